Context: an optimization exercise on an open-source flow, tuned for small area and a short achievable clock period. The choices shown serve that exercise and are no tape-out recipe.
At most, simulation tests tie the RTL to the original design; equivalence was not proved.
Runs are listed by start time; runs that overlapped did not see each other's results, and the first one shown may already differ from the original design.
Some runs may be left out. An edit can pass the tests and still lose a function that they never use.
Only the layout flow was run in runs 3, 5 and 10; the RTL was not checked for function there.
Power figures rest on the tool's default switching activity, not on a simulated workload.

## constraint.sdc

```tcl
create_clock -name core_clock -period 4.0 [get_ports {clk}]
set_input_delay 0.8000 -clock core_clock [delete_from_list [all_inputs] [get_ports {clk}]]
set_output_delay 0.8000 -clock core_clock [all_outputs]
set_load 0.01 [all_outputs]
```

## config.mk

```make
export PLATFORM = sky130hd
export DESIGN_NAME = weight_stream_mem
export DESIGN_NICKNAME = weight_stream_mem
export VERILOG_FILES = /design/flow/design.v
export SDC_FILE = /design/flow/constraint.sdc
export NUM_CORES = 4
export LEC_CHECK = 0
export CAP_MARGIN = 20
export CORE_MARGIN = 2
export CORE_UTILIZATION = 40
export SLEW_MARGIN = 20
```

## design.v

```verilog
module weight_stream_mem #(
   parameter int DATA_W = 8,
   parameter int ADDR_W = 8,
   parameter int LANES  = 4,
   parameter int LEN_W  = ADDR_W - $clog2(LANES) + 1
) (
   input  logic                    clk,
   input  logic                    rst,
   input  logic                    trig_w,
   input  logic [ADDR_W-1:0]       abus_w,
   input  logic [DATA_W-1:0]       dbus_w,
   input  logic                    req,
   input  logic [ADDR_W-1:0]       base,
   input  logic [LEN_W-1:0]        len,
   output logic                    ack,
   output logic                    busy,
   output logic [DATA_W*LANES-1:0] dbus_r,
   output logic                    valid,
   input  logic                    ready,
   output logic                    last,
   output logic                    done
);
   localparam int LANE_B = $clog2(LANES);
   localparam int ROWS   = (1 << ADDR_W) / LANES;
   localparam int ROW_W  = (ADDR_W > LANE_B) ? ADDR_W - LANE_B : 1;
   typedef enum logic [1:0] {
      IDLE  = 2'd0,
      RUN   = 2'd1,
      FLUSH = 2'd2
   } state_t;
   state_t                  state;
   state_t                  state_nxt;
   logic [ROW_W-1:0]        row_p0;
   logic [ROW_W-1:0]        row_inc;
   logic [ROW_W-1:0]        base_row;
   logic [ROW_W-1:0]        wr_row;
   logic [ADDR_W-1:0]       wr_bank;
   logic [LEN_W-1:0]        remain;
   logic [DATA_W*LANES-1:0] rd_p0;
   logic                    accept;
   logic                    issue;
   logic                    fin;
   assign wr_bank  = abus_w & ADDR_W'(LANES - 1);
   assign wr_row   = ROW_W'(abus_w >> LANE_B);
   assign base_row = ROW_W'(base >> LANE_B);
   assign row_inc  = (row_p0 == ROW_W'(ROWS - 1)) ? '0 : row_p0 + ROW_W'(1);
   for (genvar b = 0; b < LANES; b++) begin : g_bank
      logic [DATA_W-1:0] mem [ROWS];
      always_ff @(posedge clk) begin
         if (trig_w && (wr_bank == ADDR_W'(b))) begin
            mem[wr_row] <= dbus_w;
         end
      end
      assign rd_p0[b*DATA_W +: DATA_W] = mem[row_p0];
   end
   always_ff @(posedge clk or negedge rst) begin
      if (!rst) begin
         state <= IDLE;
      end else begin
         state <= state_nxt;
      end
   end
   always_comb begin
      state_nxt = state;
      accept    = 1'b0;
      issue     = 1'b0;
      fin       = 1'b0;
      unique case (state)
         IDLE: begin
            if (req) begin
               accept    = 1'b1;
               state_nxt = (len == '0) ? FLUSH : RUN;
            end
         end
         RUN: begin
            if (!valid || ready) begin
               issue = 1'b1;
               if (remain == LEN_W'(1)) begin
                  state_nxt = FLUSH;
               end
            end
         end
         FLUSH: begin
            if (!valid || ready) begin
               fin       = 1'b1;
               state_nxt = IDLE;
            end
         end
         default: state_nxt = IDLE;
      endcase
   end
   always_ff @(posedge clk or negedge rst) begin
      if (!rst) begin
         ack    <= 1'b0;
         busy   <= 1'b0;
         done   <= 1'b0;
         row_p0 <= '0;
         remain <= '0;
      end else begin
         ack  <= accept;
         done <= fin;
         if (accept) begin
            busy <= 1'b1;
         end else if (fin) begin
            busy <= 1'b0;
         end
         if (accept) begin
            row_p0 <= base_row;
            remain <= len;
         end else if (issue) begin
            row_p0 <= row_inc;
            remain <= remain - LEN_W'(1);
         end
      end
   end
   always_ff @(posedge clk or negedge rst) begin
      if (!rst) begin
         dbus_r <= '0;
         valid  <= 1'b0;
         last   <= 1'b0;
      end else if (issue) begin
         dbus_r <= rd_p0;
         valid  <= 1'b1;
         last   <= (remain == LEN_W'(1));
      end else if (valid && ready) begin
         valid  <= 1'b0;
         last   <= 1'b0;
      end
   end
endmodule
```

## run.sh

```bash
#!/bin/bash
# synth_recipe.tcl (not shown) runs the flow's synth.tcl, then flattens the netlist and writes it again
# the make line also repeats each setting of config.mk as NAME=value (left out here)
make -C /OpenROAD-flow-scripts/flow DESIGN_CONFIG=/design/flow/config.mk WORK_HOME=/design/flow/orfs CLKGATE_MAP_FILE= SYNTH_SCRIPT=/design/flow/synth_recipe.tcl finish
```

==> results of run 1 <==
==> layer usage <==
| metal | share of wire (%) | GRT usage [%] |
|---|---|---|
| met1 | 41 | 26.7 |
| met2 | 50 | 32.9 |
| met3 | 6.6 | 3.50 |
| met4 | 2.3 | 4.94 |
| met5 | 0.031 | 0 |
==> worst max-delay path, delay by kind of cell (launching register included) <==
family	cells	cell delay [ps]
buf+inv	2	900
compound gates	3	760
mux	2	670
flops	1	660
==> synth_stat cells (4+ instances only) <==
library cell and number:
sky130_fd_sc_hd__clkbuf_1 114, sky130_fd_sc_hd__a22oi_1 64, sky130_fd_sc_hd__nand2b_1 4, sky130_fd_sc_hd__mux4_2 418
sky130_fd_sc_hd__buf_2 78, sky130_fd_sc_hd__o41ai_1 28, sky130_fd_sc_hd__nor3b_1 7, sky130_fd_sc_hd__a31oi_1 30
sky130_fd_sc_hd__o22ai_1 115, sky130_fd_sc_hd__o21ai_0 45, sky130_fd_sc_hd__nand3_1 12, sky130_fd_sc_hd__mux2i_1 241
sky130_fd_sc_hd__mux2_2 8, sky130_fd_sc_hd__buf_6 14, sky130_fd_sc_hd__nor2b_1 7, sky130_fd_sc_hd__nor2_1 341
sky130_fd_sc_hd__buf_4 23, sky130_fd_sc_hd__a32oi_1 4, sky130_fd_sc_hd__edfxtp_1 2048, sky130_fd_sc_hd__and3_1 4
sky130_fd_sc_hd__nand2_1 225, sky130_fd_sc_hd__and3b_1 4, sky130_fd_sc_hd__a21oi_1 126, sky130_fd_sc_hd__buf_1 15
sky130_fd_sc_hd__dfrtp_1 52, sky130_fd_sc_hd__nor3_1 11
==> registers in the layout, indices dropped and copies added (netlist names) <==
signal,count
ack,1
row_p0,6
g_bank.mem,2048
remain,7
valid,1
last,1
done,1
dbus_r,32
busy,1
state,2
==> cells in the final DEF (no fill, tap or decap), types with 40 or more instances in the layout <==
master and n:
sky130_fd_sc_hd__a21oi_1 125, sky130_fd_sc_hd__a22oi_1 64, sky130_fd_sc_hd__buf_4 357, sky130_fd_sc_hd__clkbuf_1 47, sky130_fd_sc_hd__clkbuf_16 205, sky130_fd_sc_hd__clkdlybuf4s50_1 61
sky130_fd_sc_hd__clkinv_1 53, sky130_fd_sc_hd__clkinv_2 40, sky130_fd_sc_hd__dfrtp_1 48, sky130_fd_sc_hd__edfxtp_1 2048, sky130_fd_sc_hd__mux2i_1 241, sky130_fd_sc_hd__mux4_2 418
sky130_fd_sc_hd__nand2_1 224, sky130_fd_sc_hd__nor2_1 338, sky130_fd_sc_hd__o21ai_0 45, sky130_fd_sc_hd__o22ai_1 115
==> layout make-up <==
cell class              instances  area [um^2]
inverters                       6         25.0
multi-input cells            1743        17300
repair buffers                463         4140
diodes                          3         7.51
flip-flops and latches       2100        62800
fillers                     16800       108000
clock buffers                 254         5330
well taps                    2672         3340
clock inverters               119          967
==> worst paths after layout <==
check,startpoint,endpoint,slack (ps)
worst max-delay path,row_p0[1],dbus_r[7],720
worst min-delay path,dbus_w[3],g_bank[0].mem[49][3],490
worst max register to register,row_p0[1],dbus_r[7],720
worst min register to register,last,last,490
max in group asynchronous,rst,state[1],2700
min in group asynchronous,rst,ack,520
==> power by group through the flow <==
stage	Sequential (mW)	Clock, mW	Combinational (mW)
2_1_floorplan	25.1	0	10.5
3_3_place_gp	25.5	0	16.4
3_5_place_dp	25.5	0	16.5
5_1_grt	25.0	19.5	17.4
4_1_cts	25.0	18.7	16.5
6_report	25.0	18.3	16.4
==> logic make-up (layout without fill, tap and decap cells) <==
| kind of cell | Yosys count | in the layout |
|---|---|---|
| simple gates | 632 | 632 |
| other cells | 0 | 3 |
| fa+ha+maj | 3 | 3 |
| xor+xnor | 1 | 1 |
| buf+inv | 250 | 842 |
| mux | 667 | 667 |
| flops | 2100 | 2100 |
| compound gates | 440 | 440 |
==> through the flow <==
| step | power (mW) | cells |
|---|---|---|
| floorplan | 35.7 | 4093 |
| global placement | 41.8 | 6983 |
| detailed placement | 41.9 | 6983 |
| CTS | 60.2 | 7357 |
| global route | 61.9 | 7359 |
| finish | 59.7 | 7360 |
==> metrics list, run 1 <==
- The run finished with no timing, DRC or antenna violations.
* Ys flop type: sky130_fd_sc_hd__edfxtp_1
- Post-synthesis compound-gate area fraction: 3.42%
- Post-synthesis cell type count: 54
- Buffers inserted to repair hold after CTS numbered 1.
- In this run the post-CTS setup repair buffer count came out at 0.
- Critical path start-end classification: register to register
- IR analysis of the VDD net gives a maximum drop of around 0.00047 V.
* Wire length of the first global-routing pass: 294 mm
- Num rows: 165
* Relative slew slack: 21.3%
- After synthesis the netlist holds a flip-flop and latch count of 2100.
* Post-route clock period utilization: 82.0%
- Global routing used between 10% and 20% of the available tracks.
* Number of buffers added on ports: 70
* Data arrival time of the worst path: 3970 ps
- Total Neg Setup Slack: 0 ps
- The clock reaches the later pin of the worst-skew pair after 840 ps.
- The post-route netlist has about a quarter of its cells at a drive strength greater than 1.
- Summing the areas of all fa, ha and maj instances in the mapped netlist gives 0.0462% of the synthesized area.
* Sequential fraction of the synthesis area: 77.2%
* Largest family of logic cells by synthesized area: multiplexers
- Average cell area after synthesis: 19.9 um^2
- Netlist area before placement: 81300 um^2
* Warnings, synthesis: 1
- Die X: between 400 and 500 um
- In the final design database the tool counted 4556 nets.
- Once detail routing completed, the nets flagged for antenna violations numbered 0.
- Along the worst hold path, the cell count comes to 1.
- Fraction of power consumed by combinational cells: 27.4%
* Initial core utilization: 40.2%
- TritonCTS built the clock tree.
* Via count of the first global-routing pass: 41.6k
* Global route overflow: 0
* Crit end category: register
- The synthesized design devotes to its leading area cell type 75.6% of total area.
- Longest Clk Path Bufs: 3
* Share of synthesized flip-flops with an asynchronous set or reset: 2.48%
* Peak clock frequency supported by timing: 305 MHz
* DIE AREA: 207000 um^2
* MaxCap Viol Count: 0
- For this design the static power due to leakage is 30.2 nW.
* Final setup slack of the worst path: 722 ps
- Xor-xnor portion of the synthesized cell area: 0.0108%
- The number of max-slew violations in the final report came to 0.
- In this run the worst path has a maximum fanout of between 70 and 80.
* Syn nets: 4132
- Cell count after synthesis: 4093
* Number of clock buffers inserted by TritonCTS: 203
- After layout, the minimum clock period comes to between 3000 and 4000 ps.
* Mean number of vias per cell: between 5 and 6
- Before CTS, the worst setup slack after placement is 369 ps.
* Setup violations, final: 0
* Min-delay worst type: primary input to register
* Core occupancy in the finished layout: 46.5%
* Sequential power share: 41.8%
- Count of unresolved DRC violations after routing: 0
- Most area-hungry cell type in the Yosys netlist: sky130_fd_sc_hd__edfxtp_1
- Layout Area Growth over Synthesis: 15.6%
- Counting every sink on the clock net gives 2100.
- Part of the total power dissipated in the clock network: 30.7%
- The final layout contains routed wiring with a total length of 204 mm.
- In this run the number of H-tree levels came out at 4.
- Detailed placement HPWL: 131 mm
* Cell-by-cell listing of the critical path: buf_12 > buf_12 > mux4_2 > mux2i_1 > o22ai_1 > a21oi_1 > o21ai_0
* Switch share: between 30 and 40%
- Worst EP required: 4690 ps
- Category of the worst setup path launch point: register
- Placed standard-cell area: 87600 um^2
- Summing the areas of all and, or, nand and nor instances in the mapped netlist gives 3.12% of the synthesized area.
- The first detailed-routing pass ran for 5 iterations.
* Non-Filler Cell Area, Final: 94000 um^2
- The final count of hold timing violations was 0.
* Iteration-0 DRC count of the detailed router: 4460
* Main area contributors after synthesis: sky130_fd_sc_hd__edfxtp_1, sky130_fd_sc_hd__mux4_2, sky130_fd_sc_hd__mux2i_1
- RSZ-0062 raised after global routing: false
- The synthesized design contains 2048 enable-type register cells.
* Maximum cell stage delay along the critical path: 660 ps
- The number of antenna violations at the first check in global routing came to 12.
* Core area: between 200000 and 250000 um^2
- Slowest CP cell: sky130_fd_sc_hd__dfrtp_4
* Power density over the cells: between 600 and 700 nW/um^2
- Internal power comes to 41.6 mW.
- Dividing the detail-routed wire length by the instance count gives 27.7 um.
- Worst Hold Slack: 486 ps
- Maximum number of pins on one net before global-route repair: between 100 and 150
* Die extent in y: 455 um
- Via count: slightly above 40k
- PostCTS Resize Cnt: 0
- Net switching power: about 18 mW
* Largest clock skew in the final design: 33.0 ps
- In this design, the critical path's most frequently occurring cell is sky130_fd_sc_hd__buf_12.
- Measured against the total synthesized area, the mux share comes to roughly 15%.
- Clock-pin slew was measured on the worst setup and hold paths at about 60 ps.
- IO Pins: 73
- At the pin with the least slew margin, the transition time is 1160 ps.
* Register-to-Register Path Depth: 7
- The root buffer cell chosen for the clock tree is sky130_fd_sc_hd__clkbuf_16.
- The congestion estimate from routability-driven global placement came to 0.836.
==> run 2: changes to the inputs <==
==> design.v (replaced) <==
module weight_stream_mem #(
   parameter int DATA_W = 8,
   parameter int ADDR_W = 8,
   parameter int LANES  = 4,
   parameter int LEN_W  = ADDR_W - $clog2(LANES) + 1
) (
   input  logic                    clk,
   input  logic                    rst,
   input  logic                    trig_w,
   input  logic [ADDR_W-1:0]       abus_w,
   input  logic [DATA_W-1:0]       dbus_w,
   input  logic                    req,
   input  logic [ADDR_W-1:0]       base,
   input  logic [LEN_W-1:0]        len,
   output logic                    ack,
   output logic                    busy,
   output logic [DATA_W*LANES-1:0] dbus_r,
   output logic                    valid,
   input  logic                    ready,
   output logic                    last,
   output logic                    done
);
   localparam int LANE_B = $clog2(LANES);
   localparam int ROWS   = (1 << ADDR_W) / LANES;
   localparam int ROW_W  = (ADDR_W > LANE_B) ? ADDR_W - LANE_B : 1;
   logic              wq_en;
   logic [ADDR_W-1:0] wq_a;
   logic [DATA_W-1:0] wq_d;
   always_ff @(posedge clk) begin
      wq_en <= trig_w;
      wq_a  <= abus_w;
      wq_d  <= dbus_w;
   end
   logic [ROW_W-1:0]        wq_row;
   logic [LANE_B-1:0]       wq_lane;
   assign wq_row  = ROW_W'(wq_a >> LANE_B);
   assign wq_lane = wq_a[LANE_B-1:0];
   logic                    run;       
   logic [ROW_W-1:0]        row_p0;
   logic [LEN_W-1:0]        remain;
   logic                    free;
   logic                    accept;
   logic                    issue;
   logic                    fin;
   logic [DATA_W*LANES-1:0] rd_p0;
   assign free   = !valid || ready;
   assign accept = !busy && req;
   assign issue  = run && free;
   assign fin    = busy && !run && free;
   always_ff @(posedge clk or negedge rst) begin
      if (!rst) begin
         ack    <= 1'b0;
         busy   <= 1'b0;
         done   <= 1'b0;
         run    <= 1'b0;
         row_p0 <= '0;
         remain <= '0;
      end else begin
         ack  <= accept;
         done <= fin;
         if (accept) begin
            busy <= 1'b1;
         end else if (fin) begin
            busy <= 1'b0;
         end
         if (accept) begin
            run <= (len != '0);
         end else if (issue && remain == LEN_W'(1)) begin
            run <= 1'b0;
         end
         if (accept) begin
            row_p0 <= ROW_W'(base >> LANE_B);
            remain <= len;
         end else if (issue) begin
            row_p0 <= row_p0 + ROW_W'(1);
            remain <= remain - LEN_W'(1);
         end
      end
   end
   for (genvar b = 0; b < LANES; b++) begin : g_bank
      logic [DATA_W-1:0] mem [ROWS];
      always_ff @(posedge clk) begin
         if (wq_en && (wq_lane == LANE_B'(b))) begin
            mem[wq_row] <= wq_d;
         end
      end
      assign rd_p0[b*DATA_W +: DATA_W] =
         (wq_en && wq_lane == LANE_B'(b) && wq_row == row_p0) ? wq_d : mem[row_p0];
   end
   always_ff @(posedge clk or negedge rst) begin
      if (!rst) begin
         dbus_r <= '0;
         valid  <= 1'b0;
         last   <= 1'b0;
      end else if (issue) begin
         dbus_r <= rd_p0;
         valid  <= 1'b1;
         last   <= (remain == LEN_W'(1));
      end else if (valid && ready) begin
         valid  <= 1'b0;
         last   <= 1'b0;
      end
   end
endmodule
==> run 2 against run 1 <==
  * Worst setup slack lost 230 ps
  * Count of clock-buffer cells in the layout rose by 26
  * Critical endpoint is now g_bank[1].mem[15][3]
  * Still clean
  * Sequential power is 2% higher
  * Cell area about the same
  * Final cell count fell by 3.7%
==> metrics list, run 2 <==
- Post-synthesis cell type count: 51 (was 54)
* Number of clock buffers inserted by TritonCTS: 211 (was 203)
- The setup slack of the critical path after layout was 491 ps (was 722 ps).
* Final routed wirelength across all metal layers: 214 mm (was 204 mm)
* IO Pins: 73 (unchanged)
- Count of state elements after synthesis: 2116 (was 2100)
- The most frequent cell after synthesis is sky130_fd_sc_hd__edfxtp_1 (unchanged).
- The final critical-path share of the clock period was 87.7% (was 82.0%).
* Xor-xnor portion of the synthesized cell area: 0.181% (was 0.0108%)
- The share of the synthesized area in the top cell type was 74.7% (was 75.6%).
- Top flop regs: g_bank.mem: 2048 flops, dbus_r: 32 flops (was g_bank.mem: 2048 flops, dbus_r: 32 flops, remain: 7 flops)
- Relative slew slack: 27.2% (was 21.3%)
- Most common cell after layout, fill and taps aside: sky130_fd_sc_hd__edfxtp_1 (unchanged)
- Worst EP required: 4480 ps (was 4690 ps)
- Max-slew violation count: 0 (unchanged)
- The area of the die is 209000 um^2 (was 207000 um^2).
* Share of synthesized flip-flops with an asynchronous set or reset: 2.41% (was 2.48%)
- The total iterations of the first detailed-routing run came to 6 (was 5).
- CP max FO: 8 (was 72)
* Max reg flops: 2048 (unchanged)
* Post-CTS setup buffers: 0 (unchanged)
- The register with the most flip-flops is g_bank.mem (unchanged).
- The multiplexer area fraction after synthesis is 16.3% (was 14.7%).
* Crit end category: register (unchanged)
* Mean number of vias per cell: 5.68 (was 5.57)
* Fraction of final layout cells with drive strength greater than 1: 23.2% (was 24.0%)
* Worst setup slack before clock tree synthesis: 632 ps (was 369 ps)
- The type of the setup path with the least slack is register to register (unchanged).
* Routed wire length per instance: 30.2 um (was 27.7 um)
- The clock latency on the worst-skew pair is 870 ps (was 840 ps).
- Wire length of the first global-routing pass: 303 mm (was 294 mm)
* Longest Clk Path Bufs: 3 (unchanged)
- The mean instance size in the synthesized netlist was 20.9 um^2 (was 19.9 um^2).
- The number of clock sinks is 2116 (was 2100).
- The element type at the critical path start is a register (unchanged).
* TritonCTS clock tree: done (unchanged)
- The final count of hold timing violations came to 0 (unchanged).
* Register clock-pin slew on the reported worst setup and hold paths: 60 ps (about the same)
- Num rows: 166 (was 165)
- Gate family responsible for the most delay along the worst path: simple AND/OR/NAND/NOR gates (was buffers and inverters)
* Via count: 40.2k (was 41.0k)
- Largest clock skew in the final design: 32.8 ps (was 33.0 ps)
* Main area contributors after synthesis: sky130_fd_sc_hd__edfxtp_1, sky130_fd_sc_hd__mux4_2, sky130_fd_sc_hd__mux2i_1 (unchanged)
- The final net count was 4268 (was 4556).
- The main flop type after synthesis is sky130_fd_sc_hd__edfxtp_1 (unchanged).
* Initial core utilization: 40.2% (about the same)
- The static power due to leakage came to 29.5 nW (was 30.2 nW).
- Cell count after synthesis: 3939 (was 4093)
- Total Neg Setup Slack: 0 ps (unchanged)
- The number of nets in the synthesized netlist is 3978 (was 4132).
* Netlist area before placement: 82300 um^2 (was 81300 um^2)
- MaxCap Viol Count: 0 (unchanged)
- The fraction of the mapped netlist area in simple logic gates is 2.66% (was 3.12%).
- Post-layout min period: 3510 ps (was 3280 ps)
* WP buf/inv: 1 (was 2)
* Iteration-0 DRC count of the detailed router: 4549 (was 4460)
- Maximum number of pins on one net before global-route repair: 137 (was 134)
- The transition time of the tightest slew-check pin was 1090 ps (was 1160 ps).
- Die X: 458 um (was 455 um)
- The vertical die dimension was 458 um (was 455 um).
* Final Wtd Congestion: 1.00 (was 0.836)
- The power density over the cells is 656 nW/um^2 (was 635 nW/um^2).
- Number of antenna violations at the first check in global routing: 7 (was 12)
- The all-layer global routing usage was 20.3% (was 19.6%).
* Global route overflow: 0 (unchanged)
- PostCTS Resize Cnt: 0 (unchanged)
* Result of the run: complete, no violations (unchanged)
* Number of buffers added on ports: 70 (unchanged)
* Post-synthesis compound-gate area fraction: 2.46% (was 3.42%)
- The peak supply drop came to 0.000544 V (was 0.000472 V).
- The number of global-route vias before repair is 40.4k (was 41.6k).
- Count of flip-flops with a built-in enable after synthesis: 2048 (unchanged)
- Most numerous cell types in the synthesized netlist: sky130_fd_sc_hd__edfxtp_1, sky130_fd_sc_hd__mux4_2, sky130_fd_sc_hd__nor2_1, sky130_fd_sc_hd__mux2i_1, sky130_fd_sc_hd__nand2_1 (unchanged)
- The area added between synthesis and finish is 14.1% (was 15.6%).
- Detailed placement HPWL: 137 mm (was 131 mm)
* Peak clock frequency supported by timing: 285 MHz (was 305 MHz)
- Slowest CP cell: sky130_fd_sc_hd__dfxtp_1 (was sky130_fd_sc_hd__dfrtp_4)
- The maximum level of the CTS H-tree is 4 (unchanged).
* RSZ-0062 raised after global routing: false (unchanged)
- The CTS root buffer was sky130_fd_sc_hd__clkbuf_16 (unchanged).
- Core area: 205000 um^2 (was 202000 um^2)
* Post-route antenna net violation count: 0 (unchanged)
* Largest family of logic cells by synthesized area: multiplexers (unchanged)
* Commonest non-fill, non-tap cells in the layout: sky130_fd_sc_hd__edfxtp_1, sky130_fd_sc_hd__mux4_2, sky130_fd_sc_hd__nor2_1 (was sky130_fd_sc_hd__edfxtp_1, sky130_fd_sc_hd__mux4_2, sky130_fd_sc_hd__buf_4)
- The proportion of synthesized chip area in sequential cells came to 76.7% (was 77.2%).
* Setup violations, final: 0 (unchanged)
* Min-delay worst type: primary input to async pin (was primary input to register)
- The count of warnings emitted by yosys was 1 (unchanged).
- The total of hold buffers inserted after clock tree synthesis was 0 (was 1).
- The number of remaining DRC errors is 0 (unchanged).
* Arithmetic-cell share of the synthesized area counting full adders, half adders and majority gates: 0.0456% (was 0.0462%)
- Cell-by-cell listing of the critical path: buf_4 > nor3b_1 > nand2_1 > nor2_1 (was buf_12 > buf_12 > mux4_2 > mux2i_1 > o22ai_1 > a21oi_1 > o21ai_0).
- The maximum single-stage delay on the critical path came to 840 ps (was 660 ps).
- The worst path arrival time was 3990 ps (was 3970 ps).
- Most area-hungry cell type in the Yosys netlist: sky130_fd_sc_hd__edfxtp_1 (unchanged)
## run 2: path summary, 6_finish.rpt
check                                             to  slack [ps]  depth (start not counted)  startpoint
worst max-delay path            g_bank[1].mem[15][3]         490                          4     wq_a[5]
worst min-delay path                      dbus_r[16]          80                          1         rst
worst max register to register  g_bank[1].mem[15][3]         490                          4     wq_a[5]
worst min register to register            dbus_r[10]         530                          2  dbus_r[10]
max in group asynchronous                  dbus_r[4]        3090                          2         rst
min in group core_clock                      wq_d[1]         380                          1   dbus_w[1]
## run 2: kinds of logic (layout without fill, tap and decap cells)
group                    count (synthesis)  in the layout
AO/OA/AOI/OAI                          293            293
adder cells (fa/ha/maj)                  3              3
flip-flops                            2116           2116
multiplexers                           744            744
other                                    0              2
AND/OR/NAND/NOR                        521            521
XOR/XNOR                                17             17
buffers and inverters                  245            701
## run 2: final cells by class
type | instances | area, um^2
fillers | 16900 | 111000
flip-flops and latches | 2116 | 63200
multi-input cells | 1578 | 17900
clock buffers | 280 | 5680
well taps | 2688 | 3360
repair buffers | 317 | 3030
clock inverters | 99 | 756
inverters | 5 | 18.8
diodes | 2 | 5.00
## run 2: power breakdown
part	internal, mW	total (mW)	switching, mW	leakage (nW)
clock	10.5	18.7	8.22	3.13
combinational	7.49	17.4	9.95	7.18
sequential	24.6	25.5	0.830	19.2
total	42.6	61.6	19.0	29.5
## run 2: stage by stage
| step | instance area [um^2] | power (mW) | hold WS, ps | std cells | util (%) |
|---|---|---|---|---|---|
| finish | 93900 | 61.6 | 77.7 | 7085 | 45.9 |
| detailed placement | 87500 | 43.4 | 500 | 6704 | 42.8 |
| CTS | 93900 | 62.0 | 41.7 | 7083 | 45.9 |
| global placement | 87500 | 43.4 | 492 | 6704 | 42.8 |
| global route | 93900 | 63.5 | 108 | 7084 | 45.9 |
| floorplan | 82400 | 36.7 | 482 | 3939 | - |
## run 2: worst register-to-register path: cells and delay by family (launching register included)
family	cells	cell delay, ps
and+or+nand+nor	3	1950
DFF	1	840
buffers and inverters	1	340
## run 2: metal layers
layer  vias to the layer above  track usage, %  share of wire (%)
li1                      16900               -                  -
met1                     21600            28.2                 42
met2                      1478            32.2                 48
met3                       333            3.48                6.4
met4                         4            7.94                3.9
met5                         -               0              0.011
==> run 3: changes to the inputs <==
--- a/design.v
+++ b/design.v
@@ -20,29 +20,25 @@
    output logic                    last,
    output logic                    done
 );
-   localparam int LANE_B = $clog2(LANES);
-   localparam int ROWS   = (1 << ADDR_W) / LANES;
-   localparam int ROW_W  = (ADDR_W > LANE_B) ? ADDR_W - LANE_B : 1;
-   logic              wq_en;
-   logic [ADDR_W-1:0] wq_a;
-   logic [DATA_W-1:0] wq_d;
+   localparam int ROW_B  = DATA_W * LANES;        
+   localparam int WORDS  = 1 << ADDR_W;
+   localparam int ROWS   = WORDS / LANES;         
+   localparam int G1     = ROWS / 4;              
+   localparam int G2     = G1 / 4;                
+   logic [WORDS*DATA_W-1:0] store;
    always_ff @(posedge clk) begin
-      wq_en <= trig_w;
-      wq_a  <= abus_w;
-      wq_d  <= dbus_w;
+      for (int w = 0; w < WORDS; w++) begin
+         if (trig_w && abus_w == ADDR_W'(w)) begin
+            store[w*DATA_W +: DATA_W] <= dbus_w;
+         end
+      end
    end
-   logic [ROW_W-1:0]        wq_row;
-   logic [LANE_B-1:0]       wq_lane;
-   assign wq_row  = ROW_W'(wq_a >> LANE_B);
-   assign wq_lane = wq_a[LANE_B-1:0];
-   logic                    run;       
-   logic [ROW_W-1:0]        row_p0;
-   logic [LEN_W-1:0]        remain;
-   logic                    free;
-   logic                    accept;
-   logic                    issue;
-   logic                    fin;
-   logic [DATA_W*LANES-1:0] rd_p0;
+   logic             run;       
+   logic [LEN_W-1:0] remain;
+   logic             free;
+   logic             accept;
+   logic             issue;
+   logic             fin;
    assign free   = !valid || ready;
    assign accept = !busy && req;
    assign issue  = run && free;
@@ -53,7 +49,6 @@
          busy   <= 1'b0;
          done   <= 1'b0;
          run    <= 1'b0;
-         row_p0 <= '0;
          remain <= '0;
       end else begin
          ack  <= accept;
@@ -69,24 +64,61 @@
             run <= 1'b0;
          end
          if (accept) begin
-            row_p0 <= ROW_W'(base >> LANE_B);
             remain <= len;
          end else if (issue) begin
-            row_p0 <= row_p0 + ROW_W'(1);
             remain <= remain - LEN_W'(1);
          end
       end
    end
-   for (genvar b = 0; b < LANES; b++) begin : g_bank
-      logic [DATA_W-1:0] mem [ROWS];
+   logic [5:0] row_p0;
+   logic [1:0] sel1 [G1];
+   logic [1:0] sel2 [G2];
+   always_ff @(posedge clk) begin
+      if (accept) begin
+         row_p0 <= base[7:2];
+      end else if (issue) begin
+         row_p0 <= row_p0 + 6'd1;
+      end
+   end
+   for (genvar g = 0; g < G1; g++) begin : g_sel1
       always_ff @(posedge clk) begin
-         if (wq_en && (wq_lane == LANE_B'(b))) begin
-            mem[wq_row] <= wq_d;
+         if (accept) begin
+            sel1[g] <= base[3:2];
+         end else if (issue) begin
+            sel1[g] <= sel1[g] + 2'd1;
          end
       end
-      assign rd_p0[b*DATA_W +: DATA_W] =
-         (wq_en && wq_lane == LANE_B'(b) && wq_row == row_p0) ? wq_d : mem[row_p0];
    end
+   for (genvar h = 0; h < G2; h++) begin : g_sel2
+      always_ff @(posedge clk) begin
+         if (accept) begin
+            sel2[h] <= base[5:4];
+         end else if (issue && row_p0[1:0] == 2'd3) begin
+            sel2[h] <= sel2[h] + 2'd1;
+         end
+      end
+   end
+   function automatic logic [ROW_B-1:0] mux4(input logic [1:0] s,
+                                             input logic [ROW_B-1:0] a0,
+                                             input logic [ROW_B-1:0] a1,
+                                             input logic [ROW_B-1:0] a2,
+                                             input logic [ROW_B-1:0] a3);
+      mux4 = s[1] ? (s[0] ? a3 : a2) : (s[0] ? a1 : a0);
+   endfunction
+   logic [ROW_B-1:0] lvl1 [G1];
+   logic [ROW_B-1:0] lvl2 [G2];
+   logic [ROW_B-1:0] rd_p0;
+   for (genvar g = 0; g < G1; g++) begin : g_lvl1
+      assign lvl1[g] = mux4(sel1[g], store[(4*g+0)*ROW_B +: ROW_B],
+                            store[(4*g+1)*ROW_B +: ROW_B],
+                            store[(4*g+2)*ROW_B +: ROW_B],
+                            store[(4*g+3)*ROW_B +: ROW_B]);
+   end
+   for (genvar h = 0; h < G2; h++) begin : g_lvl2
+      assign lvl2[h] = mux4(sel2[h], lvl1[4*h+0], lvl1[4*h+1],
+                            lvl1[4*h+2], lvl1[4*h+3]);
+   end
+   assign rd_p0 = mux4(row_p0[5:4], lvl2[0], lvl2[1], lvl2[2], lvl2[3]);
    always_ff @(posedge clk or negedge rst) begin
       if (!rst) begin
          dbus_r <= '0;
--- a/config.mk
+++ b/config.mk
@@ -7,5 +7,8 @@
 export LEC_CHECK = 0
 export CAP_MARGIN = 20
 export CORE_MARGIN = 2
-export CORE_UTILIZATION = 40
+export CORE_UTILIZATION = 50
+export CTS_CLUSTER_DIAMETER = 70
+export CTS_CLUSTER_SIZE = 25
+export SETUP_SLACK_MARGIN = 1.9
 export SLEW_MARGIN = 20
==> run 3 against run 2 <==
  * Synthesized cell count rose by 1.4%
  * Clock power fell by 21%
  * Wire length rose by 8.6%
  * Via count rose by 7.3%
  * Register-to-register slack improved by 950 ps
  * Critical endpoint is now dbus_r[21]
==> metrics list, run 3 <==
- Setup violations, final: 0 (unchanged)
- The TritonCTS clock tree is done (unchanged).
- Post-layout min period: 2560 ps (was 3510 ps)
- Number of buffers added on ports: 70 (unchanged)
* Count of placed standard cells in the final layout, fillers left out: 6827 (was 7085)
- RSZ-0062 raised after global routing: true (was false)
- The element type at the critical path start is a register (unchanged).
- Main area contributors after synthesis: sky130_fd_sc_hd__edfxtp_1, sky130_fd_sc_hd__mux4_2, sky130_fd_sc_hd__mux2i_1 (unchanged).
- The cell taking the most area after synthesis is sky130_fd_sc_hd__edfxtp_1 (unchanged).
- The peak supply drop came to 0.000573 V (was 0.000544 V).
- The number of antenna violations at the first check in global routing is 5 (was 7).
- The pre-CTS worst setup slack came to 443 ps (was 632 ps).
* Wire length of the first global-routing pass: 325 mm (was 303 mm)
- DR pass1 iterations: 5 (was 6)
- Count of flip-flops with a built-in enable after synthesis: 2094 (was 2048)
- Worst Hold Slack: 164 ps (was 77.7 ps)
- The transition time of the tightest slew-check pin is 1040 ps (was 1090 ps).
- Final routed wirelength across all metal layers: 233 mm (was 214 mm)
- Cell count after synthesis: 3996 (was 3939)
- The most common cell after layout, fill and taps aside is sky130_fd_sc_hd__edfxtp_1 (unchanged).
- Post-route antenna net violation count: 0 (unchanged)
* Count of unresolved DRC violations after routing: 0 (unchanged)
- Netlist area before placement: 83100 um^2 (was 82300 um^2)
* Warnings, synthesis: 5 (was 1)
* Routed wire length per instance: 34.1 um (was 30.2 um)
* # H-tree levels: 4 (unchanged)
- Detailed placement HPWL: 147 mm (was 137 mm)
* Mean number of vias per cell: 6.33 (was 5.68)
- The clock latency on the worst-skew pair was 810 ps (was 870 ps).
- Data arrival time of the worst path: 3240 ps (was 3990 ps)
- The overall via count from detail_route is 43.2k (was 40.2k).
- Total Power Consumption: 64.4 mW (was 61.6 mW)
- Power density over the cells: 647 nW/um^2 (was 656 nW/um^2)
* Final nets: 4583 (was 4268)
* Multi-input combinational cell area: 21100 um^2 (was 17900 um^2)
- Number of clock buffers inserted by TritonCTS: 130 (was 211)
- Count of state elements after synthesis: 2139 (was 2116)
- The worst slew margin relative to its limit was 30.7% (was 27.2%).
- Total Neg Setup Slack: 0 ps (unchanged)
- Ys flop type: sky130_fd_sc_hd__edfxtp_1 (unchanged)
- Share of synthesized flip-flops with an asynchronous set or reset: 2.10% (was 2.41%)
- The required time of the worst setup path came to 4670 ps (was 4480 ps).
* Die extent in y: 412 um (was 458 um)
* Fraction of final layout cells with drive strength greater than 1: 39.1% (was 23.2%)
* DIE AREA: 170000 um^2 (was 209000 um^2)
* Non-Filler Cell Area, Final: 99500 um^2 (was 93900 um^2)
* Register clock-pin slew on the reported worst setup and hold paths: 100 ps (was 60 ps)
- Maximum number of pins on one net before global-route repair: 108 (was 137)
* Final setup slack of the worst path: 1440 ps (was 491 ps)
- Sequential fraction of the synthesis area: 77.0% (was 76.7%)
- The worst min-delay path category was primary input to async pin (unchanged).
* Via count of the first global-routing pass: 42.2k (was 40.4k)
* Result of the run: complete, no violations (unchanged)
- Top cell type's share of synthesized area: 75.7% (was 74.7%)
* Clock Root Buffer: sky130_fd_sc_hd__clkbuf_16 (unchanged)
* LEAKAGE: 31.5 nW (was 29.5 nW)
- The placeable core region is 165000 um^2 (was 205000 um^2).
- Critical path start-end classification: register to register (unchanged)
* Crit end category: register (unchanged)
- Average cell area after synthesis: 20.8 um^2 (was 20.9 um^2)
* Die X: 412 um (was 458 um)
* Clock sink count: 2139 (was 2116)
* Commonest non-fill, non-tap cells in the layout: sky130_fd_sc_hd__edfxtp_1, sky130_fd_sc_hd__mux4_2, sky130_fd_sc_hd__buf_4 (was sky130_fd_sc_hd__edfxtp_1, sky130_fd_sc_hd__mux4_2, sky130_fd_sc_hd__nor2_1)
- The post-synthesis cell type count came to 61 (was 51).
* Hold buffer count at cts: 0 (unchanged)
- The area added between synthesis and finish is 19.7% (was 14.1%).
- Max reg flops: 2048 (unchanged)
- The post-placement cell area was 89500 um^2 (was 87500 um^2).
* IO Pins: 73 (unchanged)
- The worst-case clock skew is 35.3 ps (was 32.8 ps).
* Area of all sequential standard cells: 64000 um^2 (was 63200 um^2)
* Final Hold Vio Count: 0 (unchanged)
- The global route total overflow came to 0 (unchanged).
- Library cell with the highest instance count after synthesis: sky130_fd_sc_hd__edfxtp_1 (unchanged)
- The number of nets in the synthesized netlist is 4035 (was 3978).
- Number of inserted filler cells in the final layout: 11.7k (was 16.9k)
- Core occupancy in the finished layout: 60.3% (was 45.9%)
- The peak fanout along the critical path was 6 (was 8).
- Most numerous cell types in the synthesized netlist: sky130_fd_sc_hd__edfxtp_1, sky130_fd_sc_hd__mux4_2, sky130_fd_sc_hd__nor2_1, sky130_fd_sc_hd__mux2i_1, sky130_fd_sc_hd__clkbuf_1 (was sky130_fd_sc_hd__edfxtp_1, sky130_fd_sc_hd__mux4_2, sky130_fd_sc_hd__nor2_1, sky130_fd_sc_hd__mux2i_1, sky130_fd_sc_hd__nand2_1).
* Top flop regs: store: 2048 flops, dbus_r: 32 flops, sel1: 32 flops (was g_bank.mem: 2048 flops, dbus_r: 32 flops)
* Max-slew violation count: 0 (unchanged)
- The register with the most flip-flops was store (was g_bank.mem).
* Initial core utilization: 50.4% (was 40.2%)
- Gr usage total: 27.5% (was 20.3%)
- Number of placed cells counting well taps: 6256 (was 6704)
- The final critical-path share of the clock period came to 64.1% (was 87.7%).
- Final Wtd Congestion: 0.853 (was 1.00)
* Iteration-0 DRC count of the detailed router: 5385 (was 4549)
* Num rows: 149 (was 166)
* Longest Clk Path Bufs: 3 (unchanged)
* Peak clock frequency supported by timing: 390 MHz (was 285 MHz)
* MaxCap Viol Count: 0 (unchanged)
-- run 3: cell count changes after synthesis, moves of 27 or more --
| cell | previous run | this run |
|---|---|---|
| sky130_fd_sc_hd__a211o_1 | 0 | 27 |
| sky130_fd_sc_hd__nor2_1 | 277 | 312 |
| sky130_fd_sc_hd__a221oi_1 | 0 | 33 |
| sky130_fd_sc_hd__o211ai_1 | 40 | 4 |
| sky130_fd_sc_hd__edfxtp_1 | 2048 | 2094 |
| sky130_fd_sc_hd__mux4_2 | 480 | 435 |
| sky130_fd_sc_hd__mux2i_1 | 263 | 235 |
| sky130_fd_sc_hd__nand2_1 | 142 | 72 |
| sky130_fd_sc_hd__mux2_2 | 1 | 49 |
| sky130_fd_sc_hd__clkbuf_1 | 83 | 115 |
-- run 3: worst paths after layout --
| check | startpoint | end | slack, ps | cells after the start |
|---|---|---|---|---|
| max | sel1[5][0] | dbus_r[21] | 1440 | 7 |
| min | rst | dbus_r[27] | 160 | 1 |
| max reg2reg | sel1[5][0] | dbus_r[21] | 1440 | 7 |
| min reg2reg | last | last | 540 | 1 |
| max in group asynchronous | rst | dbus_r[31] | 2890 | 2 |
| min in group core_clock | last | last | 540 | 1 |
-- run 3: logic make-up (layout without fill, tap and decap cells) --
logic type / count (synthesis) / count (layout) / share of synthesized area (%)
and+or+nand+nor: 474 / 474 / 2.41
other: 0 / 1 / 0
xor gates and xnor gates: 26 / 26 / 0.274
buffers and inverters: 255 / 896 / 1.55
adders and majority gates: 3 / 3 / 0.0452
AOI/OAI and AO/OA: 380 / 380 / 3.43
muxes: 719 / 719 / 15.3
DFF: 2139 / 2139 / 77.0
-- run 3: report_power, final --
| part | internal (mW) | leakage (nW) | switching, mW |
|---|---|---|---|
| sequential | 25.3 | 19.4 | 0.793 |
| clock | 7.07 | 2.11 | 7.75 |
| combinational | 10.8 | 10.1 | 12.7 |
-- run 3: layout make-up --
class	count	share of cell area, %
well taps	2189	2.75
multi-input cells	1602	21.3
inverters	8	0.0314
clock inverters	83	0.943
repair buffers	663	7.17
flip-flops and latches	2139	64.4
clock buffers	142	3.46
diodes	1	0.00252
-- run 3: layer usage --
metal	share of wire, %	track usage [%]	up-vias	wire length [um]
li1	-	-	17700	-
met1	42	40.5	23300	96700
met2	47	42.4	1901	109000
met3	8.9	5.68	271	20800
met4	2.6	7.19	4	6060
met5	0.012	0	-	27
-- run 3: critical path, cell delays in order (launching register included) --
cell and delay [ps]:
sky130_fd_sc_hd__edfxtp_1 390, sky130_fd_sc_hd__buf_12 150, sky130_fd_sc_hd__buf_16 150, sky130_fd_sc_hd__mux4_2 550, sky130_fd_sc_hd__mux2_4 320, sky130_fd_sc_hd__a211o_4 370
sky130_fd_sc_hd__a22oi_2 370, sky130_fd_sc_hd__o21ai_1 120
-- run 3: what timing repair did --
action                                  in CTS  in global routing
gates cloned                                 7                  2
endpoints found under the setup margin    2113               1576
hold endpoints to repair                     0                  0
pin swaps                                  118                 70
setup buffers                              271                 65
resized for setup                          504                 95
==> run 4: changes to the inputs <==
==> design.v: back to that of run 1 <==
==> run 4 against run 3 <==
  * Fmax is 0.68% higher
  * Wire length is 7.5% lower
  * Clock skew is 13 ps lower
  * Synthesized cell count is 2.4% higher
  * Sequential share of layout area is 0.22 points higher
  * First-iteration DRC count is 21% lower
  * Still clean
  * Non-clock buffer count is 127 lower
  * Final cell count is 0.62% lower
  * Sequential cell count is 39 lower
  * Cell area is 2.2% lower
==> metrics list, run 4 <==
- Result of the run: complete, no violations (unchanged).
- Worst-case register-to-register setup slack: 1450 ps (was 1440 ps)
- The sum of negative setup slack came to 0 ps (unchanged).
- Data arrival time of the worst path: 3210 ps (was 3240 ps)
- The element type at the critical path start is a register (unchanged).
- CP max FO: 8 (was 6)
* Gr usage total: 25.6% (was 27.5%)
* Peak clock frequency supported by timing: 393 MHz (was 390 MHz)
- The HPWL reported at the end of detailed placement came to 129 mm (was 147 mm).
* Most numerous cell types in the synthesized netlist: sky130_fd_sc_hd__edfxtp_1, sky130_fd_sc_hd__mux4_2, sky130_fd_sc_hd__nor2_1, sky130_fd_sc_hd__mux2i_1, sky130_fd_sc_hd__nand2_1 (was sky130_fd_sc_hd__edfxtp_1, sky130_fd_sc_hd__mux4_2, sky130_fd_sc_hd__nor2_1, sky130_fd_sc_hd__mux2i_1, sky130_fd_sc_hd__clkbuf_1)
- Die X: 407 um (was 412 um)
* Worst Hold Slack: 31.9 ps (was 164 ps)
- Startpoint of the lowest-slack register-to-register path: row_p0[0] (was sel1[5][0])
* Number of antenna violations at the first check in global routing: 5 (unchanged)
- Number of buffers added on ports: 70 (unchanged)
- Top cell type's share of synthesized area: 75.6% (was 75.7%)
* Initial core utilization: 50.5% (was 50.4%)
- The via count normalized by instance count is 6.12 (was 6.33).
- Count of state elements after synthesis: 2100 (was 2139)
* Most area-hungry cell type in the Yosys netlist: sky130_fd_sc_hd__edfxtp_1 (unchanged)
- The register with the most flip-flops is g_bank.mem (was store).
- Relative slew slack: 29.4% (was 30.7%)
* Final routed wirelength across all metal layers: 215 mm (was 233 mm)
- The number of DRC markers in iteration 0 is 4260 (was 5385).
- Max reg flops: 2048 (unchanged)
* Num rows: 147 (was 149)
- The placeable core region came to 161000 um^2 (was 165000 um^2).
- The kind of end point of the critical path is a register (unchanged).
- The total of hold buffers inserted after clock tree synthesis came to 0 (unchanged).
- The CTS root buffer is sky130_fd_sc_hd__clkbuf_16 (unchanged).
- The final count of hold timing violations was 0 (unchanged).
- The most common cell after layout, fill and taps aside is sky130_fd_sc_hd__edfxtp_1 (unchanged).
* Worst vdd ir: 0.000474 V (was 0.000573 V)
- Min-delay worst type: primary input to async pin (unchanged)
* Via count: 41.6k (was 43.2k)
- Routed wire length per instance: 31.7 um (was 34.1 um)
- Global route overflow: 0 (unchanged)
- Largest clock skew in the final design: 22.4 ps (was 35.3 ps)
- Main area contributors after synthesis: sky130_fd_sc_hd__edfxtp_1, sky130_fd_sc_hd__mux4_2, sky130_fd_sc_hd__mux2i_1 (unchanged)
* Power density over the cells: 640 nW/um^2 (was 647 nW/um^2)
- Syn nets: 4132 (was 4035)
- The number of primary I/O pins came to 73 (unchanged).
- Share of synthesized flip-flops with an asynchronous set or reset: 2.48% (was 2.10%)
* Max-slew violation count: 0 (unchanged)
* Final Wtd Congestion: 0.862 (was 0.853)
- The met3 usage in global routing was 4.32% (was 5.68%).
* Maximum number of pins on one net before global-route repair: 142 (was 108)
- The most frequent cell after synthesis is sky130_fd_sc_hd__edfxtp_1 (unchanged).
- Routing usage on met2: 41.8% (was 42.4%)
* Clock latency on the worst-skew pair: 790 ps (was 810 ps)
- RSZ-0062 raised after global routing: true (unchanged).
* Critical path start-end classification: register to register (unchanged)
- The final number of setup-violating endpoints came to 0 (unchanged).
- Die extent in y: 407 um (was 412 um)
- The XOR/XNOR share of the synthesized area came to 0.0108% (was 0.274%).
- Layout Area Growth over Synthesis: 19.6% (was 19.7%)
- The transition time of the tightest slew-check pin was 1060 ps (was 1040 ps).
- Count of flip-flops with a built-in enable after synthesis: 2048 (was 2094)
* Post-synthesis cell type count: 54 (was 61)
- The clock transition at the register clock pins on the worst setup and hold paths after CTS was 100 ps (about the same).
* Cell count after synthesis: 4093 (was 3996)
- Arithmetic-cell share of the synthesized area counting full adders, half adders and majority gates: 0.0462% (was 0.0452%)
- The fraction of the mapped netlist area in simple logic gates came to 3.12% (was 2.41%).
- Post-synthesis compound-gate area fraction: 3.42% (was 3.43%)
- Post-layout min period: 2550 ps (was 2560 ps)
* Largest family of logic cells by synthesized area: multiplexers (unchanged)
- The area of the die came to 166000 um^2 (was 170000 um^2).
- Longest Clk Path Bufs: 3 (unchanged)
* Cell-by-cell listing of the critical path: buf_12 > buf_16 > buf_12 > clkbuf_16 > mux4_2 > mux2i_1 > o22ai_2 > a21oi_2 > o21ai_1 (was buf_12 > buf_16 > mux4_2 > mux2_4 > a211o_4 > a22oi_2 > o21ai_1)
- Met1 track demand over resource: 36.0% (was 40.5%)
- Top flop regs: g_bank.mem: 2048 flops, dbus_r: 32 flops, remain: 7 flops (was store: 2048 flops, dbus_r: 32 flops, sel1: 32 flops)
- The mean instance size in the synthesized netlist came to 19.9 um^2 (was 20.8 um^2).
* Commonest non-fill, non-tap cells in the layout: sky130_fd_sc_hd__edfxtp_1, sky130_fd_sc_hd__mux4_2, sky130_fd_sc_hd__buf_4 (unchanged)
* Clock sink count: 2100 (was 2139)
- Number of clock buffers inserted by TritonCTS: 130 (unchanged)
- Maximum cell stage delay along the critical path: 500 ps (was 550 ps)
* Via count of the first global-routing pass: 41.6k (was 42.2k)
- Global-route layer with the greatest usage: met2 (unchanged)
- Final nets: 4558 (was 4583)
* Multiplexer share of the synthesized area: 14.7% (was 15.3%)
* Count of unresolved DRC violations after routing: 0 (unchanged)
- Sequential fraction of the synthesis area: 77.2% (was 77.0%)
- Worst EP required: 4670 ps (about the same)
- The worst flop-to-flop path endpoint is dbus_r[5] (was dbus_r[21]).
* Register-to-Register Path Depth: 9 (was 7)
* LEAKAGE: 30.6 nW (was 31.5 nW)
- The area of the mapped netlist was 81300 um^2 (was 83100 um^2).
* # H-tree levels: 4 (unchanged)
- The main flop type after synthesis is sky130_fd_sc_hd__edfxtp_1 (unchanged).
- Most frequent cell on the critical path: sky130_fd_sc_hd__buf_12
- Warnings, synthesis: 1 (was 5)
* Post-route clock period utilization: 63.7% (was 64.1%)
* Slowest CP cell: sky130_fd_sc_hd__dfrtp_4 (was sky130_fd_sc_hd__mux4_2)
* Total Power Consumption: 62.3 mW (was 64.4 mW)
* Wire length of the first global-routing pass: 303 mm (was 325 mm)
- The count of antenna-violating nets left after detailed routing came to 0 (unchanged).
* TritonCTS clock tree: done (unchanged)
- The number of fill cells came to 11.4k (was 11.7k).
- The proportion of layout cells with a drive suffix above 1 is 37.3% (was 39.1%).
- The total iterations of the first detailed-routing run came to 5 (unchanged).
- The total of max-cap violations was 0 (unchanged).
-- run 4: layout make-up --
cell class / count / area, um^2 / share of cell area (%)
multi-input combinational: 1744 / 20600 / 21.2
tap: 2160 / 2700 / 2.78
clock buffer: 144 / 3480 / 3.58
inverter: 6 / 38.8 / 0.0399
antenna: 5 / 12.5 / 0.0129
clock inverter: 89 / 921 / 0.947
timing repair buffer: 536 / 6660 / 6.85
timing repair inverter: 1 / 8.76 / 0.00900
sequential: 2100 / 62800 / 64.6
-- run 4: worst max-delay path by stage --
stage | from | to | slack (ps) | cells past startpoint
2_1_floorplan | abus_w[5] | g_bank[0].mem[0][0] | 1670 | 4
6_report | row_p0[0] | dbus_r[5] | 1450 | 9
3_5_place_dp | abus_w[5] | g_bank[1].mem[60][2] | 390 | 4
4_1_cts | row_p0[0] | dbus_r[18] | 1470 | 8
5_1_grt | row_p0[0] | dbus_r[24] | 1430 | 9
3_3_place_gp | abus_w[5] | g_bank[1].mem[60][2] | 480 | 4
-- run 4: cells by family after synthesis --
| family | after synthesis |
|---|---|
| multiplexers | 667 |
| XOR/XNOR | 1 |
| AO/OA/AOI/OAI | 440 |
| buffers and inverters | 250 |
| flip-flops | 2100 |
| AND/OR/NAND/NOR | 632 |
| adder cells (fa/ha/maj) | 3 |
-- run 4: power breakdown --
group / total, mW / switching [mW] / internal [mW]
sequential: 24.9 / 0.444 / 24.4
combinational: 22.7 / 12.3 / 10.4
clock: 14.7 / 7.71 / 6.99
-- run 4: through the flow --
step	setup slack [ps]	util, %	std cells	cell area (um^2)
final	1450	60.4	6785	97300
after global routing	1430	60.4	6784	97300
after CTS	1470	59.6	6727	95900
after detailed placement	391	53.9	6336	86800
after global placement	483	53.9	6336	86800
after floorplan	1670	-	4093	82100
-- run 4: what timing repair did --
item                                   in CTS  in global routing
pin swaps                                  71                 63
setup buffers                             129                 42
gates cloned                               29                 11
gates resized for setup                   733                173
endpoints found under the hold margin       0                  0
setup endpoints to repair                2122               1015
-- run 4: layer usage --
metal	part of all wire, %	routed length, um	up-vias
li1	-	-	17600
met1	41	88100	22200
met4	2.7	5870	0
met2	49	106000	1528
met5	0	0	-
met3	7.1	15200	263
-- run 4: worst max-delay path, delay by kind of cell, from the launching register on --
kind                   cells  cell delay (ps)
flip-flops                 1              500
buffers and inverters      4              700
multiplexers               2              690
AO/OA/AOI/OAI              3              470
==> run 5: changes to the inputs <==
==> design.v (replaced) <==
module weight_stream_mem #(
   parameter int DATA_W = 8,
   parameter int ADDR_W = 8,
   parameter int LANES  = 4,
   parameter int LEN_W  = ADDR_W - $clog2(LANES) + 1
) (
   input  logic                    clk,
   input  logic                    rst,
   input  logic                    trig_w,
   input  logic [ADDR_W-1:0]       abus_w,
   input  logic [DATA_W-1:0]       dbus_w,
   input  logic                    req,
   input  logic [ADDR_W-1:0]       base,
   input  logic [LEN_W-1:0]        len,
   output logic                    ack,
   output logic                    busy,
   output logic [DATA_W*LANES-1:0] dbus_r,
   output logic                    valid,
   input  logic                    ready,
   output logic                    last,
   output logic                    done
);
   localparam int ROW_B  = DATA_W * LANES;        
   localparam int WORDS  = 1 << ADDR_W;
   localparam int ROWS   = WORDS / LANES;         
   localparam int G1     = ROWS / 4;              
   logic [WORDS*DATA_W-1:0] store;
   always_ff @(posedge clk) begin
      for (int w = 0; w < WORDS; w++) begin
         if (trig_w && abus_w == ADDR_W'(w)) begin
            store[w*DATA_W +: DATA_W] <= dbus_w;
         end
      end
   end
   logic             run;       
   logic [LEN_W-1:0] remain;
   logic             free;
   logic             accept;
   logic             issue;
   logic             fin;
   assign free   = !valid || ready;
   assign accept = !busy && req;
   assign issue  = run && free;
   assign fin    = busy && !run && free;
   always_ff @(posedge clk or negedge rst) begin
      if (!rst) begin
         ack    <= 1'b0;
         busy   <= 1'b0;
         done   <= 1'b0;
         run    <= 1'b0;
         remain <= '0;
      end else begin
         ack  <= accept;
         done <= fin;
         if (accept) begin
            busy <= 1'b1;
         end else if (fin) begin
            busy <= 1'b0;
         end
         if (accept) begin
            run <= (len != '0);
         end else if (issue && remain == LEN_W'(1)) begin
            run <= 1'b0;
         end
         if (accept) begin
            remain <= len;
         end else if (issue) begin
            remain <= remain - LEN_W'(1);
         end
      end
   end
   logic [5:0] row_p0;
   logic [1:0] sel1 [G1];
   always_ff @(posedge clk) begin
      if (accept) begin
         row_p0 <= base[7:2];
      end else if (issue) begin
         row_p0 <= row_p0 + 6'd1;
      end
   end
   for (genvar g = 0; g < G1; g++) begin : g_sel1
      always_ff @(posedge clk) begin
         if (accept) begin
            sel1[g] <= base[3:2];
         end else if (issue) begin
            sel1[g] <= sel1[g] + 2'd1;
         end
      end
   end
   function automatic logic [ROW_B-1:0] mux4(input logic [1:0] s,
                                             input logic [ROW_B-1:0] a0,
                                             input logic [ROW_B-1:0] a1,
                                             input logic [ROW_B-1:0] a2,
                                             input logic [ROW_B-1:0] a3);
      mux4 = s[1] ? (s[0] ? a3 : a2) : (s[0] ? a1 : a0);
   endfunction
   logic [ROW_B-1:0] lvl1 [G1];
   logic [ROW_B-1:0] rd_p0;
   for (genvar g = 0; g < G1; g++) begin : g_lvl1
      assign lvl1[g] = mux4(sel1[g], store[(4*g+0)*ROW_B +: ROW_B],
                            store[(4*g+1)*ROW_B +: ROW_B],
                            store[(4*g+2)*ROW_B +: ROW_B],
                            store[(4*g+3)*ROW_B +: ROW_B]);
   end
   logic [ROW_B-1:0] lvl2 [8];
   logic [ROW_B-1:0] lvl3 [4];
   logic [ROW_B-1:0] lvl4 [2];
   for (genvar h = 0; h < 8; h++) begin : g_lvl2
      assign lvl2[h] = row_p0[2] ? lvl1[2*h+1] : lvl1[2*h];
   end
   for (genvar h = 0; h < 4; h++) begin : g_lvl3
      assign lvl3[h] = row_p0[3] ? lvl2[2*h+1] : lvl2[2*h];
   end
   for (genvar h = 0; h < 2; h++) begin : g_lvl4
      assign lvl4[h] = row_p0[4] ? lvl3[2*h+1] : lvl3[2*h];
   end
   assign rd_p0 = row_p0[5] ? lvl4[1] : lvl4[0];
   always_ff @(posedge clk or negedge rst) begin
      if (!rst) begin
         dbus_r <= '0;
         valid  <= 1'b0;
         last   <= 1'b0;
      end else if (issue) begin
         dbus_r <= rd_p0;
         valid  <= 1'b1;
         last   <= (remain == LEN_W'(1));
      end else if (valid && ready) begin
         valid  <= 1'b0;
         last   <= 1'b0;
      end
   end
endmodule
--- a/config.mk
+++ b/config.mk
@@ -7,8 +7,10 @@
 export LEC_CHECK = 0
 export CAP_MARGIN = 20
 export CORE_MARGIN = 2
-export CORE_UTILIZATION = 50
+export CORE_UTILIZATION = 60
 export CTS_CLUSTER_DIAMETER = 70
 export CTS_CLUSTER_SIZE = 25
+export PLACE_DENSITY = 0.72
 export SETUP_SLACK_MARGIN = 1.9
 export SLEW_MARGIN = 20
+export TNS_END_PERCENT = 10
==> run 5 against run 4 <==
  * Still clean
  * Final cell count down 5.5%
  * Synthesized cell count up 2.7%
  * Hold slack better by 150 ps
  * Sequential power up 3%
  * Sequential share of layout area up 2.3 points
  * Wire length down 3.0%
  * Highest routed layer is now met5
==> metrics list, run 5 <==
* Routed wire length per instance: 32.5 um (was 31.7 um)
- DR pass1 iterations: 5 (unchanged)
- Most area-hungry cell type in the Yosys netlist: sky130_fd_sc_hd__edfxtp_1 (unchanged)
- Result of the run: complete, no violations (unchanged)
* Clock sink count: 2131 (was 2100)
* Top flop regs: store: 2048 flops, dbus_r: 32 flops, sel1: 32 flops (was g_bank.mem: 2048 flops, dbus_r: 32 flops, remain: 7 flops)
* Worst vdd ir: 0.000457 V (was 0.000474 V)
- Main area contributors after synthesis: sky130_fd_sc_hd__edfxtp_1, sky130_fd_sc_hd__mux4_2, sky130_fd_sc_hd__mux2i_1 (unchanged)
* Warnings, synthesis: 6 (was 1)
* Worst-case register-to-register setup slack: 1330 ps (was 1450 ps)
* Post-route clock period utilization: 66.7% (was 63.7%)
- Post-synthesis cell type count: 59 (was 54)
- Syn nets: 4242 (was 4132)
- Share of synthesized flip-flops with an asynchronous set or reset: 2.11% (was 2.48%)
* Final Hold Vio Count: 0 (unchanged)
* Global-route layer with the greatest usage: met2 (unchanged)
- Critical path start-end classification: register to register (unchanged)
- The largest net degree at the start of global routing is 123 (was 142).
- The static power due to leakage came to 30.4 nW (was 30.6 nW).
- DIE AREA: 141000 um^2 (was 166000 um^2)
- The count of input and output buffers is 70 (unchanged).
* Actual slew at the worst max-slew pin: 1170 ps (was 1060 ps)
* Core occupancy in the finished layout: 69.6% (was 60.4%)
- Num rows: 136 (was 147)
* Number of antenna violations at the first check in global routing: 10 (was 5)
* Commonest non-fill, non-tap cells in the layout: sky130_fd_sc_hd__edfxtp_1, sky130_fd_sc_hd__mux4_2, sky130_fd_sc_hd__mux2i_1 (was sky130_fd_sc_hd__edfxtp_1, sky130_fd_sc_hd__mux4_2, sky130_fd_sc_hd__buf_4)
* IO Pins: 73 (unchanged)
- Relative slew slack: 22.3% (was 29.4%)
- Number of clock buffers inserted by TritonCTS: 117 (was 130)
* Most flops, register: store (was g_bank.mem)
- The power density over the cells was 637 nW/um^2 (was 640 nW/um^2).
* Library cell with the highest instance count after synthesis: sky130_fd_sc_hd__edfxtp_1 (unchanged)
- Ys flop type: sky130_fd_sc_hd__edfxtp_1 (unchanged)
* Max reg flops: 2048 (unchanged)
- Min-delay worst type: primary input to async pin (unchanged)
- The most common cell after layout, fill and taps aside was sky130_fd_sc_hd__edfxtp_1 (unchanged).
- The required time of the worst setup path is 4680 ps (was 4670 ps).
- The total routed wirelength came to 209 mm (was 215 mm).
- Number of placed cells counting well taps: 6034 (was 6336)
- The CTS root buffer is sky130_fd_sc_hd__clkbuf_16 (unchanged).
* Netlist area before placement: 82800 um^2 (was 81300 um^2)
* Category of the worst setup path launch point: register (unchanged)
- The all-layer global routing usage was 29.3% (was 25.6%).
* Average cell area after synthesis: 19.7 um^2 (was 19.9 um^2)
- The flip-flop and latch count after synthesis is 2131 (was 2100).
- The share of the synthesized area in the top cell type came to 75.7% (was 75.6%).
- Sequential fraction of the synthesis area: 77.0% (was 77.2%)
- Register clock-pin slew on the reported worst setup and hold paths: 100 ps (about the same)
- The maximum frequency from static timing analysis was 375 MHz (was 393 MHz).
- Via count of the first global-routing pass: 41.8k (was 41.6k)
- The peak fanout along the critical path was 7 (was 8).
* Crit end category: register (unchanged)
- Count of flip-flops with a built-in enable after synthesis: 2086 (was 2048)
- Max-slew violation count: 0 (unchanged)
- Count of placed standard cells in the final layout, fillers left out: 6412 (was 6785)
- The count of antenna-violating nets left after detailed routing was 0 (unchanged).
- The worst-case clock skew was 42.6 ps (was 22.4 ps).
- The TritonCTS clock tree was done (unchanged).
- Detailed placement HPWL: 129 mm (about the same)
* Initial core utilization: 60.3% (was 50.5%)
- Cell count after synthesis: 4203 (was 4093)
* Total Neg Setup Slack: 0 ps (unchanged)
* Global route overflow: 0 (unchanged)
* Post-layout min period: 2670 ps (was 2550 ps)
- Clock latency on the worst-skew pair: 790 ps (about the same)
* Core area: 137000 um^2 (was 161000 um^2)
* RSZ-0062 raised after global routing: true (unchanged)
* Most numerous cell types in the synthesized netlist: sky130_fd_sc_hd__edfxtp_1, sky130_fd_sc_hd__nor2_1, sky130_fd_sc_hd__mux2i_1, sky130_fd_sc_hd__mux4_2, sky130_fd_sc_hd__clkbuf_1 (was sky130_fd_sc_hd__edfxtp_1, sky130_fd_sc_hd__mux4_2, sky130_fd_sc_hd__nor2_1, sky130_fd_sc_hd__mux2i_1, sky130_fd_sc_hd__nand2_1)
- The number of remaining DRC errors is 0 (unchanged).
- The overall via count from detail_route is 43.2k (was 41.6k).
- Iteration-0 DRC count of the detailed router: 5644 (was 4260)
- The via count normalized by instance count came to 6.74 (was 6.12).
- The maximum level of the CTS H-tree was 3 (was 4).
* Final nets: 4557 (was 4558)
* Fraction of final layout cells with drive strength greater than 1: 30.3% (was 37.3%)
- Final Wtd Congestion: 0.857 (was 0.862)
- Met3 global-route usage: 5.21% (was 4.32%)
- The met1 track demand over resource is 43.7% (was 36.0%).
- The vertical die dimension is 375 um (was 407 um).
* Die X: 375 um (was 407 um)
- The met2 track demand over resource in global routing came to 45.8% (was 41.8%).
- The area added between synthesis and finish came to 15.3% (was 19.6%).
- The total of max-cap violations is 0 (unchanged).
* Wire length of the first global-routing pass: 295 mm (was 303 mm)
- The final number of setup-violating endpoints came to 0 (unchanged).
- The buffer levels on the longest clock path came to 3 (unchanged).
* Data arrival time of the worst path: 3350 ps (was 3210 ps)
[run 5: cell count changes after synthesis, sizes merged, moves of 32 or more]
cell / before / now
mux2i: 241 / 288
edfxtp: 2048 / 2086
nor2b: 7 / 49
o221ai: 2 / 35
mux2: 8 / 72
a22o: 3 / 40
nand2: 225 / 96
nor2: 341 / 305
mux4: 418 / 316
a21oi: 126 / 70
a211oi: 3 / 35
nor4: 1 / 46
nor3: 11 / 43
[run 5: per-layer routing]
| metal | vias to the layer above | wire, um |
|---|---|---|
| li1 | 17900 | - |
| met1 | 22700 | 81800 |
| met2 | 2375 | 99600 |
| met3 | 285 | 21900 |
| met4 | 10 | 5310 |
| met5 | - | 64 |
[run 5: worst paths after layout]
check	depth (start not counted)	endpoint	from
setup / recovery	9	dbus_r[27]	sel1[1][0]
max in group asynchronous	2	remain[5]	rst
hold reg to reg	1	last	last
hold / removal	1	dbus_r[27]	rst
setup reg to reg	9	dbus_r[27]	sel1[1][0]
min in group core_clock	1	last	last
[run 5: metrics by stage]
step                      cell area [um^2]  hold WS (ps)  setup WS, ps  power (mW)
after floorplan                      84600           504          1730        37.0
after global placement               88200           498           507        43.6
after detailed placement             88200           504           409        43.8
after CTS                            94700           152          1410        59.9
after global routing                 95400           198          1340        62.5
final                                95400           177          1330        60.8
[run 5: report_power, final]
group,total (mW),switching [mW],internal [mW]
registers,25.7,0.621,25.1
logic,21.3,12.0,9.28
clock network,13.8,7.41,6.37
[run 5: cell families (layout without fill, tap and decap cells)]
kind of cell               count (synthesis)  in the layout  share of synthesized area [%]
AOI/OAI and AO/OA                        496            496                           4.31
xor gates and xnor gates                  26             26                          0.275
adders and majority gates                  3              3                         0.0454
buffers and inverters                    271            683                           1.73
DFF                                     2131           2131                           77.0
muxes                                    676            676                           13.2
other                                      0              3                              0
and+or+nand+nor                          600            600                           3.40
[run 5: worst max-delay path, cell delays in order (launching register included)]
cell and delay (ps):
sky130_fd_sc_hd__edfxtp_1 420, sky130_fd_sc_hd__buf_6 150, sky130_fd_sc_hd__buf_16 130, sky130_fd_sc_hd__buf_8 130, sky130_fd_sc_hd__mux4_2 510, sky130_fd_sc_hd__a22o_4 290
sky130_fd_sc_hd__nor4_4 370, sky130_fd_sc_hd__nor4_2 70, sky130_fd_sc_hd__buf_4 210, sky130_fd_sc_hd__a221o_1 260
[run 5: layout make-up]
cell class | count | area [um^2]
timing repair buffer | 461 | 4920
antenna | 3 | 7.51
clock buffer | 138 | 3090
fill | 8269 | 41800
inverter | 6 | 26.3
clock inverter | 78 | 915
sequential | 2131 | 63800
multi-input combinational | 1801 | 20400
tap | 1794 | 2240
[run 5: what timing repair did]
action	in CTS	in global routing
endpoints found under the setup margin	2158	1894
hold buffers	0	0
setup buffers	113	34
pin swaps	51	45
gates resized for setup	302	104
gates cloned	8	4
==> run 6: changes to the inputs <==
==> design.v: back to that of run 1 <==
==> run 6 against run 5 <==
  * Sequential power is 3% lower
  * Clock power is 6% lower
  * Utilization is 0.19 points lower
  * Count of clock-buffer cells in the layout is 13 lower
  * Worst setup slack better by 83 ps
  * Combinational power is 5% lower
  * Non-clock buffer count is 76 lower
  * Fmax is 3.2% higher
  * Register-to-register slack better by 80 ps
==> metrics list, run 6 <==
- Most area-hungry cell type in the Yosys netlist: sky130_fd_sc_hd__edfxtp_1 (unchanged)
- The proportion of synthesized chip area in sequential cells was 77.2% (was 77.0%).
* Final setup slack of the worst path: 1420 ps (was 1330 ps)
- The area added between synthesis and finish is 15.1% (was 15.3%).
* Maximum number of pins on one net before global-route repair: 134 (was 123)
- Largest clock skew in the final design: 35.5 ps (was 42.6 ps)
* WP buf/inv: 4 (unchanged)
- The total iterations of the first detailed-routing run came to 6 (was 5).
- Peak clock frequency supported by timing: 387 MHz (was 375 MHz)
* RSZ-0062 raised after global routing: true (unchanged)
- Gr usage total: 29.0% (was 29.3%)
* Number of antenna violations at the first check in global routing: 8 (was 10)
* Via count: 41.8k (was 43.2k)
* Post-route antenna net violation count: 0 (unchanged)
- Number of clock buffers inserted by TritonCTS: 111 (was 117)
* Wire length of the first global-routing pass: 285 mm (was 295 mm)
* LEAKAGE: 29.3 nW (was 30.4 nW)
- The number of global-route vias before repair is 40.8k (was 41.8k).
* Category of the worst setup path launch point: register (unchanged)
- The register with the most flip-flops is g_bank.mem (was store).
- The global route total overflow was 0 (unchanged).
- The buffer levels on the longest clock path is 3 (unchanged).
- The area of the mapped netlist came to 81300 um^2 (was 82800 um^2).
* Main area contributors after synthesis: sky130_fd_sc_hd__edfxtp_1, sky130_fd_sc_hd__mux4_2, sky130_fd_sc_hd__mux2i_1 (unchanged)
- The HPWL reported at the end of detailed placement is 119 mm (was 129 mm).
- The proportion of layout cells with a drive suffix above 1 was 32.5% (was 30.3%).
* Count of flip-flops with a built-in enable after synthesis: 2048 (was 2086)
* Share of synthesized flip-flops with an asynchronous set or reset: 2.48% (was 2.11%)
- The number of remaining DRC errors is 0 (unchanged).
* Library cell with the highest instance count after synthesis: sky130_fd_sc_hd__edfxtp_1 (unchanged)
- Result of the run: complete, no violations (unchanged)
* Post-route clock period utilization: 64.6% (was 66.7%)
* Crit end category: register (unchanged)
- The worst min-delay path category is primary input to async pin (unchanged).
- The type of the setup path with the least slack is register to register (unchanged).
* Post-synthesis cell type count: 54 (was 59)
* Ys flop type: sky130_fd_sc_hd__edfxtp_1 (unchanged)
- Final Hold Vio Count: 0 (unchanged)
- Cell count after synthesis: 4093 (was 4203)
* Initial core utilization: 60.2% (was 60.3%)
- The fraction of the mapped netlist area in simple logic gates came to 3.12% (was 3.40%).
* Number of placed cells counting well taps: 5900 (was 6034)
* Register clock-pin slew on the reported worst setup and hold paths: 90 ps (was 100 ps)
- The total of hold buffers inserted after clock tree synthesis came to 0 (unchanged).
* IO Pins: 73 (unchanged)
* Setup violations, final: 0 (unchanged)
* Xor-xnor portion of the synthesized cell area: 0.0108% (was 0.275%)
* Data arrival time of the worst path: 3240 ps (was 3350 ps)
- The count of warnings emitted by yosys was 1 (was 6).
- Arithmetic-cell share of the synthesized area counting full adders, half adders and majority gates: 0.0462% (was 0.0454%)
- Cell-by-cell listing of the critical path: buf_12 > buf_16 > buf_4 > buf_16 > mux2i_2 > o22ai_2 > o41ai_2 > a31oi_1 > a21oi_2 > o21ai_1 (was buf_6 > buf_16 > buf_8 > mux4_2 > a22o_4 > nor4_4 > nor4_2 > buf_4 > a221o_1).
- Commonest non-fill, non-tap cells in the layout: sky130_fd_sc_hd__edfxtp_1, sky130_fd_sc_hd__mux4_2, sky130_fd_sc_hd__mux2i_1 (unchanged)
- The peak supply drop came to 0.000399 V (was 0.000457 V).
- The slowest cell on the critical path was sky130_fd_sc_hd__dfrtp_4 (was sky130_fd_sc_hd__mux4_2).
- The required time of the worst setup path is 4660 ps (was 4680 ps).
- DIE AREA: 138000 um^2 (was 141000 um^2)
* Post-synthesis compound-gate area fraction: 3.42% (was 4.31%)
* CP max FO: 11 (was 7)
- The mean instance size in the synthesized netlist was 19.9 um^2 (was 19.7 um^2).
- Final routed wirelength across all metal layers: 201 mm (was 209 mm)
- Count of placed standard cells in the final layout, fillers left out: 6215 (was 6412)
* Gate family responsible for the most delay along the worst path: compound AO/OA/AOI/OAI gates (was buffers and inverters)
- The sum of negative setup slack was 0 ps (unchanged).
* Routed wire length per instance: 32.3 um (was 32.5 um)
- Syn nets: 4132 (was 4242)
- Clock sink count: 2100 (was 2131)
* Most common cell after layout, fill and taps aside: sky130_fd_sc_hd__edfxtp_1 (unchanged)
* TritonCTS clock tree: done (unchanged)
- The maximum single-stage delay on the critical path was 530 ps (was 510 ps).
- Die extent in y: 372 um (was 375 um)
- Total Power Consumption: 58.2 mW (was 60.8 mW)
* Iteration-0 DRC count of the detailed router: 5957 (was 5644)
- Top flop regs: g_bank.mem: 2048 flops, dbus_r: 32 flops, remain: 7 flops (was store: 2048 flops, dbus_r: 32 flops, sel1: 32 flops).
- Relative slew slack: 26.8% (was 22.3%)
- Max reg flops: 2048 (unchanged)
- The die width came to 372 um (was 375 um).
* Num rows: 135 (was 136)
* Top cell type's share of synthesized area: 75.6% (was 75.7%)
* Largest family of logic cells by synthesized area: multiplexers (unchanged)
* # H-tree levels: 3 (unchanged)
- Number of buffers added on ports: 70 (unchanged)
- The pre-CTS worst setup slack came to 395 ps (was 409 ps).
- Count of state elements after synthesis: 2100 (was 2131)
- The via count normalized by instance count is 6.72 (was 6.74).
* Most numerous cell types in the synthesized netlist: sky130_fd_sc_hd__edfxtp_1, sky130_fd_sc_hd__mux4_2, sky130_fd_sc_hd__nor2_1, sky130_fd_sc_hd__mux2i_1, sky130_fd_sc_hd__nand2_1 (was sky130_fd_sc_hd__edfxtp_1, sky130_fd_sc_hd__nor2_1, sky130_fd_sc_hd__mux2i_1, sky130_fd_sc_hd__mux4_2, sky130_fd_sc_hd__clkbuf_1)
- The total of max-cap violations was 0 (unchanged).
* Most frequent cell on the critical path: sky130_fd_sc_hd__buf_16
* Post-layout min period: 2580 ps (was 2670 ps)
- Max-slew violation count: 0 (unchanged)
- Worst-case register-to-register setup slack: 1420 ps (was 1330 ps)
- Power density over the cells: 622 nW/um^2 (was 637 nW/um^2)
- The global placement routability congestion was 0.873 (was 0.857).
- The final net count is 4390 (was 4557).
- Multiplexer share of the synthesized area: 14.7% (was 13.2%)
- The CTS root buffer is sky130_fd_sc_hd__clkbuf_16 (unchanged).
* Clock latency on the worst-skew pair: 770 ps (was 790 ps)
- Core area: 135000 um^2 (was 137000 um^2)
- Actual slew at the worst max-slew pin: 1100 ps (was 1170 ps)
run 6: final timing paths:
check                      cells past startpoint   endpoint  startpoint
max                                           10  dbus_r[2]   row_p0[0]
min in group core_clock                        2  remain[6]   remain[6]
max in group asynchronous                      2  dbus_r[5]         rst
max reg2reg                                   10  dbus_r[2]   row_p0[0]
min                                            1  dbus_r[8]         rst
min reg2reg                                    2  remain[6]   remain[6]
run 6: layout make-up:
class,instances,area [um^2]
Multi-Input combinational cell,1747,20000
Clock buffer,125,2900
Timing Repair Buffer,385,4850
Fill cell,7954,41300
Antenna cell,2,5.00
Tap cell,1781,2230
Inverter,6,35.0
Sequential cell,2100,62800
Clock inverter,69,756
run 6: cell families (layout without fill, tap and decap cells):
| logic type | Yosys count | after routing |
|---|---|---|
| mux | 667 | 667 |
| xor+xnor | 1 | 1 |
| fa+ha+maj | 3 | 3 |
| compound gates | 440 | 440 |
| simple gates | 632 | 636 |
| other cells | 0 | 2 |
| buf+inv | 250 | 585 |
| flops | 2100 | 2100 |
run 6: per-stage QoR:
step | hold slack [ps] | area, um^2 | utilization [%]
after floorplan | 465 | 81800 | -
after global placement | 485 | 85500 | 63.4
after detailed placement | 505 | 85500 | 63.4
after CTS | 136 | 92400 | 68.4
after global routing | 202 | 93600 | 69.4
final | 170 | 93600 | 69.4
run 6: layer usage:
layer | track usage (%) | wire (um)
met5 | 0 | 86
met4 | 8.42 | 6130
met3 | 6.23 | 23300
met2 | 43.6 | 93400
met1 | 43.6 | 78100
run 6: timing repair:
action | 4_1_cts | 5_1_grt
endpoints found under the setup margin | 2062 | 2102
pin swaps | 41 | 45
cloned | 25 | 4
gates resized for setup | 480 | 197
setup buffers | 59 | 31
run 6: worst register-to-register path, stage by stage (launching register included):
cell	delay [ps]
sky130_fd_sc_hd__dfrtp_4	530
sky130_fd_sc_hd__buf_12	200
sky130_fd_sc_hd__buf_16	180
sky130_fd_sc_hd__buf_4	170
sky130_fd_sc_hd__buf_16	160
sky130_fd_sc_hd__mux2i_2	270
sky130_fd_sc_hd__o22ai_2	120
sky130_fd_sc_hd__o41ai_2	330
sky130_fd_sc_hd__a31oi_1	100
sky130_fd_sc_hd__a21oi_2	280
sky130_fd_sc_hd__o21ai_1	120
run 6: power breakdown:
group | switching, mW | internal, mW | leakage, nW
clock network | 7.21 | 5.77 | 1.75
registers | 0.542 | 24.4 | 19.0
logic | 11.2 | 9.11 | 8.49
==> run 7: changes to the inputs <==
==> design.v (replaced) <==
module weight_stream_mem #(
   parameter int DATA_W = 8,
   parameter int ADDR_W = 8,
   parameter int LANES  = 4,
   parameter int LEN_W  = ADDR_W - $clog2(LANES) + 1
) (
   input  logic                    clk,
   input  logic                    rst,
   input  logic                    trig_w,
   input  logic [ADDR_W-1:0]       abus_w,
   input  logic [DATA_W-1:0]       dbus_w,
   input  logic                    req,
   input  logic [ADDR_W-1:0]       base,
   input  logic [LEN_W-1:0]        len,
   output logic                    ack,
   output logic                    busy,
   output logic [DATA_W*LANES-1:0] dbus_r,
   output logic                    valid,
   input  logic                    ready,
   output logic                    last,
   output logic                    done
);
   localparam int ROW_B  = DATA_W * LANES;        
   localparam int WORDS  = 1 << ADDR_W;
   localparam int ROWS   = WORDS / LANES;         
   localparam int G1     = ROWS / 4;              
   logic [WORDS*DATA_W-1:0] store;
   always_ff @(posedge clk) begin
      for (int w = 0; w < WORDS; w++) begin
         if (trig_w && abus_w == ADDR_W'(w)) begin
            store[w*DATA_W +: DATA_W] <= dbus_w;
         end
      end
   end
   logic             run;       
   logic [LEN_W-1:0] remain;
   logic             free;
   logic             accept;
   logic             issue;
   logic             fin;
   assign free   = !valid || ready;
   assign accept = !busy && req;
   assign issue  = run && free;
   assign fin    = busy && !run && free;
   always_ff @(posedge clk or negedge rst) begin
      if (!rst) begin
         ack    <= 1'b0;
         busy   <= 1'b0;
         done   <= 1'b0;
         run    <= 1'b0;
         remain <= '0;
      end else begin
         ack  <= accept;
         done <= fin;
         if (accept) begin
            busy <= 1'b1;
         end else if (fin) begin
            busy <= 1'b0;
         end
         if (accept) begin
            run <= (len != '0);
         end else if (issue && remain == LEN_W'(1)) begin
            run <= 1'b0;
         end
         if (accept) begin
            remain <= len;
         end else if (issue) begin
            remain <= remain - LEN_W'(1);
         end
      end
   end
   logic [5:0] row_p0;
   logic [3:0] sel1 [G1];
   always_ff @(posedge clk) begin
      if (accept) begin
         row_p0 <= base[7:2];
      end else if (issue) begin
         row_p0 <= row_p0 + 6'd1;
      end
   end
   for (genvar g = 0; g < G1; g++) begin : g_sel1
      always_ff @(posedge clk) begin
         if (accept) begin
            sel1[g] <= 4'b0001 << base[3:2];
         end else if (issue) begin
            sel1[g] <= {sel1[g][2:0], sel1[g][3]};
         end
      end
   end
   logic [ROW_B-1:0] lvl1 [G1];
   logic [ROW_B-1:0] rd_p0;
   for (genvar g = 0; g < G1; g++) begin : g_lvl1
      assign lvl1[g] = ({ROW_B{sel1[g][0]}} & store[(4*g+0)*ROW_B +: ROW_B])
                     | ({ROW_B{sel1[g][1]}} & store[(4*g+1)*ROW_B +: ROW_B])
                     | ({ROW_B{sel1[g][2]}} & store[(4*g+2)*ROW_B +: ROW_B])
                     | ({ROW_B{sel1[g][3]}} & store[(4*g+3)*ROW_B +: ROW_B]);
   end
   logic [ROW_B-1:0] lvl2 [8];
   logic [ROW_B-1:0] lvl3 [4];
   logic [ROW_B-1:0] lvl4 [2];
   for (genvar h = 0; h < 8; h++) begin : g_lvl2
      assign lvl2[h] = row_p0[2] ? lvl1[2*h+1] : lvl1[2*h];
   end
   for (genvar h = 0; h < 4; h++) begin : g_lvl3
      assign lvl3[h] = row_p0[3] ? lvl2[2*h+1] : lvl2[2*h];
   end
   for (genvar h = 0; h < 2; h++) begin : g_lvl4
      assign lvl4[h] = row_p0[4] ? lvl3[2*h+1] : lvl3[2*h];
   end
   assign rd_p0 = row_p0[5] ? lvl4[1] : lvl4[0];
   always_ff @(posedge clk or negedge rst) begin
      if (!rst) begin
         dbus_r <= '0;
         valid  <= 1'b0;
         last   <= 1'b0;
      end else if (issue) begin
         dbus_r <= rd_p0;
         valid  <= 1'b1;
         last   <= (remain == LEN_W'(1));
      end else if (valid && ready) begin
         valid  <= 1'b0;
         last   <= 1'b0;
      end
   end
endmodule
==> run 7 against run 6 <==
  * Largest power group unchanged
  * Synthesized cell count is 14% higher
  * Critical path depth is 4 lower
  * Critical endpoint is now dbus_r[14]
  * Critical path type unchanged
  * Clock power is essentially flat
  * Fmax down 7.7%
  * Clock skew down 2.5 ps
==> metrics list, run 7 <==
- The worst slew margin relative to its limit came to 14.7% (was 26.8%).
- The count of warnings emitted by yosys came to 6 (was 1).
* Cell-internal power: 40.0 mW (was 39.3 mW)
* Number of buffers added on ports: 70 (unchanged)
* Share of synthesized flip-flops with an asynchronous set or reset: 2.08% (was 2.48%)
* Via count of the first global-routing pass: 46.8k (was 40.8k)
- Fraction of power consumed by combinational cells: 35.7% (was 34.8%)
* Average cell area after synthesis: 17.3 um^2 (was 19.9 um^2)
- Detailed placement HPWL: 133 mm (was 119 mm)
- Commonest non-fill, non-tap cells in the layout: sky130_fd_sc_hd__edfxtp_1, sky130_fd_sc_hd__a22oi_1, sky130_fd_sc_hd__buf_4 (was sky130_fd_sc_hd__edfxtp_1, sky130_fd_sc_hd__mux4_2, sky130_fd_sc_hd__mux2i_1).
* Register clock-pin slew on the reported worst setup and hold paths: 100 ps (was 90 ps)
- Category of the worst setup path launch point: register (unchanged)
* Count of unresolved DRC violations after routing: 0 (unchanged)
* Cell count after synthesis: 4675 (was 4093)
- Post-synthesis cell type count: 42 (was 54)
* Most common cell after layout, fill and taps aside: sky130_fd_sc_hd__edfxtp_1 (unchanged)
* Netlist area before placement: 80700 um^2 (was 81300 um^2)
- Switch share: 35.9% (was 32.5%)
- The clock latency on the worst-skew pair is 790 ps (was 770 ps).
- The CTS root buffer is sky130_fd_sc_hd__clkbuf_16 (unchanged).
- The global route total overflow came to 0 (unchanged).
* # H-tree levels: 3 (unchanged)
- The part of the power in registers was 43.0% (was 42.9%).
* Crit end category: register (unchanged)
- The antenna cell count was 0 (was 2).
- The transition time of the tightest slew-check pin is 1270 ps (was 1100 ps).
* Syn nets: 4714 (was 4132)
* TritonCTS clock tree: done (unchanged)
- Most flops, register: store (was g_bank.mem)
- Routed wire length per instance: 33.7 um (was 32.3 um)
* Die extent in y: 371 um (was 372 um)
- The static power due to leakage is 30.0 nW (was 29.3 nW).
* Result of the run: complete, no violations (unchanged)
- The worst hold margin is 57.1 ps (was 170 ps).
- Hold buffer count at cts: 0 (unchanged)
- Net switching power: 22.4 mW (was 18.9 mW)
- Via count: 48.7k (was 41.8k)
* Part of the total power dissipated in the clock network: 21.3% (was 22.3%)
- Final Wtd Congestion: 0.926 (was 0.873)
* Max reg flops: 2048 (unchanged)
* Sequential fraction of the synthesis area: 80.2% (was 77.2%)
* Max-slew violation count: 0 (unchanged)
- Layout Area Growth over Synthesis: 16.6% (was 15.1%)
* Wire length of the first global-routing pass: 324 mm (was 285 mm)
- The largest net degree at the start of global routing was 105 (was 134).
* Setup violations, final: 0 (unchanged)
- The count of antenna-violating nets left after detailed routing was 0 (unchanged).
- Main area contributors after synthesis: sky130_fd_sc_hd__edfxtp_1, sky130_fd_sc_hd__a22oi_1, sky130_fd_sc_hd__a22o_1 (was sky130_fd_sc_hd__edfxtp_1, sky130_fd_sc_hd__mux4_2, sky130_fd_sc_hd__mux2i_1)
- RSZ-0062 raised after global routing: true (unchanged).
* Count of flip-flops with a built-in enable after synthesis: 2118 (was 2048)
- The number of antenna violations at the first check in global routing is 6 (was 8).
* Top flop regs: store: 2048 flops, sel1: 64 flops, dbus_r: 32 flops (was g_bank.mem: 2048 flops, dbus_r: 32 flops, remain: 7 flops)
* Critical path start-end classification: register to register (unchanged)
* Non-Filler Cell Area, Final: 94100 um^2 (was 93600 um^2)
* Most area-hungry cell type in the Yosys netlist: sky130_fd_sc_hd__edfxtp_1 (unchanged)
* Peak clock frequency supported by timing: 357 MHz (was 387 MHz)
- The peak supply drop was 0.000605 V (was 0.000399 V).
- Num rows: 134 (was 135)
- Clock sink count: 2163 (was 2100)
* Library cell with the highest instance count after synthesis: sky130_fd_sc_hd__edfxtp_1 (unchanged)
- The post-layout minimum cycle time came to 2800 ps (was 2580 ps).
* CP max FO: 5 (was 11)
- Min-delay worst type: primary input to async pin (unchanged)
* Mean number of vias per cell: 7.09 (was 6.72)
- Ys flop type: sky130_fd_sc_hd__edfxtp_1 (unchanged)
* Final nets: 5047 (was 4390)
* Post-route clock period utilization: 70.0% (was 64.6%)
- DR pass1 iterations: 8 (was 6)
* Die X: 371 um (was 372 um)
- The buffer levels on the longest clock path is 3 (unchanged).
* Initial core utilization: 60.5% (was 60.2%)
- IO Pins: 73 (unchanged)
- The post-placement cell area came to 85700 um^2 (was 85500 um^2).
* Final routed wirelength across all metal layers: 231 mm (was 201 mm)
* Total Neg Setup Slack: 0 ps (unchanged)
- The required time of the worst setup path was 4600 ps (was 4660 ps).
- The final count of hold timing violations was 0 (unchanged).
* Data arrival time of the worst path: 3400 ps (was 3240 ps)
- DIE AREA: 137000 um^2 (was 138000 um^2)
* Number of clock buffers inserted by TritonCTS: 112 (was 111)
- The share of the synthesized area in the top cell type was 78.8% (was 75.6%).
* Count of state elements after synthesis: 2163 (was 2100)
- The number of DRC markers in iteration 0 is 7578 (was 5957).
- MaxCap Viol Count: 0 (unchanged)
- Most numerous cell types in the synthesized netlist: sky130_fd_sc_hd__edfxtp_1, sky130_fd_sc_hd__a22oi_1, sky130_fd_sc_hd__clkbuf_1, sky130_fd_sc_hd__nor2_1, sky130_fd_sc_hd__a22o_1 (was sky130_fd_sc_hd__edfxtp_1, sky130_fd_sc_hd__mux4_2, sky130_fd_sc_hd__nor2_1, sky130_fd_sc_hd__mux2i_1, sky130_fd_sc_hd__nand2_1).
* Core area: 133000 um^2 (was 135000 um^2)
* Gr usage total: 33.1% (was 29.0%)
- The proportion of layout cells with a drive suffix above 1 was 24.0% (was 32.5%).
* Largest clock skew in the final design: 33.0 ps (was 35.5 ps)
- Power density over the cells: 663 nW/um^2 (was 622 nW/um^2)
run 7: cell types whose count changed after synthesis, sizes merged, moves of 60 or more:
cell,change
edfxtp,+70
a21oi,+98
a22oi,+448
nor3,+60
a22o,+253
a222oi,+64
o211ai,+61
nor2,-78
o22ai,-82
a311oi,+64
a221oi,+126
mux2i,-241
mux4,-418
clkbuf,+158
run 7: logic make-up after synthesis:
| group | Yosys count | share of synthesized area [%] |
|---|---|---|
| flops | 2163 | 80.2 |
| buf+inv | 383 | 1.98 |
| fa+ha+maj | 3 | 0.0465 |
| mux | 1 | 0.0140 |
| xor+xnor | 10 | 0.109 |
| compound gates | 1535 | 14.6 |
| simple gates | 580 | 3.02 |
run 7: stage by stage:
stage          setup WS [ps]  cells  util (%)  power (mW)
6_report                1200   6865      70.5        62.4
5_1_grt                 1250   6865      70.5        63.9
3_3_place_gp             573   6357      64.2        43.2
3_5_place_dp             471   6358      64.2        43.5
2_1_floorplan           1720   4675         -        36.4
4_1_cts                 1460   6825      70.0        60.9
run 7: critical path: stages, from the launching register on:
cell                       delay (ps)
sky130_fd_sc_hd__edfxtp_1         550
sky130_fd_sc_hd__buf_4            210
sky130_fd_sc_hd__a22o_1           210
sky130_fd_sc_hd__a221oi_2         230
sky130_fd_sc_hd__o221ai_2         170
sky130_fd_sc_hd__o211ai_1        1030
sky130_fd_sc_hd__o211ai_1         210
run 7: worst paths after layout:
path | start | slack [ps] | end | cells past startpoint
setup / recovery | sel1[15][3] | 1200 | dbus_r[14] | 6
hold / removal | rst | 60 | dbus_r[21] | 1
setup reg to reg | sel1[15][3] | 1200 | dbus_r[14] | 6
hold reg to reg | busy | 540 | busy | 1
max in group asynchronous | rst | 3110 | dbus_r[24] | 2
min in group core_clock | busy | 540 | busy | 1
run 7: power groups by stage:
stage	Combinational (mW)	Sequential [mW]	Clock, mW
after floorplan	9.85	26.6	0
after global placement	13.9	29.3	0
after detailed placement	14.2	29.3	0
after CTS	20.9	26.7	13.3
after global routing	22.9	26.9	14.1
final	22.3	26.8	13.3
run 7: area by class of cell:
cell class | count | area (um^2)
inverters | 6 | 28.8
well taps | 1768 | 2210
clock buffers | 139 | 2970
fillers | 8213 | 39400
multi-input cells | 2132 | 17500
repair buffers | 593 | 5950
clock inverters | 64 | 733
flip-flops and latches | 2163 | 64700
run 7: layer usage:
metal | part of all wire, % | GRT usage, % | vias to the layer above
li1 | - | - | 20100
met1 | 36 | 44.8 | 24700
met2 | 46 | 50.4 | 3313
met3 | 13 | 9.22 | 514
met4 | 5.3 | 15.5 | 8
met5 | 0.021 | 0 | -
run 7: repair_timing:
| action | CTS | global route |
|---|---|---|
| endpoints found under the setup margin | 2199 | 1614 |
| setup buffers | 253 | 35 |
| pin swaps | 141 | 100 |
| cloned | 11 | 2 |
| gates resized for setup | 397 | 104 |
==> run 8: changes to the inputs <==
==> flow/run.sh (new file) <==
#!/bin/bash
# The standard layout, with the port buffers that buffer_ports inserts taken
# from plain buffers (buf_4) rather than the cell it picks by default.
set -e
export BUFFER_PORTS_ARGS="-buffer_cell sky130_fd_sc_hd__buf_4"
bash standard.sh > standard.log 2>&1
==> standard.sh (new file) <==
#!/bin/bash
# synth_recipe.tcl (not shown) runs the flow's synth.tcl, then flattens the netlist and writes it again
# the make line also repeats each setting of config.mk as NAME=value (left out here)
make -C /OpenROAD-flow-scripts/flow DESIGN_CONFIG=/design/flow/config.mk WORK_HOME=/design/flow/orfs CLKGATE_MAP_FILE= SYNTH_SCRIPT=/design/flow/synth_recipe.tcl "${@:-finish}"
removed: run.sh
==> run 8 against run 7 <==
  * Critical endpoint is now dbus_r[22]
  * First-iteration DRC count is 3.5% lower
  * Sequential share of layout area up 0.97 points
  * Clock skew grew 6.3 ps
  * Count of clock-buffer cells in the layout shrank 14
  * Critical path type unchanged
==> metrics list, run 8 <==
- Result of the run: complete, no violations (unchanged)
- The wire length per cell came to 33.4 um (was 33.7 um).
- Core area: 133000 um^2 (unchanged)
- Gate family responsible for the most delay along the worst path: compound AO/OA/AOI/OAI gates (unchanged)
- The cell count after synthesis is 4675 (unchanged).
- The cell taking the most area after synthesis is sky130_fd_sc_hd__edfxtp_1 (unchanged).
* Netlist area before placement: 80700 um^2 (unchanged)
* DIE AREA: 137000 um^2 (unchanged)
- The peak supply drop came to 0.000547 V (was 0.000605 V).
- Critical path start-end classification: register to register (unchanged)
- The most common cell after layout, fill and taps aside was sky130_fd_sc_hd__edfxtp_1 (unchanged).
- The number of placement rows is 134 (unchanged).
* Worst EP required: 4620 ps (was 4600 ps)
- The power density over the cells came to 661 nW/um^2 (was 663 nW/um^2).
* IO Pins: 73 (unchanged)
- Initial core utilization: 60.5% (unchanged)
- Sequential power share: 43.6% (was 43.0%)
- Via count: 47.9k (was 48.7k)
- The total iterations of the first detailed-routing run came to 9 (was 8).
- The part of the total power dissipated in combinational logic was 35.2% (was 35.7%).
- The total instance count after detailed placement came to 6327 (was 6358).
- The worst min-delay path category is primary input to async pin (unchanged).
- TritonCTS clock tree: done (unchanged)
* Setup violations, final: 0 (unchanged)
- The count of warnings emitted by yosys is 6 (unchanged).
- The HPWL reported at the end of detailed placement was 132 mm (was 133 mm).
* Actual slew at the worst max-slew pin: 1060 ps (was 1270 ps)
- The number of global-route vias before repair is 45.7k (was 46.8k).
- The cell-internal power was 39.5 mW (was 40.0 mW).
* Data arrival time of the worst path: 3180 ps (was 3400 ps)
- Register-to-Register Path Depth: 7 (was 6)
- Commonest non-fill, non-tap cells in the layout: sky130_fd_sc_hd__edfxtp_1, sky130_fd_sc_hd__a22oi_1, sky130_fd_sc_hd__buf_4 (unchanged).
- The slowest cell on the critical path is sky130_fd_sc_hd__o211ai_1 (unchanged).
- The buffering stage count on the worst path with inverters included is 2 (was 1).
- The reg2reg setup slack came to 1450 ps (was 1200 ps).
* Main area contributors after synthesis: sky130_fd_sc_hd__edfxtp_1, sky130_fd_sc_hd__a22oi_1, sky130_fd_sc_hd__a22o_1 (unchanged)
- The maximum frequency from static timing analysis was 392 MHz (was 357 MHz).
- Final Hold Vio Count: 0 (unchanged)
- The final critical-path share of the clock period came to 63.8% (was 70.0%).
* Clock sink count: 2163 (unchanged)
- The static power due to leakage came to 29.4 nW (was 30.0 nW).
* Mean number of vias per cell: 7.07 (was 7.09)
* Die extent in y: 371 um (unchanged)
- Core occupancy in the finished layout: 69.5% (was 70.5%)
- The number of cells in the finished layout apart from fillers is 6770 (was 6865).
* Clock Root Buffer: sky130_fd_sc_hd__clkbuf_16 (unchanged)
* Final routed wirelength across all metal layers: 226 mm (was 231 mm)
- Number of inserted filler cells in the final layout: 8353 (was 8213)
- RSZ-0062 raised after global routing: true (unchanged).
- Crit end category: register (unchanged)
- The largest net degree at the start of global routing came to 127 (was 105).
- Multi-input combinational cell area: 17100 um^2 (was 17500 um^2)
* Final nets: 4963 (was 5047)
- The peak fanout along the critical path came to 9 (was 5).
- Global route overflow: 0 (unchanged)
- Cell-by-cell listing of the critical path: buf_4 > buf_6 > a22o_1 > a221oi_2 > o221ai_4 > o211ai_1 > o211ai_1 (was buf_4 > a22o_1 > a221oi_2 > o221ai_2 > o211ai_1 > o211ai_1)
- Die X: 371 um (unchanged)
- Iteration-0 DRC count of the detailed router: 7313 (was 7578)
* Wire length of the first global-routing pass: 320 mm (was 324 mm)
- The post-placement cell area was 85300 um^2 (was 85700 um^2).
- The post-synthesis cell type count is 42 (unchanged).
- Library cell with the highest instance count after synthesis: sky130_fd_sc_hd__edfxtp_1 (unchanged)
* Clock latency on the worst-skew pair: 790 ps (about the same)
- The area of all placed cells without fillers was 92800 um^2 (was 94100 um^2).
- The number of max-slew violations in the final report was 0 (unchanged).
- Switch share: 35.5% (was 35.9%)
- Most frequent cell on the critical path: sky130_fd_sc_hd__o211ai_1 (unchanged)
* Top cell type's share of synthesized area: 78.8% (unchanged)
- Ys flop type: sky130_fd_sc_hd__edfxtp_1 (unchanged)
- Number of antenna violations at the first check in global routing: 11 (was 6)
- Part of the total power dissipated in the clock network: 21.2% (was 21.3%)
* Most numerous cell types in the synthesized netlist: sky130_fd_sc_hd__edfxtp_1, sky130_fd_sc_hd__a22oi_1, sky130_fd_sc_hd__clkbuf_1, sky130_fd_sc_hd__nor2_1, sky130_fd_sc_hd__a22o_1 (unchanged)
- The clock buffer count from CTS was 112 (unchanged).
- The share of flip-flops with an asynchronous set or reset after synthesis was 2.08% (unchanged).
* Post-route antenna net violation count: 0 (unchanged)
- The count of input and output buffers was 70 (unchanged).
- The worst-case clock skew came to 39.3 ps (was 33.0 ps).
* Relative slew slack: 29.6% (was 14.7%)
- The footprint of the flip-flops and latches was 64700 um^2 (about the same).
- Top flop regs: store: 2048 flops, sel1: 64 flops, dbus_r: 32 flops (unchanged).
* Layout Area Growth over Synthesis: 14.9% (was 16.6%)
- Sequential fraction of the synthesis area: 80.2% (unchanged)
- Register clock-pin slew on the reported worst setup and hold paths: 100 ps (about the same)
- The maximum single-stage delay on the critical path was 740 ps (was 1030 ps).
* Gr usage total: 32.6% (was 33.1%)
- The flip-flop count of the largest register, all copies and words added was 2048 (unchanged).
- Post-layout min period: 2550 ps (was 2800 ps)
* Count of state elements after synthesis: 2163 (unchanged)
- Average cell area after synthesis: 17.3 um^2 (unchanged)
- The start of the worst register-to-register path is sel1[15][2] (was sel1[15][3]).
* # H-tree levels: 3 (unchanged)
* Total Neg Setup Slack: 0 ps (unchanged)
* MaxCap Viol Count: 0 (unchanged)
* Worst reg2reg endpoint: dbus_r[22] (was dbus_r[14])
* Category of the worst setup path launch point: register (unchanged)
* Count of flip-flops with a built-in enable after synthesis: 2118 (unchanged)
- Hold buffer count at cts: 0 (unchanged)
* Longest Clk Path Bufs: 3 (unchanged)
- The global placement routability congestion is 0.923 (was 0.926).
- The proportion of layout cells with a drive suffix above 1 came to 22.0% (was 24.0%).
- The switching power of the nets was 21.8 mW (was 22.4 mW).
* Count of unresolved DRC violations after routing: 0 (unchanged)
- The logic depth of the worst path, buffers included was 7 (was 6).
* Most flops, register: store (unchanged)
* Syn nets: 4714 (unchanged)
==> run 8: cell counts after synthesis <==
No cell type changed its count.
==> run 8: cell families (layout without fill, tap and decap cells) <==
family,Yosys count,after routing,synth area share [%]
buf+inv,383,704,1.98
mux,1,1,0.0140
flops,2163,2163,80.2
xor+xnor,10,10,0.109
simple gates,580,584,3.02
other cells,0,2,0
compound gates,1535,1535,14.6
fa+ha+maj,3,3,0.0465
==> run 8: worst reg2reg max path: cells and delay by family, from the launching register on <==
family                 cells  cell delay, ps
DFF                        1             490
AOI/OAI and AO/OA          5            1600
buffers and inverters      2             330
==> run 8: what timing repair did <==
action / 4_1_cts / 5_1_grt
gates resized for setup: 192 / 73
gates cloned: 16 / 2
setup buffers: 201 / 29
endpoints found under the setup margin: 1372 / 1460
pin swaps: 107 / 81
==> run 8: how the worst max path moves through the flow <==
stage	startpoint	slack [ps]	end
finish	sel1[15][2]	1450	dbus_r[22]
floorplan	abus_w[1]	1720	store[400]
global placement	abus_w[3]	830	store[809]
detailed placement	abus_w[3]	790	store[809]
CTS	sel1[8][2]	1540	dbus_r[13]
global route	sel1[9][3]	1410	dbus_r[17]
==> run 8: power by group through the flow <==
stage          combinational (mW)  sequential [mW]  clock (mW)
6_report                     21.6             26.7        13.0
5_1_grt                      22.3             26.7        13.8
4_1_cts                      20.3             26.7        13.0
3_5_place_dp                 14.7             28.7           0
3_3_place_gp                 14.5             28.7           0
2_1_floorplan                9.85             26.6           0
==> run 8: layout make-up <==
cell class                 count  area share (%)
antenna                        2         0.00540
multi-input combinational   2133            18.4
clock inverter                65           0.765
sequential                  2163            69.8
inverter                       6          0.0297
clock buffer                 125            3.11
timing repair buffer         508            5.50
tap                         1768            2.38
==> run 8: per-stage QoR <==
step / setup slack, ps / hold WS, ps / total power, mW
final: 1450 / 36.4 / 61.3
after global routing: 1410 / 74.6 / 62.8
after CTS: 1540 / 22.3 / 60.0
after detailed placement: 790 / 508 / 43.4
after global placement: 827 / 499 / 43.2
after floorplan: 1720 / 504 / 36.4
==> run 8: layer usage <==
layer,wire [um],share of wire (%),up-vias,track usage [%]
li1,-,-,19900,-
met1,82300,36,24500,44.1
met2,106000,47,3019,50.2
met3,26900,12,447,8.81
met4,10900,4.8,10,14.5
met5,59,0.026,-,0
==> run 9: changes to the inputs <==
==> design.v: back to that of run 1 <==
==> run.sh (new file) <==
#!/bin/bash
# synth_recipe.tcl (not shown) runs the flow's synth.tcl, then flattens the netlist and writes it again
# the make line also repeats each setting of config.mk as NAME=value (left out here)
make -C /OpenROAD-flow-scripts/flow DESIGN_CONFIG=/design/flow/config.mk WORK_HOME=/design/flow/orfs CLKGATE_MAP_FILE= SYNTH_SCRIPT=/design/flow/synth_recipe.tcl finish
--- a/config.mk
+++ b/config.mk
@@ -7,10 +7,10 @@
 export LEC_CHECK = 0
 export CAP_MARGIN = 20
 export CORE_MARGIN = 2
-export CORE_UTILIZATION = 60
+export CORE_UTILIZATION = 70
 export CTS_CLUSTER_DIAMETER = 70
 export CTS_CLUSTER_SIZE = 25
-export PLACE_DENSITY = 0.72
+export PLACE_DENSITY = 0.8
 export SETUP_SLACK_MARGIN = 1.9
 export SLEW_MARGIN = 20
 export TNS_END_PERCENT = 10
removed: flow/run.sh
removed: standard.sh
==> run 9 against run 8 <==
  * Die area down 13%
  * Clock skew down 6.2 ps
  * Sequential power down 6%
  * Cell area up 0.90%
  * Global-route usage up 3.8 points
  * Sequential cell count down 63
  * Total power down 2.4%
  * First-iteration DRC count up 1.1%
  * Utilization up 11 points
  * Largest cell class unchanged
  * Largest power group unchanged
  * Count of clock-buffer cells in the layout up 13
  * Combinational power up 3%
==> metrics list, run 9 <==
- Result of the run: complete, no violations (unchanged).
* Main area contributors after synthesis: sky130_fd_sc_hd__edfxtp_1, sky130_fd_sc_hd__mux4_2, sky130_fd_sc_hd__mux2i_1 (was sky130_fd_sc_hd__edfxtp_1, sky130_fd_sc_hd__a22oi_1, sky130_fd_sc_hd__a22o_1)
- The cell count after synthesis came to 4093 (was 4675).
* Gr usage total: 36.5% (was 32.6%)
- The starting density of the core is 70.3% (was 60.5%).
* Count of unresolved DRC violations after routing: 0 (unchanged)
- # H-tree levels: 3 (unchanged)
- Net switching power: 19.9 mW (was 21.8 mW)
- Global route overflow: 0 (unchanged)
- The mean instance size in the synthesized netlist was 19.9 um^2 (was 17.3 um^2).
- Peak clock frequency supported by timing: 367 MHz (was 392 MHz)
- The global placement routability congestion came to 0.886 (was 0.923).
- The overall via count from detail_route came to 44.1k (was 47.9k).
- Library cell with the highest instance count after synthesis: sky130_fd_sc_hd__edfxtp_1 (unchanged)
- The number of antenna violations at the first check in global routing is 12 (was 11).
- Syn nets: 4132 (was 4714)
* Detailed placement HPWL: 118 mm (was 132 mm)
* Die X: 345 um (was 371 um)
- The final number of setup-violating endpoints came to 0 (unchanged).
- The number of global-route vias before repair is 43.3k (was 45.7k).
- The final critical-path share of the clock period is 68.1% (was 63.8%).
* Top cell type's share of synthesized area: 75.6% (was 78.8%)
- Number of buffers added on ports: 70 (unchanged)
- Register clock-pin slew on the reported worst setup and hold paths: 90 ps (was 100 ps)
- The maximum single-stage delay on the critical path is 550 ps (was 740 ps).
- Most numerous cell types in the synthesized netlist: sky130_fd_sc_hd__edfxtp_1, sky130_fd_sc_hd__mux4_2, sky130_fd_sc_hd__nor2_1, sky130_fd_sc_hd__mux2i_1, sky130_fd_sc_hd__nand2_1 (was sky130_fd_sc_hd__edfxtp_1, sky130_fd_sc_hd__a22oi_1, sky130_fd_sc_hd__clkbuf_1, sky130_fd_sc_hd__nor2_1, sky130_fd_sc_hd__a22o_1)
- The total routed wirelength came to 221 mm (was 226 mm).
- Clock latency on the worst-skew pair: 760 ps (was 790 ps)
* Worst vdd ir: 0.000653 V (was 0.000547 V)
- Die extent in y: 345 um (was 371 um)
* Multi-input combinational cell area: 19900 um^2 (was 17100 um^2)
- The via count normalized by instance count is 7.34 (was 7.07).
- TritonCTS clock tree: done (unchanged)
- The total of hold buffers inserted after clock tree synthesis was 0 (unchanged).
* CP max FO: 11 (was 9)
* Most flops, register: g_bank.mem (was store)
* Actual slew at the worst max-slew pin: 1100 ps (was 1060 ps)
* Routed wire length per instance: 36.8 um (was 33.4 um)
- The flip-flop count of the largest register, all copies and words added is 2048 (unchanged).
* Most common cell after layout, fill and taps aside: sky130_fd_sc_hd__edfxtp_1 (unchanged)
- Cell-internal power: 39.9 mW (was 39.5 mW)
* Clock Root Buffer: sky130_fd_sc_hd__clkbuf_16 (unchanged)
- Top flop regs: g_bank.mem: 2048 flops, dbus_r: 32 flops, remain: 7 flops (was store: 2048 flops, sel1: 64 flops, dbus_r: 32 flops)
* Largest clock skew in the final design: 33.1 ps (was 39.3 ps)
* Worst EP required: 4620 ps (about the same)
- The flip-flop and latch count after synthesis was 2100 (was 2163).
- The count of antenna-violating nets left after detailed routing came to 0 (unchanged).
- Crit end category: register (unchanged)
- DR pass1 iterations: 6 (was 9)
* Final nets: 4436 (was 4963)
- The power density over the cells came to 639 nW/um^2 (was 661 nW/um^2).
- The placeable core region is 116000 um^2 (was 133000 um^2).
* Cell-by-cell listing of the critical path: buf_4 > buf_12 > buf_4 > buf_16 > mux2i_1 > o22ai_1 > o41ai_2 > a31oi_1 > a21oi_4 > o21ai_2 (was buf_4 > buf_6 > a22o_1 > a221oi_2 > o221ai_4 > o211ai_1 > o211ai_1)
- The proportion of synthesized chip area in sequential cells came to 77.2% (was 80.2%).
- RSZ-0062 raised after global routing: true (unchanged)
- The number of placement rows was 125 (was 134).
* Category of the worst setup path launch point: register (unchanged)
* DIE AREA: 119000 um^2 (was 137000 um^2)
- The number of primary I/O pins was 73 (unchanged).
- The setup slack of the critical path after layout is 1280 ps (was 1450 ps).
- Most area-hungry cell type in the Yosys netlist: sky130_fd_sc_hd__edfxtp_1 (unchanged)
- The buffer levels on the longest clock path is 3 (unchanged).
* Ys flop type: sky130_fd_sc_hd__edfxtp_1 (unchanged)
- The post-layout minimum cycle time came to 2720 ps (was 2550 ps).
- Clock sink count: 2100 (was 2163)
- The sum of negative setup slack is 0 ps (unchanged).
- The post-synthesis cell type count came to 54 (was 42).
- The number of flops mapped to enable cells by yosys is 2048 (was 2118).
- The part of the power in registers was 41.7% (was 43.6%).
* Number of clock buffers inserted by TritonCTS: 106 (was 112)
- The worst slew margin relative to its limit is 26.9% (was 29.6%).
- The total of max-cap violations was 0 (unchanged).
- The part of the total power dissipated in combinational logic is 37.1% (was 35.2%).
- Fraction of final layout cells with drive strength greater than 1: 33.4% (was 22.0%)
- Slowest CP cell: sky130_fd_sc_hd__o41ai_2 (was sky130_fd_sc_hd__o211ai_1)
* Most frequent cell on the critical path: sky130_fd_sc_hd__buf_4 (was sky130_fd_sc_hd__o211ai_1)
* Final Hold Vio Count: 0 (unchanged)
- Max-slew violation count: 0 (unchanged)
- The count of warnings emitted by yosys came to 1 (was 6).
* Switch share: 33.3% (was 35.5%)
- The worst path arrival time came to 3350 ps (was 3180 ps).
* Netlist area before placement: 81300 um^2 (was 80700 um^2)
- The number of fill cells is 5089 (was 8353).
- The worst min-delay path category was primary input to async pin (unchanged).
* Commonest non-fill, non-tap cells in the layout: sky130_fd_sc_hd__edfxtp_1, sky130_fd_sc_hd__mux4_2, sky130_fd_sc_hd__buf_4 (was sky130_fd_sc_hd__edfxtp_1, sky130_fd_sc_hd__a22oi_1, sky130_fd_sc_hd__buf_4)
* Wire length of the first global-routing pass: 303 mm (was 320 mm)
* LEAKAGE: 29.5 nW (was 29.4 nW)
* Share of synthesized flip-flops with an asynchronous set or reset: 2.48% (was 2.08%)
- Layout Area Growth over Synthesis: 15.1% (was 14.9%)
* Part of the total power dissipated in the clock network: 21.2% (about the same)
- Worst setup slack before clock tree synthesis: 492 ps (was 790 ps)
- The largest net degree at the start of global routing is 135 (was 127).
- The type of the setup path with the least slack is register to register (unchanged).
- The footprint of the flip-flops and latches came to 62800 um^2 (was 64700 um^2).
- The number of DRC markers in iteration 0 was 7390 (was 7313).
[run 9: cell count changes after synthesis, sizes merged, moves of 60 or more]
cell | previous run | this run
a22oi | 512 | 64
a221oi | 128 | 2
nor3 | 71 | 11
a22o | 256 | 3
a222oi | 64 | 0
o22ai | 33 | 115
edfxtp | 2118 | 2048
o211ai | 64 | 3
mux4 | 0 | 418
clkbuf | 272 | 114
a21oi | 224 | 126
a311oi | 64 | 0
mux2i | 0 | 241
nor2 | 263 | 341
[run 9: worst paths after layout]
kind                            start         end  slack (ps)  cells after the start
setup reg to reg            row_p0[0]   dbus_r[9]        1280                     10
hold / removal                    rst        last         230                      1
max in group asynchronous         rst  dbus_r[18]        2910                      2
hold reg to reg            dbus_r[14]  dbus_r[14]         500                      2
setup / recovery            row_p0[0]   dbus_r[9]        1280                     10
min in group core_clock    dbus_r[14]  dbus_r[14]         500                      2
[run 9: layout make-up]
class                      count  area share, %
sequential                  2100           67.1
multi-input combinational   1745           21.2
timing repair buffer         438           5.84
clock buffer                 138           3.12
tap                         1524           2.04
clock inverter                48          0.591
inverter                       6         0.0374
antenna                        3        0.00802
[run 9: kinds of logic after synthesis]
logic type	Yosys count	share of synthesized area (%)
flops	2100	77.2
mux	667	14.7
simple gates	632	3.12
compound gates	440	3.42
buf+inv	250	1.51
fa+ha+maj	3	0.0462
xor+xnor	1	0.0108
[run 9: repair_timing]
item / CTS / global route
pin swaps: 113 / 46
setup endpoints to repair: 2122 / 2089
gates resized for setup: 552 / 155
gates cloned: 33 / 2
setup buffers: 105 / 23
[run 9: metal layers]
metal  up-vias  GRT usage (%)  part of all wire (%)
li1      17200              -                     -
met3       682           10.6                    14
met2      3791           56.5                    48
met5         -              0                 0.044
met1     22300           49.4                    33
met4        16           15.9                   5.1
[run 9: metrics by stage]
step | total power [mW] | util [%] | instance area (um^2) | cells | hold slack (ps)
5_1_grt | 61.0 | 80.9 | 93600 | 5999 | 298
3_3_place_gp | 41.0 | 73.6 | 85200 | 5650 | 461
3_5_place_dp | 41.3 | 73.6 | 85200 | 5650 | 471
2_1_floorplan | 35.7 | - | 81800 | 4093 | 465
4_1_cts | 58.2 | 80.2 | 92800 | 5974 | 227
6_report | 59.8 | 80.9 | 93600 | 6002 | 233
[run 9: power by group through the flow]
stage          logic [mW]  registers (mW)  clock network [mW]
6_report             22.2            25.0                12.7
4_1_cts              20.8            24.9                12.5
5_1_grt              22.7            25.0                13.3
2_1_floorplan        10.6            25.1                   0
3_3_place_gp         15.6            25.5                   0
3_5_place_dp         15.8            25.5                   0
[run 9: worst max-delay path: cells and delay by family, from the launching register on]
| kind | cells | cell delay [ps] |
|---|---|---|
| mux | 1 | 170 |
| buf+inv | 4 | 640 |
| compound gates | 5 | 1250 |
| flops | 1 | 520 |
==> run 10: changes to the inputs <==
==> design.v (replaced) <==
module weight_stream_mem #(
   parameter int DATA_W = 8,
   parameter int ADDR_W = 8,
   parameter int LANES  = 4,
   parameter int LEN_W  = ADDR_W - $clog2(LANES) + 1
) (
   input  logic                    clk,
   input  logic                    rst,
   input  logic                    trig_w,
   input  logic [ADDR_W-1:0]       abus_w,
   input  logic [DATA_W-1:0]       dbus_w,
   input  logic                    req,
   input  logic [ADDR_W-1:0]       base,
   input  logic [LEN_W-1:0]        len,
   output logic                    ack,
   output logic                    busy,
   output logic [DATA_W*LANES-1:0] dbus_r,
   output logic                    valid,
   input  logic                    ready,
   output logic                    last,
   output logic                    done
);
   localparam int ROW_B  = DATA_W * LANES;        
   localparam int WORDS  = 1 << ADDR_W;
   localparam int ROWS   = WORDS / LANES;         
   localparam int G1     = ROWS / 4;              
   logic [WORDS*DATA_W-1:0] store;
   always_ff @(posedge clk) begin
      for (int w = 0; w < WORDS; w++) begin
         if (trig_w && abus_w == ADDR_W'(w)) begin
            store[w*DATA_W +: DATA_W] <= dbus_w;
         end
      end
   end
   logic             run;       
   logic [LEN_W-1:0] remain;
   logic             free;
   logic             accept;
   logic             issue;
   logic             fin;
   assign free   = !valid || ready;
   assign accept = !busy && req;
   assign issue  = run && free;
   assign fin    = busy && !run && free;
   always_ff @(posedge clk or negedge rst) begin
      if (!rst) begin
         ack    <= 1'b0;
         busy   <= 1'b0;
         done   <= 1'b0;
         run    <= 1'b0;
         remain <= '0;
      end else begin
         ack  <= accept;
         done <= fin;
         if (accept) begin
            busy <= 1'b1;
         end else if (fin) begin
            busy <= 1'b0;
         end
         if (accept) begin
            run <= (len != '0);
         end else if (issue && remain == LEN_W'(1)) begin
            run <= 1'b0;
         end
         if (accept) begin
            remain <= len;
         end else if (issue) begin
            remain <= remain - LEN_W'(1);
         end
      end
   end
   logic [5:0] row_p0;
   logic [3:0] sel1 [G1];
   always_ff @(posedge clk or negedge rst) begin
      if (!rst) begin
         row_p0 <= '0;
      end else if (accept) begin
         row_p0 <= base[7:2];
      end else if (issue) begin
         row_p0 <= row_p0 + 6'd1;
      end
   end
   for (genvar g = 0; g < G1; g++) begin : g_sel1
      always_ff @(posedge clk or negedge rst) begin
         if (!rst) begin
            sel1[g] <= 4'b0001;
         end else if (accept) begin
            sel1[g] <= 4'b0001 << base[3:2];
         end else if (issue) begin
            sel1[g] <= {sel1[g][2:0], sel1[g][3]};
         end
      end
   end
   logic [ROW_B-1:0] lvl1 [G1];
   logic [ROW_B-1:0] rd_p0;
   for (genvar g = 0; g < G1; g++) begin : g_lvl1
      assign lvl1[g] = ({ROW_B{sel1[g][0]}} & store[(4*g+0)*ROW_B +: ROW_B])
                     | ({ROW_B{sel1[g][1]}} & store[(4*g+1)*ROW_B +: ROW_B])
                     | ({ROW_B{sel1[g][2]}} & store[(4*g+2)*ROW_B +: ROW_B])
                     | ({ROW_B{sel1[g][3]}} & store[(4*g+3)*ROW_B +: ROW_B]);
   end
   logic [ROW_B-1:0] lvl2 [8];
   logic [ROW_B-1:0] lvl3 [4];
   logic [ROW_B-1:0] lvl4 [2];
   for (genvar h = 0; h < 8; h++) begin : g_lvl2
      assign lvl2[h] = row_p0[2] ? lvl1[2*h+1] : lvl1[2*h];
   end
   for (genvar h = 0; h < 4; h++) begin : g_lvl3
      assign lvl3[h] = row_p0[3] ? lvl2[2*h+1] : lvl2[2*h];
   end
   for (genvar h = 0; h < 2; h++) begin : g_lvl4
      assign lvl4[h] = row_p0[4] ? lvl3[2*h+1] : lvl3[2*h];
   end
   assign rd_p0 = row_p0[5] ? lvl4[1] : lvl4[0];
   always_ff @(posedge clk or negedge rst) begin
      if (!rst) begin
         dbus_r <= '0;
         valid  <= 1'b0;
         last   <= 1'b0;
      end else if (issue) begin
         dbus_r <= rd_p0;
         valid  <= 1'b1;
         last   <= (remain == LEN_W'(1));
      end else if (valid && ready) begin
         valid  <= 1'b0;
         last   <= 1'b0;
      end
   end
endmodule
==> flow/run.sh (new file) <==
#!/bin/bash
# The standard layout, with the port buffers that buffer_ports inserts taken
# from plain buffers (buf_4) rather than the cell it picks by default.
set -e
export BUFFER_PORTS_ARGS="-buffer_cell sky130_fd_sc_hd__buf_4"
bash standard.sh > standard.log 2>&1
==> standard.sh (new file) <==
#!/bin/bash
# synth_recipe.tcl (not shown) runs the flow's synth.tcl, then flattens the netlist and writes it again
# the make line also repeats each setting of config.mk as NAME=value (left out here)
make -C /OpenROAD-flow-scripts/flow DESIGN_CONFIG=/design/flow/config.mk WORK_HOME=/design/flow/orfs CLKGATE_MAP_FILE= SYNTH_SCRIPT=/design/flow/synth_recipe.tcl "${@:-finish}"
--- a/config.mk
+++ b/config.mk
@@ -7,10 +7,10 @@
 export LEC_CHECK = 0
 export CAP_MARGIN = 20
 export CORE_MARGIN = 2
-export CORE_UTILIZATION = 70
+export CORE_UTILIZATION = 60
 export CTS_CLUSTER_DIAMETER = 70
 export CTS_CLUSTER_SIZE = 25
-export PLACE_DENSITY = 0.8
+export PLACE_DENSITY = 0.72
 export SETUP_SLACK_MARGIN = 1.9
 export SLEW_MARGIN = 20
 export TNS_END_PERCENT = 10
removed: run.sh
==> run 10 against run 9 <==
  * Still clean on timing, DRC and antenna
  * Global-route usage is 2.1 points lower
  * Area after synthesis is 0.29% lower
  * Wire length is 8.8% higher
  * Combinational power is 9.0% lower
  * Hold slack worse by 120 ps
  * Count of clock-buffer cells in the layout is 2 higher
  * Clock skew is 22 ps higher
  * Cell area is 0.52% lower
  * Die area is 16% higher
  * Worst setup slack better by 120 ps
  * Via count is 12% higher
  * Sequential cell count is 63 higher
  * Critical endpoint is now dbus_r[22]
  * Largest power group unchanged
==> metrics list, run 10 <==
* Total Neg Setup Slack: 0 ps (unchanged)
- The buffer levels on the longest clock path was 3 (unchanged).
- The global route total overflow came to 0 (unchanged).
* Most area-hungry cell type in the Yosys netlist: sky130_fd_sc_hd__edfxtp_1 (unchanged)
* Count of placed standard cells in the final layout, fillers left out: 6845 (was 6002)
- Result of the run: complete, no violations (unchanged).
* Final Wtd Congestion: 0.903 (was 0.886)
- The clock transition at the register clock pins on the worst setup and hold paths after CTS is 90 ps (about the same).
- Clock latency on the worst-skew pair: 780 ps (was 760 ps)
* Ys flop type: sky130_fd_sc_hd__edfxtp_1 (unchanged)
* Library cell with the highest instance count after synthesis: sky130_fd_sc_hd__edfxtp_1 (unchanged)
* Crit end category: register (unchanged)
* Hold buffer count at cts: 0 (unchanged)
* Max reg flops: 2048 (unchanged)
- Min-delay worst type: primary input to async pin (unchanged)
- The maximum level of the CTS H-tree came to 3 (unchanged).
- Final Hold Vio Count: 0 (unchanged)
- Die X: 372 um (was 345 um)
* Setup violations, final: 0 (unchanged)
* Post-route antenna net violation count: 0 (unchanged)
- Number of buffers added on ports: 70 (unchanged)
* Largest clock skew in the final design: 55.2 ps (was 33.1 ps)
- Number of placed cells counting well taps: 6452 (was 5650)
- Warnings, synthesis: 6 (was 1)
- Category of the worst setup path launch point: register (unchanged)
* RSZ-0062 raised after global routing: true (unchanged)
- The total routed wirelength was 240 mm (was 221 mm).
- Routed wire length per instance: 35.1 um (was 36.8 um)
* Post-route clock period utilization: 65.1% (was 68.1%)
- The global-route wire length before repair came to 335 mm (was 303 mm).
* Count of state elements after synthesis: 2163 (was 2100)
- Most common cell after layout, fill and taps aside: sky130_fd_sc_hd__edfxtp_1 (unchanged)
- The overall via count from detail_route is 49.4k (was 44.1k).
* Main area contributors after synthesis: sky130_fd_sc_hd__edfxtp_1, sky130_fd_sc_hd__a22oi_1, sky130_fd_sc_hd__dfrtp_1 (was sky130_fd_sc_hd__edfxtp_1, sky130_fd_sc_hd__mux4_2, sky130_fd_sc_hd__mux2i_1)
* Top flop regs: store: 2048 flops, sel1: 64 flops, dbus_r: 32 flops (was g_bank.mem: 2048 flops, dbus_r: 32 flops, remain: 7 flops)
- Average cell area after synthesis: 16.9 um^2 (was 19.9 um^2)
- Most numerous cell types in the synthesized netlist: sky130_fd_sc_hd__edfxtp_1, sky130_fd_sc_hd__a22oi_1, sky130_fd_sc_hd__nor2_1, sky130_fd_sc_hd__clkbuf_1, sky130_fd_sc_hd__a21oi_1 (was sky130_fd_sc_hd__edfxtp_1, sky130_fd_sc_hd__mux4_2, sky130_fd_sc_hd__nor2_1, sky130_fd_sc_hd__mux2i_1, sky130_fd_sc_hd__nand2_1)
* Sequential fraction of the synthesis area: 79.4% (was 77.2%)
* CP max FO: 5 (was 11)
- Syn nets: 4847 (was 4132)
* Count of unresolved DRC violations after routing: 0 (unchanged)
* Fraction of final layout cells with drive strength greater than 1: 21.5% (was 33.4%)
* TritonCTS clock tree: done (unchanged)
- Detailed placement HPWL: 137 mm (was 118 mm)
- The cell count after synthesis is 4808 (was 4093).
* Iteration-0 DRC count of the detailed router: 8158 (was 7390)
* MaxCap Viol Count: 0 (unchanged)
- Share of synthesized flip-flops with an asynchronous set or reset: 5.32% (was 2.48%)
* Via count of the first global-routing pass: 46.8k (was 43.3k)
* LEAKAGE: 29.3 nW (was 29.5 nW)
* Gr usage total: 34.4% (was 36.5%)
- The area of the mapped netlist was 81100 um^2 (was 81300 um^2).
- DR pass1 iterations: 9 (was 6)
* Commonest non-fill, non-tap cells in the layout: sky130_fd_sc_hd__edfxtp_1, sky130_fd_sc_hd__a22oi_1, sky130_fd_sc_hd__buf_4 (was sky130_fd_sc_hd__edfxtp_1, sky130_fd_sc_hd__mux4_2, sky130_fd_sc_hd__buf_4)
- Post-layout min period: 2610 ps (was 2720 ps)
- DIE AREA: 138000 um^2 (was 119000 um^2)
* Power density over the cells: 666 nW/um^2 (was 639 nW/um^2)
- Num rows: 134 (was 125)
- Count of flip-flops with a built-in enable after synthesis: 2048 (unchanged)
* Peak clock frequency supported by timing: 384 MHz (was 367 MHz)
- Core area: 134000 um^2 (was 116000 um^2)
* Actual slew at the worst max-slew pin: 1080 ps (was 1100 ps)
- The number of primary I/O pins came to 73 (unchanged).
* Number of antenna violations at the first check in global routing: 12 (unchanged)
* Relative slew slack: 27.5% (was 26.9%)
- The type of the setup path with the least slack is register to register (unchanged).
* Top cell type's share of synthesized area: 75.9% (was 75.6%)
- Final nets: 5020 (was 4436)
- Max-slew violation count: 0 (unchanged)
- The clock buffer count from CTS is 114 (was 106).
- The required time of the worst setup path came to 4600 ps (was 4620 ps).
- The worst path arrival time came to 3200 ps (was 3350 ps).
* Die extent in y: 372 um (was 345 um)
* Post-synthesis cell type count: 47 (was 54)
- Maximum number of pins on one net before global-route repair: 129 (was 135)
* Clock sink count: 2163 (was 2100)
- Initial core utilization: 60.6% (was 70.3%)
- Most flops, register: store (was g_bank.mem)
- Mean number of vias per cell: 7.21 (was 7.34)
* Clock Root Buffer: sky130_fd_sc_hd__clkbuf_16 (unchanged)
- Layout Area Growth over Synthesis: 14.8% (was 15.1%)
- Worst vdd ir: 0.000540 V (was 0.000653 V)
==> run 10: cell types whose count changed in the layout (fill, tap and decap cells not counted), moves of 102 or more <==
cell | previous run | this run
sky130_fd_sc_hd__a22o_1 | 3 | 255
sky130_fd_sc_hd__a21oi_1 | 36 | 259
sky130_fd_sc_hd__a221oi_1 | 0 | 114
sky130_fd_sc_hd__nor2_4 | 67 | 193
sky130_fd_sc_hd__buf_4 | 226 | 328
sky130_fd_sc_hd__mux2i_1 | 211 | 16
sky130_fd_sc_hd__mux4_2 | 418 | 0
sky130_fd_sc_hd__a22oi_1 | 35 | 512
==> run 10: cell families (layout without fill, tap and decap cells) <==
kind of cell	count (synthesis)	count (layout)	share of synthesized area [%]
compound gates	1602	1602	14.9
xor+xnor	10	10	0.108
fa+ha+maj	3	3	0.0463
buf+inv	415	678	2.23
flops	2163	2163	79.4
mux	16	16	0.198
other cells	0	4	0
simple gates	599	601	3.10
==> run 10: per-stage QoR <==
step | worst slack (ps) | hold WS (ps) | power [mW] | utilization (%) | area (um^2)
after floorplan | 1720 | 504 | 36.5 | - | 83100
after global placement | 777 | 495 | 43.7 | 64.2 | 85900
after detailed placement | 752 | 504 | 43.9 | 64.2 | 85900
after CTS | 1570 | 108 | 60.3 | 69.0 | 92300
after global routing | 1370 | 154 | 63.3 | 69.6 | 93100
final | 1390 | 111 | 62.0 | 69.6 | 93100
==> run 10: worst paths after layout <==
| kind | start | endpoint | slack (ps) | depth (start not counted) |
|---|---|---|---|---|
| hold reg to reg | last | last | 530 | 1 |
| setup / recovery | sel1[8][1] | dbus_r[22] | 1390 | 7 |
| min in group core_clock | len[5] | remain[5] | 250 | 3 |
| max in group asynchronous | rst | sel1[5][0] | 2980 | 2 |
| hold / removal | rst | busy | 110 | 1 |
| setup reg to reg | sel1[8][1] | dbus_r[22] | 1390 | 7 |
==> run 10: where the power goes <==
| group | leakage (nW) | switching (mW) | internal (mW) |
|---|---|---|---|
| Combinational | 7.74 | 12.5 | 7.70 |
| Sequential | 19.7 | 2.59 | 25.6 |
| Clock | 1.84 | 7.41 | 6.15 |
| Total | 29.3 | 22.5 | 39.5 |
==> run 10: layout make-up <==
| type | count | area [um^2] |
|---|---|---|
| sequential | 2163 | 64600 |
| fill | 8335 | 40700 |
| multi-input combinational | 2232 | 17500 |
| timing repair buffer | 464 | 4960 |
| clock buffer | 140 | 3030 |
| tap | 1768 | 2210 |
| clock inverter | 68 | 822 |
| inverter | 6 | 25.0 |
| antenna | 4 | 10.0 |
==> run 10: critical path, stage by stage, from the launching register on <==
cell and delay, ps:
sky130_fd_sc_hd__dfrtp_4 520, sky130_fd_sc_hd__buf_12 160, sky130_fd_sc_hd__a22o_4 260, sky130_fd_sc_hd__nor3_4 210, sky130_fd_sc_hd__a311oi_2 60, sky130_fd_sc_hd__buf_4 180
sky130_fd_sc_hd__o211ai_1 860, sky130_fd_sc_hd__o211ai_1 200
==> run 10: timing repair <==
| action | 4_1_cts | 5_1_grt |
|---|---|---|
| gates cloned | 12 | 2 |
| setup buffers | 129 | 38 |
| endpoints found under the setup margin | 850 | 1264 |
| pin swaps | 102 | 72 |
| gates resized for setup | 198 | 81 |
==> run 10: routing by layer <==
layer | track usage, % | vias to the layer above | part of all wire, %
met5 | 0 | - | 0.035
met2 | 51.6 | 3572 | 46
met1 | 47.4 | 25000 | 36
li1 | - | 20200 | -
met4 | 16.7 | 14 | 5.7
met3 | 8.91 | 590 | 13
==> run 11: changes to the inputs <==
==> design.v: back to that of run 1 <==
==> run.sh (new file) <==
#!/bin/bash
# synth_recipe.tcl (not shown) runs the flow's synth.tcl, then flattens the netlist and writes it again
# the make line also repeats each setting of config.mk as NAME=value (left out here)
make -C /OpenROAD-flow-scripts/flow DESIGN_CONFIG=/design/flow/config.mk WORK_HOME=/design/flow/orfs CLKGATE_MAP_FILE= SYNTH_SCRIPT=/design/flow/synth_recipe.tcl finish
--- a/config.mk
+++ b/config.mk
@@ -11,6 +11,5 @@
 export CTS_CLUSTER_DIAMETER = 70
 export CTS_CLUSTER_SIZE = 25
 export PLACE_DENSITY = 0.72
-export SETUP_SLACK_MARGIN = 1.9
+export SETUP_SLACK_MARGIN = 1.6
 export SLEW_MARGIN = 20
-export TNS_END_PERCENT = 10
removed: flow/run.sh
removed: standard.sh
==> run 11 against run 10 <==
  * Still clean on timing, DRC and antenna
  * First-iteration DRC count decreased by 21%
  * Combinational power increased by 9%
  * Sequential share of layout area decreased by 3.1 points
  * Fmax decreased by 1.1%
  * Sequential cell count decreased by 63
  * Cell area increased by 1.8%
  * Final cell count decreased by 5.9%
  * Non-clock buffer count increased by 140
  * Sequential power decreased by 11%
  * Total power decreased by 2.5%
  * Critical endpoint is now dbus_r[17]
  * Largest cell class unchanged
  * Largest power group unchanged
  * Highest routed layer unchanged
==> metrics list, run 11 <==
* Count of unresolved DRC violations after routing: 0 (unchanged)
- Maximum cell stage delay along the critical path: 630 ps (was 860 ps)
- Commonest non-fill, non-tap cells in the layout: sky130_fd_sc_hd__edfxtp_1, sky130_fd_sc_hd__mux4_2, sky130_fd_sc_hd__buf_4 (was sky130_fd_sc_hd__edfxtp_1, sky130_fd_sc_hd__a22oi_1, sky130_fd_sc_hd__buf_4)
- Clock Root Buffer: sky130_fd_sc_hd__clkbuf_16 (unchanged)
- The number of placement rows is 135 (was 134).
* Number of clock buffers inserted by TritonCTS: 111 (was 114)
- Cell-by-cell listing of the critical path: inv_12 > buf_4 > mux2i_1 > o22ai_4 > a21oi_4 > o21ai_0 (was buf_12 > a22o_4 > nor3_4 > a311oi_2 > buf_4 > o211ai_1 > o211ai_1).
- Routed wire length per instance: 32.0 um (was 35.1 um)
* Max-slew violation count: 0 (unchanged)
* Count of flip-flops with a built-in enable after synthesis: 2048 (unchanged)
* Worst EP required: 4660 ps (was 4600 ps)
- The area added between synthesis and finish came to 16.6% (was 14.8%).
- The most common cell after layout, fill and taps aside was sky130_fd_sc_hd__edfxtp_1 (unchanged).
* Relative slew slack: 24.5% (was 27.5%)
* IO Pins: 73 (unchanged)
* Setup violations, final: 0 (unchanged)
- The share of the synthesized area in the top cell type is 75.6% (was 75.9%).
* Core area: 135000 um^2 (was 134000 um^2)
* Longest Clk Path Bufs: 3 (unchanged)
* LEAKAGE: 30.4 nW (was 29.3 nW)
- CP max FO: 38 (was 5)
* Number of antenna violations at the first check in global routing: 12 (unchanged)
- The starting density of the core was 60.2% (was 60.6%).
- The pre-CTS worst setup slack came to 231 ps (was 752 ps).
- The start of the worst register-to-register path was row_p0[2] (was sel1[8][1]).
- Register clock-pin slew on the reported worst setup and hold paths: 90 ps (about the same)
- The share of flip-flops with an asynchronous set or reset after synthesis is 2.48% (was 5.32%).
- Category of the worst setup path launch point: register (unchanged)
- The worst-case clock skew came to 51.4 ps (was 55.2 ps).
- Via count of the first global-routing pass: 41.3k (was 46.8k)
* Actual slew at the worst max-slew pin: 1130 ps (was 1080 ps)
- Worst Hold Slack: 74.4 ps (was 111 ps)
* Global route overflow: 0 (unchanged)
* Crit end category: register (unchanged)
- Power density over the cells: 638 nW/um^2 (was 666 nW/um^2)
* Multi-input combinational cell area: 19400 um^2 (was 17500 um^2)
- The global placement routability congestion is 0.867 (was 0.903).
* DR pass1 iterations: 6 (was 9)
- Data arrival time of the worst path: 3300 ps (was 3200 ps)
- Mean number of vias per cell: 6.65 (was 7.21)
- The count of input and output buffers was 70 (unchanged).
- The sum of negative setup slack came to 0 ps (unchanged).
* Count of state elements after synthesis: 2100 (was 2163)
- Cell count after synthesis: 4093 (was 4808)
- The clock latency on the worst-skew pair came to 790 ps (was 780 ps).
- The peak supply drop is 0.000469 V (was 0.000540 V).
- The final critical-path share of the clock period was 65.8% (was 65.1%).
- Post-layout min period: 2630 ps (was 2610 ps)
* Register-to-Register Path Depth: 6 (was 7)
* Final routed wirelength across all metal layers: 206 mm (was 240 mm)
* Final nets: 4607 (was 5020)
* # H-tree levels: 3 (unchanged)
- Main area contributors after synthesis: sky130_fd_sc_hd__edfxtp_1, sky130_fd_sc_hd__mux4_2, sky130_fd_sc_hd__mux2i_1 (was sky130_fd_sc_hd__edfxtp_1, sky130_fd_sc_hd__a22oi_1, sky130_fd_sc_hd__dfrtp_1).
- Most area-hungry cell type in the Yosys netlist: sky130_fd_sc_hd__edfxtp_1 (unchanged)
- TritonCTS clock tree: done (unchanged)
- Top flop regs: g_bank.mem: 2048 flops, dbus_r: 32 flops, remain: 7 flops (was store: 2048 flops, sel1: 64 flops, dbus_r: 32 flops).
- Syn nets: 4132 (was 4847)
* Final Hold Vio Count: 0 (unchanged)
- Iteration-0 DRC count of the detailed router: 6446 (was 8158)
- Worst-case register-to-register setup slack: 1370 ps (was 1390 ps)
* Library cell with the highest instance count after synthesis: sky130_fd_sc_hd__edfxtp_1 (unchanged)
* DIE AREA: 138000 um^2 (about the same)
- The total of max-cap violations was 0 (unchanged).
- Via count: 42.8k (was 49.4k)
- Most flops, register: g_bank.mem (was store)
- The proportion of synthesized chip area in sequential cells is 77.2% (was 79.4%).
- The mean instance size in the synthesized netlist came to 19.9 um^2 (was 16.9 um^2).
* Final setup slack of the worst path: 1370 ps (was 1390 ps)
- The all-layer global routing usage was 29.5% (was 34.4%).
- Result of the run: complete, no violations (unchanged)
- The global-route wire length before repair is 289 mm (was 335 mm).
- Peak clock frequency supported by timing: 380 MHz (was 384 MHz)
- Fraction of final layout cells with drive strength greater than 1: 32.2% (was 21.5%)
- Clock sink count: 2100 (was 2163)
- The post-synthesis cell type count is 54 (was 47).
* Most numerous cell types in the synthesized netlist: sky130_fd_sc_hd__edfxtp_1, sky130_fd_sc_hd__mux4_2, sky130_fd_sc_hd__nor2_1, sky130_fd_sc_hd__mux2i_1, sky130_fd_sc_hd__nand2_1 (was sky130_fd_sc_hd__edfxtp_1, sky130_fd_sc_hd__a22oi_1, sky130_fd_sc_hd__nor2_1, sky130_fd_sc_hd__clkbuf_1, sky130_fd_sc_hd__a21oi_1)
- Detailed placement HPWL: 123 mm (was 137 mm)
- Die X: 372 um (about the same)
- RSZ-0062 raised after global routing: true (unchanged).
* Die extent in y: 372 um (about the same)
- Min-delay worst type: primary input to async pin (unchanged)
- The count of warnings emitted by yosys came to 1 (was 6).
- Slowest CP cell: sky130_fd_sc_hd__dfrtp_4 (was sky130_fd_sc_hd__o211ai_1)
- Ys flop type: sky130_fd_sc_hd__edfxtp_1 (unchanged)
* Netlist area before placement: 81300 um^2 (was 81100 um^2)
* Max reg flops: 2048 (unchanged)
- The largest net degree at the start of global routing is 137 (was 129).
* Critical path start-end classification: register to register (unchanged)
- Area of all sequential standard cells: 62800 um^2 (was 64600 um^2)
- The number of fill cells was 7912 (was 8335).
* Worst reg2reg endpoint: dbus_r[17] (was dbus_r[22])
- Post-route antenna net violation count: 0 (unchanged)
## run 11: layout make-up
| type | instances | share of cell area, % |
|---|---|---|
| Sequential cell | 2100 | 66.3 |
| Multi-Input combinational cell | 1745 | 20.5 |
| Timing Repair Buffer | 604 | 6.81 |
| Clock buffer | 129 | 3.10 |
| Tap cell | 1781 | 2.35 |
| Clock inverter | 73 | 0.967 |
| Inverter | 6 | 0.0369 |
| Antenna cell | 1 | 0.00264 |
## run 11: cells by family after synthesis
logic type,after synthesis,synth area share (%)
simple gates,632,3.12
mux,667,14.7
flops,2100,77.2
compound gates,440,3.42
xor+xnor,1,0.0108
buf+inv,250,1.51
fa+ha+maj,3,0.0462
## run 11: power by group
part | leakage (nW) | internal, mW | total (mW) | switching (mW)
clock network | 1.85 | 6.15 | 13.4 | 7.22
logic | 9.57 | 9.96 | 22.1 | 12.1
registers | 19.0 | 24.4 | 25.0 | 0.550
## run 11: critical path: cells and delay by family (launching register included)
family | cells | cell delay (ps)
muxes | 1 | 390
AOI/OAI and AO/OA | 3 | 540
DFF | 1 | 630
buffers and inverters | 2 | 860
## run 11: timing repair
item                       in CTS  in global routing
resized for setup             442                173
gates cloned                   23                  9
pin swaps                      42                 65
setup buffers                  76                 47
setup endpoints to repair    1722                435
hold buffers                    0                  0
## run 11: worst max path at each step
stage / from / end / slack, ps / cells after the start
global placement: abus_w[4] / g_bank[2].mem[28][0] / 250 / 4
global route: row_p0[2] / dbus_r[17] / 1320 / 6
detailed placement: abus_w[4] / g_bank[1].mem[36][2] / 230 / 6
CTS: row_p0[0] / dbus_r[17] / 1400 / 8
floorplan: abus_w[4] / g_bank[3].mem[28][0] / 1470 / 4
finish: row_p0[2] / dbus_r[17] / 1370 / 6
## run 11: through the flow
step / instance area [um^2] / power [mW] / std cells / utilization [%]
final: 94800 / 60.5 / 6439 / 70.3
after detailed placement: 86400 / 41.8 / 6080 / 64.0
after floorplan: 81400 / 35.7 / 4093 / -
after global placement: 86400 / 41.6 / 6080 / 64.0
after global routing: 94800 / 62.1 / 6438 / 70.3
after CTS: 93400 / 58.7 / 6381 / 69.2
## run 11: metal layers
layer  vias up  wire (um)  global-route usage (%)
met5         -        126                       0
met4        18       5780                    8.88
met3       306      24100                    6.61
met2      2531      96000                    44.1
met1     22400      79800                    44.1
li1      17600          -                       -
==> run 12: changes to the inputs <==
==> design.v: back to that of run 7 <==
==> flow/run.sh (new file) <==
#!/bin/bash
# The standard layout, with the port buffers that buffer_ports inserts taken
# from plain buffers (buf_4) rather than the cell it picks by default.
set -e
export BUFFER_PORTS_ARGS="-buffer_cell sky130_fd_sc_hd__buf_4"
bash standard.sh > standard.log 2>&1
==> standard.sh (new file) <==
#!/bin/bash
# synth_recipe.tcl (not shown) runs the flow's synth.tcl, then flattens the netlist and writes it again
# the make line also repeats each setting of config.mk as NAME=value (left out here)
make -C /OpenROAD-flow-scripts/flow DESIGN_CONFIG=/design/flow/config.mk WORK_HOME=/design/flow/orfs CLKGATE_MAP_FILE= SYNTH_SCRIPT=/design/flow/synth_recipe.tcl "${@:-finish}"
--- a/config.mk
+++ b/config.mk
@@ -10,6 +10,7 @@
 export CORE_UTILIZATION = 60
 export CTS_CLUSTER_DIAMETER = 70
 export CTS_CLUSTER_SIZE = 25
+export GPL_ROUTABILITY_DRIVEN = 0
 export PLACE_DENSITY = 0.72
 export SETUP_SLACK_MARGIN = 1.6
 export SLEW_MARGIN = 20
removed: run.sh
==> run 12 against run 11 <==
  * Total power down 1.2%
  * Sequential cell count rose by 63
  * Non-clock buffer count is 89 lower
  * Cell area is 4.4% lower
  * Combinational power fell by 8%
  * Global-route usage up 1.6 points
  * Hold slack improved by 8.8 ps
  * Fmax grew 0.12%
  * First-iteration DRC count rose by 15%
  * Clock skew fell by 24 ps
  * Via count up 12%
  * Register-to-register slack about the same
  * Largest power group unchanged
  * Highest routed layer unchanged
==> metrics list, run 12 <==
- Result of the run: complete, no violations (unchanged).
- Startpoint of the lowest-slack register-to-register path: sel1[8][1] (was row_p0[2])
* Clock latency on the worst-skew pair: 750 ps (was 790 ps)
- The clock buffer count from CTS came to 106 (was 111).
- Post-synthesis cell type count: 42 (was 54)
* Share of synthesized flip-flops with an asynchronous set or reset: 2.08% (was 2.48%)
- The share of the synthesized area in the top cell type is 78.8% (was 75.6%).
- The area of the die came to 137000 um^2 (was 138000 um^2).
* Maximum number of pins on one net before global-route repair: 121 (was 137)
- The flip-flop and latch count after synthesis came to 2163 (was 2100).
- The number of antenna violations at the first check in global routing came to 15 (was 12).
* LEAKAGE: 29.1 nW (was 30.4 nW)
- Crit end category: register (unchanged)
* Peak clock frequency supported by timing: 380 MHz (about the same)
- Warnings, synthesis: 6 (was 1)
* Count of unresolved DRC violations after routing: 0 (unchanged)
* Via count: 47.8k (was 42.8k)
- The number of primary I/O pins is 73 (unchanged).
* Data arrival time of the worst path: 3230 ps (was 3300 ps)
- The global-route wire length before repair came to 307 mm (was 289 mm).
* Actual slew at the worst max-slew pin: 1120 ps (was 1130 ps)
- Min-delay worst type: primary input to async pin (unchanged)
- Ys flop type: sky130_fd_sc_hd__edfxtp_1 (unchanged)
- Clock Root Buffer: sky130_fd_sc_hd__clkbuf_16 (unchanged)
- Gr usage total: 31.0% (was 29.5%)
- The final number of setup-violating endpoints was 0 (unchanged).
* Syn nets: 4714 (was 4132)
- The number of clock sinks is 2163 (was 2100).
- Final nets: 4961 (was 4607)
- Total Neg Setup Slack: 0 ps (unchanged)
* Library cell with the highest instance count after synthesis: sky130_fd_sc_hd__edfxtp_1 (unchanged)
* Max reg flops: 2048 (unchanged)
- Core area: 133000 um^2 (was 135000 um^2)
- The number of DRC markers in iteration 0 was 7443 (was 6446).
- Post-layout min period: 2630 ps (about the same)
- The required time of the worst setup path is 4600 ps (was 4660 ps).
- The post-placement cell area was 84100 um^2 (was 86400 um^2).
- Final Hold Vio Count: 0 (unchanged)
* Post-route clock period utilization: 65.8% (about the same)
* Register clock-pin slew on the reported worst setup and hold paths: 100 ps (was 90 ps)
- Number of buffers added on ports: 70 (unchanged)
* Worst reg2reg endpoint: dbus_r[19] (was dbus_r[17])
* Top flop regs: store: 2048 flops, sel1: 64 flops, dbus_r: 32 flops (was g_bank.mem: 2048 flops, dbus_r: 32 flops, remain: 7 flops)
- Max-slew violation count: 0 (unchanged)
- The most common cell after layout, fill and taps aside is sky130_fd_sc_hd__edfxtp_1 (unchanged).
- Count of flip-flops with a built-in enable after synthesis: 2118 (was 2048)
- The peak fanout along the critical path was 5 (was 38).
- Die extent in y: 371 um (was 372 um)
* Global route overflow: 0 (unchanged)
- Most flops, register: store (was g_bank.mem)
- The cell taking the most area after synthesis is sky130_fd_sc_hd__edfxtp_1 (unchanged).
- Non-Filler Cell Area, Final: 90600 um^2 (was 94800 um^2)
* Core occupancy in the finished layout: 67.9% (was 70.3%)
- The reg2reg setup slack came to 1370 ps (about the same).
- Cell count after synthesis: 4675 (was 4093)
* Sequential fraction of the synthesis area: 80.2% (was 77.2%)
* RSZ-0062 raised after global routing: true (unchanged)
- Num rows: 134 (was 135)
- Netlist area before placement: 80700 um^2 (was 81300 um^2)
- The buffer levels on the longest clock path is 3 (unchanged).
- Most numerous cell types in the synthesized netlist: sky130_fd_sc_hd__edfxtp_1, sky130_fd_sc_hd__a22oi_1, sky130_fd_sc_hd__clkbuf_1, sky130_fd_sc_hd__nor2_1, sky130_fd_sc_hd__a22o_1 (was sky130_fd_sc_hd__edfxtp_1, sky130_fd_sc_hd__mux4_2, sky130_fd_sc_hd__nor2_1, sky130_fd_sc_hd__mux2i_1, sky130_fd_sc_hd__nand2_1)
- The mean instance size in the synthesized netlist came to 17.3 um^2 (was 19.9 um^2).
- Detailed placement HPWL: 128 mm (was 123 mm)
- The total iterations of the first detailed-routing run was 7 (was 6).
* Crit. Startpoint: sel1[8][1] (was row_p0[2])
- The proportion of layout cells with a drive suffix above 1 was 17.0% (was 32.2%).
- Layout Area Growth over Synthesis: 12.3% (was 16.6%)
- Worst vdd ir: 0.000509 V (was 0.000469 V)
- Initial core utilization: 60.5% (was 60.2%)
- The type of the setup path with the least slack is register to register (unchanged).
- # H-tree levels: 3 (unchanged)
- Power density over the cells: 659 nW/um^2 (was 638 nW/um^2)
* Category of the worst setup path launch point: register (unchanged)
* Post-route antenna net violation count: 0 (unchanged)
* Register-to-Register Path Depth: 7 (was 6)
- Routed wire length per instance: 32.5 um (was 32.0 um)
- The TritonCTS clock tree was done (unchanged).
- Mean number of vias per cell: 7.05 (was 6.65)
- Via count of the first global-routing pass: 45.5k (was 41.3k)
* Main area contributors after synthesis: sky130_fd_sc_hd__edfxtp_1, sky130_fd_sc_hd__a22oi_1, sky130_fd_sc_hd__a22o_1 (was sky130_fd_sc_hd__edfxtp_1, sky130_fd_sc_hd__mux4_2, sky130_fd_sc_hd__mux2i_1)
- The worst slew margin relative to its limit is 25.3% (was 24.5%).
* Die X: 371 um (was 372 um)
* Commonest non-fill, non-tap cells in the layout: sky130_fd_sc_hd__edfxtp_1, sky130_fd_sc_hd__a22oi_1, sky130_fd_sc_hd__buf_4 (was sky130_fd_sc_hd__edfxtp_1, sky130_fd_sc_hd__mux4_2, sky130_fd_sc_hd__buf_4)
* Final routed wirelength across all metal layers: 220 mm (was 206 mm)
- MaxCap Viol Count: 0 (unchanged)
- The worst-case clock skew was 27.3 ps (was 51.4 ps).
- CP endpoint: dbus_r[19] (was dbus_r[17])
run 12: cell count changes in the layout (fill, tap and decap cells not counted), sizes merged, moves of 98 or more:
cell	delta
a22oi	+448
a221oi	+126
mux2i	-241
mux4	-418
a21oi	+98
a22o	+253
run 12: logic make-up (layout without fill, tap and decap cells):
group	count (synthesis)	after routing	synth area share (%)
other cells	0	3	0
compound gates	1535	1535	14.6
xor+xnor	10	10	0.109
buf+inv	383	708	1.98
flops	2163	2163	80.2
simple gates	580	581	3.02
fa+ha+maj	3	3	0.0465
mux	1	1	0.0140
run 12: worst min path at each step:
stage	start	end	cells past startpoint
2_1_floorplan	rst	ack	0
3_3_place_gp	dbus_r[7]	dbus_r[7]	2
3_5_place_dp	dbus_r[7]	dbus_r[7]	2
4_1_cts	rst	remain[5]	1
5_1_grt	rst	dbus_r[13]	1
6_report	rst	dbus_r[13]	1
run 12: final cells by class:
| cell class | instances | area (um^2) |
|---|---|---|
| clock inverter | 40 | 487 |
| fill | 8632 | 42900 |
| clock buffer | 147 | 2970 |
| tap | 1768 | 2210 |
| sequential | 2163 | 64700 |
| antenna | 3 | 7.51 |
| timing repair buffer | 515 | 4890 |
| inverter | 6 | 22.5 |
| multi-input combinational | 2130 | 15300 |
run 12: metal layers:
metal	global-route usage (%)	up-vias	part of all wire, %
met1	42.9	24100	36
li1	-	19900	-
met5	0	-	0.065
met2	48.9	3311	47
met4	11.5	24	4.2
met3	7.12	500	12
run 12: what timing repair did:
item / CTS / global route
hold buffers: 0 / 0
cloned: 8 / 12
endpoints found under the setup margin: 32 / 67
pin swaps: 61 / 91
gates resized for setup: 99 / 88
setup buffers: 130 / 49
run 12: power breakdown:
part,internal (mW),total [mW],switching (mW),leakage [nW]
Clock,5.73,12.8,7.06,1.67
Sequential,25.7,26.6,0.859,19.7
Combinational,7.39,20.3,13.0,7.81
Total,38.8,59.7,20.9,29.1
run 12: critical path, cell delays in order (launching register included):
cell and delay, ps:
sky130_fd_sc_hd__edfxtp_1 440, sky130_fd_sc_hd__buf_6 170, sky130_fd_sc_hd__buf_4 160, sky130_fd_sc_hd__a222oi_1 410
sky130_fd_sc_hd__nand2_1 190, sky130_fd_sc_hd__a2111o_1 510, sky130_fd_sc_hd__o211ai_1 400, sky130_fd_sc_hd__o211ai_1 180
run 12: stage by stage:
stage | setup WS (ps) | std cells | power [mW] | hold WS [ps]
2_1_floorplan | 1470 | 4675 | 36.4 | 504
3_3_place_gp | 984 | 6383 | 42.6 | 479
3_5_place_dp | 963 | 6383 | 42.9 | 491
4_1_cts | 1560 | 6708 | 57.8 | 76.3
5_1_grt | 1280 | 6769 | 61.3 | 108
6_report | 1370 | 6772 | 59.7 | 83.2
==> run 13: changes to the inputs <==
--- a/config.mk
+++ b/config.mk
@@ -10,7 +10,6 @@
 export CORE_UTILIZATION = 60
 export CTS_CLUSTER_DIAMETER = 70
 export CTS_CLUSTER_SIZE = 25
-export GPL_ROUTABILITY_DRIVEN = 0
 export PLACE_DENSITY = 0.72
 export SETUP_SLACK_MARGIN = 1.6
 export SLEW_MARGIN = 20
==> run 13 against run 12 <==
  * Still clean on timing, DRC and antenna
  * Final cell count is the same
  * Area after synthesis is the same
  * Clock skew is the same
  * Cell area is the same
  * Worst setup slack is the same
  * Hold slack is the same
  * Synthesized cell count is the same
  * Largest cell class unchanged
  * Largest power group unchanged
==> metrics list, run 13 <==
* Top cell type's share of synthesized area: 78.8% (unchanged)
- Most frequent cell on the critical path: sky130_fd_sc_hd__o211ai_1 (unchanged)
- Detailed placement HPWL: 128 mm (unchanged)
- Max reg flops: 2048 (unchanged)
- The largest family of logic cells by synthesized area is compound AO/OA/AOI/OAI gates (unchanged).
* Most common cell after layout, fill and taps aside: sky130_fd_sc_hd__edfxtp_1 (unchanged)
- The number of clock sinks came to 2163 (unchanged).
* Count of state elements after synthesis: 2163 (unchanged)
- Category of the worst setup path launch point: register (unchanged)
* Setup violations, final: 0 (unchanged)
- Number of placed cells counting well taps: 6383 (unchanged)
- Worst EP required: 4600 ps (about the same)
- Number of clock buffers inserted by TritonCTS: 106 (unchanged)
- The proportion of layout cells with a drive suffix above 1 came to 17.0% (unchanged).
- Arithmetic-cell share of the synthesized area counting full adders, half adders and majority gates: 0.0465% (unchanged)
* Count of placed standard cells in the final layout, fillers left out: 6772 (unchanged)
- Ys flop type: sky130_fd_sc_hd__edfxtp_1 (unchanged)
- Power density over the cells: 659 nW/um^2 (unchanged)
- Longest Clk Path Bufs: 3 (unchanged)
* Library cell with the highest instance count after synthesis: sky130_fd_sc_hd__edfxtp_1 (unchanged)
* Most numerous cell types in the synthesized netlist: sky130_fd_sc_hd__edfxtp_1, sky130_fd_sc_hd__a22oi_1, sky130_fd_sc_hd__clkbuf_1, sky130_fd_sc_hd__nor2_1, sky130_fd_sc_hd__a22o_1 (unchanged)
* Worst vdd ir: 0.000509 V (unchanged)
- Peak clock frequency supported by timing: 380 MHz (unchanged)
- The global-route wire length before repair came to 307 mm (unchanged).
- The worst slew margin relative to its limit was 25.3% (unchanged).
- CP max FO: 5 (unchanged)
- DIE AREA: 137000 um^2 (unchanged)
- Top flop regs: store: 2048 flops, sel1: 64 flops, dbus_r: 32 flops (unchanged)
- Max-slew violation count: 0 (unchanged)
- Count of unresolved DRC violations after routing: 0 (unchanged)
- The clock latency on the worst-skew pair is 750 ps (about the same).
* RSZ-0062 raised after global routing: true (unchanged)
* Maximum cell stage delay along the critical path: 510 ps (about the same)
- The type of the setup path with the least slack was register to register (unchanged).
- The total of max-cap violations is 0 (unchanged).
- Commonest non-fill, non-tap cells in the layout: sky130_fd_sc_hd__edfxtp_1, sky130_fd_sc_hd__a22oi_1, sky130_fd_sc_hd__buf_4 (unchanged)
- LEAKAGE: 29.1 nW (unchanged)
- The area added between synthesis and finish came to 12.3% (unchanged).
* Routed wire length per instance: 32.5 um (unchanged)
- The placeable core region came to 133000 um^2 (unchanged).
- The proportion of synthesized chip area in sequential cells was 80.2% (unchanged).
- The starting density of the core is 60.5% (unchanged).
- The number of DRC markers in iteration 0 was 7443 (unchanged).
* IO Pins: 73 (unchanged)
- The cell taking the most area after synthesis was sky130_fd_sc_hd__edfxtp_1 (unchanged).
- Crit end category: register (unchanged)
- Number of buffers added on ports: 70 (unchanged)
* Via count: 47.8k (unchanged)
- Routability-driven placement finished with a final weighted congestion of 0.899.
- The XOR/XNOR share of the synthesized area was 0.109% (unchanged).
* Num rows: 134 (unchanged)
- Gr usage total: 31.0% (unchanged)
- Simple logic cell fraction of the synthesized area: 3.02% (unchanged)
- Netlist area before placement: 80700 um^2 (unchanged)
- Post-layout min period: 2630 ps (unchanged)
- Main area contributors after synthesis: sky130_fd_sc_hd__edfxtp_1, sky130_fd_sc_hd__a22oi_1, sky130_fd_sc_hd__a22o_1 (unchanged).
- Placed standard-cell area: 84100 um^2 (unchanged)
* Share of synthesized flip-flops with an asynchronous set or reset: 2.08% (unchanged)
- The global route total overflow was 0 (unchanged).
- Cell-by-cell listing of the critical path: buf_6 > buf_4 > a222oi_1 > nand2_1 > a2111o_1 > o211ai_1 > o211ai_1 (unchanged).
* Via count of the first global-routing pass: 45.5k (unchanged)
- The final critical-path share of the clock period came to 65.8% (unchanged).
* Die extent in y: 371 um (unchanged)
* Min-delay worst type: primary input to async pin (unchanged)
* Average cell area after synthesis: 17.3 um^2 (unchanged)
- Register clock-pin slew on the reported worst setup and hold paths: 100 ps (about the same)
- The slowest cell on the critical path is sky130_fd_sc_hd__a2111o_1 (unchanged).
- Mean number of vias per cell: 7.05 (unchanged)
* Largest clock skew in the final design: 27.3 ps (unchanged)
- Final Hold Vio Count: 0 (unchanged)
- Syn nets: 4714 (unchanged)
- Hold buffer count at cts: 0 (unchanged)
- The transition time of the tightest slew-check pin came to 1120 ps (unchanged).
* TritonCTS clock tree: done (unchanged)
* Multiplexer share of the synthesized area: 0.0140% (unchanged)
- The maximum level of the CTS H-tree came to 3 (unchanged).
* Die X: 371 um (unchanged)
* Non-Filler Cell Area, Final: 90600 um^2 (unchanged)
- The largest net degree at the start of global routing is 121 (unchanged).
- Post-synthesis compound-gate area fraction: 14.6% (unchanged)
* Clock Root Buffer: sky130_fd_sc_hd__clkbuf_16 (unchanged)
- Most flops, register: store (unchanged)
- The cell count after synthesis came to 4675 (unchanged).
- The total iterations of the first detailed-routing run came to 7 (unchanged).
- Number of antenna violations at the first check in global routing: 15 (unchanged)
* Total Neg Setup Slack: 0 ps (unchanged)
- The final net count was 4961 (unchanged).
* Final routed wirelength across all metal layers: 220 mm (unchanged)
- The worst path arrival time came to 3230 ps (about the same).
- Post-route antenna net violation count: 0 (unchanged)
* Warnings, synthesis: 6 (unchanged)
- Count of flip-flops with a built-in enable after synthesis: 2118 (unchanged)
- Post-synthesis cell type count: 42 (unchanged)
* Result of the run: complete, no violations (unchanged)
==> run 13: cell counts in the layout (fill, tap and decap cells not counted) <==
Identical to the previous run, type by type.
==> run 13: layout make-up <==
class	count	area, um^2
Antenna cell	3	7.51
Sequential cell	2163	64700
Clock buffer	147	2970
Timing Repair Buffer	515	4890
Clock inverter	40	487
Inverter	6	22.5
Fill cell	8632	42900
Multi-Input combinational cell	2130	15300
Tap cell	1768	2210
==> run 13: logic make-up (layout without fill, tap and decap cells) <==
logic type / count (synthesis) / after routing
compound gates: 1535 / 1535
xor+xnor: 10 / 10
flops: 2163 / 2163
fa+ha+maj: 3 / 3
simple gates: 580 / 581
mux: 1 / 1
other cells: 0 / 3
buf+inv: 383 / 708
==> run 13: path summary, 6_finish.rpt <==
path / end / slack (ps) / cells after the start / startpoint
worst max-delay path: dbus_r[19] / 1370 / 7 / sel1[8][1]
worst max register to register: dbus_r[19] / 1370 / 7 / sel1[8][1]
min in group core_clock: remain[6] / 260 / 3 / len[6]
max in group asynchronous: dbus_r[2] / 3330 / 1 / rst
worst min register to register: dbus_r[2] / 520 / 2 / dbus_r[2]
worst min-delay path: dbus_r[13] / 80 / 1 / rst
==> run 13: critical path: cells and delay by family, from the launching register on <==
kind,cells,cell delay [ps]
buffers and inverters,2,330
AOI/OAI and AO/OA,4,1500
DFF,1,440
and+or+nand+nor,1,190
==> run 13: repair_timing <==
action | 4_1_cts | 5_1_grt
endpoints found under the setup margin | 32 | 67
pin swaps | 61 | 91
gates resized for setup | 99 | 88
cloned | 8 | 12
setup buffers | 130 | 49
==> run 13: layer usage <==
metal / vias up / global-route usage [%] / share of wire (%)
met4: 24 / 11.5 / 4.2
met2: 3311 / 48.9 / 47
met1: 24100 / 42.9 / 36
met5: - / 0 / 0.065
li1: 19900 / - / -
met3: 500 / 7.12 / 12
==> run 13: power by group <==
part	leakage [nW]	switching, mW	internal (mW)
registers	19.7	0.859	25.7
clock network	1.67	7.06	5.73
logic	7.81	13.0	7.39
total	29.1	20.9	38.8
==> run 13: per-stage QoR <==
step	util, %	setup WS, ps	total power [mW]	hold slack, ps
finish	67.9	1370	59.7	83.2
CTS	67.1	1560	57.8	76.3
global placement	63.1	984	42.6	479
floorplan	-	1470	36.4	504
detailed placement	63.1	963	42.9	491
global route	67.9	1280	61.3	108
==> run 14: changes to the inputs <==
--- a/design.v
+++ b/design.v
@@ -71,19 +71,47 @@
    end
    logic [5:0] row_p0;
    logic [3:0] sel1 [G1];
-   always_ff @(posedge clk) begin
-      if (accept) begin
+   always_ff @(posedge clk or negedge rst) begin
+      if (!rst) begin
+         row_p0 <= '0;
+      end else if (accept) begin
          row_p0 <= base[7:2];
       end else if (issue) begin
          row_p0 <= row_p0 + 6'd1;
       end
    end
    for (genvar g = 0; g < G1; g++) begin : g_sel1
-      always_ff @(posedge clk) begin
-         if (accept) begin
+      always_ff @(posedge clk or negedge rst) begin
+         if (!rst) begin
+            sel1[g] <= 4'b0001;
+         end else if (accept) begin
             sel1[g] <= 4'b0001 << base[3:2];
          end else if (issue) begin
             sel1[g] <= {sel1[g][2:0], sel1[g][3]};
+         end
+      end
+   end
+   logic [3:0] r2;
+   logic [1:0] r3;
+   for (genvar k = 0; k < 4; k++) begin : g_r2
+      always_ff @(posedge clk or negedge rst) begin
+         if (!rst) begin
+            r2[k] <= 1'b0;
+         end else if (accept) begin
+            r2[k] <= base[4];
+         end else if (issue && row_p0[1:0] == 2'd3) begin
+            r2[k] <= !r2[k];
+         end
+      end
+   end
+   for (genvar k = 0; k < 2; k++) begin : g_r3
+      always_ff @(posedge clk or negedge rst) begin
+         if (!rst) begin
+            r3[k] <= 1'b0;
+         end else if (accept) begin
+            r3[k] <= base[5];
+         end else if (issue && row_p0[2:0] == 3'd7) begin
+            r3[k] <= !r3[k];
          end
       end
    end
@@ -99,10 +127,10 @@
    logic [ROW_B-1:0] lvl3 [4];
    logic [ROW_B-1:0] lvl4 [2];
    for (genvar h = 0; h < 8; h++) begin : g_lvl2
-      assign lvl2[h] = row_p0[2] ? lvl1[2*h+1] : lvl1[2*h];
+      assign lvl2[h] = r2[h/2] ? lvl1[2*h+1] : lvl1[2*h];
    end
    for (genvar h = 0; h < 4; h++) begin : g_lvl3
-      assign lvl3[h] = row_p0[3] ? lvl2[2*h+1] : lvl2[2*h];
+      assign lvl3[h] = r3[h/2] ? lvl2[2*h+1] : lvl2[2*h];
    end
    for (genvar h = 0; h < 2; h++) begin : g_lvl4
       assign lvl4[h] = row_p0[4] ? lvl3[2*h+1] : lvl3[2*h];
--- a/config.mk
+++ b/config.mk
@@ -11,5 +11,6 @@
 export CTS_CLUSTER_DIAMETER = 70
 export CTS_CLUSTER_SIZE = 25
 export PLACE_DENSITY = 0.72
-export SETUP_SLACK_MARGIN = 1.6
+export SETUP_SLACK_MARGIN = 1.9
 export SLEW_MARGIN = 20
+export TNS_END_PERCENT = 10
==> run 14 against run 13 <==
  * Global-route usage up 3.6 points
  * Clock skew up 15 ps
  * Cell area up 4.6%
  * Largest cell class unchanged
  * Count of clock-buffer cells in the layout down 1
  * Synthesized cell count up 5.3%
  * Critical endpoint is now dbus_r[16]
  * Area after synthesis up 1.5%
==> metrics list, run 14 <==
* Detailed placement HPWL: 150 mm (was 128 mm)
- Global route overflow: 0 (unchanged)
- Area of all sequential standard cells: 64800 um^2 (was 64700 um^2)
* Initial core utilization: 60.4% (was 60.5%)
- Most numerous cell types in the synthesized netlist: sky130_fd_sc_hd__edfxtp_1, sky130_fd_sc_hd__a22oi_1, sky130_fd_sc_hd__nor2_1, sky130_fd_sc_hd__nand2_1, sky130_fd_sc_hd__a22o_1 (was sky130_fd_sc_hd__edfxtp_1, sky130_fd_sc_hd__a22oi_1, sky130_fd_sc_hd__clkbuf_1, sky130_fd_sc_hd__nor2_1, sky130_fd_sc_hd__a22o_1).
- Core area: 135000 um^2 (was 133000 um^2)
- Critical path start-end classification: register to register (unchanged)
- The area of the die was 139000 um^2 (was 137000 um^2).
- RSZ-0062 raised after global routing: true (unchanged).
- The total iterations of the first detailed-routing run is 9 (was 7).
- The area of all placed cells without fillers was 94800 um^2 (was 90600 um^2).
- The number of remaining DRC errors came to 0 (unchanged).
- Final routed wirelength across all metal layers: 246 mm (was 220 mm)
- Data arrival time of the worst path: 3130 ps (was 3230 ps)
- The CTS root buffer is sky130_fd_sc_hd__clkbuf_16 (unchanged).
* Netlist area before placement: 81900 um^2 (was 80700 um^2)
- Category of the worst setup path launch point: register (unchanged)
* Library cell with the highest instance count after synthesis: sky130_fd_sc_hd__edfxtp_1 (unchanged)
- The final critical-path share of the clock period is 61.8% (was 65.8%).
* Mean number of vias per cell: 7.19 (was 7.05)
- Maximum cell stage delay along the critical path: 720 ps (was 510 ps)
- The share of flip-flops with an asynchronous set or reset after synthesis was 5.58% (was 2.08%).
* Sequential fraction of the synthesis area: 78.8% (was 80.2%)
* Largest clock skew in the final design: 42.0 ps (was 27.3 ps)
- The number of cells in the finished layout apart from fillers is 7046 (was 6772).
- Actual slew at the worst max-slew pin: 1140 ps (was 1120 ps)
- The vertical die dimension came to 373 um (was 371 um).
* Wire length of the first global-routing pass: 345 mm (was 307 mm)
* Setup violations, final: 0 (unchanged)
- Max-slew violation count: 0 (unchanged)
* Via count of the first global-routing pass: 47.5k (was 45.5k)
- The static power due to leakage came to 29.9 nW (was 29.1 nW).
* Number of inserted filler cells in the final layout: 8395 (was 8632)
- Post-route antenna net violation count: 0 (unchanged)
- The final net count was 5209 (was 4961).
* Gate family responsible for the most delay along the worst path: compound AO/OA/AOI/OAI gates (unchanged)
- Ys flop type: sky130_fd_sc_hd__edfxtp_1 (unchanged)
* Die X: 373 um (was 371 um)
- Hold buffer count at cts: 0 (unchanged)
* Placed standard-cell area: 86600 um^2 (was 84100 um^2)
- Top cell type's share of synthesized area: 75.1% (was 78.8%)
- Most flops, register: store (unchanged)
- The cell taking the most area after synthesis was sky130_fd_sc_hd__edfxtp_1 (unchanged).
* Total Neg Setup Slack: 0 ps (unchanged)
- Average cell area after synthesis: 16.6 um^2 (was 17.3 um^2)
- The final count of hold timing violations came to 0 (unchanged).
- The cell count after synthesis is 4921 (was 4675).
- The number of DRC markers in iteration 0 came to 8970 (was 7443).
- Relative slew slack: 24.0% (was 25.3%)
- CP max FO: 8 (was 5)
* Top flop regs: store: 2048 flops, sel1: 64 flops, dbus_r: 32 flops (unchanged)
* Multi-input combinational cell area: 19000 um^2 (was 15300 um^2)
- The total of max-cap violations is 0 (unchanged).
- The clock transition at the register clock pins on the worst setup and hold paths after CTS is 90 ps (was 100 ps).
- The all-layer global routing usage was 34.7% (was 31.0%).
* Power density over the cells: 679 nW/um^2 (was 659 nW/um^2)
* Longest Clk Path Bufs: 3 (unchanged)
- TritonCTS clock tree: done (unchanged)
- Number of clock buffers inserted by TritonCTS: 109 (was 106)
- The clock latency on the worst-skew pair was 800 ps (was 750 ps).
- The required time of the worst setup path is 4650 ps (was 4600 ps).
* Number of antenna violations at the first check in global routing: 15 (unchanged)
- Warnings, synthesis: 6 (unchanged)
- Num rows: 135 (was 134)
- The number of primary I/O pins is 73 (unchanged).
- Cell-by-cell listing of the critical path: buf_4 > a22oi_1 > nand2_1 > o211ai_1 > a221oi_1 > buf_4 > a31oi_1 > o21ai_0 (was buf_6 > buf_4 > a222oi_1 > nand2_1 > a2111o_1 > o211ai_1 > o211ai_1).
* Clock sink count: 2169 (was 2163)
* Most common cell after layout, fill and taps aside: sky130_fd_sc_hd__edfxtp_1 (unchanged)
- The maximum level of the CTS H-tree came to 3 (unchanged).
* Routed wire length per instance: 35.0 um (was 32.5 um)
- Fraction of final layout cells with drive strength greater than 1: 24.9% (was 17.0%)
- Min-delay worst type: primary input to async pin (unchanged)
- Count of flip-flops with a built-in enable after synthesis: 2048 (was 2118)
* Post-synthesis cell type count: 61 (was 42)
- Final Wtd Congestion: 0.911 (was 0.899)
* Slowest CP cell: sky130_fd_sc_hd__o211ai_1 (was sky130_fd_sc_hd__a2111o_1)
* Number of buffers added on ports: 70 (unchanged)
- The startpoint of the most critical setup path is sel1[6][1] (was sel1[8][1]).
- WP buf/inv: 2 (unchanged)
- Result of the run: complete, no violations (unchanged).
- The start of the worst register-to-register path is sel1[6][1] (was sel1[8][1]).
- The post-layout minimum cycle time came to 2470 ps (was 2630 ps).
* Layout Area Growth over Synthesis: 15.8% (was 12.3%)
- Main area contributors after synthesis: sky130_fd_sc_hd__edfxtp_1, sky130_fd_sc_hd__a22oi_1, sky130_fd_sc_hd__dfrtp_1 (was sky130_fd_sc_hd__edfxtp_1, sky130_fd_sc_hd__a22oi_1, sky130_fd_sc_hd__a22o_1)
- The kind of end point of the critical path was a register (unchanged).
- The maximum frequency from static timing analysis was 405 MHz (was 380 MHz).
- The overall via count from detail_route was 50.7k (was 47.8k).
- Commonest non-fill, non-tap cells in the layout: sky130_fd_sc_hd__edfxtp_1, sky130_fd_sc_hd__a22oi_1, sky130_fd_sc_hd__buf_4 (unchanged)
* Number of placed cells counting well taps: 6613 (was 6383)
- Worst vdd ir: 0.000448 V (was 0.000509 V)
* Count of state elements after synthesis: 2169 (was 2163)
- Max reg flops: 2048 (unchanged)
- The number of nets in the synthesized netlist is 4961 (was 4714).
* Most frequent cell on the critical path: sky130_fd_sc_hd__buf_4 (was sky130_fd_sc_hd__o211ai_1)
* Maximum number of pins on one net before global-route repair: 123 (was 121)
==> run 14: changes by cell type after synthesis, sizes merged, moves of 48 or more <==
cell,previous run,this run
nand3,17,170
a21oi,224,84
buf,105,210
clkbuf,272,179
o21ai,12,101
a22oi,512,600
nor2,263,349
nand2,175,248
edfxtp,2118,2048
dfrtp,45,105
a222oi,64,7
nand4,1,50
a21o,49,1
a22o,256,208
==> run 14: area by class of cell <==
type / instances / area share [%]
Clock buffer: 146 / 3.08
Timing Repair Buffer: 526 / 5.48
Inverter: 8 / 0.0383
Multi-Input combinational cell: 2355 / 20.0
Clock inverter: 56 / 0.690
Tap cell: 1781 / 2.35
Antenna cell: 5 / 0.0132
Sequential cell: 2169 / 68.3
==> run 14: per-stage QoR <==
step / util, % / hold WS (ps) / power (mW) / worst slack, ps
6_report: 70.0 / 49.9 / 64.4 / 1530
4_1_cts: 69.2 / 65.7 / 62.3 / 1590
3_3_place_gp: 63.9 / 464 / 45.2 / 880
5_1_grt: 70.0 / 90.2 / 65.7 / 1550
2_1_floorplan: - / 491 / 37.1 / 1720
3_5_place_dp: 63.9 / 458 / 45.5 / 903
==> run 14: worst reg2reg max path, stage by stage (launching register included) <==
cell,delay (ps)
sky130_fd_sc_hd__dfrtp_4,550
sky130_fd_sc_hd__buf_4,180
sky130_fd_sc_hd__a22oi_1,160
sky130_fd_sc_hd__nand2_1,80
sky130_fd_sc_hd__o211ai_1,720
sky130_fd_sc_hd__a221oi_1,220
sky130_fd_sc_hd__buf_4,230
sky130_fd_sc_hd__a31oi_1,140
sky130_fd_sc_hd__o21ai_0,90
==> run 14: final timing paths <==
check,depth (start not counted),to,slack [ps]
setup / recovery,8,dbus_r[16],1530
hold / removal,1,sel1[12][3],50
setup reg to reg,8,dbus_r[16],1530
hold reg to reg,2,dbus_r[8],480
max in group asynchronous,2,sel1[0][3],2820
min in group core_clock,3,row_p0[4],270
==> run 14: power breakdown <==
part	internal, mW	switching (mW)
sequential	25.7	1.91
clock	5.78	7.30
combinational	8.78	14.8
==> run 14: what timing repair did <==
item	in CTS	in global routing
endpoints found under the setup margin	526	1440
pin swaps	56	43
gates resized for setup	416	120
setup buffers	172	51
gates cloned	3	0
==> run 14: cells by family (layout without fill, tap and decap cells) <==
kind of cell / Yosys count / in the layout / share of synthesized area, %
AO/OA/AOI/OAI: 1376 / 1376 / 12.7
XOR/XNOR: 16 / 16 / 0.171
adder cells (fa/ha/maj): 4 / 4 / 0.0611
buffers and inverters: 397 / 736 / 2.26
flip-flops: 2169 / 2169 / 78.8
multiplexers: 49 / 49 / 1.12
other: 0 / 5 / 0
AND/OR/NAND/NOR: 910 / 910 / 4.83
==> run 14: metal layers <==
metal,GRT usage [%],routed length [um]
met1,49.1,89100
met2,52.1,112000
met3,9.11,34400
met4,13.7,10800
met5,0,104
==> run 15: changes to the inputs <==
--- a/config.mk
+++ b/config.mk
@@ -11,6 +11,5 @@
 export CTS_CLUSTER_DIAMETER = 70
 export CTS_CLUSTER_SIZE = 25
 export PLACE_DENSITY = 0.72
-export SETUP_SLACK_MARGIN = 1.9
+export SETUP_SLACK_MARGIN = 1.6
 export SLEW_MARGIN = 20
-export TNS_END_PERCENT = 10
==> run 15 against run 14 <==
  * Via count fell by 0.73%
  * Combinational power decreased by 9.7%
  * Register-to-register slack worse by 50 ps
  * Area after synthesis stayed put
  * First-iteration DRC count down 7.2%
  * Non-clock buffer count is 86 higher
  * Largest cell class unchanged
  * Highest routed layer unchanged
==> metrics list, run 15 <==
* Result of the run: complete, no violations (unchanged)
- Worst setup slack before clock tree synthesis: 633 ps (was 903 ps)
- Warnings, synthesis: 6 (unchanged)
- Syn nets: 4961 (unchanged)
- Final Wtd Congestion: 0.927 (was 0.911)
- The number of antenna violations at the first check in global routing is 13 (was 15).
* Met3 global-route usage: 8.86% (was 9.11%)
* Mean number of vias per cell: 7.05 (was 7.19)
* Netlist area before placement: 81900 um^2 (unchanged)
* Largest clock skew in the final design: 43.4 ps (was 42.0 ps)
* Slowest CP cell: sky130_fd_sc_hd__o211ai_1 (unchanged)
* Gr usage total: 32.9% (was 34.7%)
- The total of max-cap violations came to 0 (unchanged).
* Detailed placement HPWL: 144 mm (was 150 mm)
- The share of the synthesized area in the top cell type came to 75.1% (unchanged).
* Most numerous cell types in the synthesized netlist: sky130_fd_sc_hd__edfxtp_1, sky130_fd_sc_hd__a22oi_1, sky130_fd_sc_hd__nor2_1, sky130_fd_sc_hd__nand2_1, sky130_fd_sc_hd__a22o_1 (unchanged)
- The post-layout minimum cycle time is 2520 ps (was 2470 ps).
- Number of clock buffers inserted by TritonCTS: 114 (was 109)
- Min-delay worst type: primary input to async pin (unchanged)
- The maximum level of the CTS H-tree is 3 (unchanged).
- The total routed wirelength came to 237 mm (was 246 mm).
- The setup slack of the critical path after layout is 1480 ps (was 1530 ps).
* Setup violations, final: 0 (unchanged)
* Commonest non-fill, non-tap cells in the layout: sky130_fd_sc_hd__edfxtp_1, sky130_fd_sc_hd__a22oi_1, sky130_fd_sc_hd__buf_4 (unchanged)
- Share of synthesized flip-flops with an asynchronous set or reset: 5.58% (unchanged)
- Iteration-0 DRC count of the detailed router: 8324 (was 8970)
- The placeable core region is 135000 um^2 (unchanged).
- Most common cell after layout, fill and taps aside: sky130_fd_sc_hd__edfxtp_1 (unchanged)
- Routed wire length per instance: 33.2 um (was 35.0 um)
- The largest net degree at the start of global routing came to 120 (was 123).
- Clock sink count: 2169 (unchanged)
- The worst slew margin relative to its limit came to 28.6% (was 24.0%).
- The overall power after layout came to 63.0 mW (was 64.4 mW).
- Power density over the cells: 677 nW/um^2 (was 679 nW/um^2)
* Most area-hungry cell type in the Yosys netlist: sky130_fd_sc_hd__edfxtp_1 (unchanged)
- The start of the worst register-to-register path was sel1[4][2] (was sel1[6][1]).
* Library cell with the highest instance count after synthesis: sky130_fd_sc_hd__edfxtp_1 (unchanged)
- CP max FO: 5 (was 8)
- TritonCTS clock tree: done (unchanged)
- Data arrival time of the worst path: 3170 ps (was 3130 ps)
- Clock latency on the worst-skew pair: 770 ps (was 800 ps)
* Post-route antenna net violation count: 0 (unchanged)
- The number of global-route vias before repair is 47.1k (was 47.5k).
* Layout Area Growth over Synthesis: 13.7% (was 15.8%)
- The number of remaining DRC errors is 0 (unchanged).
- Die X: 373 um (unchanged)
- Global route overflow: 0 (unchanged)
- Count of state elements after synthesis: 2169 (unchanged)
- The maximum single-stage delay on the critical path was 860 ps (was 720 ps).
* Crit end category: register (unchanged)
- The area of the die was 139000 um^2 (unchanged).
- Gate family responsible for the most delay along the worst path: compound AO/OA/AOI/OAI gates (unchanged)
- Critical path start-end classification: register to register (unchanged)
- Initial core utilization: 60.4% (unchanged)
* RSZ-0062 raised after global routing: true (unchanged)
* Main area contributors after synthesis: sky130_fd_sc_hd__edfxtp_1, sky130_fd_sc_hd__a22oi_1, sky130_fd_sc_hd__dfrtp_1 (unchanged)
- Cell-by-cell listing of the critical path: buf_12 > a22oi_2 > nand2_1 > o211ai_1 > a311oi_2 > a221o_1 (was buf_4 > a22oi_1 > nand2_1 > o211ai_1 > a221oi_1 > buf_4 > a31oi_1 > o21ai_0)
* Routing usage on met2: 50.5% (was 52.1%)
- Average cell area after synthesis: 16.6 um^2 (unchanged)
- The register with the most flip-flops is store (unchanged).
* Number of inserted filler cells in the final layout: 8606 (was 8395)
- Max reg flops: 2048 (unchanged)
* Via count: 50.3k (was 50.7k)
- Top flop regs: store: 2048 flops, sel1: 64 flops, dbus_r: 32 flops (unchanged).
- Worst vdd ir: 0.000400 V (was 0.000448 V)
* Actual slew at the worst max-slew pin: 1070 ps (was 1140 ps)
- The proportion of layout cells with a drive suffix above 1 came to 21.4% (was 24.9%).
- The vertical die dimension was 373 um (unchanged).
* Global-route layer with the greatest usage: met2 (unchanged)
* Register clock-pin slew on the reported worst setup and hold paths: 90 ps (about the same)
* WP buf/inv: 1 (was 2)
* DR pass1 iterations: 6 (was 9)
- The number of max-slew violations in the final report is 0 (unchanged).
- The post-synthesis cell type count is 61 (unchanged).
* Clock Root Buffer: sky130_fd_sc_hd__clkbuf_16 (unchanged)
- Number of buffers added on ports: 70 (unchanged)
* Hold buffer count at cts: 0 (unchanged)
- The maximum frequency from static timing analysis is 397 MHz (was 405 MHz).
* Num rows: 135 (unchanged)
- Final nets: 5300 (was 5209)
- The static power due to leakage was 30.2 nW (was 29.9 nW).
- The global-route wire length before repair was 330 mm (was 345 mm).
* Longest Clk Path Bufs: 3 (unchanged)
* Total Neg Setup Slack: 0 ps (unchanged)
- Post-route clock period utilization: 62.9% (was 61.8%)
- Final Hold Vio Count: 0 (unchanged)
- The required time of the worst setup path came to 4650 ps (about the same).
* Met1 track demand over resource: 44.9% (was 49.1%)
- Ys flop type: sky130_fd_sc_hd__edfxtp_1 (unchanged)
- The startpoint of the most critical setup path is sel1[4][2] (was sel1[6][1]).
* Cell count after synthesis: 4921 (unchanged)
- Count of flip-flops with a built-in enable after synthesis: 2048 (unchanged)
* IO Pins: 73 (unchanged)
* Category of the worst setup path launch point: register (unchanged)
* Sequential fraction of the synthesis area: 78.8% (unchanged)
-- run 15: cell counts after synthesis --
No cell type changed its count.
-- run 15: final cells by class --
class | count | area (um^2) | area share, %
timing repair buffer | 612 | 5460 | 5.86
multi-input combinational | 2355 | 16700 | 17.9
clock inverter | 69 | 843 | 0.906
sequential | 2169 | 64800 | 69.5
clock buffer | 140 | 3090 | 3.31
antenna | 1 | 2.50 | 0.00269
tap | 1781 | 2230 | 2.39
inverter | 8 | 40.0 | 0.0430
-- run 15: kinds of logic (layout without fill, tap and decap cells) --
logic type	after synthesis	count (layout)	synth area share, %
compound gates	1376	1376	12.7
flops	2169	2169	78.8
buf+inv	397	829	2.26
other cells	0	1	0
xor+xnor	16	16	0.171
fa+ha+maj	4	4	0.0611
mux	49	49	1.12
simple gates	910	910	4.83
-- run 15: path summary, 6_finish.rpt --
check	to	slack (ps)	cells after the start
min	sel1[8][3]	20	1
max	dbus_r[29]	1480	6
min in group core_clock	remain[3]	250	3
max in group asynchronous	sel1[4][2]	3080	2
min reg2reg	dbus_r[13]	490	2
max reg2reg	dbus_r[29]	1480	6
-- run 15: metrics by stage --
| step | util, % | area (um^2) | hold WS [ps] | cells |
|---|---|---|---|---|
| 2_1_floorplan | - | 82000 | 491 | 4921 |
| 3_3_place_gp | 63.5 | 86100 | 457 | 6756 |
| 3_5_place_dp | 63.5 | 86100 | 465 | 6756 |
| 4_1_cts | 67.6 | 91600 | 31.2 | 7049 |
| 5_1_grt | 68.7 | 93100 | 76.6 | 7134 |
| 6_report | 68.7 | 93100 | 21.8 | 7135 |
-- run 15: metal layers --
| layer | vias up | wire, um |
|---|---|---|
| li1 | 20600 | - |
| met2 | 3676 | 109000 |
| met3 | 588 | 32100 |
| met5 | - | 139 |
| met4 | 22 | 11500 |
| met1 | 25400 | 83700 |
-- run 15: timing repair --
item	CTS	global route
endpoints found under the setup margin	55	295
endpoints found under the hold margin	0	0
gates resized for setup	214	145
cloned	1	2
setup buffers	83	83
pin swaps	15	36
-- run 15: worst reg2reg max path: stages (launching register included) --
cell	delay (ps)
sky130_fd_sc_hd__dfrtp_4	550
sky130_fd_sc_hd__buf_12	170
sky130_fd_sc_hd__a22oi_2	120
sky130_fd_sc_hd__nand2_1	90
sky130_fd_sc_hd__o211ai_1	860
sky130_fd_sc_hd__a311oi_2	300
sky130_fd_sc_hd__a221o_1	330
-- run 15: power by group --
group	leakage, nW	switching, mW	internal, mW
combinational	8.53	13.5	7.84
clock	1.88	7.43	6.36
sequential	19.8	2.18	25.7
total	30.2	23.1	39.9

## what the ideal ports hide
How much do the figures lean on ideal ports? The routed layouts below were timed once more, with nothing changed but the port constraints. Step 1 assumes that a clkbuf_16 drives the clock port and a buf_2 every other input. Step 2 adds t to the input delays and takes it off the output delays; t is the mean of the earliest and latest rising clock arrival at the registers after step 1. Input paths then give back, and output paths get back, about the clock's delay inside the block. Slacks: ideal / step 1 / step 2; pairs: ideal / step 1.
| run | shift t [ns] | slack for setup (ns) | worst hold slack (ns) | worst register clock-pin slew, ns | pins driven straight from the clock port |
|---|---|---|---|---|---|
| run 1 | 0.915 | 0.722 / 0.722 / 0.400 | 0.486 / 0.449 / 0.489 | 0.07 / 0.07 | 1 |
| run 2 | 0.922 | 0.491 / 0.491 / 0.491 | 0.078 / 0.027 / 0.525 | 0.07 / 0.07 | 1 |
| run 3 | 0.875 | 1.436 / 1.436 / 0.846 | 0.164 / 0.105 / 0.541 | 0.10 / 0.10 | 1 |
| run 4 | 0.861 | 1.453 / 1.453 / 0.930 | 0.032 / -0.026 / 0.528 | 0.10 / 0.10 | 1 |
| run 5 | 0.851 | 1.334 / 1.334 / 0.663 | 0.177 / 0.157 / 0.524 | 0.10 / 0.10 | 1 |
| run 6 | 0.841 | 1.416 / 1.416 / 0.749 | 0.170 / 0.121 / 0.527 | 0.10 / 0.10 | 1 |
| run 7 | 0.853 | 1.202 / 1.202 / 0.532 | 0.057 / 0.011 / 0.537 | 0.11 / 0.11 | 1 |
| run 8 | 0.848 | 1.447 / 1.379 / 0.531 | 0.036 / -0.017 / 0.521 | 0.10 / 0.10 | 1 |
| run 9 | 0.813 | 1.278 / 1.278 / 0.610 | 0.233 / 0.194 / 0.497 | 0.11 / 0.11 | 1 |
| run 10 | 0.837 | 1.394 / 1.394 / 0.816 | 0.111 / 0.071 / 0.527 | 0.10 / 0.10 | 1 |
| run 11 | 0.838 | 1.366 / 1.366 / 0.785 | 0.074 / 0.029 / 0.495 | 0.10 / 0.10 | 1 |
| run 12 | 0.829 | 1.370 / 1.370 / 0.804 | 0.083 / 0.022 / 0.521 | 0.10 / 0.10 | 1 |
| run 13 | 0.829 | 1.370 / 1.370 / 0.804 | 0.083 / 0.022 / 0.521 | 0.10 / 0.10 | 1 |
| run 14 | 0.859 | 1.530 / 1.530 / 0.725 | 0.050 / 0.003 / 0.477 | 0.10 / 0.10 | 1 |
| run 15 | 0.836 | 1.484 / 1.413 / 0.577 | 0.022 / -0.019 / 0.487 | 0.10 / 0.10 | 1 |
After both steps every run listed still meets setup and hold. The setup slack of run 8, which loses most, moves by -0.068 ns with the drivers and by -0.916 ns with both steps.
